Source: an optimization exercise on an open RTL-to-GDS flow (aim: small area). Production flows keep margins and buffers that such runs may drop. RTL that was checked went through simulation tests only; none was proved equivalent to the original. Runs are listed by start time; runs that overlapped did not see each other's results, and the first one shown may already differ from the original design. Not every run is shown, and edits may drop behaviour that the tests do not exercise. The RTL of run 7 was laid out without a check of its function.

==> flow/design.v <==
`default_nettype none
package mips_prof_pkg;
    localparam logic [2:0] c_ST_IF = 3'd0;
    localparam logic [2:0] c_ST_ID = 3'd1;
    localparam logic [2:0] c_ST_EX = 3'd2;
    localparam logic [2:0] c_ST_MA = 3'd3;
    localparam logic [2:0] c_ST_WB = 3'd4;
    localparam logic [2:0] c_BIN_UK = 3'd5;
    localparam int c_NUM_CLASS = 9;
    localparam int c_NUM_STBIN = 6;
    localparam logic [5:0] c_OP_RTYPE = 6'h00;
    localparam logic [5:0] c_OP_ADDI  = 6'h08;
    localparam logic [5:0] c_OP_ORI   = 6'h0d;
    localparam logic [5:0] c_OP_BEQ   = 6'h04;
    localparam logic [5:0] c_OP_J     = 6'h02;
    localparam logic [5:0] c_OP_LW    = 6'h23;
    localparam logic [5:0] c_OP_SW    = 6'h2b;
    localparam logic [5:0] c_FN_ADD   = 6'h20;
    typedef enum logic [3:0] {
        CLS_ADD     = 4'd0,
        CLS_R_OTHER = 4'd1,
        CLS_ADDI    = 4'd2,
        CLS_ORI     = 4'd3,
        CLS_BEQ     = 4'd4,
        CLS_J       = 4'd5,
        CLS_LW      = 4'd6,
        CLS_SW      = 4'd7,
        CLS_OTHER   = 4'd8
    } prof_class_e;
    localparam logic [4:0] c_RB_CLS0   = 5'd0;
    localparam logic [4:0] c_RB_ST0    = 5'd9;
    localparam logic [4:0] c_RB_TOTAL  = 5'd15;
    localparam logic [4:0] c_RB_STATUS = 5'd16;
    typedef struct packed {
        logic [3:0]  cls;
        logic [31:0] word;
    } trace_tag_t;
    function automatic logic [3:0] classify(input logic [31:0] word);
        logic [3:0] cls;
        case (word[31:26])
            c_OP_RTYPE: cls = (word[5:0] == c_FN_ADD) ? 4'd0 : 4'd1;
            c_OP_ADDI:  cls = 4'd2;
            c_OP_ORI:   cls = 4'd3;
            c_OP_BEQ:   cls = 4'd4;
            c_OP_J:     cls = 4'd5;
            c_OP_LW:    cls = 4'd6;
            c_OP_SW:    cls = 4'd7;
            default:    cls = 4'd8;
        endcase
        classify = cls;
    endfunction
endpackage
`default_nettype wire
`default_nettype none
module prof_trace_fifo #(
    parameter int DEPTH  = 16,
    parameter int DATA_W = 44
) (
    input  logic                      clk,
    input  logic                      reset,
    input  logic                      clr,
    input  logic                      push,
    input  logic [DATA_W-1:0]         push_data,
    input  logic                      pop,
    output logic                      valid,
    output logic [DATA_W-1:0]         head_data,
    output logic                      full,
    output logic [$clog2(DEPTH):0]    occupancy,
    output logic                      ovf
);
    localparam int c_AW = $clog2(DEPTH);
    localparam logic [c_AW:0] c_FULL_COUNT = (c_AW + 1)'(DEPTH);
    logic [DATA_W-1:0] r_mem [DEPTH];
    logic [c_AW-1:0]   r_rd_ptr;
    logic [c_AW-1:0]   r_wr_ptr;
    logic [c_AW:0]     r_count;
    logic              r_ovf;
    logic w_empty;
    logic w_full;
    logic w_do_pop;
    logic w_do_push;
    assign w_empty   = (r_count == '0);
    assign w_full    = (r_count == c_FULL_COUNT);
    assign w_do_pop  = pop && !w_empty;
    assign w_do_push = push && (!w_full || w_do_pop);
    always_ff @(posedge clk) begin
        if (w_do_push && !clr) begin
            r_mem[r_wr_ptr] <= push_data;
        end
    end
    always_ff @(posedge clk or negedge reset) begin
        if (!reset) begin
            r_rd_ptr <= '0;
            r_wr_ptr <= '0;
            r_count  <= '0;
            r_ovf    <= 1'b0;
        end else if (clr) begin
            r_rd_ptr <= '0;
            r_wr_ptr <= '0;
            r_count  <= '0;
            r_ovf    <= 1'b0;
        end else begin
            if (w_do_push) begin
                r_wr_ptr <= r_wr_ptr + 1'b1;
            end
            if (w_do_pop) begin
                r_rd_ptr <= r_rd_ptr + 1'b1;
            end
            if (w_do_push && !w_do_pop) begin
                r_count <= r_count + 1'b1;
            end else if (w_do_pop && !w_do_push) begin
                r_count <= r_count - 1'b1;
            end
            if (push && !w_do_push) begin
                r_ovf <= 1'b1;
            end
        end
    end
    assign valid     = !w_empty;
    assign head_data = w_empty ? '0 : r_mem[r_rd_ptr];
    assign full      = w_full;
    assign occupancy = r_count;
    assign ovf       = r_ovf;
endmodule
`default_nettype wire
`default_nettype none
module mips_exec_profiler #(
    parameter int CNT_W       = 16,
    parameter int TRACE_DEPTH = 16,
    parameter int CYC_W       = 8
) (
    input  logic                  clk,
    input  logic                  reset,
    input  logic                  prof_en,
    input  logic                  prof_clr,
    input  logic [2:0]            uc_state,
    input  logic [31:0]           instr,
    input  logic [4:0]            rd_addr,
    output logic [CNT_W-1:0]      rd_data,
    input  logic                  trace_pop,
    output logic                  trace_valid,
    output logic [4+CYC_W+32-1:0] trace_data,
    output logic                  trace_ovf
);
    logic [2:0]       r_prev_state;
    logic             r_armed;
    logic [31:0]      r_word;
    logic [CYC_W-1:0] r_cyc;
    logic [CNT_W-1:0] r_cls_cnt [mips_prof_pkg::c_NUM_CLASS];
    logic [CNT_W-1:0] r_st_cnt  [mips_prof_pkg::c_NUM_STBIN];
    logic [CNT_W-1:0] r_tot_cnt;
    logic [CNT_W-1:0] r_rd_data;
    logic             w_if_entry;
    logic             w_retire;
    logic [3:0]       w_class;
    logic [2:0]       w_st_bin;
    logic [CNT_W-1:0] w_status;
    logic [CNT_W-1:0] w_rd_mux;
    assign w_if_entry = (uc_state == mips_prof_pkg::c_ST_IF) && (r_prev_state != mips_prof_pkg::c_ST_IF);
    assign w_retire   = w_if_entry && r_armed && prof_en && !prof_clr;
    assign w_class    = mips_prof_pkg::classify(r_word);
    assign w_st_bin   = (uc_state > mips_prof_pkg::c_ST_WB) ? mips_prof_pkg::c_BIN_UK : uc_state;
    always_ff @(posedge clk or negedge reset) begin
        if (!reset) begin
            r_prev_state <= mips_prof_pkg::c_ST_IF;
            r_armed      <= 1'b0;
            r_word       <= '0;
            r_cyc        <= '0;
        end else begin
            r_prev_state <= uc_state;
            if (prof_clr) begin
                r_armed <= 1'b0;
            end else if (w_if_entry) begin
                r_armed <= 1'b1;
            end
            if (uc_state == mips_prof_pkg::c_ST_ID) begin
                r_word <= instr;
            end
            if (w_if_entry) begin
                r_cyc <= CYC_W'(1);
            end else if (r_cyc != '1) begin
                r_cyc <= r_cyc + 1'b1;
            end
        end
    end
    always_ff @(posedge clk or negedge reset) begin
        if (!reset) begin
            for (int i = 0; i < mips_prof_pkg::c_NUM_CLASS; i++) r_cls_cnt[i] <= '0;
            for (int i = 0; i < mips_prof_pkg::c_NUM_STBIN; i++) r_st_cnt[i] <= '0;
            r_tot_cnt <= '0;
        end else if (prof_clr) begin
            for (int i = 0; i < mips_prof_pkg::c_NUM_CLASS; i++) r_cls_cnt[i] <= '0;
            for (int i = 0; i < mips_prof_pkg::c_NUM_STBIN; i++) r_st_cnt[i] <= '0;
            r_tot_cnt <= '0;
        end else begin
            for (int i = 0; i < mips_prof_pkg::c_NUM_CLASS; i++) begin
                if (w_retire && (w_class == 4'(i)) && (r_cls_cnt[i] != '1)) begin
                    r_cls_cnt[i] <= r_cls_cnt[i] + 1'b1;
                end
            end
            if (prof_en) begin
                for (int i = 0; i < mips_prof_pkg::c_NUM_STBIN; i++) begin
                    if ((w_st_bin == 3'(i)) && (r_st_cnt[i] != '1)) begin
                        r_st_cnt[i] <= r_st_cnt[i] + 1'b1;
                    end
                end
                if (r_tot_cnt != '1) begin
                    r_tot_cnt <= r_tot_cnt + 1'b1;
                end
            end
        end
    end
    localparam int c_OCC_W = $clog2(TRACE_DEPTH) + 1;
    mips_prof_pkg::trace_tag_t                w_tag;
    logic [4+CYC_W+32-1:0]     w_push_data;
    logic [c_OCC_W-1:0]        w_occ;
    logic                      w_unused_full;
    assign w_tag       = {w_class, r_word};
    assign w_push_data = {w_tag.cls, r_cyc, w_tag.word};
    assign w_status    = CNT_W'({trace_ovf, w_occ});
    prof_trace_fifo #(
        .DEPTH  (TRACE_DEPTH),
        .DATA_W (4 + CYC_W + 32)
    ) u_trace_fifo (
        .clk       (clk),
        .reset     (reset),
        .clr       (prof_clr),
        .push      (w_retire),
        .push_data (w_push_data),
        .pop       (trace_pop),
        .valid     (trace_valid),
        .head_data (trace_data),
        .full      (w_unused_full),
        .occupancy (w_occ),
        .ovf       (trace_ovf)
    );
    always_comb begin
        w_rd_mux = '0;
        for (int i = 0; i < mips_prof_pkg::c_NUM_CLASS; i++) begin
            if (rd_addr == (mips_prof_pkg::c_RB_CLS0 + 5'(i))) w_rd_mux = r_cls_cnt[i];
        end
        for (int i = 0; i < mips_prof_pkg::c_NUM_STBIN; i++) begin
            if (rd_addr == (mips_prof_pkg::c_RB_ST0 + 5'(i))) w_rd_mux = r_st_cnt[i];
        end
        if (rd_addr == mips_prof_pkg::c_RB_TOTAL)  w_rd_mux = r_tot_cnt;
        if (rd_addr == mips_prof_pkg::c_RB_STATUS) w_rd_mux = w_status;
    end
    always_ff @(posedge clk or negedge reset) begin
        if (!reset) begin
            r_rd_data <= '0;
        end else begin
            r_rd_data <= w_rd_mux;
        end
    end
    assign rd_data = r_rd_data;
endmodule
`default_nettype wire
==> flow/run.sh <==
#!/bin/bash
# synth_recipe.tcl (not shown) runs the flow's synth.tcl, then flattens the netlist and writes it again
# the make line also repeats each setting of config.mk as NAME=value (left out here)
make -C /OpenROAD-flow-scripts/flow DESIGN_CONFIG=/design/flow/config.mk WORK_HOME=/design/flow/orfs CLKGATE_MAP_FILE= SYNTH_SCRIPT=/design/flow/synth_recipe.tcl finish
==> flow/config.mk <==
export PLATFORM = sky130hd
export DESIGN_NAME = mips_exec_profiler
export DESIGN_NICKNAME = mips_exec_profiler
export VERILOG_FILES = /design/flow/design.v
export SDC_FILE = /design/flow/constraint.sdc
export NUM_CORES = 4
export LEC_CHECK = 0
export CAP_MARGIN = 20
export CORE_MARGIN = 2
export CORE_UTILIZATION = 40
export PLACE_DENSITY = 0.6
export SLEW_MARGIN = 20
==> flow/constraint.sdc <==
create_clock -name core_clock -period 6.0 [get_ports {clk}]
set_input_delay 1.2000 -clock core_clock [delete_from_list [all_inputs] [get_ports {clk}]]
set_output_delay 1.2000 -clock core_clock [all_outputs]
set_load 0.01 [all_outputs]
==> results of run 1 <==
==> registers in the layout, summed over array words and instances (netlist names) <==
signal	flops
u_trace_fifo.r_rd_ptr	4
r_cyc	8
r_tot_cnt	16
u_trace_fifo.r_ovf	1
u_trace_fifo.r_count	5
r_word	32
r_armed	1
r_rd_data	16
r_cls_cnt	144
u_trace_fifo.r_mem	704
u_trace_fifo.r_wr_ptr	4
r_st_cnt	96
r_prev_state	3
==> worst max-delay path: cells and delay by family, from the launching register on <==
kind | cells | cell delay [ps]
buffers and inverters | 2 | 940
and+or+nand+nor | 1 | 240
DFF | 1 | 970
muxes | 2 | 1020
==> placed cells by master, fill, tap and decap left out, types with 69 or more instances in the layout <==
master           instances
edfxtp_1               704
dfrtp_1                326
nor2_1                 284
mux4_2                 220
xor2_1                 131
nand3_1                129
nand2_1                115
clkbuf_16              107
a21oi_1                106
clkdlybuf4s50_1        101
nand4_1                 98
o21ai_0                 69
==> stage by stage <==
step / setup WS (ps) / util, % / hold WS [ps] / cells
2_1_floorplan: 143.4 / - / 458.4 / 3137
3_3_place_gp: 1148 / 42.79 / 544.4 / 4661
3_5_place_dp: 1060 / 42.79 / 553.6 / 4661
4_1_cts: 773.5 / 45.92 / 541.2 / 4860
5_1_grt: 646.6 / 45.92 / 534.1 / 4860
6_report: 906.9 / 45.92 / 503.1 / 4861
==> layer usage <==
metal / part of all wire [%] / vias to the layer above
met4: 2.7 / 6
met3: 6.2 / 184
met2: 46 / 882
met5: 0.032 / -
met1: 45 / 14520
li1: - / 12470
==> kinds of logic (layout without fill, tap and decap cells) <==
group                      Yosys count  in the layout  share of synthesized area [%]
muxes                              284            284                          12.36
and+or+nand+nor                   1008           1008                          11.49
adders and majority gates           27             27                         0.7498
xor gates and xnor gates           186            186                          3.563
other                                0              1                              0
AOI/OAI and AO/OA                  398            398                          5.818
DFF                               1034           1034                          64.30
buffers and inverters              200            411                          1.718
==> layout make-up <==
| type | instances | area [µm²] |
|---|---|---|
| multi-input cells | 1903 | 15620 |
| clock buffers | 136 | 2846 |
| clock inverters | 63 | 713.2 |
| flip-flops and latches | 1034 | 29410 |
| diodes | 1 | 2.502 |
| inverters | 45 | 170.2 |
| fillers | 10040 | 61580 |
| well taps | 1512 | 1892 |
| repair buffers | 167 | 1639 |
==> final timing paths <==
| path | start | end | slack [ps] | depth (start not counted) |
|---|---|---|---|---|
| worst max register to register | r_word[5]$_DFFE_PN0N_ | r_cls_cnt[1][1]$_DFFE_PN0P_ | 1840 | 7 |
| max in group asynchronous | reset | u_trace_fifo.r_rd_ptr[1]$_DFFE_PN0P_ | 4400 | 2 |
| worst min-delay path | reset | r_st_cnt[5][9]$_DFFE_PN0P_ | 500 | 1 |
| min in group core_clock | r_cls_cnt[3][4]$_DFFE_PN0P_ | r_cls_cnt[3][4]$_DFFE_PN0P_ | 570 | 2 |
| worst max-delay path | u_trace_fifo.r_rd_ptr[0]$_DFFE_PN0P_ | trace_data[42] | 910 | 5 |
| worst min register to register | r_cls_cnt[3][4]$_DFFE_PN0P_ | r_cls_cnt[3][4]$_DFFE_PN0P_ | 570 | 2 |
==> results.txt, run 1 <==
outcome=no timing/DRC/antenna violations; Total GRT Usage=20.25%; asr flop ratio synth=31.91%; CP required=4800 ps; Worst setup SP type=flip-flop; # setup viols final=0; DRC errors left=0; area delta synth->final=14.37%; min-delay worst type=in2async; met1 track demand over resource=29.48%; IO Port Bufs=106; vias per cell=5.773; setup TNS=0 ps; Final Hold Fails=0; grt ovf=0; Max Fanout on Critical Path=38; Post-synth EDFFs=704; post-CTS sizing=0; top-count cell post-synth=edfxtp_1; Synthesis Warnings=4; die area=117,000 µm²; M3 GR Usage=3.257%; Final ANT Viol Nets=0; initial antenna violation count=6; Final nets=3,328; crit path DAT=3890 ps; period utilization=84.88%; prevailing post-synth register cell=edfxtp_1; Critical Setup Path Class=reg2out; core area=113,900 µm²; drt pass-1 iters=6; busiest grt layer=met2; post-synth top area share=46.24%; clock buffer depth=3; Clock Latency Late Sink=700 ps; I/O pin total=107; num rows=124; post-route design area=52,300 µm²; H-tree levels=3; most used cell, CP=mux4_2; post-synthesis cell type count=97; First DRT Iteration DRCs=3,060; cell area after synthesis=45,720 µm²; GPL Wtd Cong=0.9758; die width=342.1 µm; main area contributors after synthesis=edfxtp_1 (46%), dfrtp_1 (18%), mux4_2 (11%), xor2_1 (2.5%), nor2_1 (2.4%); Routed WL=118,600 µm; vias in the first global route=27,820; largest net degree at the start of global routing=176; global-route wire length before repair=180,200 µm; crit-path cells=buf_4 -> mux4_2 -> mux4_2 -> and2_1 -> clkdlybuf4s50_1; Commonest cells post-synth=edfxtp_1 (704), dfrtp_1 (330), nor2_1 (288); Crit-path slowest cell=dfrtp_4; total number of vias=28,060; Syn Area/Cell=14.58 µm²; Worst Max-Slew Pin Slew=1077 ps; grt met2 use=31.65%; maximum clock rate=196.3 MHz; max-slew violation count=0; minimum clock period=5093 ps; Synth area leader=edfxtp_1; mean routed wirelength per cell=24.40 µm; Synth Instances=3,137; syn nets=3,208; Inserted Clock Buffers=106; Worst Setup End Kind=output pin; Setup Buffers After CTS=0; Yosys reg bits=1,034; Initial Utilization=40.15%; Die Y=342.1 µm; register area share after synthesis=64.30%; HPWL Detailed=73,710 µm; Clock Sinks=1,034; Clock transition at path regs=60 ps; dpl cell area=48,730 µm²; slowest stage delay, CP=970 ps; clk_skew=39.79 ps; CTS Hold Bufs=0; share of layout cells above drive strength 1=16.10%; RSZ-0062 raised after global routing=false; clk root buf=clkbuf_16; slew margin rel.=28.01%; CTS tree=built; Max-Cap Viols=0
Power of run 1 is not shown: the default activity estimate is doubtful for this run.
==> run 2: changes to the inputs <==
==> flow/design.v (replaced) <==
`default_nettype none
package mips_prof_pkg;
    localparam logic [2:0] c_ST_IF = 3'd0;
    localparam logic [2:0] c_ST_ID = 3'd1;
    localparam int c_NUM_CLASS = 9;
    localparam int c_NUM_STBIN = 6;
    localparam logic [5:0] c_OP_RTYPE = 6'h00;
    localparam logic [5:0] c_OP_ADDI  = 6'h08;
    localparam logic [5:0] c_OP_ORI   = 6'h0d;
    localparam logic [5:0] c_OP_BEQ   = 6'h04;
    localparam logic [5:0] c_OP_J     = 6'h02;
    localparam logic [5:0] c_OP_LW    = 6'h23;
    localparam logic [5:0] c_OP_SW    = 6'h2b;
    localparam logic [5:0] c_FN_ADD   = 6'h20;
    function automatic logic [8:0] classify_oh(input logic [31:0] word);
        logic [8:0] oh;
        logic       rt;
        rt    = (word[31:26] == c_OP_RTYPE);
        oh[0] = rt && (word[5:0] == c_FN_ADD);
        oh[1] = rt && (word[5:0] != c_FN_ADD);
        oh[2] = (word[31:26] == c_OP_ADDI);
        oh[3] = (word[31:26] == c_OP_ORI);
        oh[4] = (word[31:26] == c_OP_BEQ);
        oh[5] = (word[31:26] == c_OP_J);
        oh[6] = (word[31:26] == c_OP_LW);
        oh[7] = (word[31:26] == c_OP_SW);
        oh[8] = ~|oh[7:0];
        classify_oh = oh;
    endfunction
    function automatic logic [3:0] classify(input logic [31:0] word);
        logic [3:0] cls;
        case (word[31:26])
            c_OP_RTYPE: cls = (word[5:0] == c_FN_ADD) ? 4'd0 : 4'd1;
            c_OP_ADDI:  cls = 4'd2;
            c_OP_ORI:   cls = 4'd3;
            c_OP_BEQ:   cls = 4'd4;
            c_OP_J:     cls = 4'd5;
            c_OP_LW:    cls = 4'd6;
            c_OP_SW:    cls = 4'd7;
            default:    cls = 4'd8;
        endcase
        classify = cls;
    endfunction
endpackage
`default_nettype wire
`default_nettype none
module prof_trace_fifo #(
    parameter int DEPTH  = 16,
    parameter int DATA_W = 40
) (
    input  logic                      clk,
    input  logic                      reset,
    input  logic                      clr,
    input  logic                      push,
    input  logic [DATA_W-1:0]         push_data,
    input  logic                      pop,
    output logic                      valid,
    output logic [DATA_W-1:0]         head_data,
    output logic [$clog2(DEPTH):0]    occupancy,
    output logic                      ovf
);
    localparam int c_AW = $clog2(DEPTH);
    logic [DATA_W-1:0] r_mem [DEPTH];
    logic [c_AW:0]     r_count;
    logic              r_ovf;
    logic w_empty;
    logic w_full;
    logic w_do_pop;
    logic w_do_push;
    logic [DEPTH-1:0] w_sel;
    assign w_empty   = (r_count == '0);
    assign w_full    = r_count[c_AW];
    assign w_do_pop  = pop && !w_empty;
    assign w_do_push = push && (!w_full || w_do_pop);
    always_ff @(posedge clk) begin
        if (w_do_push && !clr) begin
            r_mem[0] <= push_data;
            for (int i = 1; i < DEPTH; i++) r_mem[i] <= r_mem[i-1];
        end
    end
    always_ff @(posedge clk or negedge reset) begin
        if (!reset) begin
            r_count <= '0;
            r_ovf   <= 1'b0;
        end else if (clr) begin
            r_count <= '0;
            r_ovf   <= 1'b0;
        end else begin
            if (w_do_push && !w_do_pop) begin
                r_count <= r_count + 1'b1;
            end else if (w_do_pop && !w_do_push) begin
                r_count <= r_count - 1'b1;
            end
            if (push && !w_do_push) begin
                r_ovf <= 1'b1;
            end
        end
    end
    always_comb begin
        head_data = '0;
        for (int i = 0; i < DEPTH; i++) begin
            w_sel[i] = (r_count == (c_AW + 1)'(i + 1));
            head_data = head_data | ({DATA_W{w_sel[i]}} & r_mem[i]);
        end
    end
    assign valid     = !w_empty;
    assign occupancy = r_count;
    assign ovf       = r_ovf;
endmodule
`default_nettype wire
`default_nettype none
module mips_exec_profiler #(
    parameter int CNT_W       = 16,
    parameter int TRACE_DEPTH = 16,
    parameter int CYC_W       = 8
) (
    input  logic                  clk,
    input  logic                  reset,
    input  logic                  prof_en,
    input  logic                  prof_clr,
    input  logic [2:0]            uc_state,
    input  logic [31:0]           instr,
    input  logic [4:0]            rd_addr,
    output logic [CNT_W-1:0]      rd_data,
    input  logic                  trace_pop,
    output logic                  trace_valid,
    output logic [4+CYC_W+32-1:0] trace_data,
    output logic                  trace_ovf
);
    localparam int c_NCNT = mips_prof_pkg::c_NUM_CLASS + mips_prof_pkg::c_NUM_STBIN + 1;
    logic [2:0]       r_prev_state;
    logic             r_armed;
    logic [31:0]      r_word;
    logic [CYC_W-1:0] r_cyc;
    logic [CNT_W-1:0] r_cnt [c_NCNT];
    logic [CNT_W-1:0] r_rd_data;
    logic             w_if_entry;
    logic             w_retire;
    logic             w_clr;
    logic [8:0]       w_cls_oh;
    logic [c_NCNT-1:0] w_inc;
    logic [CNT_W-1:0] w_status;
    logic [CNT_W-1:0] w_rd_mux;
    assign w_if_entry = (uc_state == mips_prof_pkg::c_ST_IF) && (r_prev_state != mips_prof_pkg::c_ST_IF);
    assign w_retire   = w_if_entry && r_armed && prof_en && !prof_clr;
    assign w_cls_oh   = mips_prof_pkg::classify_oh(r_word);
    assign w_clr      = prof_clr || !reset;
    always_ff @(posedge clk or negedge reset) begin
        if (!reset) begin
            r_prev_state <= mips_prof_pkg::c_ST_IF;
            r_armed      <= 1'b0;
            r_word       <= '0;
        end else begin
            r_prev_state <= uc_state;
            if (prof_clr) begin
                r_armed <= 1'b0;
            end else if (w_if_entry) begin
                r_armed <= 1'b1;
            end
            if (uc_state == mips_prof_pkg::c_ST_ID) begin
                r_word <= instr;
            end
        end
    end
    always_ff @(posedge clk) begin
        if (w_if_entry) begin
            r_cyc <= CYC_W'(1);
        end else if (r_cyc != '1) begin
            r_cyc <= r_cyc + 1'b1;
        end
    end
    always_comb begin
        for (int i = 0; i < mips_prof_pkg::c_NUM_CLASS; i++) begin
            w_inc[i] = w_retire && w_cls_oh[i];
        end
        for (int i = 0; i < mips_prof_pkg::c_NUM_STBIN; i++) begin
            w_inc[mips_prof_pkg::c_NUM_CLASS + i] = prof_en &&
                ((i == 5) ? (uc_state > 3'd4) : (uc_state == 3'(i)));
        end
        w_inc[c_NCNT-1] = prof_en;
    end
    for (genvar g = 0; g < c_NCNT; g++) begin : g_cnt
        always_ff @(posedge clk) begin
            if (w_clr) begin
                r_cnt[g] <= '0;
            end else if (w_inc[g] && (r_cnt[g] != '1)) begin
                r_cnt[g] <= r_cnt[g] + 1'b1;
            end
        end
    end
    localparam int c_OCC_W = $clog2(TRACE_DEPTH) + 1;
    logic [CYC_W+32-1:0] w_head;
    logic [c_OCC_W-1:0]  w_occ;
    logic [3:0]          w_head_cls;
    prof_trace_fifo #(
        .DEPTH  (TRACE_DEPTH),
        .DATA_W (CYC_W + 32)
    ) u_trace_fifo (
        .clk       (clk),
        .reset     (reset),
        .clr       (prof_clr),
        .push      (w_retire),
        .push_data ({r_cyc, r_word}),
        .pop       (trace_pop),
        .valid     (trace_valid),
        .head_data (w_head),
        .occupancy (w_occ),
        .ovf       (trace_ovf)
    );
    assign w_head_cls = trace_valid ? mips_prof_pkg::classify(w_head[31:0]) : 4'd0;
    assign trace_data = {w_head_cls, w_head};
    assign w_status   = CNT_W'({trace_ovf, w_occ});
    always_comb begin
        w_rd_mux = '0;
        for (int i = 0; i < c_NCNT; i++) begin
            w_rd_mux = w_rd_mux | ({CNT_W{rd_addr == 5'(i)}} & r_cnt[i]);
        end
        w_rd_mux = w_rd_mux | ({CNT_W{rd_addr == 5'd16}} & w_status);
    end
    always_ff @(posedge clk or negedge reset) begin
        if (!reset) begin
            r_rd_data <= '0;
        end else begin
            r_rd_data <= w_rd_mux;
        end
    end
    assign rd_data = r_rd_data;
endmodule
`default_nettype wire
--- a/flow/config.mk
+++ b/flow/config.mk
@@ -7,6 +7,7 @@
 export LEC_CHECK = 0
+export ABC_AREA = 1
 export CAP_MARGIN = 20
 export CORE_MARGIN = 2
-export CORE_UTILIZATION = 40
-export PLACE_DENSITY = 0.6
+export CORE_UTILIZATION = 60
+export PLACE_DENSITY = 0.75
 export SLEW_MARGIN = 20
==> run 2 against run 1 <==
Clock skew fell by 28 ps. Via count rose by 12%. Core utilization is 23 points higher. Non-clock buffer count fell by 22. Sequential share of layout area decreased by 0.44 points. Worst hold slack got worse by 140 ps. Maximum frequency decreased by 3.4%. Worst setup slack worse by 180 ps. Die area decreased by 40%. Count of clock-buffer cells in the layout shrank 11. Wire length is 9.5% lower. Global-route usage rose by 10 points. Critical endpoint is now trace_data[43].
==> results.txt, run 2 <==
outcome=no timing/DRC/antenna violations (unchanged); Syn Area/Cell=9.966 µm² (was 14.58 µm²); post-CTS sizing=0 (unchanged); HPWL Detailed=72,280 µm (was 73,710 µm); mean routed wirelength per cell=20.61 µm (was 24.40 µm); maximum clock rate=189.7 MHz (was 196.3 MHz); Synth Instances=4,116 (was 3,137); DRC errors left=0 (unchanged); crit path DAT=4070 ps (was 3890 ps); die width=265.5 µm (was 342.1 µm); vias per cell=6.060 (was 5.773); Critical Setup Path Class=reg2out (unchanged); vias in the first global route=29,640 (was 27,820); Crit-path slowest cell=nor2_2 (was dfrtp_4); fillcell total=4,982 (was 10,040); multi-input logic area=12,950 µm² (was 15,620 µm²); Max-Cap Viols=0 (unchanged); asr flop ratio synth=6.029% (was 31.91%); Largest register FFs=640 (was 704); Initial Utilization=60.86% (was 40.15%); Commonest cells post-synth=nand2_1 (977), edfxtp_1 (640), inv_1 (447) (was edfxtp_1 (704), dfrtp_1 (330), nor2_1 (288)); FF-to-FF path depth=9 (was 7); Final Hold Fails=0 (unchanged); Worst R2R End=u_trace_fifo.r_mem[9][38]$_DFFE_PP_ (was r_cls_cnt[1][1]$_DFFE_PN0P_); Clock Latency Late Sink=670 ps (was 700 ps); reg-to-reg startpoint=u_trace_fifo.r_count[0]$_DFFE_PN0P_ (was r_word[5]$_DFFE_PN0N_); fin cells=5,205 (was 4,861); slowest stage delay, CP=870 ps (was 970 ps); Largest regs=u_trace_fifo.r_mem: 640 flops, r_cnt: 256 flops, r_word: 32 flops (was u_trace_fifo.r_mem: 704 flops, r_cls_cnt: 144 flops, r_st_cnt: 96 flops); Placed Cells=5,023 (was 4,661); Clock Sinks=962 (was 1,034); grt ovf=0 (unchanged); num rows=95 (was 124); Worst Max-Slew Pin Slew=1137 ps (was 1077 ps); I/O pin total=107 (unchanged); Inserted Clock Buffers=97 (was 106); Routed WL=107,300 µm (was 118,600 µm); prevailing post-synth register cell=edfxtp_1 (unchanged); minimum clock period=5273 ps (was 5093 ps); Crit path max-delay family=simple AND/OR/NAND/NOR gates (was multiplexers); clk root buf=clkbuf_16 (unchanged); crit-path cells=inv_1 -> ha_1 -> inv_1 -> nor2_2 -> nand3_1 -> nand2_1 -> nor2_1 -> nand2_1 -> inv_1 -> nand2_1 -> nor2_1 -> nand3_1 -> inv_1 -> nor2_1 -> nand2_1 -> nor2_1 -> clkdlybuf4s50_1 (was buf_4 -> mux4_2 -> mux4_2 -> and2_1 -> clkdlybuf4s50_1); top-count cell post-synth=nand2_1 (was edfxtp_1); register area share after synthesis=63.28% (was 64.30%); FF+latch area=25,950 µm² (was 29,410 µm²); IO Port Bufs=106 (unchanged); Synthesis Warnings=4 (unchanged); initial antenna violation count=1 (was 6); Total GRT Usage=30.35% (was 20.25%); period utilization=87.88% (was 84.88%); drt pass-1 iters=8 (was 6); die area=70,470 µm² (was 117,000 µm²); Worst Path Buf+Inv=5 (was 2); Largest Register=u_trace_fifo.r_mem (unchanged); most frequent cells in the layout=nand2_1 (976), edfxtp_1 (640), inv_1 (446) (was edfxtp_1 (704), dfrtp_1 (326), nor2_1 (284)); First DRT Iteration DRCs=3,736 (was 3,060); post-synthesis cell type count=56 (was 97); Yosys reg bits=962 (was 1,034); largest net degree at the start of global routing=168 (was 176); Die Y=265.5 µm (was 342.1 µm); global-route wire length before repair=166,300 µm (was 180,200 µm); Synth area leader=edfxtp_1 (unchanged); CP required=4800 ps (about the same); share of layout cells above drive strength 1=5.840% (was 16.10%); minimum hold slack=363.9 ps (was 503.1 ps); RSZ-0062 raised after global routing=false (unchanged); clk_skew=12.24 ps (was 39.79 ps); Setup Buffers After CTS=0 (unchanged); post-synth top area share=46.85% (was 46.24%); # setup viols final=0 (unchanged); Clock transition at path regs=60 ps (about the same); core area=67,400 µm² (was 113,900 µm²); Post-synth EDFFs=640 (was 704); Final ANT Viol Nets=0 (unchanged); cell area after synthesis=41,020 µm² (was 45,720 µm²); slew margin rel.=22.21% (was 28.01%); GPL Wtd Cong=0.9799 (was 0.9758); CTS tree=built (unchanged); min-delay worst type=in2async (unchanged); Diodes inserted=0 (was 1); H-tree levels=3 (unchanged); Max Fanout on Critical Path=21 (was 38); R2R Setup Slk=2820 ps (was 1840 ps); syn nets=4,184 (was 3,208); max-slew violation count=0 (unchanged); clock buffer depth=3 (unchanged); total number of vias=31,540 (was 28,060); Worst Setup End Kind=output pin (unchanged); Worst setup SP type=flip-flop (unchanged); commonest non-fill, non-tap cell in the layout=nand2_1 (was edfxtp_1); area delta synth->final=13.40% (was 14.37%); Final nets=4,317 (was 3,328); main area contributors after synthesis=edfxtp_1 (47%), dfxtp_1 (13%), nand2_1 (8.9%), inv_1 (4.1%), dfrtp_1 (3.5%) (was edfxtp_1 (46%), dfrtp_1 (18%), mux4_2 (11%), xor2_1 (2.5%), nor2_1 (2.4%)); CTS Hold Bufs=0 (unchanged)
## run 2: changes by cell type in the layout (fill, tap and decap cells not counted), sizes merged, moves of 104 or more
cell   change
inv      +415
nand2    +871
o21ai    +104
mux4     -220
dfxtp    +264
a21oi    +112
dfrtp    -272
## run 2: cell families after synthesis
kind of cell | after synthesis | synth area share [%]
flops | 962 | 63.28
xor+xnor | 56 | 1.196
fa+ha+maj | 23 | 0.7016
compound gates | 684 | 10.35
buf+inv | 574 | 5.427
simple gates | 1817 | 19.05
## run 2: through the flow
stage	utilization, %	worst slack [ps]	setup TNS [ps]	instance area [µm²]
2_1_floorplan	-	-8199	-4297460	41040
3_3_place_gp	64.02	1637	0	43150
3_5_place_dp	64.02	1510	0	43150
4_1_cts	69.02	780.9	0	46510
5_1_grt	69.02	442.9	0	46510
6_report	69.02	727.1	0	46510
## run 2: how the worst max path moves through the flow
stage,slack (ps),start,cells past startpoint,to
after global routing,440,u_trace_fifo.r_count[0]$_DFFE_PN0P_,17,trace_data[43]
final,730,u_trace_fifo.r_count[0]$_DFFE_PN0P_,17,trace_data[43]
after detailed placement,1510,u_trace_fifo.r_count[1]$_DFFE_PN0P_,17,trace_data[43]
after floorplan,-8200,uc_state[0],11,u_trace_fifo.r_count[2]$_DFFE_PN0P_
after global placement,1640,u_trace_fifo.r_count[0]$_DFFE_PN0P_,17,trace_data[43]
after CTS,780,u_trace_fifo.r_count[1]$_DFFE_PN0P_,17,trace_data[43]
## run 2: per-layer routing
metal / wire length [µm] / GRT usage [%] / vias to the layer above
met4: 4549 / 12.70 / 2
met1: 43300 / 41.99 / 15060
met3: 9987 / 4.832 / 272
li1: - / - / 14630
met2: 49450 / 48.13 / 1583
met5: 8 / 0 / -
## run 2: cell type report
cell class / count / area share [%]
sequential: 962 / 55.80
timing repair buffer: 145 / 3.013
tap: 873 / 2.348
clock inverter: 57 / 1.601
inverter: 463 / 3.744
clock buffer: 125 / 5.641
multi-input combinational: 2580 / 27.85
Power of run 2 is not shown: the default activity estimate is doubtful for this run.
==> run 3: changes to the inputs <==
--- a/flow/design.v
+++ b/flow/design.v
@@ -63,3 +63,3 @@
     logic [DATA_W-1:0] r_mem [DEPTH];
-    logic [c_AW:0]     r_count;
+    logic [DEPTH:0]    r_occ;
     logic              r_ovf;
@@ -69,7 +69,10 @@
     logic w_do_push;
-    logic [DEPTH-1:0] w_sel;
-    assign w_empty   = (r_count == '0);
-    assign w_full    = r_count[c_AW];
+    logic w_up;
+    logic w_down;
+    assign w_empty   = r_occ[0];
+    assign w_full    = r_occ[DEPTH];
     assign w_do_pop  = pop && !w_empty;
     assign w_do_push = push && (!w_full || w_do_pop);
+    assign w_up      = w_do_push && !w_do_pop;
+    assign w_down    = w_do_pop && !w_do_push;
     always_ff @(posedge clk) begin
@@ -82,12 +85,12 @@
         if (!reset) begin
-            r_count <= '0;
-            r_ovf   <= 1'b0;
+            r_occ <= (DEPTH+1)'(1);
+            r_ovf <= 1'b0;
         end else if (clr) begin
-            r_count <= '0;
-            r_ovf   <= 1'b0;
+            r_occ <= (DEPTH+1)'(1);
+            r_ovf <= 1'b0;
         end else begin
-            if (w_do_push && !w_do_pop) begin
-                r_count <= r_count + 1'b1;
-            end else if (w_do_pop && !w_do_push) begin
-                r_count <= r_count - 1'b1;
+            if (w_up) begin
+                r_occ <= {r_occ[DEPTH-1:0], 1'b0};
+            end else if (w_down) begin
+                r_occ <= {1'b0, r_occ[DEPTH:1]};
             end
@@ -101,9 +104,11 @@
         for (int i = 0; i < DEPTH; i++) begin
-            w_sel[i] = (r_count == (c_AW + 1)'(i + 1));
-            head_data = head_data | ({DATA_W{w_sel[i]}} & r_mem[i]);
-        end
-    end
-    assign valid     = !w_empty;
-    assign occupancy = r_count;
-    assign ovf       = r_ovf;
+            head_data = head_data | ({DATA_W{r_occ[i+1]}} & r_mem[i]);
+        end
+        occupancy = '0;
+        for (int k = 1; k <= DEPTH; k++) begin
+            occupancy = occupancy | ({(c_AW+1){r_occ[k]}} & (c_AW+1)'(k));
+        end
+    end
+    assign valid = !w_empty;
+    assign ovf   = r_ovf;
 endmodule
@@ -182,2 +187,11 @@
     for (genvar g = 0; g < c_NCNT; g++) begin : g_cnt
+        logic [CNT_W:0]   w_t;
+        logic [CNT_W-1:0] w_s;
+        always_comb begin
+            w_t[0] = w_inc[g] & ~&r_cnt[g];
+            for (int i = 0; i < CNT_W; i++) begin
+                w_s[i]   = r_cnt[g][i] ^ w_t[i];
+                w_t[i+1] = r_cnt[g][i] & w_t[i];
+            end
+        end
         always_ff @(posedge clk) begin
@@ -185,4 +199,4 @@
                 r_cnt[g] <= '0;
-            end else if (w_inc[g] && (r_cnt[g] != '1)) begin
-                r_cnt[g] <= r_cnt[g] + 1'b1;
+            end else begin
+                r_cnt[g] <= w_s;
             end
--- a/flow/config.mk
+++ b/flow/config.mk
@@ -7,3 +7,2 @@
 export LEC_CHECK = 0
-export ABC_AREA = 1
 export CAP_MARGIN = 20
@@ -11,2 +10,3 @@
 export CORE_UTILIZATION = 60
+export CTS_BUF_LIST = sky130_fd_sc_hd__clkbuf_4
 export PLACE_DENSITY = 0.75
==> run 3 against run 2 <==
Clock skew up 56 ps. Flip-flop and latch count is 12 higher. Via count down 22%. Critical endpoint is now trace_data[40].
==> results.txt, run 3 <==
Worst Setup End Kind=output pin (unchanged); minimum clock period=5224 ps (was 5273 ps); FF+latch area=26,280 µm² (was 25,950 µm²); pre-CTS WS=297.9 ps (was 1510 ps); HPWL Detailed=61,200 µm (was 72,280 µm); period utilization=87.07% (was 87.88%); total number of vias=24,590 (was 31,540); DRC errors left=0 (unchanged); First DRT Iteration DRCs=2,948 (was 3,736); syn nets=2,792 (was 4,184); Crit-path slowest cell=dfrtp_2 (was nor2_2); Setup Buffers After CTS=0 (unchanged); Clock Latency Late Sink=1080 ps (was 670 ps); clock buffer depth=3 (unchanged); commonest non-fill, non-tap cell in the layout=edfxtp_1 (was nand2_1); Total GRT Usage=30.21% (was 30.35%); register area share after synthesis=69.02% (was 63.28%); Largest register FFs=640 (unchanged); global-route wire length before repair=148,200 µm (was 166,300 µm); multi-input logic area=11,230 µm² (was 12,950 µm²); GPL Wtd Cong=0.9667 (was 0.9799); Synth area leader=edfxtp_1 (unchanged); Synthesis Warnings=4 (unchanged); I/O pin total=107 (unchanged); Clock transition at path regs=70 ps (was 60 ps); outcome=no timing/DRC/antenna violations (unchanged); Crit path max-delay family=buffers and inverters (was simple AND/OR/NAND/NOR gates); drt pass-1 iters=11 (was 8); Largest Register=u_trace_fifo.r_mem (unchanged); core area=62,850 µm² (was 67,400 µm²); Yosys reg bits=974 (was 962); CTS tree=built (unchanged); post-CTS sizing=0 (unchanged); setup TNS=0 ps (unchanged); reg-to-reg startpoint=r_word[2]$_DFFE_PN0N_ (was u_trace_fifo.r_count[0]$_DFFE_PN0P_); Final ANT Viol Nets=0 (unchanged); max-slew violation count=0 (unchanged); Die Y=255.8 µm (was 265.5 µm); Final nets=3,045 (was 4,317); vias per cell=6.462 (was 6.060); Worst R2R End=r_cnt[1][15]$_SDFF_PP0_ (was u_trace_fifo.r_mem[9][38]$_DFFE_PP_); crit path DAT=4020 ps (was 4070 ps); asr flop ratio synth=7.187% (was 6.029%); Clock Sinks=974 (was 962); Setup crit start=u_trace_fifo.r_occ[8]$_DFFE_PN0P_ (was u_trace_fifo.r_count[0]$_DFFE_PN0P_); Final Hold Fails=0 (unchanged); FF-to-FF path depth=20 (was 9); final worst setup slack=776.0 ps (was 727.1 ps); num rows=92 (was 95); Max Fanout on Critical Path=32 (was 21); CP required=4800 ps (about the same); min-delay worst type=in2async (unchanged); vias in the first global route=24,640 (was 29,640); Syn Area/Cell=15.18 µm² (was 9.966 µm²); Worst Path Buf+Inv=2 (was 5); Initial Utilization=60.53% (was 60.86%); post-synthesis cell type count=64 (was 56); prevailing post-synth register cell=edfxtp_1 (unchanged); CTS Hold Bufs=0 (unchanged); die area=65,430 µm² (was 70,470 µm²); Inserted Clock Buffers=234 (was 97); Largest regs=u_trace_fifo.r_mem: 640 flops, r_cnt: 256 flops, r_word: 32 flops (unchanged); area delta synth->final=13.32% (was 13.40%); H-tree levels=4 (was 3); top-count cell post-synth=edfxtp_1 (was nand2_1); mean routed wirelength per cell=26.01 µm (was 20.61 µm); largest net degree at the start of global routing=194 (was 168); Synth Instances=2,506 (was 4,116); Post-synth EDFFs=640 (unchanged); slew margin rel.=24.76% (was 22.21%); post-synth top area share=50.52% (was 46.85%); fin cells=3,806 (was 5,205); Placed Cells=3,369 (was 5,023); Routed WL=98,980 µm (was 107,300 µm); Max-Cap Viols=0 (unchanged); R2R Setup Slk=870 ps (was 2820 ps); maximum clock rate=191.4 MHz (was 189.7 MHz); cell area after synthesis=38,040 µm² (was 41,020 µm²); grt ovf=0 (unchanged); fillcell total=4,332 (was 4,982); clk_skew=68.67 ps (was 12.24 ps); most frequent cells in the layout=edfxtp_1 (640), clkbuf_4 (354), dfxtp_1 (264) (was nand2_1 (976), edfxtp_1 (640), inv_1 (446)); Critical Setup Path Class=reg2out (unchanged); Commonest cells post-synth=edfxtp_1 (640), dfxtp_1 (264), ha_1 (241) (was nand2_1 (977), edfxtp_1 (640), inv_1 (447)); RSZ-0062 raised after global routing=false (unchanged); main area contributors after synthesis=edfxtp_1 (51%), dfxtp_1 (14%), ha_1 (7.9%), dfrtp_1 (4.5%), and2_1 (3.9%) (was edfxtp_1 (47%), dfxtp_1 (13%), nand2_1 (8.9%), inv_1 (4.1%), dfrtp_1 (3.5%)); # setup viols final=0 (unchanged); slowest stage delay, CP=630 ps (was 870 ps); Worst setup SP type=flip-flop (unchanged); Worst Max-Slew Pin Slew=1129 ps (was 1137 ps); initial antenna violation count=4 (was 1); share of layout cells above drive strength 1=16.79% (was 5.840%); crit-path cells=buf_4 -> a22o_1 -> a221oi_1 -> nand4_1 -> nor2_1 -> a311o_1 -> o32ai_1 -> clkdlybuf4s50_1 (was inv_1 -> ha_1 -> inv_1 -> nor2_2 -> nand3_1 -> nand2_1 -> nor2_1 -> nand2_1 -> inv_1 -> nand2_1 -> nor2_1 -> nand3_1 -> inv_1 -> nor2_1 -> nand2_1 -> nor2_1 -> clkdlybuf4s50_1); clk root buf=clkbuf_4 (was clkbuf_16); die width=255.8 µm (was 265.5 µm); IO Port Bufs=106 (unchanged); Core Util, Final=68.59% (was 69.02%)
-- run 3: cell types whose count changed after synthesis, moves of 128 or more --
cell and delta:
a21oi_1 -203, a22o_1 +128, o21ai_0 -178, ha_1 +218, and2_1 +238, a22oi_1 +131
nand2_1 -895, inv_1 -439, nand3_1 -214, nor2_1 -242
-- run 3: area by class of cell --
class,count,area share (%)
well taps,846,2.456
clock buffers,354,6.165
flip-flops and latches,974,60.96
clock inverters,77,0.9259
inverters,8,0.06966
diodes,6,0.03483
repair buffers,150,3.338
multi-input cells,1391,26.06
-- run 3: per-stage QoR --
| stage | hold slack [ps] | cell area, µm² |
|---|---|---|
| detailed placement | 432.2 | 40040 |
| CTS | 57.33 | 43090 |
| global placement | 426.5 | 40030 |
| finish | 157.4 | 43110 |
| global route | 99.32 | 43110 |
| floorplan | 421.0 | 38060 |
-- run 3: worst max-delay path by stage --
stage                                               to  cells after the start
finish                                  trace_data[40]                      8
global route                            trace_data[40]                      7
CTS                                     trace_data[43]                      7
detailed placement             r_cnt[6][15]$_SDFF_PP0_                     23
global placement               r_cnt[6][15]$_SDFF_PP0_                     23
floorplan           u_trace_fifo.r_mem[0][0]$_DFFE_PP_                      4
-- run 3: routing by layer --
metal  global-route usage [%]  vias to the layer above  wire length [µm]
met3                    8.932                      201             11700
met1                    41.47                    12280             39050
met4                    11.16                        0              2763
met5                        0                        -                 0
met2                    46.04                     1497             45470
li1                         -                    10620                 -
-- run 3: worst reg2reg max path, delay by kind of cell, from the launching register on --
family / cells / cell delay, ps
adders and majority gates: 15 / 2880
and+or+nand+nor: 4 / 1570
DFF: 1 / 420
xor gates and xnor gates: 1 / 130
-- run 3: cells by family after synthesis --
group,share of synthesized area [%]
mux,1.260
buf+inv,1.533
compound gates,10.76
flops,69.02
fa+ha+maj,7.953
simple gates,9.015
xor+xnor,0.4605
Power of run 3 is not shown: the default activity estimate is doubtful for this run.
==> run 4: changes to the inputs <==
--- a/flow/config.mk
+++ b/flow/config.mk
@@ -10,3 +10,4 @@
 export CORE_UTILIZATION = 60
-export CTS_BUF_LIST = sky130_fd_sc_hd__clkbuf_4
+export CTS_BUF_LIST = sky130_fd_sc_hd__clkbuf_8
+export CTS_CLUSTER_SIZE = 30
 export PLACE_DENSITY = 0.75
==> run 4 against run 3 <==
Synthesized cell count did not move. Highest routed layer unchanged. Clock skew decreased by 33 ps. Still clean. Critical endpoint is now r_cnt[1][15]$_SDFF_PP0_. Maximum frequency rose by 2.3%.
==> results.txt, run 4 <==
Synth area leader=edfxtp_1 (unchanged); R2R Setup Slk=890 ps (was 870 ps); # setup viols final=0 (unchanged); die width=255.8 µm (unchanged); register area share after synthesis=69.02% (unchanged); core area=62,850 µm² (unchanged); setup TNS=0 ps (unchanged); I/O pin total=107 (unchanged); crit-path cells=or4b_2 -> nor3_1 -> nor4_1 -> ha_1 -> ha_1 -> ha_1 -> ha_1 -> ha_1 -> ha_1 -> ha_1 -> ha_1 -> ha_1 -> ha_1 -> ha_1 -> ha_1 -> ha_1 -> ha_1 -> ha_1 -> xnor2_1 -> nor2_1 (was buf_4 -> a22o_1 -> a221oi_1 -> nand4_1 -> nor2_1 -> a311o_1 -> o32ai_1 -> clkdlybuf4s50_1); die area=65,430 µm² (unchanged); clk_skew=36.14 ps (was 68.67 ps); share of layout cells above drive strength 1=11.47% (was 16.79%); mean routed wirelength per cell=26.95 µm (was 26.01 µm); vias in the first global route=24,090 (was 24,640); global-route wire length before repair=146,900 µm (was 148,200 µm); Final Hold Fails=0 (unchanged); Routed WL=98,460 µm (was 98,980 µm); max-slew violation count=0 (unchanged); Syn Area/Cell=15.18 µm² (unchanged); CTS tree=built (unchanged); area delta synth->final=12.88% (was 13.32%); largest net degree at the start of global routing=194 (unchanged); Worst Setup End Kind=flip-flop (was output pin); H-tree levels=4 (unchanged); IO Port Bufs=106 (unchanged); prevailing post-synth register cell=edfxtp_1 (unchanged); Initial Utilization=60.53% (unchanged); outcome=no timing/DRC/antenna violations (unchanged); Crit-path slowest cell=nor3_1 (was dfrtp_2); Worst Max-Slew Pin Slew=1130 ps (was 1129 ps); most used cell, CP=ha_1; FF-to-FF path depth=20 (unchanged); Final ANT Viol Nets=0 (unchanged); asr flop ratio synth=7.187% (unchanged); CTS Hold Bufs=0 (unchanged); DRC errors left=0 (unchanged); GPL Wtd Cong=0.9667 (unchanged); Largest register FFs=640 (unchanged); Critical Setup Path Class=reg2reg (was reg2out); post-synth top area share=50.52% (unchanged); HPWL Detailed=61,200 µm (unchanged); post-CTS sizing=0 (unchanged); Commonest cells post-synth=edfxtp_1 (640), dfxtp_1 (264), ha_1 (241) (unchanged); Total GRT Usage=29.99% (was 30.21%); drt pass-1 iters=8 (was 11); RSZ-0062 raised after global routing=false (unchanged); Synthesis Warnings=4 (unchanged); min-delay worst type=in2async (unchanged); period utilization=85.14% (was 87.07%); most frequent cells in the layout=edfxtp_1 (640), dfxtp_1 (264), ha_1 (241) (was edfxtp_1 (640), clkbuf_4 (354), dfxtp_1 (264)); FF+latch area=26,280 µm² (unchanged); Clock transition at path regs=70 ps (about the same); maximum clock rate=195.8 MHz (was 191.4 MHz); num rows=92 (unchanged); clk root buf=clkbuf_8 (was clkbuf_4); syn nets=2,792 (unchanged); commonest non-fill, non-tap cell in the layout=edfxtp_1 (unchanged); Post-synth EDFFs=640 (unchanged); First DRT Iteration DRCs=3,079 (was 2,948); Final nets=2,964 (was 3,045); Max-Cap Viols=0 (unchanged); grt ovf=0 (unchanged); Clock Latency Late Sink=820 ps (was 1080 ps); minimum clock period=5108 ps (was 5224 ps); post-synthesis cell type count=64 (unchanged); Clock Sinks=974 (unchanged); clock buffer depth=3 (unchanged); total number of vias=24,240 (was 24,590); crit path DAT=5770 ps (was 4020 ps); Die Y=255.8 µm (unchanged); initial antenna violation count=2 (was 4); Yosys reg bits=974 (unchanged); slew margin rel.=24.68% (was 24.76%); slowest stage delay, CP=760 ps (was 630 ps); vias per cell=6.632 (was 6.462); Setup Buffers After CTS=0 (unchanged); top-count cell post-synth=edfxtp_1 (unchanged); main area contributors after synthesis=edfxtp_1 (51%), dfxtp_1 (14%), ha_1 (7.9%), dfrtp_1 (4.5%), and2_1 (3.9%) (unchanged); Worst setup SP type=flip-flop (unchanged); cell area after synthesis=38,040 µm² (unchanged); multi-input logic area=11,230 µm² (unchanged); Max Fanout on Critical Path=3 (was 32); fillcell total=4,270 (was 4,332); Largest Register=u_trace_fifo.r_mem (unchanged); Synth Instances=2,506 (unchanged); CP required=6660 ps (was 4800 ps); Inserted Clock Buffers=153 (was 234); Largest regs=u_trace_fifo.r_mem: 640 flops, r_cnt: 256 flops, r_word: 32 flops (unchanged)
run 4: cell counts after synthesis:
No cell type changed its count.
run 4: area by class of cell:
type | count | area share, %
Timing Repair Buffer | 150 | 3.351
Clock inverter | 111 | 1.218
Tap cell | 846 | 2.465
Inverter | 8 | 0.06993
Sequential cell | 974 | 61.19
Clock buffer | 173 | 5.545
Multi-Input combinational cell | 1391 | 26.16
Antenna cell | 1 | 0.005827
run 4: worst max-delay path, delay by kind of cell, from the launching register on:
family,cells,cell delay [ps]
XOR/XNOR,1,130
adder cells (fa/ha/maj),15,2870
flip-flops,1,390
AND/OR/NAND/NOR,4,1580
run 4: metrics by stage:
| stage | cells | worst slack [ps] | instance area (µm²) | hold slack, ps | utilization (%) |
|---|---|---|---|---|---|
| floorplan | 2506 | -6654 | 38060 | 421.0 | - |
| global placement | 3369 | 339.5 | 40030 | 426.5 | 63.70 |
| detailed placement | 3369 | 297.9 | 40040 | 432.2 | 63.70 |
| CTS | 3653 | 948.2 | 42940 | 381.1 | 68.32 |
| global route | 3654 | 678.8 | 42940 | 423.2 | 68.33 |
| finish | 3654 | 891.8 | 42940 | 404.6 | 68.33 |
run 4: path summary, 6_finish.rpt:
path	start	end
max	r_word[3]$_DFFE_PN0N_	r_cnt[1][15]$_SDFF_PP0_
min	reset	r_word[23]$_DFFE_PN0N_
max reg2reg	r_word[3]$_DFFE_PN0N_	r_cnt[1][15]$_SDFF_PP0_
min reg2reg	u_trace_fifo.r_mem[14][33]$_DFFE_PP_	u_trace_fifo.r_mem[15][33]$_DFFE_PP_
max in group asynchronous	reset	r_word[22]$_DFFE_PN0N_
min in group core_clock	u_trace_fifo.r_mem[14][33]$_DFFE_PP_	u_trace_fifo.r_mem[15][33]$_DFFE_PP_
run 4: logic make-up after synthesis:
logic type | share of synthesized area [%]
compound gates | 10.76
xor+xnor | 0.4605
fa+ha+maj | 7.953
buf+inv | 1.533
flops | 69.02
mux | 1.260
simple gates | 9.015
run 4: routing by layer:
metal | global-route usage (%) | vias up | share of wire, %
li1 | - | 10320 | -
met1 | 42.03 | 12180 | 40
met2 | 45.95 | 1518 | 46
met3 | 7.714 | 220 | 11
met4 | 10.38 | 0 | 3.0
met5 | 0 | - | 0
Power of run 4 is not shown: the default activity estimate is doubtful for this run.
==> run 5: changes to the inputs <==
==> flow/flow/run.sh (new file) <==
#!/bin/bash
# Standard ORFS layout with two changes: port buffers use the smallest
# buffer cell, and clock tree synthesis builds larger sink clusters without
# dummy loads.
set -euo pipefail
cd "$(dirname "$0")/.."
bash standard.sh \
    "BUFFER_PORTS_ARGS=-buffer_cell sky130_fd_sc_hd__buf_1" \
    "CTS_ARGS=-sink_clustering_enable -repair_clock_nets -dont_use_dummy_load -buf_list sky130_fd_sc_hd__clkbuf_16 -sink_clustering_size 30 -sink_clustering_max_diameter 80" \
    finish > standard.log 2>&1
==> flow/standard.sh (new file) <==
#!/bin/bash
# synth_recipe.tcl (not shown) runs the flow's synth.tcl, then flattens the netlist and writes it again
# the make line also repeats each setting of config.mk as NAME=value (left out here)
make -C /OpenROAD-flow-scripts/flow DESIGN_CONFIG=/design/flow/config.mk WORK_HOME=/design/flow/orfs CLKGATE_MAP_FILE= SYNTH_SCRIPT=/design/flow/synth_recipe.tcl "${@:-finish}"
--- a/flow/config.mk
+++ b/flow/config.mk
@@ -10,4 +10,2 @@
 export CORE_UTILIZATION = 60
-export CTS_BUF_LIST = sky130_fd_sc_hd__clkbuf_8
-export CTS_CLUSTER_SIZE = 30
 export PLACE_DENSITY = 0.75
removed: flow/run.sh
==> run 5 against run 4 <==
Still clean on timing, DRC and antenna. Final area is 5.7% lower. Area after synthesis stayed put. Non-clock buffer count is 2 higher. Critical path type is now in2reg. Critical endpoint is now r_cnt[1][14]$_SDFF_PP0_.
==> results.txt, run 5 <==
outcome=no timing/DRC/antenna violations (unchanged); area delta synth->final=6.483% (was 12.88%); WL met1=39,140 µm (was 39,280 µm); prevailing post-synth register cell=edfxtp_1 (unchanged); most frequent cells in the layout=edfxtp_1 (640), dfxtp_1 (264), ha_1 (241) (unchanged); drt pass-1 iters=8 (unchanged); Largest regs=u_trace_fifo.r_mem: 640 flops, r_cnt: 256 flops, r_word: 32 flops (unchanged); crit path DAT=5340 ps (was 5770 ps); Max Fanout on Critical Path=10 (was 3); met2 WL post-DR=43,170 µm (was 45,020 µm); top routing layer used=met5 (was met4); Synth area leader=edfxtp_1 (unchanged); Max-Cap Viols=0 (unchanged); initial antenna violation count=5 (was 2); I/O pin total=107 (unchanged); CP required=6480 ps (was 6660 ps); top-count cell post-synth=edfxtp_1 (unchanged); pre-CTS WS=543.9 ps (was 297.9 ps); DRC errors left=0 (unchanged); H-tree levels=2 (was 4); HPWL Detailed=60,950 µm (was 61,200 µm); Worst Max-Slew Pin Slew=1081 ps (was 1130 ps); Final Hold Fails=0 (unchanged); met3 wire length=9376 µm (was 11,230 µm); syn nets=2,792 (unchanged); num rows=92 (unchanged); die width=255.8 µm (unchanged); Placed Cells=3,371 (was 3,369); cell area after synthesis=38,040 µm² (unchanged); post-synth top area share=50.52% (unchanged); clock buffer depth=3 (unchanged); Yosys reg bits=974 (unchanged); Final nets=2,855 (was 2,964); Largest Register=u_trace_fifo.r_mem (unchanged); core area=62,850 µm² (unchanged); main area contributors after synthesis=edfxtp_1 (51%), dfxtp_1 (14%), ha_1 (7.9%), dfrtp_1 (4.5%), and2_1 (3.9%) (unchanged); clk_skew=61.35 ps (was 36.14 ps); Synthesis Warnings=4 (unchanged); post-CTS sizing=0 (unchanged); Routed WL=94,590 µm (was 98,460 µm); maximum clock rate=205.6 MHz (was 195.8 MHz); commonest non-fill, non-tap cell in the layout=edfxtp_1 (unchanged); Clock Sinks=974 (unchanged); die area=65,430 µm² (unchanged); Final ANT Viol Nets=0 (unchanged); Total GRT Usage=28.33% (was 29.99%); asr flop ratio synth=7.187% (unchanged); Largest register FFs=640 (unchanged); FF+latch area=26,280 µm² (unchanged); min-delay worst type=reg2reg (was in2async); First DRT Iteration DRCs=2,962 (was 3,079); RSZ-0062 raised after global routing=false (unchanged); Die Y=255.8 µm (unchanged); final worst setup slack=1136 ps (was 891.8 ps); R2R Setup Slk=1340 ps (was 890 ps); post-synthesis cell type count=64 (unchanged); vias per cell=6.789 (was 6.632); Inserted Clock Buffers=42 (was 153); Worst Setup End Kind=flip-flop (unchanged); Commonest cells post-synth=edfxtp_1 (640), dfxtp_1 (264), ha_1 (241) (unchanged); GPL Wtd Cong=1.033 (was 0.9667); CTS tree=built (unchanged); max-slew violation count=0 (unchanged); period utilization=81.07% (was 85.14%); Worst setup SP type=primary input (was flip-flop); share of layout cells above drive strength 1=6.661% (was 11.47%); total number of vias=23,190 (was 24,240); slew margin rel.=26.90% (was 24.68%); mean routed wirelength per cell=27.70 µm (was 26.95 µm); Post-synth EDFFs=640 (unchanged); Critical Setup Path Class=in2reg (was reg2reg); fin cells=3,415 (was 3,654); Syn Area/Cell=15.18 µm² (unchanged); # setup viols final=0 (unchanged); vias in the first global route=22,390 (was 24,090); Initial Utilization=60.53% (unchanged); global-route wire length before repair=140,200 µm (was 146,900 µm); largest net degree at the start of global routing=127 (was 194); IO Port Bufs=106 (unchanged); multi-input logic area=11,230 µm² (unchanged); Synth Instances=2,506 (unchanged); Setup Buffers After CTS=0 (unchanged); fillcell total=4,559 (was 4,270); CTS Hold Bufs=0 (unchanged); register area share after synthesis=69.02% (unchanged); Clock transition at path regs=110 ps (was 70 ps); minimum clock period=4864 ps (was 5108 ps); grt ovf=0 (unchanged); clk root buf=clkbuf_16 (was clkbuf_8); Clock Latency Late Sink=620 ps (was 820 ps)
-- run 5: logic make-up after synthesis --
logic type	count (synthesis)	synth area share [%]
buf+inv	141	1.533
fa+ha+maj	242	7.953
simple gates	592	9.015
flops	974	69.02
compound gates	493	10.76
mux	44	1.260
xor+xnor	20	0.4605
-- run 5: final cells by class --
class,instances,area share [%]
sequential,974,64.87
multi-input combinational,1391,27.73
tap,846,2.613
clock buffer,42,2.595
timing repair buffer,152,2.110
inverter,8,0.07413
antenna,2,0.01236
-- run 5: worst paths after layout --
check,cells past startpoint,endpoint,from
setup reg to reg,20,r_cnt[12][15]$_SDFF_PP0_,r_cnt[12][10]$_SDFF_PP0_
hold / removal,0,u_trace_fifo.r_mem[14][21]$_DFFE_PP_,u_trace_fifo.r_mem[13][21]$_DFFE_PP_
hold reg to reg,0,u_trace_fifo.r_mem[14][21]$_DFFE_PP_,u_trace_fifo.r_mem[13][21]$_DFFE_PP_
max in group asynchronous,3,u_trace_fifo.r_occ[8]$_DFFE_PN0P_,reset
min in group asynchronous,2,r_word[20]$_DFFE_PN0N_,reset
setup / recovery,22,r_cnt[1][14]$_SDFF_PP0_,prof_en
-- run 5: critical path, stage by stage --
cell	delay, ps
buf_1	230
and3b_2	280
nand3b_4	200
nor4_1	340
nand2b_1	260
nor4_1	360
ha_1	220
ha_1	150
ha_1	150
ha_1	140
ha_1	140
ha_1	150
ha_1	170
ha_1	160
ha_1	140
ha_1	140
ha_1	140
ha_1	140
ha_1	130
ha_1	140
ha_1	220
and2_1	130
-- run 5: metrics by stage --
| stage | instance area, µm² | hold slack, ps | setup TNS, ps | util (%) |
|---|---|---|---|---|
| floorplan | 38060 | 421.0 | -4265300 | - |
| global placement | 39420 | 426.9 | 0 | 62.72 |
| detailed placement | 39450 | 433.6 | 0 | 62.77 |
| CTS | 40500 | 403.8 | 0 | 64.44 |
| global route | 40500 | 422.0 | 0 | 64.44 |
| finish | 40510 | 400.8 | 0 | 64.45 |
-- run 5: routing by layer --
metal | track usage [%] | vias to the layer above
met5 | 0 | -
met4 | 8.187 | 2
met3 | 6.051 | 187
met2 | 43.58 | 1222
met1 | 41.07 | 11800
li1 | - | 9977
Power of run 5 is not shown: the default activity estimate is doubtful for this run.
==> run 6: changes to the inputs <==
==> flow/flow/run.sh (replaced) <==
#!/bin/bash
# Standard ORFS layout with two changes: port buffers use the smallest
# buffer cell, and clock tree synthesis builds larger sink clusters without
# dummy loads.
set -euo pipefail
cd "$(dirname "$0")/.."
bash standard.sh \
    "BUFFER_PORTS_ARGS=-buffer_cell sky130_fd_sc_hd__buf_1" \
    "CTS_ARGS=-sink_clustering_enable -repair_clock_nets -dont_use_dummy_load -buf_list sky130_fd_sc_hd__clkbuf_16 -sink_clustering_size 25 -sink_clustering_max_diameter 60" \
    finish > standard.log 2>&1
==> run 6 against run 5 <==
Non-clock buffer count is the same. Final area grew 0.69%. Critical endpoint unchanged. Maximum frequency shrank 0.32%. Worst hold slack gained 6.8 ps. Final cell count grew 0.35%. Still clean on timing, DRC and antenna. Wire length grew 0.46%. Worst setup slack lost 16 ps. Count of clock-buffer cells in the layout grew 11. Sequential share of layout area shrank 0.44 points. Flip-flop and latch count is the same. Register-to-register slack is essentially flat. Largest cell class unchanged. Core utilization grew 0.44 points.
==> results.txt, run 6 <==
outcome=no timing/DRC/antenna violations (unchanged); # setup viols final=0 (unchanged); HPWL Detailed=60,950 µm (unchanged); Worst Setup End Kind=flip-flop (unchanged); Total GRT Usage=28.50% (was 28.33%); Max Fanout on Critical Path=10 (unchanged); IO Port Bufs=106 (unchanged); die area=65,430 µm² (unchanged); most used cell, CP=ha_1 (unchanged); Inserted Clock Buffers=53 (was 42); global-route wire length before repair=141,200 µm (was 140,200 µm); initial antenna violation count=5 (unchanged); H-tree levels=2 (unchanged); Post-synth EDFFs=640 (unchanged); CP required=6500 ps (was 6480 ps); num rows=92 (unchanged); minimum clock period=4880 ps (was 4864 ps); core area=62,850 µm² (unchanged); Largest Register=u_trace_fifo.r_mem (unchanged); RSZ-0062 raised after global routing=false (unchanged); Synth Instances=2,506 (unchanged); Synth area leader=edfxtp_1 (unchanged); Setup Buffers After CTS=0 (unchanged); vias per cell=6.794 (was 6.789); Synthesis Warnings=4 (unchanged); top-count cell post-synth=edfxtp_1 (unchanged); Critical Setup Path Class=in2reg (unchanged); clk_skew=73.46 ps (was 61.35 ps); Initial Utilization=60.53% (unchanged); First DRT Iteration DRCs=2,959 (was 2,962); Largest register FFs=640 (unchanged); crit path DAT=5380 ps (was 5340 ps); period utilization=81.33% (was 81.07%); total number of vias=23,280 (was 23,190); final worst setup slack=1120 ps (was 1136 ps); vias in the first global route=22,650 (was 22,390); syn nets=2,792 (unchanged); Final Hold Fails=0 (unchanged); Commonest cells post-synth=edfxtp_1 (640), dfxtp_1 (264), ha_1 (241) (unchanged); prevailing post-synth register cell=edfxtp_1 (unchanged); Max-Cap Viols=0 (unchanged); post-synthesis cell type count=64 (unchanged); slowest stage delay, CP=370 ps (was 360 ps); area delta synth->final=7.213% (was 6.483%); crit-path cells=buf_1 -> and3b_2 -> nand3b_4 -> nor4_1 -> nand2b_1 -> nor4_1 -> ha_1 -> ha_1 -> ha_1 -> ha_1 -> ha_1 -> ha_1 -> ha_1 -> ha_1 -> ha_1 -> ha_1 -> ha_1 -> ha_1 -> ha_1 -> ha_1 -> ha_1 -> and2_1 (unchanged); Die Y=255.8 µm (unchanged); CTS Hold Bufs=0 (unchanged); Clock transition at path regs=100 ps (was 110 ps); grt ovf=0 (unchanged); Clock Latency Late Sink=650 ps (was 620 ps); cell area after synthesis=38,040 µm² (unchanged); most frequent cells in the layout=edfxtp_1 (640), dfxtp_1 (264), ha_1 (241) (unchanged); maximum clock rate=204.9 MHz (was 205.6 MHz); clock buffer depth=3 (unchanged); DRC errors left=0 (unchanged); die width=255.8 µm (unchanged); Crit-path slowest cell=nor4_1 (unchanged); Routed WL=95,020 µm (was 94,590 µm); asr flop ratio synth=7.187% (unchanged); post-synth top area share=50.52% (unchanged); Final ANT Viol Nets=0 (unchanged); main area contributors after synthesis=edfxtp_1 (51%), dfxtp_1 (14%), ha_1 (7.9%), dfrtp_1 (4.5%), and2_1 (3.9%) (unchanged); CTS tree=built (unchanged); clk root buf=clkbuf_16 (unchanged); max-slew violation count=0 (unchanged); slew margin rel.=24.90% (was 26.90%); Worst Max-Slew Pin Slew=1111 ps (was 1081 ps); GPL Wtd Cong=1.033 (unchanged); Final nets=2,866 (was 2,855); share of layout cells above drive strength 1=7.060% (was 6.661%); register area share after synthesis=69.02% (unchanged); Clock Sinks=974 (unchanged); Worst setup SP type=primary input (unchanged); drt pass-1 iters=10 (was 8); dpl cell area=39,450 µm² (unchanged); mean routed wirelength per cell=27.73 µm (was 27.70 µm); Syn Area/Cell=15.18 µm² (unchanged); post-route design area=40,790 µm² (was 40,510 µm²); Largest regs=u_trace_fifo.r_mem: 640 flops, r_cnt: 256 flops, r_word: 32 flops (unchanged); Yosys reg bits=974 (unchanged); min-delay worst type=reg2reg (unchanged); commonest non-fill, non-tap cell in the layout=edfxtp_1 (unchanged); Placed Cells=3,371 (unchanged); I/O pin total=107 (unchanged); largest net degree at the start of global routing=127 (unchanged); fin cells=3,427 (was 3,415); post-CTS sizing=0 (unchanged); pre-CTS WS=543.9 ps (unchanged); fillcell total=4,520 (was 4,559)
==> run 6: cell counts after synthesis <==
No cell type changed its count.
==> run 6: logic make-up after synthesis <==
group,Yosys count,synth area share [%]
AO/OA/AOI/OAI,493,10.76
multiplexers,44,1.260
flip-flops,974,69.02
buffers and inverters,141,1.533
adder cells (fa/ha/maj),242,7.953
AND/OR/NAND/NOR,592,9.015
XOR/XNOR,20,0.4605
==> run 6: path summary, 6_finish.rpt <==
path | startpoint | end | slack, ps | cells after the start
hold reg to reg | u_trace_fifo.r_mem[13][21]$_DFFE_PP_ | u_trace_fifo.r_mem[14][21]$_DFFE_PP_ | 410 | 0
hold / removal | u_trace_fifo.r_mem[13][21]$_DFFE_PP_ | u_trace_fifo.r_mem[14][21]$_DFFE_PP_ | 410 | 0
setup / recovery | prof_en | r_cnt[1][14]$_SDFF_PP0_ | 1120 | 22
max in group asynchronous | reset | r_rd_data[15]$_DFF_PN0_ | 4060 | 3
min in group asynchronous | reset | r_word[9]$_DFFE_PN0N_ | 720 | 2
setup reg to reg | r_word[3]$_DFFE_PN0N_ | r_cnt[1][14]$_SDFF_PP0_ | 1350 | 20
==> run 6: cell type report <==
cell class	count	area (µm²)	share of cell area, %
diodes	3	7.507	0.01841
inverters	8	30.03	0.07363
clock buffers	53	1326	3.252
repair buffers	152	854.6	2.095
multi-input cells	1391	11230	27.54
well taps	846	1059	2.595
flip-flops and latches	974	26280	64.43
==> run 6: routing by layer <==
metal	wire length [µm]	up-vias	GRT usage, %
met1	38710	11810	41.02
met5	22	-	0
li1	-	9997	-
met3	10040	199	6.239
met4	3256	4	9.292
met2	43000	1276	43.55
==> run 6: critical path, delay by kind of cell <==
family / cells / cell delay, ps
fa+ha+maj: 15 / 2360
simple gates: 6 / 1580
buf+inv: 1 / 230
==> run 6: metrics by stage <==
| step | TNS [ps] | hold slack [ps] | util (%) |
|---|---|---|---|
| floorplan | -4265300 | 421.0 | - |
| global placement | 0 | 426.9 | 62.72 |
| CTS | 0 | 405.5 | 64.88 |
| finish | 0 | 407.6 | 64.89 |
| global route | 0 | 429.3 | 64.88 |
| detailed placement | 0 | 433.6 | 62.77 |
Power of run 6 is not shown: the default activity estimate is doubtful for this run.
==> run 7: changes to the inputs <==
--- a/flow/design.v
+++ b/flow/design.v
@@ -63,3 +63,3 @@
     logic [DATA_W-1:0] r_mem [DEPTH];
-    logic [DEPTH:0]    r_occ;
+    logic [c_AW:0]     r_count;
     logic              r_ovf;
@@ -69,10 +69,7 @@
     logic w_do_push;
-    logic w_up;
-    logic w_down;
-    assign w_empty   = r_occ[0];
-    assign w_full    = r_occ[DEPTH];
+    logic [DEPTH-1:0] w_sel;
+    assign w_empty   = (r_count == '0);
+    assign w_full    = r_count[c_AW];
     assign w_do_pop  = pop && !w_empty;
     assign w_do_push = push && (!w_full || w_do_pop);
-    assign w_up      = w_do_push && !w_do_pop;
-    assign w_down    = w_do_pop && !w_do_push;
     always_ff @(posedge clk) begin
@@ -85,12 +82,12 @@
         if (!reset) begin
-            r_occ <= (DEPTH+1)'(1);
-            r_ovf <= 1'b0;
+            r_count <= '0;
+            r_ovf   <= 1'b0;
         end else if (clr) begin
-            r_occ <= (DEPTH+1)'(1);
-            r_ovf <= 1'b0;
+            r_count <= '0;
+            r_ovf   <= 1'b0;
         end else begin
-            if (w_up) begin
-                r_occ <= {r_occ[DEPTH-1:0], 1'b0};
-            end else if (w_down) begin
-                r_occ <= {1'b0, r_occ[DEPTH:1]};
+            if (w_do_push && !w_do_pop) begin
+                r_count <= r_count + 1'b1;
+            end else if (w_do_pop && !w_do_push) begin
+                r_count <= r_count - 1'b1;
             end
@@ -104,11 +101,9 @@
         for (int i = 0; i < DEPTH; i++) begin
-            head_data = head_data | ({DATA_W{r_occ[i+1]}} & r_mem[i]);
-        end
-        occupancy = '0;
-        for (int k = 1; k <= DEPTH; k++) begin
-            occupancy = occupancy | ({(c_AW+1){r_occ[k]}} & (c_AW+1)'(k));
-        end
-    end
-    assign valid = !w_empty;
-    assign ovf   = r_ovf;
+            w_sel[i] = (r_count == (c_AW + 1)'(i + 1));
+            head_data = head_data | ({DATA_W{w_sel[i]}} & r_mem[i]);
+        end
+    end
+    assign valid     = !w_empty;
+    assign occupancy = r_count;
+    assign ovf       = r_ovf;
 endmodule
@@ -186,12 +181,29 @@
     end
-    for (genvar g = 0; g < c_NCNT; g++) begin : g_cnt
-        logic [CNT_W:0]   w_t;
-        logic [CNT_W-1:0] w_s;
+    localparam int c_NCLS = mips_prof_pkg::c_NUM_CLASS;
+    logic [CNT_W-1:0] w_cls_cur;
+    logic [CNT_W-1:0] w_cls_nxt;
+    logic             w_cls_sat;
+    always_comb begin
+        w_cls_cur = '0;
+        for (int i = 0; i < c_NCLS; i++) begin
+            w_cls_cur = w_cls_cur | ({CNT_W{w_cls_oh[i]}} & r_cnt[i]);
+        end
+    end
+    assign w_cls_sat = &w_cls_cur;
+    assign w_cls_nxt = w_clr ? '0 : w_cls_cur + 1'b1;
+    for (genvar g = 0; g < c_NCLS; g++) begin : g_cls
+        always_ff @(posedge clk) begin
+            if (w_clr || (w_inc[g] && !w_cls_sat)) begin
+                r_cnt[g] <= w_cls_nxt;
+            end
+        end
+    end
+    for (genvar g = c_NCLS; g < c_NCNT; g++) begin : g_cnt
+        logic [CNT_W:0]   w_lo;
+        logic             w_en;
         always_comb begin
-            w_t[0] = w_inc[g] & ~&r_cnt[g];
-            for (int i = 0; i < CNT_W; i++) begin
-                w_s[i]   = r_cnt[g][i] ^ w_t[i];
-                w_t[i+1] = r_cnt[g][i] & w_t[i];
-            end
-        end
+            w_lo[0] = 1'b1;
+            for (int i = 0; i < CNT_W; i++) w_lo[i+1] = w_lo[i] & r_cnt[g][i];
+        end
+        assign w_en = w_inc[g] & ~w_lo[CNT_W];
         always_ff @(posedge clk) begin
@@ -200,3 +212,3 @@
             end else begin
-                r_cnt[g] <= w_s;
+                r_cnt[g] <= r_cnt[g] ^ ({CNT_W{w_en}} & w_lo[CNT_W-1:0]);
             end
==> flow/flow/run.sh (replaced) <==
#!/bin/bash
# The standard ORFS layout with three changes:
#  - synthesis maps logic with the area-oriented ABC script in
#    flow/abc_area.script (everything else in the synthesis is unchanged, so
#    the registers are the standard synthesis's);
#  - port buffers use the smallest buffer cell;
#  - clock tree synthesis builds larger sink clusters without dummy loads.
# Each tool's output goes to the ORFS logs under orfs/logs; the make output
# goes to standard.log in the work folder.
set -euo pipefail
cd "$(dirname "$0")/.."
W=$(pwd)

# ORFS's synth.tcl with the ABC script swapped, and the standard flow's synthesis script
# sourcing it.
sed "s#^source \$::env(SCRIPTS_DIR)/synth_preamble.tcl\$#&\nset abc_args [lreplace \$abc_args 1 1 $W/flow/abc_area.script]#" \
    "$FLOW_HOME/scripts/synth.tcl" > "$W/synth_abc.tcl"
grep -q "abc_area.script" "$W/synth_abc.tcl"
sed "s#\$::env(SCRIPTS_DIR)/synth.tcl#$W/synth_abc.tcl#" "$W/synth_recipe.tcl" > "$W/synth_recipe_abc.tcl"
grep -q "synth_abc.tcl" "$W/synth_recipe_abc.tcl"

bash standard.sh \
    "SYNTH_SCRIPT=$W/synth_recipe_abc.tcl" \
    "BUFFER_PORTS_ARGS=-buffer_cell sky130_fd_sc_hd__buf_1" \
    "CTS_ARGS=-sink_clustering_enable -repair_clock_nets -dont_use_dummy_load -buf_list sky130_fd_sc_hd__clkbuf_16 -sink_clustering_size 25 -sink_clustering_max_diameter 60" \
    finish > standard.log 2>&1
==> flow/flow/abc_area.script (new file) <==
strash
dc2
dch -f
amap
&get -n
&st
&dch
&nf
&put
topo
stime -c
dnsize -c
==> run 7 against run 6 <==
Worst hold slack improved by 2.5 ps. Non-clock buffer count rose by 30. Still clean on timing, DRC and antenna. Largest cell class unchanged. Area after synthesis fell by 6.1%.
==> results.txt, run 7 <==
outcome=no timing/DRC/antenna violations (unchanged); num rows=89 (was 92); Syn Area/Cell=16.19 µm² (was 15.18 µm²); die width=248.0 µm (was 255.8 µm); period utilization=94.70% (was 81.33%); Commonest cells post-synth=edfxtp_1 (784), a222oi_1 (216), dfxtp_1 (120) (was edfxtp_1 (640), dfxtp_1 (264), ha_1 (241)); I/O pin total=107 (unchanged); Worst setup SP type=flip-flop (was primary input); total number of vias=23,650 (was 23,280); initial antenna violation count=3 (was 5); maximum clock rate=176.0 MHz (was 204.9 MHz); Total GRT Usage=31.25% (was 28.50%); Synthesis Warnings=4 (unchanged); IO Port Bufs=106 (unchanged); hold depth=0 (unchanged); First DRT Iteration DRCs=5,099 (was 2,959); reg-to-reg startpoint=r_word[26]$_DFFE_PN0N_ (was r_word[3]$_DFFE_PN0N_); main area contributors after synthesis=edfxtp_1 (66%), dfxtp_1 (6.7%), a222oi_1 (6.1%), dfrtp_1 (4.1%), a22oi_1 (2.2%) (was edfxtp_1 (51%), dfxtp_1 (14%), ha_1 (7.9%), dfrtp_1 (4.5%), and2_1 (3.9%)); Max Fanout on Critical Path=21 (was 10); Synth area leader=edfxtp_1 (unchanged); FF-to-FF path depth=14 (was 20); vias in the first global route=22,820 (was 22,650); die area=61,520 µm² (was 65,430 µm²); hold_sp=u_trace_fifo.r_mem[2][3]$_DFFE_PP_ (was u_trace_fifo.r_mem[13][21]$_DFFE_PP_); clk root buf=clkbuf_16 (unchanged); global-route wire length before repair=142,200 µm (was 141,200 µm); Worst Setup End Kind=output pin (was flip-flop); CTS Hold Bufs=0 (unchanged); asr flop ratio synth=6.029% (was 7.187%); Diodes inserted=0 (was 3); RSZ-0062 raised after global routing=false (unchanged); Largest regs=u_trace_fifo.r_mem: 640 flops, r_cnt: 256 flops, r_word: 32 flops (unchanged); Worst R2R End=r_cnt[0][10]$_DFFE_PP_ (was r_cnt[1][14]$_SDFF_PP0_); Largest register FFs=640 (unchanged); Final ANT Viol Nets=0 (unchanged); mean routed wirelength per cell=30.08 µm (was 27.73 µm); Routed WL=96,710 µm (was 95,020 µm); Synth Instances=2,207 (was 2,506); Final nets=2,504 (was 2,866); Yosys reg bits=962 (was 974); DRC errors left=0 (unchanged); Largest Register=u_trace_fifo.r_mem (unchanged); most frequent cells in the layout=edfxtp_1 (784), a222oi_1 (216), dfxtp_1 (120) (was edfxtp_1 (640), dfxtp_1 (264), ha_1 (241)); CP required=4800 ps (was 6500 ps); max-slew violation count=0 (unchanged); Clock transition at path regs=100 ps (about the same); Max-Cap Viols=0 (unchanged); Initial Utilization=60.66% (was 60.53%); top-count cell post-synth=edfxtp_1 (unchanged); Clock Sinks=962 (was 974); grt ovf=0 (unchanged); HPWL Detailed=59,930 µm (was 60,950 µm); register area share after synthesis=76.67% (was 69.02%); Critical Setup Path Class=reg2out (was in2reg); syn nets=2,267 (was 2,792); post-synthesis cell type count=54 (was 64); hold path endpoint=u_trace_fifo.r_mem[3][3]$_DFFE_PP_ (was u_trace_fifo.r_mem[14][21]$_DFFE_PP_); Inserted Clock Buffers=53 (unchanged); cell area after synthesis=35,730 µm² (was 38,040 µm²); post-synth top area share=65.89% (was 50.52%); FF+latch area=27,400 µm² (was 26,280 µm²); min-delay worst type=reg2reg (unchanged); Final Hold Fails=0 (unchanged); R2R Setup Slk=530 ps (was 1350 ps); Clock Latency Late Sink=640 ps (was 650 ps); H-tree levels=2 (unchanged); # setup viols final=0 (unchanged); minimum clock period=5682 ps (was 4880 ps); core area=58,910 µm² (was 62,850 µm²); commonest non-fill, non-tap cell in the layout=edfxtp_1 (unchanged); slew margin rel.=24.85% (was 24.90%); clock buffer depth=3 (unchanged); share of layout cells above drive strength 1=7.207% (was 7.060%); crit path DAT=4480 ps (was 5380 ps); CTS tree=built (unchanged); pre-CTS WS=697.8 ps (was 543.9 ps); area delta synth->final=10.11% (was 7.213%); Worst Max-Slew Pin Slew=1121 ps (was 1111 ps); drt pass-1 iters=13 (was 10); prevailing post-synth register cell=edfxtp_1 (unchanged); multi-input logic area=8487 µm² (was 11,230 µm²); clk_skew=56.18 ps (was 73.46 ps); fillcell total=3,913 (was 4,520); vias per cell=7.357 (was 6.794); minimum hold slack=410.1 ps (was 407.6 ps); final worst setup slack=318.3 ps (was 1120 ps); GPL Wtd Cong=1.091 (was 1.033); Die Y=248.0 µm (was 255.8 µm); largest net degree at the start of global routing=134 (was 127); Post-synth EDFFs=784 (was 640)
-- run 7: per-stage QoR --
stage / utilization [%] / setup TNS, ps / instances / cell area (µm²)
after floorplan: - / -4571670 / 2207 / 35750
after global placement: 64.52 / 0 / 3162 / 38010
after detailed placement: 64.53 / 0 / 3162 / 38010
after CTS: 66.78 / 0 / 3215 / 39340
after global routing: 66.79 / 0 / 3215 / 39340
final: 66.79 / 0 / 3215 / 39340
-- run 7: final cells by class --
class	instances	area share, %
multi-input combinational	1213	21.57
tap	773	2.458
timing repair buffer	182	2.662
sequential	962	69.63
inverter	32	0.3053
clock buffer	53	3.371
-- run 7: repair_timing --
action	CTS	global route
setup buffers	0	0
gates resized for setup	0	1
endpoints found under the setup margin	0	2
-- run 7: how the worst max path moves through the flow --
stage,startpoint,to,slack [ps],depth (start not counted)
2_1_floorplan,uc_state[0],u_trace_fifo.r_mem[0][0]$_DFFE_PP_,-7140,4
3_3_place_gp,r_word[26]$_DFFE_PN0N_,r_cnt[0][11]$_DFFE_PP_,970,14
3_5_place_dp,r_word[26]$_DFFE_PN0N_,r_cnt[0][11]$_DFFE_PP_,700,14
4_1_cts,u_trace_fifo.r_count[1]$_DFFE_PN0P_,trace_data[42],210,13
5_1_grt,u_trace_fifo.r_count[0]$_DFFE_PN0P_,trace_data[42],140,12
6_report,u_trace_fifo.r_count[0]$_DFFE_PN0P_,trace_data[42],320,12
-- run 7: per-layer routing --
layer  vias to the layer above  wire (µm)  track usage, %
met1                     11530      34550           41.71
li1                       9888          -               -
met5                         -         21               0
met2                      1850      44930           49.78
met4                         4       5986           16.56
met3                       386      11220           5.311
-- run 7: cell families after synthesis --
family / Yosys count / share of synthesized area, %
DFF: 962 / 76.67
buffers and inverters: 32 / 0.3362
and+or+nand+nor: 566 / 8.162
adders and majority gates: 15 / 0.5252
AOI/OAI and AO/OA: 594 / 13.15
xor gates and xnor gates: 5 / 0.1226
muxes: 33 / 1.037
-- run 7: worst max-delay path, cell delays in order (launching register included) --
cell and delay [ps]:
dfrtp_1 470, clkinv_1 190, ha_1 260, and3_2 440
buf_4 370, a222oi_1 330, nand4_1 140, nor2_1 370
clkinv_1 180, or4_1 610, o311a_1 180, nor2_1 120
buf_1 160
Power of run 7 is not shown: the default activity estimate is doubtful for this run.
==> run 8: changes to the inputs <==
--- a/flow/design.v
+++ b/flow/design.v
@@ -130,3 +130,3 @@
     localparam int c_NCNT = mips_prof_pkg::c_NUM_CLASS + mips_prof_pkg::c_NUM_STBIN + 1;
-    logic [2:0]       r_prev_state;
+    logic             r_prev_nif;    
     logic             r_armed;
@@ -143,3 +143,3 @@
     logic [CNT_W-1:0] w_rd_mux;
-    assign w_if_entry = (uc_state == mips_prof_pkg::c_ST_IF) && (r_prev_state != mips_prof_pkg::c_ST_IF);
+    assign w_if_entry = (uc_state == mips_prof_pkg::c_ST_IF) && r_prev_nif;
     assign w_retire   = w_if_entry && r_armed && prof_en && !prof_clr;
@@ -149,3 +149,3 @@
         if (!reset) begin
-            r_prev_state <= mips_prof_pkg::c_ST_IF;
+            r_prev_nif   <= 1'b0;
             r_armed      <= 1'b0;
@@ -153,3 +153,3 @@
         end else begin
-            r_prev_state <= uc_state;
+            r_prev_nif   <= (uc_state != mips_prof_pkg::c_ST_IF);
             if (prof_clr) begin
--- a/flow/config.mk
+++ b/flow/config.mk
@@ -7,6 +7,6 @@
 export LEC_CHECK = 0
-export CAP_MARGIN = 20
+export CAP_MARGIN = 0
 export CORE_MARGIN = 2
-export CORE_UTILIZATION = 60
-export PLACE_DENSITY = 0.75
-export SLEW_MARGIN = 20
+export CORE_UTILIZATION = 70
+export PLACE_DENSITY = 0.85
+export SLEW_MARGIN = 0
==> run 8 against run 7 <==
Register-to-register slack better by 320 ps. Worst hold slack better by 4.6 ps. Via count is 5.0% higher. Final cell count down 3.8%. Critical path type unchanged. First-iteration DRC count rose by 13%.
==> results.txt, run 8 <==
main area contributors after synthesis=edfxtp_1 (66%), dfxtp_1 (6.7%), a222oi_1 (6.2%), dfrtp_1 (3.9%), a22oi_1 (2.5%) (was edfxtp_1 (66%), dfxtp_1 (6.7%), a222oi_1 (6.1%), dfrtp_1 (4.1%), a22oi_1 (2.2%)); Clock Sinks=960 (was 962); fillcell total=2,718 (was 3,913); vias per cell=8.034 (was 7.357); post-synth top area share=65.97% (was 65.89%); global-route wire length before repair=153,900 µm (was 142,200 µm); Crit path max-delay family=simple AND/OR/NAND/NOR gates (unchanged); top-count cell post-synth=edfxtp_1 (unchanged); prevailing post-synth register cell=edfxtp_1 (unchanged); Post-synth EDFFs=784 (unchanged); # setup viols final=0 (unchanged); Max Fanout on Critical Path=18 (was 21); min-delay worst type=reg2reg (unchanged); post-synthesis cell type count=51 (was 54); core area=50,270 µm² (was 58,910 µm²); Crit-path slowest cell=nor4bb_1 (was or4_1); Synth area leader=edfxtp_1 (unchanged); GPL Wtd Cong=1.034 (was 1.091); Syn Area/Cell=16.29 µm² (was 16.19 µm²); most frequent cells in the layout=edfxtp_1 (784), a222oi_1 (221), dfxtp_1 (120) (was edfxtp_1 (784), a222oi_1 (216), dfxtp_1 (120)); Setup Buffers After CTS=0 (unchanged); register area share after synthesis=76.63% (was 76.67%); Total GRT Usage=39.79% (was 31.25%); max-slew violation count=0 (unchanged); Routed WL=105,900 µm (was 96,710 µm); H-tree levels=2 (unchanged); crit path DAT=4580 ps (was 4480 ps); Worst Max-Slew Pin Slew=1328 ps (was 1121 ps); Largest regs=u_trace_fifo.r_mem: 640 flops, r_cnt: 256 flops, r_word: 32 flops (unchanged); vias in the first global route=24,190 (was 22,820); Largest register FFs=640 (unchanged); maximum clock rate=173.0 MHz (was 176.0 MHz); multi-input logic area=8553 µm² (was 8487 µm²); Worst Setup End Kind=output pin (unchanged); drt pass-1 iters=11 (was 13); IO Port Bufs=106 (unchanged); grt ovf=0 (unchanged); largest net degree at the start of global routing=205 (was 134); post-route design area=39,140 µm² (was 39,340 µm²); clk root buf=clkbuf_16 (unchanged); Synthesis Warnings=4 (unchanged); Final nets=2,482 (was 2,504); slew margin rel.=11.17% (was 24.85%); DRC errors left=0 (unchanged); mean routed wirelength per cell=34.24 µm (was 30.08 µm); dpl cell area=37,850 µm² (was 38,010 µm²); Initial Utilization=70.98% (was 60.66%); crit-path cells=buf_4 -> clkinv_1 -> and4_2 -> a222oi_1 -> nand4_1 -> or2_0 -> nand2b_1 -> nor4bb_1 -> a221oi_1 -> a21oi_1 -> buf_1 (was clkinv_1 -> ha_1 -> and3_2 -> buf_4 -> a222oi_1 -> nand4_1 -> nor2_1 -> clkinv_1 -> or4_1 -> o311a_1 -> nor2_1 -> buf_1); minimum clock period=5781 ps (was 5682 ps); die area=52,800 µm² (was 61,520 µm²); CTS tree=built (unchanged); Synth Instances=2,190 (was 2,207); initial antenna violation count=1 (was 3); Commonest cells post-synth=edfxtp_1 (784), a222oi_1 (221), dfxtp_1 (120) (was edfxtp_1 (784), a222oi_1 (216), dfxtp_1 (120)); Final Hold Fails=0 (unchanged); hold_sp=u_trace_fifo.r_mem[5][31]$_DFFE_PP_ (was u_trace_fifo.r_mem[2][3]$_DFFE_PP_); HPWL Detailed=64,980 µm (was 59,930 µm); Die Y=229.8 µm (was 248.0 µm); slowest stage delay, CP=630 ps (was 610 ps); CP required=4800 ps (about the same); post-CTS sizing=0 (unchanged); RSZ-0062 raised after global routing=false (unchanged); Clock Latency Late Sink=660 ps (was 640 ps); asr flop ratio synth=5.833% (was 6.029%); num rows=82 (was 89); commonest non-fill, non-tap cell in the layout=edfxtp_1 (unchanged); period utilization=96.35% (was 94.70%); reg-to-reg startpoint=r_word[27]$_DFFE_PN0N_ (was r_word[26]$_DFFE_PN0N_); share of layout cells above drive strength 1=7.149% (was 7.207%); Diodes inserted=0 (unchanged); Final ANT Viol Nets=0 (unchanged); syn nets=2,250 (was 2,267); Clock transition at path regs=90 ps (was 100 ps); area delta synth->final=9.691% (was 10.11%); clock buffer depth=3 (unchanged); Setup crit start=u_trace_fifo.r_count[4]$_DFFE_PN0P_ (was u_trace_fifo.r_count[0]$_DFFE_PN0P_); Max-Cap Viols=0 (unchanged); cell area after synthesis=35,680 µm² (was 35,730 µm²); Inserted Clock Buffers=51 (was 53); clk_skew=76.23 ps (was 56.18 ps); outcome=no timing/DRC/antenna violations (unchanged); First DRT Iteration DRCs=5,783 (was 5,099); Critical Setup Path Class=reg2out (unchanged); Largest Register=u_trace_fifo.r_mem (unchanged); Worst setup SP type=flip-flop (unchanged); FF+latch area=27,350 µm² (was 27,400 µm²); total number of vias=24,840 (was 23,650); I/O pin total=107 (unchanged); CTS Hold Bufs=0 (unchanged); Worst Path Buf+Inv=3 (was 4); Yosys reg bits=960 (was 962); die width=229.8 µm (was 248.0 µm)
-- run 8: cells by family (layout without fill, tap and decap cells) --
family	Yosys count	in the layout	share of synthesized area, %
flip-flops	960	960	76.63
AO/OA/AOI/OAI	580	580	12.80
AND/OR/NAND/NOR	566	566	8.541
multiplexers	33	33	1.034
buffers and inverters	30	260	0.3156
adder cells (fa/ha/maj)	15	15	0.5259
XOR/XNOR	6	6	0.1473
-- run 8: final cells by class --
cell class,instances,share of cell area (%)
multi-input cells,1200,21.85
repair buffers,179,2.586
inverters,30,0.2877
flip-flops and latches,960,69.87
clock buffers,51,3.260
well taps,672,2.148
-- run 8: worst register-to-register path, cell delays in order, from the launching register on --
cell and delay (ps):
dfrtp_1 440, or4_1 610, nor3b_2 210, buf_4 310, nand2_1 100, and3_1 190
nand3_1 150, ha_1 220, clkinv_1 70, a31o_1 190, nand4b_1 250, nand4b_1 280
nor3b_1 370, and3_1 270, and4_1 610, o31ai_2 280, buf_4 310
-- run 8: metrics by stage --
step	worst slack (ps)	TNS (ps)	hold WS, ps	util (%)	std cells
2_1_floorplan	-7710	-4517710	417.8	-	2190
6_report	218.9	0	414.6	77.86	3092
3_5_place_dp	941.8	0	430.0	75.28	3041
3_3_place_gp	1196	0	424.2	75.28	3041
5_1_grt	27.38	0	427.0	77.86	3092
4_1_cts	241.0	0	411.8	77.82	3092
-- run 8: metal layers --
layer | part of all wire, % | GRT usage (%) | wire (µm) | up-vias
met3 | 14 | 8.916 | 14670 | 572
met5 | 0.015 | 0 | 16 | -
met1 | 32 | 49.85 | 33480 | 11810
li1 | - | - | - | 9826
met4 | 8.2 | 27.80 | 8670 | 2
met2 | 46 | 62.52 | 49040 | 2633
-- run 8: worst paths after layout --
| check | slack [ps] | endpoint | depth (start not counted) |
|---|---|---|---|
| worst min register to register | 410 | u_trace_fifo.r_mem[6][31]$_DFFE_PP_ | 0 |
| max in group asynchronous | 4400 | u_trace_fifo.r_count[2]$_DFFE_PN0P_ | 2 |
| worst max-delay path | 220 | trace_data[40] | 11 |
| worst max register to register | 850 | r_cnt[2][9]$_DFFE_PP_ | 16 |
| worst min-delay path | 410 | u_trace_fifo.r_mem[6][31]$_DFFE_PP_ | 0 |
| min in group asynchronous | 600 | r_rd_data[6]$_DFF_PN0_ | 1 |
Power of run 8 is not shown: the default activity estimate is doubtful for this run.
==> run 9: changes to the inputs <==
--- a/flow/config.mk
+++ b/flow/config.mk
@@ -7,3 +7,3 @@
 export LEC_CHECK = 0
-export CAP_MARGIN = 0
+export CAP_MARGIN = 20
 export CORE_MARGIN = 2
@@ -11,2 +11,2 @@
 export PLACE_DENSITY = 0.85
-export SLEW_MARGIN = 0
+export SLEW_MARGIN = 20
==> run 9 against run 8 <==
Critical endpoint unchanged. Sequential share of layout area about the same. Core utilization hardly changed. Non-clock buffer count is the same. Largest cell class unchanged.
==> results.txt, run 9 <==
Syn Area/Cell=16.29 µm² (unchanged); Final nets=2,481 (was 2,482); Synth Instances=2,190 (unchanged); Synth area leader=edfxtp_1 (unchanged); prevailing post-synth register cell=edfxtp_1 (unchanged); Largest regs=u_trace_fifo.r_mem: 640 flops, r_cnt: 256 flops, r_word: 32 flops (unchanged); min-delay worst type=reg2reg (unchanged); Clock Latency Late Sink=650 ps (was 660 ps); Diodes inserted=0 (unchanged); DRC errors left=0 (unchanged); maximum clock rate=175.5 MHz (was 173.0 MHz); reg-to-reg startpoint=r_word[27]$_DFFE_PN0N_ (unchanged); CP required=4800 ps (about the same); Clock Sinks=960 (unchanged); Die Y=229.8 µm (unchanged); clock buffer depth=3 (unchanged); die area=52,800 µm² (unchanged); Max Fanout on Critical Path=28 (was 18); top-count cell post-synth=edfxtp_1 (unchanged); total number of vias=24,880 (was 24,840); Total GRT Usage=39.40% (was 39.79%); slew margin rel.=11.30% (was 11.17%); asr flop ratio synth=5.833% (unchanged); crit-path cells=buf_4 -> clkinv_1 -> and3_2 -> a222oi_1 -> nand4_1 -> or2_0 -> nand2b_1 -> nor4bb_1 -> a221oi_1 -> a21oi_1 -> buf_1 (was buf_4 -> clkinv_1 -> and4_2 -> a222oi_1 -> nand4_1 -> or2_0 -> nand2b_1 -> nor4bb_1 -> a221oi_1 -> a21oi_1 -> buf_1); H-tree levels=2 (unchanged); slowest stage delay, CP=620 ps (was 630 ps); period utilization=94.96% (was 96.35%); FF-to-FF path depth=16 (unchanged); syn nets=2,250 (unchanged); Critical Setup Path Class=reg2out (unchanged); Clock transition at path regs=100 ps (was 90 ps); register area share after synthesis=76.63% (unchanged); First DRT Iteration DRCs=5,815 (was 5,783); CTS tree=built (unchanged); Synthesis Warnings=4 (unchanged); Worst Path Buf+Inv=3 (unchanged); Setup crit start=u_trace_fifo.r_count[4]$_DFFE_PN0P_ (unchanged); Inserted Clock Buffers=50 (was 51); Post-synth EDFFs=784 (unchanged); grt ovf=0 (unchanged); die width=229.8 µm (unchanged); Largest register FFs=640 (unchanged); RSZ-0062 raised after global routing=false (unchanged); core area=50,270 µm² (unchanged); max-slew violation count=0 (unchanged); num rows=82 (unchanged); Worst R2R End=r_cnt[2][13]$_DFFE_PP_ (was r_cnt[2][9]$_DFFE_PP_); Final ANT Viol Nets=0 (unchanged); clk root buf=clkbuf_16 (unchanged); setup TNS=0 ps (unchanged); post-synthesis cell type count=51 (unchanged); IO Port Bufs=106 (unchanged); Worst Setup End Kind=output pin (unchanged); hold depth=0 (unchanged); Worst Max-Slew Pin Slew=1326 ps (was 1328 ps); Placed Cells=3,041 (unchanged); # setup viols final=0 (unchanged); I/O pin total=107 (unchanged); cell area after synthesis=35,680 µm² (unchanged); initial antenna violation count=3 (was 1); vias in the first global route=24,110 (was 24,190); R2R Setup Slk=840 ps (was 850 ps); Commonest cells post-synth=edfxtp_1 (784), a222oi_1 (221), dfxtp_1 (120) (unchanged); Routed WL=104,900 µm (was 105,900 µm); fin cells=3,091 (was 3,092); global-route wire length before repair=153,100 µm (was 153,900 µm); CTS Hold Bufs=0 (unchanged); HPWL Detailed=65,030 µm (was 64,980 µm); mean routed wirelength per cell=33.93 µm (was 34.24 µm); GPL Wtd Cong=1.034 (unchanged); Crit path max-delay family=simple AND/OR/NAND/NOR gates (unchanged); clk_skew=40.22 ps (was 76.23 ps); vias per cell=8.048 (was 8.034); most frequent cells in the layout=edfxtp_1 (784), a222oi_1 (221), dfxtp_1 (120) (unchanged); Setup Buffers After CTS=0 (unchanged); area delta synth->final=9.649% (was 9.691%); minimum clock period=5698 ps (was 5781 ps); post-synth top area share=65.97% (unchanged); crit path DAT=4500 ps (was 4580 ps); outcome=no timing/DRC/antenna violations (unchanged); Yosys reg bits=960 (unchanged); Largest Register=u_trace_fifo.r_mem (unchanged); number of cells on the critical path=11 (unchanged); Worst setup SP type=flip-flop (unchanged); main area contributors after synthesis=edfxtp_1 (66%), dfxtp_1 (6.7%), a222oi_1 (6.2%), dfrtp_1 (3.9%), a22oi_1 (2.5%) (unchanged); Initial Utilization=70.98% (unchanged); Max-Cap Viols=0 (unchanged); drt pass-1 iters=11 (unchanged); largest net degree at the start of global routing=205 (unchanged); share of layout cells above drive strength 1=7.358% (was 7.149%); commonest non-fill, non-tap cell in the layout=edfxtp_1 (unchanged); Final Hold Fails=0 (unchanged); Crit-path slowest cell=nor4bb_1 (unchanged); CP Capture Point=trace_data[40] (unchanged)
-- run 9: cell types whose count changed in the layout (fill, tap and decap cells not counted) --
cell,delta
nor3_2,+4
dfrtp_2,+1
ha_4,-1
dfrtp_1,-1
and3_2,+2
ha_2,+1
nor4_2,+1
and3_4,-2
nor3_1,-4
nor4_1,-1
clkbuf_16,-1
-- run 9: worst register-to-register path, cell delays in order, from the launching register on --
cell and delay (ps):
dfrtp_1 430, or4_1 610, nor3b_2 210, buf_4 300, nand2_1 100, and3_1 190, nand3_1 140, ha_1 220
clkinv_1 70, a31o_1 190, nand4b_1 240, nand4b_1 300, nor3b_1 370, and3_1 260, and4_1 620, o31ai_2 300
buf_4 320
-- run 9: routing by layer --
metal	vias to the layer above	part of all wire, %	global-route usage (%)
met5	-	0.040	0
met4	6	8.1	25.62
met3	559	14	8.891
met2	2580	46	62.25
met1	11910	32	49.81
li1	9822	-	-
-- run 9: cell families (layout without fill, tap and decap cells) --
kind of cell,after synthesis,count (layout),share of synthesized area (%)
multiplexers,33,33,1.034
adder cells (fa/ha/maj),15,15,0.5259
AND/OR/NAND/NOR,566,566,8.541
XOR/XNOR,6,6,0.1473
AO/OA/AOI/OAI,580,580,12.80
buffers and inverters,30,259,0.3156
flip-flops,960,960,76.63
-- run 9: stage by stage --
| step | utilization [%] | instance area, µm² | worst slack [ps] | hold slack [ps] |
|---|---|---|---|---|
| finish | 77.83 | 39130 | 302.1 | 421.8 |
| global route | 77.83 | 39130 | 93.05 | 424.6 |
| CTS | 77.78 | 39100 | 247.2 | 425.4 |
| detailed placement | 75.29 | 37850 | 949.7 | 430.0 |
| global placement | 75.28 | 37850 | 1196 | 424.2 |
| floorplan | - | 35710 | -7710 | 417.8 |
-- run 9: worst min-delay path by stage --
stage / from / to / slack (ps)
finish: u_trace_fifo.r_mem[14][27]$_DFFE_PP_ / u_trace_fifo.r_mem[15][27]$_DFFE_PP_ / 420
global placement: r_word[25]$_DFFE_PN0N_ / u_trace_fifo.r_mem[0][25]$_DFFE_PP_ / 420
global route: u_trace_fifo.r_mem[4][27]$_DFFE_PP_ / u_trace_fifo.r_mem[5][27]$_DFFE_PP_ / 420
floorplan: r_word[10]$_DFFE_PN0N_ / u_trace_fifo.r_mem[0][10]$_DFFE_PP_ / 420
CTS: u_trace_fifo.r_mem[14][27]$_DFFE_PP_ / u_trace_fifo.r_mem[15][27]$_DFFE_PP_ / 430
detailed placement: r_word[8]$_DFFE_PN0N_ / u_trace_fifo.r_mem[0][8]$_DFFE_PP_ / 430
-- run 9: repair_timing --
item / CTS / global route
endpoints found under the hold margin: 0 / 0
resized for setup: 0 / 3
endpoints found under the setup margin: 0 / 4
-- run 9: final cells by class --
type                    instances  area, µm²
well taps                     672      840.8
fillers                      2734      11150
flip-flops and latches        960      27350
inverters                      30      112.6
multi-input cells            1200       8562
repair buffers                179       1012
clock buffers                  50       1251
Power of run 9 is not shown: the default activity estimate is doubtful for this run.
==> run 10: changes to the inputs <==
--- a/flow/flow/run.sh
+++ b/flow/flow/run.sh
@@ -24,3 +24,3 @@
     "BUFFER_PORTS_ARGS=-buffer_cell sky130_fd_sc_hd__buf_1" \
-    "CTS_ARGS=-sink_clustering_enable -repair_clock_nets -dont_use_dummy_load -buf_list sky130_fd_sc_hd__clkbuf_16 -sink_clustering_size 25 -sink_clustering_max_diameter 60" \
+    "CTS_ARGS=-sink_clustering_enable -repair_clock_nets -dont_use_dummy_load -buf_list sky130_fd_sc_hd__clkbuf_16 -sink_clustering_size 30 -sink_clustering_max_diameter 70 -root_buf sky130_fd_sc_hd__clkbuf_8 -tree_buf sky130_fd_sc_hd__clkbuf_4" \
     finish > standard.log 2>&1
==> run 10 against run 9 <==
Synthesized cell count unchanged. Worst setup slack improved by 7.7 ps. Maximum frequency rose by 0.14%. Non-clock buffer count is the same. Wire length shrank 0.74%. Count of clock-buffer cells in the layout decreased by 8. Sequential share of layout area up 0.43 points. Die area unchanged. Critical endpoint unchanged.
==> results.txt, run 10 <==
Total GRT Usage=39.16% (was 39.40%); crit-path cells=buf_4 -> clkinv_1 -> and4_2 -> buf_4 -> a22oi_1 -> nand4_1 -> a21oi_1 -> nand4_1 -> nor2_1 -> or4b_1 -> nand3b_1 -> a21oi_1 -> buf_1 (was buf_4 -> clkinv_1 -> and3_2 -> a222oi_1 -> nand4_1 -> or2_0 -> nand2b_1 -> nor4bb_1 -> a221oi_1 -> a21oi_1 -> buf_1); syn nets=2,250 (unchanged); reg-to-reg startpoint=r_word[26]$_DFFE_PN0N_ (was r_word[27]$_DFFE_PN0N_); Final ANT Viol Nets=0 (unchanged); die area=52,800 µm² (unchanged); Synth Instances=2,190 (unchanged); Yosys reg bits=960 (unchanged); initial antenna violation count=1 (was 3); Placed Cells=3,041 (unchanged); Inserted Clock Buffers=42 (was 50); Max-Cap Viols=0 (unchanged); Worst Max-Slew Pin Slew=1316 ps (was 1326 ps); vias in the first global route=24,130 (was 24,110); area delta synth->final=8.976% (was 9.649%); Clock Latency Late Sink=770 ps (was 650 ps); mean routed wirelength per cell=33.76 µm (was 33.93 µm); FF+latch area=27,350 µm² (about the same); outcome=no timing/DRC/antenna violations (unchanged); register area share after synthesis=76.63% (unchanged); slew margin rel.=12.16% (was 11.30%); CTS tree=built (unchanged); most frequent cells in the layout=edfxtp_1 (784), a222oi_1 (221), dfxtp_1 (120) (unchanged); Max Fanout on Critical Path=29 (was 28); fillcell total=2,778 (was 2,734); I/O pin total=107 (unchanged); Core Util, Final=77.35% (was 77.83%); Final nets=2,473 (was 2,481); minimum clock period=5690 ps (was 5698 ps); Worst Setup End Kind=output pin (unchanged); Synthesis Warnings=4 (unchanged); HPWL Detailed=65,030 µm (unchanged); Synth area leader=edfxtp_1 (unchanged); Die Y=229.8 µm (unchanged); core area=50,270 µm² (unchanged); multi-input logic area=8579 µm² (was 8562 µm²); num rows=82 (unchanged); asr flop ratio synth=5.833% (unchanged); # setup viols final=0 (unchanged); clock buffer depth=3 (unchanged); Syn Area/Cell=16.29 µm² (unchanged); max-slew violation count=0 (unchanged); Worst setup SP type=flip-flop (unchanged); fin cells=3,083 (was 3,091); Setup crit start=u_trace_fifo.r_count[4]$_DFFE_PN0P_ (unchanged); Crit-path slowest cell=or4b_1 (was nor4bb_1); Largest regs=u_trace_fifo.r_mem: 640 flops, r_cnt: 256 flops, r_word: 32 flops (unchanged); Diodes inserted=0 (unchanged); First DRT Iteration DRCs=5,796 (was 5,815); clk_skew=100.1 ps (was 40.22 ps); DRC errors left=0 (unchanged); Post-synth EDFFs=784 (unchanged); global-route wire length before repair=152,200 µm (was 153,100 µm); Critical Setup Path Class=reg2out (unchanged); Clock transition at path regs=110 ps (was 100 ps); post-synth top area share=65.97% (unchanged); hold_sp=u_trace_fifo.r_mem[5][31]$_DFFE_PP_ (was u_trace_fifo.r_mem[14][27]$_DFFE_PP_); H-tree levels=2 (unchanged); post-route design area=38,890 µm² (was 39,130 µm²); Final Hold Fails=0 (unchanged); share of layout cells above drive strength 1=7.010% (was 7.358%); maximum clock rate=175.7 MHz (was 175.5 MHz); Commonest cells post-synth=edfxtp_1 (784), a222oi_1 (221), dfxtp_1 (120) (unchanged); largest net degree at the start of global routing=205 (unchanged); main area contributors after synthesis=edfxtp_1 (66%), dfxtp_1 (6.7%), a222oi_1 (6.2%), dfrtp_1 (3.9%), a22oi_1 (2.5%) (unchanged); crit path DAT=4490 ps (was 4500 ps); prevailing post-synth register cell=edfxtp_1 (unchanged); top-count cell post-synth=edfxtp_1 (unchanged); Largest register FFs=640 (unchanged); post-synthesis cell type count=51 (unchanged); period utilization=94.84% (was 94.96%); RSZ-0062 raised after global routing=false (unchanged); drt pass-1 iters=14 (was 11); min-delay worst type=reg2reg (unchanged); slowest stage delay, CP=620 ps (about the same); cell area after synthesis=35,680 µm² (unchanged); Routed WL=104,100 µm (was 104,900 µm); GPL Wtd Cong=1.034 (unchanged); Initial Utilization=70.98% (unchanged); Clock Sinks=960 (unchanged); CP required=4800 ps (about the same); Largest Register=u_trace_fifo.r_mem (unchanged); clk root buf=clkbuf_8 (was clkbuf_16); commonest non-fill, non-tap cell in the layout=edfxtp_1 (unchanged); die width=229.8 µm (unchanged); grt ovf=0 (unchanged); vias per cell=8.010 (was 8.048); total number of vias=24,700 (was 24,880); dpl cell area=37,850 µm² (unchanged); IO Port Bufs=106 (unchanged)
run 10: cell count changes in the layout (fill, tap and decap cells not counted), sizes merged:
cell / delta
clkbuf: -8
run 10: worst max-delay path: cells and delay by family (launching register included):
kind                   cells  cell delay (ps)
buffers and inverters      4             1180
DFF                        1              330
and+or+nand+nor            6             1730
AOI/OAI and AO/OA          3              530
run 10: kinds of logic (layout without fill, tap and decap cells):
logic type | Yosys count | in the layout | share of synthesized area, %
AOI/OAI and AO/OA | 580 | 580 | 12.80
xor gates and xnor gates | 6 | 6 | 0.1473
adders and majority gates | 15 | 15 | 0.5259
buffers and inverters | 30 | 251 | 0.3156
DFF | 960 | 960 | 76.63
muxes | 33 | 33 | 1.034
and+or+nand+nor | 566 | 566 | 8.541
run 10: what timing repair did:
| item | 4_1_cts | 5_1_grt |
|---|---|---|
| hold buffers | 0 | 0 |
| setup buffers | 0 | 0 |
| endpoints found under the setup margin | 0 | 4 |
| resized for setup | 0 | 5 |
run 10: layout make-up:
| type | count | share of cell area, % |
|---|---|---|
| Sequential cell | 960 | 70.33 |
| Multi-Input combinational cell | 1200 | 22.06 |
| Timing Repair Buffer | 179 | 2.603 |
| Clock buffer | 42 | 2.558 |
| Tap cell | 672 | 2.162 |
| Inverter | 30 | 0.2896 |
run 10: metal layers:
layer / track usage, % / wire (µm)
met1: 49.53 / 33640
met2: 61.42 / 48230
met3: 8.346 / 13590
met4: 27.18 / 8613
met5: 0 / 15
run 10: through the flow:
step / setup WS [ps] / hold WS, ps / setup TNS, ps
global placement: 1196 / 424.2 / 0
finish: 309.8 / 392.3 / 0
global route: 51.52 / 404.3 / 0
CTS: 74.25 / 407.4 / 0
detailed placement: 949.7 / 430.0 / 0
floorplan: -7710 / 417.8 / -4517710
run 10: path summary, 6_finish.rpt:
kind	to	slack (ps)	depth (start not counted)
min in group asynchronous	r_rd_data[3]$_DFF_PN0_	480	1
max in group asynchronous	r_armed$_DFFE_PN0P_	4500	2
worst min-delay path	u_trace_fifo.r_mem[6][31]$_DFFE_PP_	390	0
worst max-delay path	trace_data[40]	310	13
worst min register to register	u_trace_fifo.r_mem[6][31]$_DFFE_PP_	390	0
worst max register to register	r_cnt[2][10]$_DFFE_PP_	790	16
Power of run 10 is not shown: the default activity estimate is doubtful for this run.
==> run 11: changes to the inputs <==
==> flow/flow/abc_area.script (replaced) <==
strash
dc2
resub -K 8
dc2
dch -f
amap
&get -n
&st
&dch -f
&nf -R 1000
&put
topo
stime -c
dnsize -c
--- a/flow/config.mk
+++ b/flow/config.mk
@@ -9,4 +9,4 @@
 export CORE_MARGIN = 2
-export CORE_UTILIZATION = 70
-export PLACE_DENSITY = 0.85
+export CORE_UTILIZATION = 60
+export PLACE_DENSITY = 0.75
 export SLEW_MARGIN = 20
==> run 11 against run 10 <==
Wire length fell by 4.0%. Core utilization down 11 points. Via count is 5.6% lower. Worst setup slack worse by 100 ps. Sequential share of layout area about the same. Critical path type unchanged. Critical endpoint is now trace_data[43].
==> results.txt, run 11 <==
Worst setup SP type=flip-flop (unchanged); Clock Sinks=960 (unchanged); Worst Max-Slew Pin Slew=1257 ps (was 1316 ps); die width=247.3 µm (was 229.8 µm); clk root buf=clkbuf_8 (unchanged); Inserted Clock Buffers=44 (was 42); slew margin rel.=15.88% (was 12.16%); maximum clock rate=172.7 MHz (was 175.7 MHz); Total GRT Usage=32.23% (was 39.16%); Max-Cap Viols=0 (unchanged); Final Hold Fails=0 (unchanged); syn nets=2,219 (was 2,250); crit-path cells=and3_1 -> ha_2 -> a222oi_1 -> a21boi_0 -> and4_1 -> nand3_1 -> nor3_1 -> nand3b_1 -> o21ai_0 -> nor4b_1 -> buf_1 (was buf_4 -> clkinv_1 -> and4_2 -> buf_4 -> a22oi_1 -> nand4_1 -> a21oi_1 -> nand4_1 -> nor2_1 -> or4b_1 -> nand3b_1 -> a21oi_1 -> buf_1); Critical Setup Path Class=reg2out (unchanged); area delta synth->final=9.561% (was 8.976%); top-count cell post-synth=edfxtp_1 (unchanged); min-delay worst type=reg2reg (unchanged); outcome=no timing/DRC/antenna violations (unchanged); crit path DAT=4590 ps (was 4490 ps); Post-synth EDFFs=784 (unchanged); clock buffer depth=3 (unchanged); Synth area leader=edfxtp_1 (unchanged); Synthesis Warnings=4 (unchanged); Crit path max-delay family=simple AND/OR/NAND/NOR gates (unchanged); share of layout cells above drive strength 1=7.325% (was 7.010%); grt ovf=0 (unchanged); core area=58,800 µm² (was 50,270 µm²); main area contributors after synthesis=edfxtp_1 (66%), dfxtp_1 (6.8%), a222oi_1 (6.7%), dfrtp_1 (3.9%), a22oi_1 (2.0%) (was edfxtp_1 (66%), dfxtp_1 (6.7%), a222oi_1 (6.2%), dfrtp_1 (3.9%), a22oi_1 (2.5%)); Clock transition at path regs=110 ps (about the same); Routed WL=99,970 µm (was 104,100 µm); drt pass-1 iters=11 (was 14); Commonest cells post-synth=edfxtp_1 (784), a222oi_1 (236), dfxtp_1 (120) (was edfxtp_1 (784), a222oi_1 (221), dfxtp_1 (120)); vias in the first global route=22,390 (was 24,130); commonest non-fill, non-tap cell in the layout=edfxtp_1 (unchanged); vias per cell=7.362 (was 8.010); die area=61,140 µm² (was 52,800 µm²); CTS Hold Bufs=0 (unchanged); I/O pin total=107 (unchanged); register area share after synthesis=77.02% (was 76.63%); CP required=4800 ps (about the same); post-synthesis cell type count=48 (was 51); largest net degree at the start of global routing=166 (was 205); Crit-path slowest cell=ha_2 (was or4b_1); Final nets=2,451 (was 2,473); H-tree levels=2 (unchanged); Die Y=247.3 µm (was 229.8 µm); IO Port Bufs=106 (unchanged); total number of vias=23,310 (was 24,700); Final ANT Viol Nets=0 (unchanged); global-route wire length before repair=143,800 µm (was 152,200 µm); RSZ-0062 raised after global routing=false (unchanged); Largest Register=u_trace_fifo.r_mem (unchanged); Initial Utilization=60.38% (was 70.98%); Largest register FFs=640 (unchanged); minimum clock period=5790 ps (was 5690 ps); period utilization=96.51% (was 94.84%); slowest stage delay, CP=840 ps (was 620 ps); Clock Latency Late Sink=800 ps (was 770 ps); Max Fanout on Critical Path=29 (unchanged); prevailing post-synth register cell=edfxtp_1 (unchanged); asr flop ratio synth=5.833% (unchanged); CTS tree=built (unchanged); num rows=89 (was 82); GPL Wtd Cong=0.9978 (was 1.034); HPWL Detailed=64,190 µm (was 65,030 µm); minimum hold slack=361.7 ps (was 392.3 ps); Worst Setup End Kind=output pin (unchanged); post-synth top area share=66.31% (was 65.97%); First DRT Iteration DRCs=4,285 (was 5,796); mean routed wirelength per cell=31.58 µm (was 33.76 µm); max-slew violation count=0 (unchanged); # setup viols final=0 (unchanged); cell area after synthesis=35,500 µm² (was 35,680 µm²); clk_skew=128.7 ps (was 100.1 ps); Syn Area/Cell=16.44 µm² (was 16.29 µm²); DRC errors left=0 (unchanged); Synth Instances=2,159 (was 2,190); most frequent cells in the layout=edfxtp_1 (784), a222oi_1 (236), dfxtp_1 (120) (was edfxtp_1 (784), a222oi_1 (221), dfxtp_1 (120)); Yosys reg bits=960 (unchanged); initial antenna violation count=4 (was 1); Worst Path Buf+Inv=1 (was 4); Largest regs=u_trace_fifo.r_mem: 640 flops, r_cnt: 256 flops, r_word: 32 flops (unchanged)
[run 11: layer usage]
layer / global-route usage [%] / vias up / part of all wire [%]
met4: 17.00 / 2 / 6.3
met5: 0 / - / 0.11
met1: 41.29 / 11530 / 35
met3: 5.730 / 354 / 10
met2: 52.98 / 1700 / 48
li1: - / 9717 / -
[run 11: area by class of cell]
class	instances	area, µm²
fillers	3985	19900
multi-input cells	1178	8369
repair buffers	182	1067
clock buffers	44	1045
well taps	773	967.2
diodes	4	10.01
flip-flops and latches	960	27350
inverters	25	93.84
[run 11: timing repair]
item,in CTS,in global routing
setup buffers,0,1
pin swaps,0,5
gates cloned,0,4
endpoints found under the setup margin,1,4
gates resized for setup,1,6
[run 11: logic make-up (layout without fill, tap and decap cells)]
logic type | count (synthesis) | after routing | synth area share (%)
buf+inv | 25 | 251 | 0.2643
xor+xnor | 15 | 15 | 0.3700
flops | 960 | 960 | 77.02
fa+ha+maj | 15 | 15 | 0.5286
mux | 32 | 32 | 1.015
other cells | 0 | 4 | 0
simple gates | 557 | 561 | 8.162
compound gates | 555 | 555 | 12.64
[run 11: per-stage QoR]
stage	cells	area (µm²)	worst slack (ps)	utilization (%)	setup TNS (ps)
finish	3166	38900	209.6	66.16	0
global route	3164	38890	5.256	66.15	0
CTS	3156	38810	57.11	66.00	0
detailed placement	3112	37760	660.2	64.22	0
global placement	3111	37750	834.3	64.20	0
floorplan	2159	35530	-8033	-	-4515120
[run 11: path summary, 6_finish.rpt]
| kind | startpoint | to | slack (ps) | cells past startpoint |
|---|---|---|---|---|
| min reg2reg | u_trace_fifo.r_mem[13][33]$_DFFE_PP_ | u_trace_fifo.r_mem[14][33]$_DFFE_PP_ | 360 | 0 |
| max | u_trace_fifo.r_count[2]$_DFFE_PN0P_ | trace_data[43] | 210 | 11 |
| min | u_trace_fifo.r_mem[13][33]$_DFFE_PP_ | u_trace_fifo.r_mem[14][33]$_DFFE_PP_ | 360 | 0 |
| max in group asynchronous | reset | r_word[30]$_DFFE_PN0N_ | 4350 | 2 |
| min in group asynchronous | reset | r_word[11]$_DFFE_PN0N_ | 410 | 1 |
| max reg2reg | r_word[27]$_DFFE_PN0N_ | r_cnt[7][2]$_DFFE_PP_ | 540 | 21 |
Power of run 11 is not shown: the default activity estimate is doubtful for this run.
==> run 12: changes to the inputs <==
--- a/flow/config.mk
+++ b/flow/config.mk
@@ -9,4 +9,4 @@
 export CORE_MARGIN = 2
-export CORE_UTILIZATION = 60
-export PLACE_DENSITY = 0.75
+export CORE_UTILIZATION = 70
+export PLACE_DENSITY = 0.85
 export SLEW_MARGIN = 20
==> run 12 against run 11 <==
Synthesized cell count unchanged. Non-clock buffer count down 7. Count of clock-buffer cells in the layout down 1. Final cell count down 3.4%. Global-route usage up 8.8 points. Wire length up 8.1%. Area after synthesis unchanged. Maximum frequency down 0.38%. Still clean on timing, DRC and antenna. Register-to-register slack better by 150 ps.
==> results.txt, run 12 <==
die width=229.2 µm (was 247.3 µm); clk root buf=clkbuf_8 (unchanged); share of layout cells above drive strength 1=6.942% (was 7.325%); period utilization=96.88% (was 96.51%); post-route design area=38,670 µm² (was 38,900 µm²); Commonest cells post-synth=edfxtp_1 (784), a222oi_1 (236), dfxtp_1 (120) (unchanged); Worst Setup End Kind=output pin (unchanged); RSZ-0062 raised after global routing=false (unchanged); pre-CTS WS=856.7 ps (was 660.2 ps); initial antenna violation count=7 (was 4); Largest regs=u_trace_fifo.r_mem: 640 flops, r_cnt: 256 flops, r_word: 32 flops (unchanged); Inserted Clock Buffers=43 (was 44); Synthesis Warnings=4 (unchanged); Syn Area/Cell=16.44 µm² (unchanged); num rows=82 (was 89); post-synth top area share=66.31% (unchanged); prevailing post-synth register cell=edfxtp_1 (unchanged); crit-path cells=clkinv_1 -> ha_1 -> nand2_1 -> nor3_2 -> buf_4 -> a222oi_1 -> nand3_1 -> a211oi_1 -> clkinv_1 -> nor4b_2 -> a21oi_1 -> a21oi_1 -> buf_1 (was and3_1 -> ha_2 -> a222oi_1 -> a21boi_0 -> and4_1 -> nand3_1 -> nor3_1 -> nand3b_1 -> o21ai_0 -> nor4b_1 -> buf_1); vias in the first global route=23,780 (was 22,390); Crit-path slowest cell=dfrtp_1 (was ha_2); CP required=4800 ps (about the same); number of cells on the critical path=13 (was 11); Setup crit start=u_trace_fifo.r_count[0]$_DFFE_PN0P_ (was u_trace_fifo.r_count[2]$_DFFE_PN0P_); Worst setup SP type=flip-flop (unchanged); Clock Latency Late Sink=800 ps (about the same); outcome=no timing/DRC/antenna violations (unchanged); vias per cell=7.974 (was 7.362); crit path DAT=4610 ps (was 4590 ps); Max-Cap Viols=0 (unchanged); First DRT Iteration DRCs=5,474 (was 4,285); DRC errors left=0 (unchanged); reg-to-reg startpoint=r_word[28]$_DFFE_PN0N_ (was r_word[27]$_DFFE_PN0N_); Synth area leader=edfxtp_1 (unchanged); cell area after synthesis=35,500 µm² (unchanged); asr flop ratio synth=5.833% (unchanged); Critical Setup Path Class=reg2out (unchanged); global-route wire length before repair=155,900 µm (was 143,800 µm); fillcell total=2,728 (was 3,985); Clock transition at path regs=110 ps (about the same); dpl cell area=37,600 µm² (was 37,760 µm²); post-synthesis cell type count=48 (unchanged); slew margin rel.=21.32% (was 15.88%); Clock Sinks=960 (unchanged); top-count cell post-synth=edfxtp_1 (unchanged); Worst Path Buf+Inv=4 (was 1); clock buffer depth=3 (unchanged); grt ovf=0 (unchanged); Routed WL=108,100 µm (was 99,970 µm); HPWL Detailed=66,430 µm (was 64,190 µm); clk_skew=103.3 ps (was 128.7 ps); syn nets=2,219 (unchanged); Largest Register=u_trace_fifo.r_mem (unchanged); GPL Wtd Cong=1.049 (was 0.9978); total number of vias=24,380 (was 23,310); area delta synth->final=8.916% (was 9.561%); most frequent cells in the layout=edfxtp_1 (784), a222oi_1 (236), dfxtp_1 (120) (unchanged); register area share after synthesis=77.02% (unchanged); final worst setup slack=187.5 ps (was 209.6 ps); Final nets=2,439 (was 2,451); FF-to-FF path depth=21 (unchanged); largest net degree at the start of global routing=171 (was 166); Final Hold Fails=0 (unchanged); Yosys reg bits=960 (unchanged); min-delay worst type=reg2reg (unchanged); Final ANT Viol Nets=0 (unchanged); main area contributors after synthesis=edfxtp_1 (66%), dfxtp_1 (6.8%), a222oi_1 (6.7%), dfrtp_1 (3.9%), a22oi_1 (2.0%) (unchanged); Largest register FFs=640 (unchanged); maximum clock rate=172.0 MHz (was 172.7 MHz); multi-input logic area=8366 µm² (was 8369 µm²); Worst Max-Slew Pin Slew=1177 ps (was 1257 ps); max-slew violation count=0 (unchanged); I/O pin total=107 (unchanged); CTS tree=built (unchanged); Total GRT Usage=41.08% (was 32.23%); Initial Utilization=70.91% (was 60.38%); core area=50,070 µm² (was 58,800 µm²); commonest non-fill, non-tap cell in the layout=edfxtp_1 (unchanged); minimum clock period=5813 ps (was 5790 ps); # setup viols final=0 (unchanged); hold_sp=u_trace_fifo.r_mem[5][34]$_DFFE_PP_ (was u_trace_fifo.r_mem[13][33]$_DFFE_PP_); H-tree levels=2 (unchanged); IO Port Bufs=106 (unchanged); CTS Hold Bufs=0 (unchanged); Setup Buffers After CTS=0 (unchanged); die area=52,540 µm² (was 61,140 µm²); FF+latch area=27,350 µm² (about the same); drt pass-1 iters=10 (was 11); Synth Instances=2,159 (unchanged); slowest stage delay, CP=520 ps (was 840 ps); Die Y=229.2 µm (was 247.3 µm); Max Fanout on Critical Path=17 (was 29); mean routed wirelength per cell=35.35 µm (was 31.58 µm); hold depth=0 (unchanged); Crit path max-delay family=compound AO/OA/AOI/OAI gates (was simple AND/OR/NAND/NOR gates); Post-synth EDFFs=784 (unchanged)
[run 12: final timing paths]
path                                                  endpoint  slack, ps
setup reg to reg                         r_cnt[2][0]$_DFFE_PP_        690
min in group asynchronous               r_rd_data[7]$_DFF_PN0_        710
setup / recovery                                trace_data[40]        190
hold / removal             u_trace_fifo.r_mem[6][34]$_DFFE_PP_        370
max in group asynchronous                  r_armed$_DFFE_PN0P_       4570
hold reg to reg            u_trace_fifo.r_mem[6][34]$_DFFE_PP_        370
[run 12: kinds of logic (layout without fill, tap and decap cells)]
kind of cell | after synthesis | after routing | share of synthesized area, %
xor+xnor | 15 | 15 | 0.3700
buf+inv | 25 | 243 | 0.2643
flops | 960 | 960 | 77.02
fa+ha+maj | 15 | 15 | 0.5286
compound gates | 555 | 555 | 12.64
simple gates | 557 | 557 | 8.162
other cells | 0 | 8 | 0
mux | 32 | 32 | 1.015
[run 12: metal layers]
layer	vias up	wire [µm]	track usage, %
li1	9692	-	-
met1	11610	32890	48.20
met2	2458	51610	67.13
met3	613	12980	8.553
met4	2	10560	31.41
met5	-	13	0
[run 12: area by class of cell]
type                       count  area share [%]
tap                          672           2.174
inverter                      25          0.2427
clock buffer                  43           2.637
sequential                   960           70.72
multi-input combinational   1174           21.63
timing repair buffer         175           2.540
antenna                        8         0.05177
[run 12: worst reg2reg max path, stage by stage (launching register included)]
cell and delay, ps:
dfrtp_1 450, or4_1 660, nor3b_2 270, buf_4 300, a222oi_1 150, nand3_1 110
a221o_1 130, ha_1 180, and3_1 190, nor2b_1 180, nor2b_1 190, o21ai_0 120
nor2_1 130, and2_0 180, nand2_1 80, nor2_1 140, nand2_1 80, or2_0 230
nor2_1 150, and3_1 560, o31ai_2 290, buf_4 300
[run 12: per-stage QoR]
step	setup TNS (ps)	util (%)	hold WS (ps)	cells
6_report	0	77.23	367.1	3057
5_1_grt	0	77.22	384.1	3055
4_1_cts	0	77.15	366.2	3049
3_5_place_dp	0	75.10	430.1	3006
3_3_place_gp	0	75.08	423.0	3006
2_1_floorplan	-4515120	-	417.8	2159
[run 12: timing repair]
item	in CTS	in global routing
resized for setup	1	5
setup endpoints to repair	1	3
pin swaps	0	0
Power of run 12 is not shown: the default activity estimate is doubtful for this run.
==> run 13: changes to the inputs <==
==> flow/flow/abc_area.script (replaced) <==
strash
dc2
resub -K 8
dc2
dch -f
amap
&get -n
&st
&dch -f
&nf -R 1000
&put
strash
dch -f
amap
&get -n
&st
&dch -f
&nf -R 1000
&put
topo
stime -c
dnsize -c
==> run 13 against run 12 <==
Area after synthesis fell by 0.31%. Via count fell by 1.3%. Worst setup slack improved by 29 ps. Die area fell by 0.30%. Count of clock-buffer cells in the layout did not move. Non-clock buffer count rose by 7. Final cell count rose by 0.33%. Worst hold slack improved by 46 ps. Clock skew fell by 19 ps. Core utilization fell by 0.16 points. Critical path depth rose by 1. Largest cell class unchanged. Highest routed layer is now met4.
==> results.txt, run 13 <==
Worst R2R End=r_cnt[6][15]$_DFFE_PP_ (was r_cnt[2][0]$_DFFE_PP_); Final Hold Fails=0 (unchanged); hold depth=0 (unchanged); Synth area leader=edfxtp_1 (unchanged); multi-input logic area=8215 µm² (was 8366 µm²); min-delay worst type=reg2reg (unchanged); drt pass-1 iters=11 (was 10); Inserted Clock Buffers=43 (unchanged); total number of vias=24,070 (was 24,380); pre-CTS WS=961.6 ps (was 856.7 ps); Worst Max-Slew Pin Slew=1151 ps (was 1177 ps); area delta synth->final=9.021% (was 8.916%); CTS tree=built (unchanged); FF-to-FF path depth=17 (was 21); minimum clock period=5784 ps (was 5813 ps); Max-Cap Viols=0 (unchanged); final worst setup slack=216.4 ps (was 187.5 ps); largest net degree at the start of global routing=99 (was 171); grt ovf=0 (unchanged); syn nets=2,227 (was 2,219); die width=228.9 µm (was 229.2 µm); crit path DAT=4580 ps (was 4610 ps); Worst setup SP type=flip-flop (unchanged); Synthesis Warnings=4 (unchanged); Placed Cells=3,019 (was 3,006); met1 track demand over resource=48.18% (was 48.20%); IO Port Bufs=106 (unchanged); period utilization=96.39% (was 96.88%); Commonest cells post-synth=edfxtp_1 (784), a222oi_1 (246), nor2_1 (124) (was edfxtp_1 (784), a222oi_1 (236), dfxtp_1 (120)); CTS Hold Bufs=0 (unchanged); clock buffer depth=3 (unchanged); M3 GR Usage=9.656% (was 8.553%); setup TNS=0 ps (unchanged); clk_skew=84.63 ps (was 103.3 ps); share of layout cells above drive strength 1=6.940% (was 6.942%); max-slew violation count=0 (unchanged); I/O pin total=107 (unchanged); H-tree levels=2 (unchanged); GPL Wtd Cong=1.006 (was 1.049); mean routed wirelength per cell=32.53 µm (was 35.35 µm); fin cells=3,067 (was 3,057); vias per cell=7.846 (was 7.974); Total GRT Usage=37.41% (was 41.08%); Post-synth EDFFs=784 (unchanged); most frequent cells in the layout=edfxtp_1 (784), a222oi_1 (246), dfxtp_1 (120) (was edfxtp_1 (784), a222oi_1 (236), dfxtp_1 (120)); Routed WL=99,760 µm (was 108,100 µm); main area contributors after synthesis=edfxtp_1 (67%), a222oi_1 (7.0%), dfxtp_1 (6.8%), dfrtp_1 (4.0%), a22oi_1 (1.5%) (was edfxtp_1 (66%), dfxtp_1 (6.8%), a222oi_1 (6.7%), dfrtp_1 (3.9%), a22oi_1 (2.0%)); Initial Utilization=70.69% (was 70.91%); R2R Setup Slk=1050 ps (was 690 ps); Synth Instances=2,167 (was 2,159); Largest regs=u_trace_fifo.r_mem: 640 flops, r_cnt: 256 flops, r_word: 32 flops (unchanged); asr flop ratio synth=5.833% (unchanged); reg-to-reg startpoint=r_word[27]$_DFFE_PN0N_ (was r_word[28]$_DFFE_PN0N_); commonest non-fill, non-tap cell in the layout=edfxtp_1 (unchanged); core area=50,070 µm² (unchanged); clk root buf=clkbuf_8 (unchanged); Yosys reg bits=960 (unchanged); busiest grt layer=met2 (unchanged); cell area after synthesis=35,400 µm² (was 35,500 µm²); grt met2 use=58.73% (was 67.13%); post-synthesis cell type count=42 (was 48); Die Y=228.9 µm (was 229.2 µm); Worst Setup End Kind=output pin (unchanged); Syn Area/Cell=16.33 µm² (was 16.44 µm²); First DRT Iteration DRCs=5,895 (was 5,474); Clock transition at path regs=110 ps (about the same); die area=52,380 µm² (was 52,540 µm²); vias in the first global route=23,410 (was 23,780); outcome=no timing/DRC/antenna violations (unchanged); hold_sp=u_trace_fifo.r_mem[7][26]$_DFFE_PP_ (was u_trace_fifo.r_mem[5][34]$_DFFE_PP_); top-count cell post-synth=edfxtp_1 (unchanged); FF+latch area=27,350 µm² (about the same); maximum clock rate=172.9 MHz (was 172.0 MHz); # setup viols final=0 (unchanged); Clock Sinks=960 (unchanged); Max Fanout on Critical Path=11 (was 17); Final ANT Viol Nets=0 (unchanged); Critical Setup Path Class=reg2out (unchanged); num rows=82 (unchanged); Largest register FFs=640 (unchanged); hold path endpoint=u_trace_fifo.r_mem[8][26]$_DFFE_PP_ (was u_trace_fifo.r_mem[6][34]$_DFFE_PP_); HPWL Detailed=61,820 µm (was 66,430 µm); prevailing post-synth register cell=edfxtp_1 (unchanged); post-synth top area share=66.51% (was 66.31%); CP required=4800 ps (about the same); register area share after synthesis=77.26% (was 77.02%); RSZ-0062 raised after global routing=false (unchanged); slew margin rel.=23.15% (was 21.32%); Largest Register=u_trace_fifo.r_mem (unchanged); initial antenna violation count=3 (was 7); global-route wire length before repair=145,400 µm (was 155,900 µm); fillcell total=2,789 (was 2,728); DRC errors left=0 (unchanged); Final nets=2,454 (was 2,439); Clock Latency Late Sink=770 ps (was 800 ps)
-- run 13: per-layer routing --
metal  vias up  wire, µm  part of all wire [%]
met3       449     15040                    15
met5         -         0                     0
met2      2437     46130                    46
met1     11470     32070                    32
met4         0      6519                   6.5
li1       9711         -                     -
-- run 13: worst max-delay path, stage by stage, from the launching register on --
cell      delay [ps]
dfrtp_1          480
ha_1             300
and3_1           210
ha_2             300
a222oi_1         370
nand3_1          150
a221o_1          280
a221oi_1         240
nand4_1          130
buf_4            190
or4_1            530
o31ai_1          330
a21oi_1           80
nor2_1            90
buf_1            170
-- run 13: kinds of logic after synthesis --
family / count (synthesis) / share of synthesized area (%)
DFF: 960 / 77.26
and+or+nand+nor: 577 / 8.169
AOI/OAI and AO/OA: 552 / 12.58
muxes: 32 / 1.018
buffers and inverters: 23 / 0.2439
adders and majority gates: 15 / 0.5302
xor gates and xnor gates: 8 / 0.1980
-- run 13: metrics by stage --
step                cell area, µm²  util [%]  hold WS (ps)
global placement             37530     74.96         424.3
finish                       38590     77.07         412.8
CTS                          38550     77.00         416.0
global route                 38590     77.07         434.2
detailed placement           37530     74.96         427.2
floorplan                    35420         -         417.8
-- run 13: worst max path at each step --
stage	from	endpoint	slack, ps	cells after the start
2_1_floorplan	uc_state[2]	u_trace_fifo.r_mem[0][0]$_DFFE_PP_	-6800	4
3_3_place_gp	u_trace_fifo.r_count[0]$_DFFE_PN0P_	trace_data[42]	1160	15
3_5_place_dp	u_trace_fifo.r_count[1]$_DFFE_PN0P_	trace_data[42]	960	14
4_1_cts	u_trace_fifo.r_count[0]$_DFFE_PN0P_	trace_data[42]	160	13
5_1_grt	u_trace_fifo.r_count[0]$_DFFE_PN0P_	trace_data[42]	10	15
6_report	u_trace_fifo.r_count[0]$_DFFE_PN0P_	trace_data[42]	220	14
-- run 13: final cells by class --
| class | count | share of cell area [%] |
|---|---|---|
| multi-input cells | 1184 | 21.29 |
| clock buffers | 43 | 2.643 |
| repair buffers | 182 | 2.779 |
| flip-flops and latches | 960 | 70.87 |
| well taps | 672 | 2.179 |
| diodes | 3 | 0.01945 |
| inverters | 23 | 0.2237 |
-- run 13: repair_timing --
action                                  in CTS  in global routing
endpoints found under the setup margin       0                  4
setup buffers                                0                  2
resized for setup                            0                  3
hold endpoints to repair                     0                  0
Power of run 13 is not shown: the default activity estimate is doubtful for this run.
==> run 14: changes to the inputs <==
--- a/flow/config.mk
+++ b/flow/config.mk
@@ -9,4 +9,4 @@
 export CORE_MARGIN = 2
-export CORE_UTILIZATION = 70
-export PLACE_DENSITY = 0.85
+export CORE_UTILIZATION = 76
+export PLACE_DENSITY = 0.9
 export SLEW_MARGIN = 20
==> run 14 against run 13 <==
Die area fell by 7.8%. Clock skew fell by 26 ps. Non-clock buffer count fell by 3. Final cell count fell by 2.3%. Sequential share of layout area rose by 0.25 points. Wire length rose by 9.0%. Register-to-register slack got worse by 290 ps. Via count rose by 6.4%. The layout now fails its checks (negative setup slack).
==> results.txt, run 14 <==
outcome=complete, but fails checks (was no timing/DRC/antenna violations); SO Viols=negative setup slack; Critical Setup Path Class=reg2out (unchanged); Largest register FFs=640 (unchanged); Total GRT Usage=44.38% (was 37.41%); Diodes inserted=0 (was 3); Routed WL=108,700 µm (was 99,760 µm); die width=219.8 µm (was 228.9 µm); Worst setup SP type=flip-flop (unchanged); # setup viols final=2 (was 0); crit path DAT=4850 ps (was 4580 ps); period utilization=100.8% (was 96.39%); asr flop ratio synth=5.833% (unchanged); top-count cell post-synth=edfxtp_1 (unchanged); I/O pin total=107 (unchanged); Final Hold Fails=0 (unchanged); die area=48,310 µm² (was 52,380 µm²); area delta synth->final=8.653% (was 9.021%); grt ovf=0 (unchanged); most frequent cells in the layout=edfxtp_1 (784), a222oi_1 (246), dfxtp_1 (120) (unchanged); Largest Register=u_trace_fifo.r_mem (unchanged); initial antenna violation count=1 (was 3); multi-input logic area=8264 µm² (was 8215 µm²); slew margin rel.=13.88% (was 23.15%); FF+latch area=27,350 µm² (about the same); Largest regs=u_trace_fifo.r_mem: 640 flops, r_cnt: 256 flops, r_word: 32 flops (unchanged); First DRT Iteration DRCs=7,479 (was 5,895); min-delay worst type=reg2reg (unchanged); Worst Max-Slew Pin Slew=1290 ps (was 1151 ps); post-synth top area share=66.51% (unchanged); Die Y=219.8 µm (was 228.9 µm); fillcell total=2,006 (was 2,789); DRC errors left=0 (unchanged); HPWL Detailed=64,040 µm (was 61,820 µm); clock buffer depth=3 (unchanged); total number of vias=25,610 (was 24,070); final worst setup slack=-50.90 ps (was 216.4 ps); syn nets=2,227 (unchanged); clk root buf=clkbuf_8 (unchanged); register area share after synthesis=77.26% (unchanged); commonest non-fill, non-tap cell in the layout=edfxtp_1 (unchanged); prevailing post-synth register cell=edfxtp_1 (unchanged); Initial Utilization=76.51% (was 70.69%); GPL Wtd Cong=1.080 (was 1.006); clk_skew=58.92 ps (was 84.63 ps); core area=46,260 µm² (was 50,070 µm²); vias per cell=8.552 (was 7.846); hold depth=0 (unchanged); Syn Area/Cell=16.33 µm² (unchanged); Final nets=2,450 (was 2,454); pre-CTS WS=829.4 ps (was 961.6 ps); max-slew violation count=0 (unchanged); Synth area leader=edfxtp_1 (unchanged); Inserted Clock Buffers=41 (was 43); post-synthesis cell type count=42 (unchanged); FF-to-FF path depth=18 (was 17); main area contributors after synthesis=edfxtp_1 (67%), a222oi_1 (7.0%), dfxtp_1 (6.8%), dfrtp_1 (4.0%), a22oi_1 (1.5%) (unchanged); IO Port Bufs=106 (unchanged); Max-Cap Viols=0 (unchanged); cell area after synthesis=35,400 µm² (unchanged); Yosys reg bits=960 (unchanged); minimum clock period=6051 ps (was 5784 ps); Clock Sinks=960 (unchanged); Max Fanout on Critical Path=16 (was 11); Clock Latency Late Sink=750 ps (was 770 ps); drt pass-1 iters=13 (was 11); Commonest cells post-synth=edfxtp_1 (784), a222oi_1 (246), nor2_1 (124) (unchanged); Post-synth EDFFs=784 (unchanged); global-route wire length before repair=154,700 µm (was 145,400 µm); Worst Setup End Kind=output pin (unchanged); Synth Instances=2,167 (unchanged); mean routed wirelength per cell=36.29 µm (was 32.53 µm); largest net degree at the start of global routing=116 (was 99); H-tree levels=2 (unchanged); num rows=79 (was 82); Synthesis Warnings=4 (unchanged); maximum clock rate=165.3 MHz (was 172.9 MHz); CP required=4800 ps (about the same); share of layout cells above drive strength 1=7.245% (was 6.940%); CTS tree=built (unchanged); Clock transition at path regs=120 ps (was 110 ps); Final ANT Viol Nets=0 (unchanged); vias in the first global route=24,610 (was 23,410)
-- run 14: cell counts after synthesis --
No cell type changed its count.
-- run 14: final timing paths --
kind	startpoint	endpoint	slack, ps
setup / recovery	u_trace_fifo.r_count[3]$_DFFE_PN0P_	trace_data[42]	-50
hold / removal	u_trace_fifo.r_mem[8][36]$_DFFE_PP_	u_trace_fifo.r_mem[9][36]$_DFFE_PP_	420
setup reg to reg	r_word[28]$_DFFE_PN0N_	r_cnt[5][2]$_DFFE_PP_	760
hold reg to reg	u_trace_fifo.r_mem[8][36]$_DFFE_PP_	u_trace_fifo.r_mem[9][36]$_DFFE_PP_	420
max in group asynchronous	reset	u_trace_fifo.r_count[2]$_DFFE_PN0P_	4420
min in group asynchronous	reset	r_rd_data[2]$_DFF_PN0_	450
-- run 14: metrics by stage --
stage / setup TNS, ps / util (%) / instances / cell area [µm²] / hold WS, ps
2_1_floorplan: -4350000 / - / 2167 / 35420 / 417.8
3_3_place_gp: 0 / 80.87 / 2952 / 37410 / 423.1
3_5_place_dp: 0 / 80.89 / 2952 / 37420 / 424.3
4_1_cts: 0 / 83.00 / 2993 / 38390 / 425.7
5_1_grt: -159.4 / 83.14 / 2995 / 38460 / 433.4
6_report: -68.07 / 83.14 / 2995 / 38460 / 423.1
-- run 14: cells by family after synthesis --
family                   after synthesis  synth area share [%]
flip-flops                           960                 77.26
AND/OR/NAND/NOR                      577                 8.169
AO/OA/AOI/OAI                        552                 12.58
multiplexers                          32                 1.018
buffers and inverters                 23                0.2439
adder cells (fa/ha/maj)               15                0.5302
XOR/XNOR                               8                0.1980
-- run 14: final cells by class --
cell class	count	area share, %
clock buffer	41	2.521
inverter	23	0.2342
multi-input combinational	1185	21.49
sequential	960	71.12
tap	607	1.975
timing repair buffer	179	2.665
-- run 14: routing by layer --
layer  wire (µm)  track usage, %
met5          13               0
met4        9798           29.98
met3       18910           12.57
met2       48180           67.42
met1       31790           56.35
-- run 14: critical path, cell delays in order, from the launching register on --
cell      delay [ps]
dfrtp_1          740
nor2_1           170
and3_2           450
a222oi_1         410
nand3_1          140
a221o_1          290
a221oi_1         210
nand4_1          290
or4_1            670
o31ai_2          320
a21oi_1           90
nor2_1           130
buf_1            200
-- run 14: repair_timing --
action,in CTS,in global routing
hold buffers,0,0
cloned,0,1
setup buffers,0,1
pin swaps,0,2
gates resized for setup,3,11
endpoints found under the hold margin,0,0
setup endpoints to repair,4,4
Power of run 14 is not shown: the default activity estimate is doubtful for this run.

[separate check: timing with driven ports]
How much do the figures lean on ideal ports? The routed layouts below were timed once more, with nothing changed but the port constraints. Step 1 sets driving cells, clkbuf_16 on the clock port and buf_2 on the other inputs (assumed; they add their load-dependent delay and slew). Step 2 also shifts input and output timing later by t, the mid clock arrival at the registers, as if the neighbouring blocks saw the same clock. Slacks: ideal ports / drivers / drivers and shift; pairs: ideal ports / drivers.
run | t (ns) | setup slack, ns | hold WS [ns] | worst register clock-pin slew, ns
run 1 | 0.759 | 0.907 / 0.835 / 0.958 | 0.503 / 0.479 / 0.573 | 0.07 / 0.07
run 2 | 0.722 | 0.727 / 0.668 / 1.390 | 0.364 / 0.346 / 0.439 | 0.07 / 0.07
run 3 | 1.103 | 0.776 / 0.714 / 0.232 | 0.157 / 0.132 / 0.421 | 0.08 / 0.08
run 4 | 0.857 | 0.892 / 0.892 / 0.241 | 0.405 / 0.387 / 0.432 | 0.07 / 0.07
run 5 | 0.651 | 1.136 / 1.136 / 0.485 | 0.401 / 0.401 / 0.401 | 0.11 / 0.11
run 6 | 0.680 | 1.120 / 1.125 / 0.445 | 0.408 / 0.408 / 0.408 | 0.10 / 0.10
run 7 | 0.670 | 0.318 / 0.261 / 0.532 | 0.410 / 0.410 / 0.410 | 0.10 / 0.10
run 8 | 0.686 | 0.219 / 0.159 / 0.846 | 0.415 / 0.415 / 0.415 | 0.10 / 0.10
run 9 | 0.683 | 0.302 / 0.243 / 0.841 | 0.422 / 0.422 / 0.422 | 0.10 / 0.10
run 10 | 0.778 | 0.310 / 0.250 / 0.792 | 0.392 / 0.392 / 0.392 | 0.11 / 0.11
run 11 | 0.784 | 0.210 / 0.150 / 0.539 | 0.362 / 0.362 / 0.362 | 0.11 / 0.11
run 12 | 0.813 | 0.187 / 0.124 / 0.686 | 0.367 / 0.367 / 0.367 | 0.12 / 0.12
run 13 | 0.769 | 0.216 / 0.157 / 0.926 | 0.413 / 0.391 / 0.413 | 0.12 / 0.12
run 14 | 0.776 | -0.051 / -0.105 / 0.671 | 0.423 / 0.418 / 0.423 | 0.12 / 0.12
The setup slack of run 6, which loses most, moves by +0.005 ns with the drivers and by -0.675 ns with both steps.
